From an optimization exercise on the open Yosys and OpenROAD flow, aimed at small area and a short achievable clock period; shortcuts taken in it are not production practice. Where RTL was checked, it was by simulation tests only, not by an equivalence proof against the original. The runs stand in the order in which they began. Some may have run side by side, so a run need not build on the results above it, and the first need not be the original design. Not every run is shown, and edits may drop behaviour that the tests do not exercise. Only the layout flow was run in runs 2 to 4, 8 and 19; the RTL was not checked for function there. No activity file was given, so power comes from the tool's default toggle rates.

==> flow/design.v <==
`default_nettype none
package prince_pkg;
    localparam int BLOCK_W     = 64;
    localparam int KEY_W       = 128;
    localparam int NIBBLE_W    = 4;
    localparam int NUM_NIBBLES = 16;
    localparam int HALF_ROUNDS = 5;           
    typedef logic [BLOCK_W-1:0] block_t;
    localparam logic [12*BLOCK_W-1:0] RC_TABLE = {
        64'h0000000000000000, 64'h13198a2e03707344, 64'ha4093822299f31d0,
        64'h082efa98ec4e6c89, 64'h452821e638d01377, 64'hbe5466cf34e90c6c,
        64'h7ef84f78fd955cb1, 64'h85840851f1ac43aa, 64'hc882d32f25323c54,
        64'h64a51195e0e3610d, 64'hd3b5a399ca0c2399, 64'hc0ac29b7c97c50dd
    };
    localparam logic [63:0] SBOX_TABLE     = 64'hBF32AC916780E5D4;
    localparam logic [63:0] SBOX_INV_TABLE = 64'hB732FD89A6405EC1;
    localparam logic [63:0] SR_TABLE     = 64'h05AF49E38D27C16B;
    localparam logic [63:0] SR_INV_TABLE = 64'h0DA741EB852FC963;
    localparam logic [15:0] M_MASK_TABLE = 16'b0111_1011_1101_1110;
    function automatic logic [BLOCK_W-1:0] rc(input integer idx);
        rc = RC_TABLE[12*BLOCK_W-1-BLOCK_W*idx -: BLOCK_W];
    endfunction
    function automatic logic [NIBBLE_W-1:0] get_nibble(input logic [BLOCK_W-1:0] b, input integer idx);
        get_nibble = b[BLOCK_W-1-NIBBLE_W*idx -: NIBBLE_W];
    endfunction
    function automatic logic [BLOCK_W-1:0] sub_nibbles(input logic [BLOCK_W-1:0] b, input logic inv);
        logic [3:0] n;
        for (int i = 0; i < NUM_NIBBLES; i++)
        begin
            n = b[NIBBLE_W*i +: NIBBLE_W];
            sub_nibbles[NIBBLE_W*i +: NIBBLE_W] = inv ? SBOX_INV_TABLE[63-4*n -: 4]
                                                      : SBOX_TABLE[63-4*n -: 4];
        end
    endfunction
    function automatic logic [BLOCK_W-1:0] nibble_perm(input logic [BLOCK_W-1:0] b, input logic inv);
        logic [3:0] src;
        for (int i = 0; i < NUM_NIBBLES; i++)
        begin
            src = inv ? SR_INV_TABLE[63-4*i -: 4] : SR_TABLE[63-4*i -: 4];
            nibble_perm[BLOCK_W-1-NIBBLE_W*i -: NIBBLE_W] = b[BLOCK_W-1-NIBBLE_W*src -: NIBBLE_W];
        end
    endfunction
    function automatic logic [BLOCK_W-1:0] s_layer(input logic [BLOCK_W-1:0] b);
        s_layer = sub_nibbles(b, 1'b0);
    endfunction
    function automatic logic [BLOCK_W-1:0] s_inv_layer(input logic [BLOCK_W-1:0] b);
        s_inv_layer = sub_nibbles(b, 1'b1);
    endfunction
    function automatic logic [BLOCK_W-1:0] shift_rows(input logic [BLOCK_W-1:0] b);
        shift_rows = nibble_perm(b, 1'b0);
    endfunction
    function automatic logic [BLOCK_W-1:0] shift_rows_inv(input logic [BLOCK_W-1:0] b);
        shift_rows_inv = nibble_perm(b, 1'b1);
    endfunction
    function automatic logic [BLOCK_W-1:0] m_prime(input logic [BLOCK_W-1:0] b);
        logic [NIBBLE_W-1:0] acc;
        integer hat;
        for (int q = 0; q < 4; q++)
        begin
            hat = (q == 1 || q == 2) ? 1 : 0;     
            for (int row = 0; row < 4; row++)
            begin
                acc = '0;
                for (int col = 0; col < 4; col++)
                    acc = acc ^ (b[BLOCK_W-1-NIBBLE_W*(4*q+col) -: NIBBLE_W]
                                 & M_MASK_TABLE[15-4*((row + col + hat) % 4) -: 4]);
                m_prime[BLOCK_W-1-NIBBLE_W*(4*q+row) -: NIBBLE_W] = acc;
            end
        end
    endfunction
endpackage
`default_nettype wire
`timescale 1ns/1ps
`default_nettype none
module prince_pre_whiten
(
    input  wire                          clk,
    input  wire                          sys_rst,
    input  wire                          in_valid,
    input  wire [prince_pkg::KEY_W-1:0]  key,          
    input  wire prince_pkg::block_t      plain_text,
    output prince_pkg::block_t           state,
    output prince_pkg::block_t           k1,
    output prince_pkg::block_t           k0p,
    output logic                         valid
);
    prince_pkg::block_t k0_w;
    prince_pkg::block_t k1_w;
    prince_pkg::block_t k0p_w;
    assign k1_w = key[prince_pkg::KEY_W-1 -: prince_pkg::BLOCK_W];
    assign k0_w = key[prince_pkg::BLOCK_W-1:0];
    assign k0p_w = {k0_w[0], k0_w[prince_pkg::BLOCK_W-1:1]}
                 ^ {{(prince_pkg::BLOCK_W-1){1'b0}}, k0_w[prince_pkg::BLOCK_W-1]};
    always_ff @(posedge clk)
    begin
        if (sys_rst)
            valid <= 1'b0;
        else
            valid <= in_valid;
    end
    always_ff @(posedge clk)
    begin
        if (in_valid)
        begin
            state <= plain_text ^ k0_w ^ k1_w ^ prince_pkg::rc(0);    
            k1    <= k1_w;
            k0p   <= k0p_w;
        end
    end
endmodule
`default_nettype wire
`timescale 1ns/1ps
`default_nettype none
module prince_fwd_round
#(
    parameter int round_idx = 1               
)
(
    input  wire                      clk,
    input  wire                      sys_rst,
    input  wire prince_pkg::block_t  state_in,
    input  wire prince_pkg::block_t  k1_in,
    input  wire prince_pkg::block_t  k0p_in,
    input  wire                      valid_in,
    output prince_pkg::block_t       state_out,
    output prince_pkg::block_t       k1_out,
    output prince_pkg::block_t       k0p_out,
    output logic                     valid_out
);
    prince_pkg::block_t sub_out;
    prince_pkg::block_t lin_out;
    prince_pkg::block_t rnd_out;
    assign sub_out = prince_pkg::s_layer(state_in);
    assign lin_out = prince_pkg::shift_rows(prince_pkg::m_prime(sub_out));   
    assign rnd_out = lin_out ^ prince_pkg::rc(round_idx) ^ k1_in;
    always_ff @(posedge clk)
    begin
        if (sys_rst)
            valid_out <= 1'b0;
        else
            valid_out <= valid_in;
    end
    always_ff @(posedge clk)
    begin
        if (valid_in)
        begin
            state_out <= rnd_out;
            k1_out    <= k1_in;         
            k0p_out   <= k0p_in;
        end
    end
endmodule
`default_nettype wire
`timescale 1ns/1ps
`default_nettype none
module prince_middle
(
    input  wire                      clk,
    input  wire                      sys_rst,
    input  wire prince_pkg::block_t  state_in,
    input  wire prince_pkg::block_t  k1_in,
    input  wire prince_pkg::block_t  k0p_in,
    input  wire                      valid_in,
    output prince_pkg::block_t       state_out,
    output prince_pkg::block_t       k1_out,
    output prince_pkg::block_t       k0p_out,
    output logic                     valid_out
);
    prince_pkg::block_t sub_out;
    prince_pkg::block_t lin_out;
    assign sub_out = prince_pkg::s_layer(state_in);
    assign lin_out = prince_pkg::m_prime(sub_out);
    always_ff @(posedge clk)
    begin
        if (sys_rst)
            valid_out <= 1'b0;
        else
            valid_out <= valid_in;
    end
    always_ff @(posedge clk)
    begin
        if (valid_in)
        begin
            state_out <= prince_pkg::s_inv_layer(lin_out);
            k1_out    <= k1_in;
            k0p_out   <= k0p_in;       
        end
    end
endmodule
`default_nettype wire
`timescale 1ns/1ps
`default_nettype none
module prince_rev_round
#(
    parameter int round_idx = 6               
)
(
    input  wire                      clk,
    input  wire                      sys_rst,
    input  wire prince_pkg::block_t  state_in,
    input  wire prince_pkg::block_t  k1_in,
    input  wire prince_pkg::block_t  k0p_in,
    input  wire                      valid_in,
    output prince_pkg::block_t       state_out,
    output prince_pkg::block_t       k1_out,
    output prince_pkg::block_t       k0p_out,
    output logic                     valid_out
);
    prince_pkg::block_t key_out;
    prince_pkg::block_t lin_out;
    assign key_out = state_in ^ prince_pkg::rc(round_idx) ^ k1_in;
    assign lin_out = prince_pkg::m_prime(prince_pkg::shift_rows_inv(key_out));    
    always_ff @(posedge clk)
    begin
        if (sys_rst)
            valid_out <= 1'b0;
        else
            valid_out <= valid_in;
    end
    always_ff @(posedge clk)
    begin
        if (valid_in)
        begin
            state_out <= prince_pkg::s_inv_layer(lin_out);
            k1_out    <= k1_in;
            k0p_out   <= k0p_in;
        end
    end
endmodule
`default_nettype wire
`timescale 1ns/1ps
`default_nettype none
module prince_post_whiten
(
    input  wire                      clk,
    input  wire                      sys_rst,
    input  wire prince_pkg::block_t  state_in,
    input  wire prince_pkg::block_t  k1_in,
    input  wire prince_pkg::block_t  k0p_in,
    input  wire                      valid_in,
    output prince_pkg::block_t       cipher_text,
    output logic                     out_valid
);
    always_ff @(posedge clk)
    begin
        if (sys_rst)
            out_valid <= 1'b0;
        else
            out_valid <= valid_in;
    end
    always_ff @(posedge clk)
    begin
        if (valid_in)
            cipher_text <= state_in ^ prince_pkg::rc(11) ^ k1_in ^ k0p_in;    
    end
endmodule
`default_nettype wire
`timescale 1ns/1ps
`default_nettype none
module prince_top
(
    input  wire                          clk,
    input  wire                          sys_rst,
    input  wire                          in_valid,
    input  wire [prince_pkg::KEY_W-1:0]  key,
    input  wire prince_pkg::block_t      plain_text,
    output prince_pkg::block_t           cipher_text,
    output logic                         out_valid
);
    prince_pkg::block_t st_state [0:2*prince_pkg::HALF_ROUNDS+1];
    prince_pkg::block_t st_k1    [0:2*prince_pkg::HALF_ROUNDS+1];
    prince_pkg::block_t st_k0p   [0:2*prince_pkg::HALF_ROUNDS+1];
    logic               st_valid [0:2*prince_pkg::HALF_ROUNDS+1];
    prince_pre_whiten i_pre_whiten (
        .clk        (clk),
        .sys_rst    (sys_rst),
        .in_valid   (in_valid),
        .key        (key),
        .plain_text (plain_text),
        .state      (st_state[0]),
        .k1         (st_k1[0]),
        .k0p        (st_k0p[0]),
        .valid      (st_valid[0])
    );
    for (genvar g = 0; g < prince_pkg::HALF_ROUNDS; g++)
    begin : g_fwd
        prince_fwd_round #(.round_idx(g + 1)) i_round (
            .clk       (clk),
            .sys_rst   (sys_rst),
            .state_in  (st_state[g]),
            .k1_in     (st_k1[g]),
            .k0p_in    (st_k0p[g]),
            .valid_in  (st_valid[g]),
            .state_out (st_state[g+1]),
            .k1_out    (st_k1[g+1]),
            .k0p_out   (st_k0p[g+1]),
            .valid_out (st_valid[g+1])
        );
    end
    prince_middle i_middle (
        .clk       (clk),
        .sys_rst   (sys_rst),
        .state_in  (st_state[prince_pkg::HALF_ROUNDS]),
        .k1_in     (st_k1[prince_pkg::HALF_ROUNDS]),
        .k0p_in    (st_k0p[prince_pkg::HALF_ROUNDS]),
        .valid_in  (st_valid[prince_pkg::HALF_ROUNDS]),
        .state_out (st_state[prince_pkg::HALF_ROUNDS+1]),
        .k1_out    (st_k1[prince_pkg::HALF_ROUNDS+1]),
        .k0p_out   (st_k0p[prince_pkg::HALF_ROUNDS+1]),
        .valid_out (st_valid[prince_pkg::HALF_ROUNDS+1])
    );
    for (genvar g = 0; g < prince_pkg::HALF_ROUNDS; g++)
    begin : g_rev
        prince_rev_round #(.round_idx(prince_pkg::HALF_ROUNDS + 1 + g)) i_round (
            .clk       (clk),
            .sys_rst   (sys_rst),
            .state_in  (st_state[prince_pkg::HALF_ROUNDS+1+g]),
            .k1_in     (st_k1[prince_pkg::HALF_ROUNDS+1+g]),
            .k0p_in    (st_k0p[prince_pkg::HALF_ROUNDS+1+g]),
            .valid_in  (st_valid[prince_pkg::HALF_ROUNDS+1+g]),
            .state_out (st_state[prince_pkg::HALF_ROUNDS+2+g]),
            .k1_out    (st_k1[prince_pkg::HALF_ROUNDS+2+g]),
            .k0p_out   (st_k0p[prince_pkg::HALF_ROUNDS+2+g]),
            .valid_out (st_valid[prince_pkg::HALF_ROUNDS+2+g])
        );
    end
    prince_post_whiten i_post_whiten (
        .clk         (clk),
        .sys_rst     (sys_rst),
        .state_in    (st_state[2*prince_pkg::HALF_ROUNDS+1]),
        .k1_in       (st_k1[2*prince_pkg::HALF_ROUNDS+1]),
        .k0p_in      (st_k0p[2*prince_pkg::HALF_ROUNDS+1]),
        .valid_in    (st_valid[2*prince_pkg::HALF_ROUNDS+1]),
        .cipher_text (cipher_text),
        .out_valid   (out_valid)
    );
endmodule
`default_nettype wire
==> flow/run.sh <==
#!/bin/bash
# synth_recipe.tcl (not shown) runs the flow's synth.tcl, then flattens the netlist and writes it again
# the make line also repeats each setting of config.mk as NAME=value (left out here)
make -C /OpenROAD-flow-scripts/flow DESIGN_CONFIG=/design/flow/config.mk WORK_HOME=/design/flow/orfs CLKGATE_MAP_FILE= SYNTH_SCRIPT=/design/flow/synth_recipe.tcl finish
==> flow/config.mk <==
export PLATFORM = sky130hd
export DESIGN_NAME = prince_top
export DESIGN_NICKNAME = prince_top
export VERILOG_FILES = /design/flow/design.v
export SDC_FILE = /design/flow/constraint.sdc
export NUM_CORES = 4
export LEC_CHECK = 0
export CAP_MARGIN = 20
export CORE_MARGIN = 2
export CORE_UTILIZATION = 40
export SLEW_MARGIN = 20
==> flow/constraint.sdc <==
create_clock -name core_clock -period 3.2 [get_ports {clk}]
set_input_delay 0.6400 -clock core_clock [delete_from_list [all_inputs] [get_ports {clk}]]
set_output_delay 0.6400 -clock core_clock [all_outputs]
set_load 0.01 [all_outputs]
==> results of run 1 <==
kinds of logic after synthesis:
logic type	count (synthesis)	synth area share, %
AO/OA/AOI/OAI	796	4.070
AND/OR/NAND/NOR	661	2.621
adder cells (fa/ha/maj)	833	8.990
XOR/XNOR	1994	15.20
multiplexers	354	5.178
buffers and inverters	731	2.382
flip-flops	2381	61.56
where the power goes:
| group | internal (mW) | switching, mW | total [mW] |
|---|---|---|---|
| logic | 5.04 | 6.40 | 11.4 |
| clock network | 18.4 | 12.4 | 30.8 |
| registers | 36.0 | 1.12 | 37.1 |
state kept, by name, indices dropped and copies added (netlist names):
name and count:
g_fwd.i_round.k1_out 320, i_middle.state_out 64, i_middle.k0p_out 64, i_post_whiten.cipher_text 64
g_rev.i_round.valid_out 5, i_middle.k1_out 64, i_pre_whiten.valid 1, g_fwd.i_round.state_out 320
g_rev.i_round.k0p_out 320, g_rev.i_round.state_out 320, i_post_whiten.out_valid 1, i_middle.valid_out 1
g_rev.i_round.k1_out 320, i_pre_whiten.state 64, g_fwd.i_round.valid_out 5, i_pre_whiten.k0p 64
i_pre_whiten.k1 64, g_fwd.i_round.k0p_out 320
cell usage after synthesis (34+ instances only):
| cell type | number | area share [%] |
|---|---|---|
| edfxtp_1 | 2368 | 61 |
| xnor2_1 | 1516 | 11 |
| ha_1 | 833 | 9.0 |
| inv_1 | 711 | 2.3 |
| xor2_1 | 462 | 3.5 |
| o21ai_0 | 362 | 1.6 |
| nor2_1 | 226 | 0.73 |
| mux4_2 | 191 | 3.7 |
| a21oi_1 | 161 | 0.70 |
| nand2_1 | 138 | 0.45 |
| mux2i_1 | 131 | 1.1 |
| nor3_1 | 102 | 0.44 |
| nand3_1 | 88 | 0.38 |
| a21o_1 | 52 | 0.34 |
| nand2b_1 | 34 | 0.18 |
final cells by class:
type / instances / area, um2
diodes: 8 / 20.02
inverters: 711 / 2669
clock buffers: 317 / 6975
flip-flops and latches: 2381 / 71410
multi-input cells: 4638 / 41830
fillers: 24560 / 154300
repair buffers: 469 / 4436
well taps: 3781 / 4731
clock inverters: 154 / 1780
per-layer routing:
metal	GRT usage, %	wire length (um)
met1	23.04	112500
met4	9.801	16550
met3	2.259	12550
met2	33.98	144100
met5	0	0
repair_timing:
item / in CTS / in global routing
hold buffers: 0 / 0
setup buffers: 0 / 0
cloned: 0 / 0
pin swaps: 0 / 0
gates resized for setup: 1 / 2
setup endpoints to repair: 1 / 2
worst max-delay path, stage by stage (launching register included):
cell,delay [ns]
edfxtp_1,0.45
inv_1,0.15
ha_1,0.24
mux4_2,0.50
xor2_1,0.32
xnor2_1,0.21
inv_1,0.13
xnor2_1,0.18
nor2_1,0.09
a211oi_4,0.51
through the flow:
stage	hold slack [ns]	total power, mW	instance area, um2
3_3_place_gp	0.4005	49.02	125100
3_5_place_dp	0.4045	49.32	125100
2_1_floorplan	0.4003	44.95	115900
6_report	0.3643	79.29	133900
4_1_cts	0.2976	80.18	133800
5_1_grt	0.3295	82.10	133800
worst max-delay path by stage:
stage	cells past startpoint	from	endpoint
finish	9	g_fwd[4].i_round.state_out[20]	i_middle.state_out[17]
global route	9	g_fwd[4].i_round.state_out[20]	i_middle.state_out[17]
CTS	8	g_fwd[4].i_round.state_out[5]	i_middle.state_out[13]
detailed placement	9	g_fwd[4].i_round.state_out[20]	i_middle.state_out[17]
global placement	9	g_fwd[4].i_round.state_out[24]	i_middle.state_out[17]
floorplan	0	i_pre_whiten.valid	g_fwd[0].i_round.k0p_out[0]
cell usage in the layout, fill, tap and decap left out, drive strengths merged, types with 19 or more instances in the layout:
cell / n
a211oi: 33
a21o: 52
a21oi: 163
a221oi: 33
a22oi: 20
a31oi: 22
buf: 210
bufinv: 33
clkbuf: 318
clkdlybuf4s50: 258
clkinv: 98
edfxtp: 2368
ha: 833
inv: 726
mux2: 30
mux2i: 131
mux4: 193
nand2: 138
nand2b: 35
nand3: 88
nand3b: 19
nor2: 226
nor2b: 28
nor3: 102
o21ai: 373
o31ai: 20
xnor2: 1526
xor2: 466
==> impl_metrics.toml, run 1 <==
[timing]
tightest_slew_ns = 1.073
hold_viol_final = 0
fin_skew_ns = 0.03383
fmax_mhz = 327.2
slew_headroom_pct = 27.73
min_period_ns = 3.056
grt_setup_unrepaired = "no"
final.setup.tns_ns = 0
setup_viol = 0
fin_ws_ns = 0.1439
fin_crit_sh_pct = 95.50
drv_slew = 0

[placement]
place_congestion = 0.8803
dp.cells = 11980
dp_slack_ns = -0.05207
portBuffers = 259
dpl.hpwl_um = 232700

[min_path]
min_to = "i_pre_whiten.k0p[39]"
holdCritStartpoint = "in_valid"
holdPathStages = 1
hold_class = "primary input to register"

[power_and_ir_drop]
ir_worst_vdd_uv = 422.9
pwr_density_cell_nw_per_um2 = 592.3
power_leakage_nw = 47.83

[worst_setup_path]
cp.arrival_ns = 3.60
required_ns = 3.75
path_class = "register to register"
r2r_end = "i_middle.state_out[17]"
startpoint_type = "register"
cp-end-kind = "register"
r2r_start = "g_fwd[4].i_round.state_out[20]"
reg2reg_depth = 9
worstPathMaxFanout = 5
r2r_slack_ns = 0.14

[floorplan]
io_pins = 260
initial_utilization_pct = 40.24
die_area_um2 = 294200
die_x_um = 542.4
die_h_um = 542.4
core_area_um2 = 288100
rows = 197

[clock_network]
cts_sinks = 2381
clockBufferDepth = 4
h-tree-depth = 5
cts.clk_slew.worst_paths_ns = 0.06
cts_buffers = 266
cts_root_buf = "clkbuf_16"
cts_tree = "built"
clock_latency_ns = 0.84

[yosys]
synth_edf_count = 2368
synth.distinct_cells = 61
netlist_area_um2 = 115900
yosysWarnings = 18
yosysSeqAreaShare_pct = 61.56
synthFlopType = "edfxtp_1"
postSynthAreaPerCell_um2 = 14.96
ys_ff_latch = 2381
synth_cells = 7750
async_reset_ff_share_pct = 0
syn_nets = 8778

[detailed_routing]
dr.pass1.iters = 6
vias = 61410
detail_route.iter0.violations = 4761
antenna_left = 0
wl_per_cell_um = 22.93
drt-vias-per-instance = 4.929
routed_wl_um = 285700
drc = 0

[global_routing]
antenna_found_initial = 31
grt_pass1_wl_um = 412100
grt_max_degree = 88
grt-ovfl-total = 0
grt_pass1_vias = 61790
grt.total_usage_pct = 19.23

[layout]
area_growth_syn_to_layout_pct = 15.46
layout.nets = 9495
layout-drive-gt1-share_pct = 9.885
fin_cells = 12460
final_util_pct = 46.45

[run_status]
status = "no timing/DRC/antenna violations"

[flow_run]
drv_cap = 0
==> run 2: changes to the inputs <==
==> flow/design.v (replaced) <==
`default_nettype none
package prince_pkg;
    localparam int BLOCK_W     = 64;
    localparam int KEY_W       = 128;
    localparam int NIBBLE_W    = 4;
    localparam int NUM_NIBBLES = 16;
    localparam int HALF_ROUNDS = 5;
    typedef logic [BLOCK_W-1:0] block_t;
    localparam logic [63:0] SR_TABLE     = 64'h05AF49E38D27C16B;
    localparam logic [63:0] SR_INV_TABLE = 64'h0DA741EB852FC963;
    function automatic logic [3:0] sbox4(input logic [3:0] a);
        logic [3:0] y;
        logic f00, f01, f02, f03, f04, f05, f06;
        f06 = (~a[0]&~a[3]);
        f00 = (~a[2]) | (~a[3]);
        y[2] = (~a[1]&~f06) | (~f00);
        f01 = (~a[1]&~a[2]) | (~a[3]&~a[2]);
        y[1] = (~a[1]&~a[0]) | (f01);
        f02 = (~a[2]) | (~a[1]);
        f03 = (~a[3]);
        f04 = (~f03) | (~a[2]);
        f05 = (~a[0]&~f03) | (~f04);
        y[0] = (~a[1]&~f05) | (~a[1]&~f02) | (~a[0]&~f05) | (~f04&~f05) | (~a[0]&~f02) | (~f04&~f02);
        y[3] = (~a[0]&~f01) | (~a[1]&~a[3]);
        sbox4 = y;
    endfunction
    function automatic logic [3:0] sbox4_inv(input logic [3:0] a);
        logic [3:0] y;
        logic i00, i01, i02, i03, i04, i05, i06, i07, i08, i09, i10, i11, i12, i13;
        i13 = (~a[0]&~a[1]&~a[2]);
        i00 = (~a[0]);
        i01 = (~i00) | (~a[3]);
        y[2] = (~i01&~i13) | (~a[1]&~i13);
        i02 = (~a[1]);
        i03 = (~a[2]);
        i04 = (~i00&~i03) | (~i02&~i03);
        i05 = (~i00) | (~a[2]);
        i06 = (~i05) | (~i02) | (~a[3]);
        y[1] = (~a[3]&~i04) | (~i06);
        i07 = (~i03) | (~a[0]);
        i08 = (~i05&~i02) | (~i07&~i02);
        i09 = (~a[1]&~i00) | (~a[2]);
        y[0] = (~a[3]&~i08) | (~i09&~i08);
        i10 = (~i00&~i02) | (~i04);
        i11 = (~a[3]&~i03);
        i12 = (~i13&~i11);
        y[3] = (~i10) | (~i12);
        sbox4_inv = y;
    endfunction
    function automatic logic [BLOCK_W-1:0] s_layer(input logic [BLOCK_W-1:0] b);
        for (int i = 0; i < NUM_NIBBLES; i++)
            s_layer[NIBBLE_W*i +: NIBBLE_W] = sbox4(b[NIBBLE_W*i +: NIBBLE_W]);
    endfunction
    function automatic logic [BLOCK_W-1:0] s_inv_layer(input logic [BLOCK_W-1:0] b);
        for (int i = 0; i < NUM_NIBBLES; i++)
            s_inv_layer[NIBBLE_W*i +: NIBBLE_W] = sbox4_inv(b[NIBBLE_W*i +: NIBBLE_W]);
    endfunction
    function automatic logic [BLOCK_W-1:0] nibble_perm(input logic [BLOCK_W-1:0] b, input logic inv);
        logic [3:0] src;
        for (int i = 0; i < NUM_NIBBLES; i++)
        begin
            src = inv ? SR_INV_TABLE[63-4*i -: 4] : SR_TABLE[63-4*i -: 4];
            nibble_perm[BLOCK_W-1-NIBBLE_W*i -: NIBBLE_W] = b[BLOCK_W-1-NIBBLE_W*src -: NIBBLE_W];
        end
    endfunction
    function automatic logic [BLOCK_W-1:0] shift_rows(input logic [BLOCK_W-1:0] b);
        shift_rows = nibble_perm(b, 1'b0);
    endfunction
    function automatic logic [BLOCK_W-1:0] shift_rows_inv(input logic [BLOCK_W-1:0] b);
        shift_rows_inv = nibble_perm(b, 1'b1);
    endfunction
    function automatic logic [BLOCK_W-1:0] m_prime(input logic [BLOCK_W-1:0] b);
        integer hat;
        integer skip;
        logic [3:0] n0, n1, n2, n3;
        logic [3:0] p01, p23;
        for (int q = 0; q < 4; q++)
        begin
            hat = (q == 1 || q == 2) ? 1 : 0;
            n0 = b[BLOCK_W-1-16*q -: 4];
            n1 = b[BLOCK_W-5-16*q -: 4];
            n2 = b[BLOCK_W-9-16*q -: 4];
            n3 = b[BLOCK_W-13-16*q -: 4];
            p01 = n0 ^ n1;
            p23 = n2 ^ n3;
            for (int row = 0; row < 4; row++)
                for (int p = 0; p < 4; p++)
                begin
                    skip = (p - row - hat + 8) % 4;
                    case (skip)
                        0: m_prime[BLOCK_W-1-16*q-4*row-p] = p23[3-p] ^ n1[3-p];
                        1: m_prime[BLOCK_W-1-16*q-4*row-p] = p23[3-p] ^ n0[3-p];
                        2: m_prime[BLOCK_W-1-16*q-4*row-p] = p01[3-p] ^ n3[3-p];
                        default: m_prime[BLOCK_W-1-16*q-4*row-p] = p01[3-p] ^ n2[3-p];
                    endcase
                end
        end
    endfunction
endpackage
`default_nettype wire
`timescale 1ns/1ps
`default_nettype none
module prince_top
(
    input  wire          clk,
    input  wire          sys_rst,
    input  wire          in_valid,
    input  wire [127:0]  key,
    input  wire [63:0]   plain_text,
    output logic [63:0]  cipher_text,
    output logic         out_valid
);
    localparam int NST = 7;
    logic [NST-1:0] vld;
    always_ff @(posedge clk)
    begin
        if (sys_rst) vld <= '0;
        else         vld <= {vld[NST-2:0], in_valid};
    end
    assign out_valid = vld[NST-1];
    logic [63:0] k0_in, k1_in;
    assign k0_in = key[63:0];
    assign k1_in = key[127:64];
    logic [63:0] kf_w;
    assign kf_w = k1_in ^ {k0_in[0], k0_in[63:1]} ^ {63'b0, k0_in[63]} ^ 64'hc0ac29b7c97c50dd;
    logic [63:0] l0;
    assign l0 = plain_text ^ k0_in ^ k1_in ^ 64'h0000000000000000;
    logic [63:0] s1_st;
    logic [63:0] s1_k1, s1_kf;
    always_ff @(posedge clk) begin s1_st <= l0; s1_k1 <= k1_in; s1_kf <= kf_w; end
    logic [63:0] l1;
    assign l1 = prince_pkg::s_layer(s1_st);
    logic [63:0] l2;
    assign l2 = prince_pkg::shift_rows(prince_pkg::m_prime(l1)) ^ s1_k1 ^ 64'h13198a2e03707344;
    logic [63:0] l3;
    assign l3 = prince_pkg::s_layer(l2);
    logic [63:0] l4;
    assign l4 = prince_pkg::shift_rows(prince_pkg::m_prime(l3)) ^ s1_k1 ^ 64'ha4093822299f31d0;
    logic [63:0] s2_st;
    logic [63:0] s2_k1, s2_kf;
    always_ff @(posedge clk) begin s2_st <= l4; s2_k1 <= s1_k1; s2_kf <= s1_kf; end
    logic [63:0] l5;
    assign l5 = prince_pkg::s_layer(s2_st);
    logic [63:0] l6;
    assign l6 = prince_pkg::shift_rows(prince_pkg::m_prime(l5)) ^ s2_k1 ^ 64'h082efa98ec4e6c89;
    logic [63:0] l7;
    assign l7 = prince_pkg::s_layer(l6);
    logic [63:0] l8;
    assign l8 = prince_pkg::shift_rows(prince_pkg::m_prime(l7)) ^ s2_k1 ^ 64'h452821e638d01377;
    logic [63:0] s3_st;
    logic [63:0] s3_k1, s3_kf;
    always_ff @(posedge clk) begin s3_st <= l8; s3_k1 <= s2_k1; s3_kf <= s2_kf; end
    logic [63:0] l9;
    assign l9 = prince_pkg::s_layer(s3_st);
    logic [63:0] l10;
    assign l10 = prince_pkg::shift_rows(prince_pkg::m_prime(l9)) ^ s3_k1 ^ 64'hbe5466cf34e90c6c;
    logic [63:0] l11;
    assign l11 = prince_pkg::s_layer(l10);
    logic [63:0] l12;
    assign l12 = prince_pkg::m_prime(l11);
    logic [63:0] s4_st;
    logic [63:0] s4_k1, s4_kf;
    always_ff @(posedge clk) begin s4_st <= l12; s4_k1 <= s3_k1; s4_kf <= s3_kf; end
    logic [63:0] l13;
    assign l13 = prince_pkg::s_inv_layer(s4_st);
    logic [63:0] l14;
    assign l14 = prince_pkg::m_prime(prince_pkg::shift_rows_inv(l13 ^ s4_k1 ^ 64'h7ef84f78fd955cb1));
    logic [63:0] l15;
    assign l15 = prince_pkg::s_inv_layer(l14);
    logic [63:0] l16;
    assign l16 = prince_pkg::m_prime(prince_pkg::shift_rows_inv(l15 ^ s4_k1 ^ 64'h85840851f1ac43aa));
    logic [63:0] s5_st;
    logic [63:0] s5_k1, s5_kf;
    always_ff @(posedge clk) begin s5_st <= l16; s5_k1 <= s4_k1; s5_kf <= s4_kf; end
    logic [63:0] l17;
    assign l17 = prince_pkg::s_inv_layer(s5_st);
    logic [63:0] l18;
    assign l18 = prince_pkg::m_prime(prince_pkg::shift_rows_inv(l17 ^ s5_k1 ^ 64'hc882d32f25323c54));
    logic [63:0] l19;
    assign l19 = prince_pkg::s_inv_layer(l18);
    logic [63:0] l20;
    assign l20 = prince_pkg::m_prime(prince_pkg::shift_rows_inv(l19 ^ s5_k1 ^ 64'h64a51195e0e3610d));
    logic [63:0] s6_st;
    logic [63:0] s6_k1, s6_kf;
    always_ff @(posedge clk) begin s6_st <= l20; s6_k1 <= s5_k1; s6_kf <= s5_kf; end
    logic [63:0] l21;
    assign l21 = prince_pkg::s_inv_layer(s6_st);
    logic [63:0] l22;
    assign l22 = prince_pkg::m_prime(prince_pkg::shift_rows_inv(l21 ^ s6_k1 ^ 64'hd3b5a399ca0c2399));
    logic [63:0] l23;
    assign l23 = prince_pkg::s_inv_layer(l22);
    logic [63:0] l24;
    assign l24 = l23 ^ s6_kf;
    logic [63:0] s7_st;
    always_ff @(posedge clk) s7_st <= l24;
    assign cipher_text = s7_st;
endmodule
`default_nettype wire
==> run 2 against run 1 <==
Fmax shrank 2.7%. Critical path type unchanged. Synthesized area is 48% lower. Global-route usage is 4.6 points higher. Critical endpoint is now s6_st[28]. Still clean on timing, DRC and antenna. Register-to-register slack lost 0.08 ns.
==> impl_metrics.toml, run 2 <==
[run_status]
status = "no timing/DRC/antenna violations"

[worst_setup_path]
r2r_end = "s6_st[28]"
crit_start = "s5_st[25]"
r2r_start = "s5_st[25]"
startpoint_type = "register"
r2r_slack_ns = 0.06
cp.arrival_ns = 3.76
path_class = "register to register"
required_ns = 3.82
reg2reg_depth = 9
cp-end-kind = "register"
worstPathMaxFanout = 7

[min_path]
hold_class = "register to register"
min_to = "s4_kf[9]"
holdCritStartpoint = "s3_kf[9]"
holdPathStages = 0

[timing]
hold_viol_final = 0
fin_crit_sh_pct = 98.13
fin_skew_ns = 0.04331
fmax_mhz = 318.5
slew_headroom_pct = 43.43
tightest_slew_ns = 0.8425
setup_viol = 0
min_period_ns = 3.140
drv_slew = 0

[clock_network]
hold_buffers = 0
clock_latency_ns = 0.75
cts.clk_slew.worst_paths_ns = 0.07
cts_root_buf = "clkbuf_16"
cts_tree = "built"
clockBufferDepth = 3
cts_buffers = 120
cts_sinks = 1223
h-tree-depth = 3

[detailed_routing]
drt-vias-per-instance = 5.045
drc = 0
antenna_left = 0
detail_route.iter0.violations = 3158
routed_wl_um = 187100
wl_per_cell_um = 22.15
dr.pass1.iters = 5
vias = 42610

[yosys]
synth_top_cells_by_count = "1223 x dfxtp_1, 1207 x xnor2_1, 622 x xor2_1"
yosysTopAreaCell = "dfxtp_1"
async_reset_ff_share_pct = 0
syn_nets = 5916
synth_top_cell_area_share_pct = 40.93
yosysSeqAreaShare_pct = 40.93
synth_edf_count = 0
synth.most_common_cell = "dfxtp_1"
synth_area_leaders = "dfxtp_1 41%, xnor2_1 18%, xor2_1 9.1%"
synth_cells = 5721
postSynthAreaPerCell_um2 = 10.46
netlist_area_um2 = 59820
synthFlopType = "dfxtp_1"
yosysWarnings = 1
synth.distinct_cells = 83
ys_ff_latch = 1223

[layout]
final_common_cell = "dfxtp_1"
num-fill-cells = 13480
final_cell_mix = "1200 x dfxtp_1, 1179 x xnor2_1, 604 x xor2_1"
seq_area_um2 = 24510
multi_input_area_um2 = 34940
layout-drive-gt1-share_pct = 11.57
area_growth_syn_to_layout_pct = 20.63
final_util_pct = 48.69
layout.nets = 6606
fin_cells = 8447

[placement]
dp.cells = 8205
place_congestion = 0.9515
portBuffers = 259
dpl.hpwl_um = 156800

[floorplan]
initial_utilization_pct = 40.37
io_pins = 260
die_x_um = 390.7
die_h_um = 390.7
core_area_um2 = 148200
die_area_um2 = 152700
rows = 141

[global_routing]
antenna_found_initial = 13
grt-ovfl-total = 0
grt_pass1_wl_um = 264200
grt.total_usage_pct = 23.79
grt_pass1_vias = 40080
grt_max_degree = 18

[flow_run]
drv_cap = 0
## run 2: worst max-delay path by stage
| stage | endpoint | slack (ns) | cells past startpoint |
|---|---|---|---|
| 2_1_floorplan | s6_st[3] | 0.21 | 10 |
| 4_1_cts | s5_st[47] | 0.02 | 9 |
| 3_5_place_dp | s5_st[31] | -0.15 | 9 |
| 3_3_place_gp | s5_st[31] | -0.06 | 9 |
| 6_report | s6_st[28] | 0.06 | 9 |
| 5_1_grt | s5_st[27] | -0.006 | 10 |
## run 2: what timing repair did
action	CTS	global route
gates resized for setup	9	107
pin swaps	0	15
endpoints found under the setup margin	23	120
setup buffers	0	14
## run 2: layout make-up
type                            instances  share of cell area [%]
Multi-Input combinational cell       4279                   48.43
Sequential cell                      1223                   33.97
Timing Repair Buffer                  631                   7.463
Clock buffer                          161                   4.624
Tap cell                             1930                   3.346
Clock inverter                         66                   1.358
Inverter                              156                  0.8115
Antenna cell                            1                0.003468
## run 2: logic make-up (layout without fill, tap and decap cells)
kind of cell	Yosys count	count (layout)	share of synthesized area [%]
XOR/XNOR	2094	2094	36.63
AO/OA/AOI/OAI	1225	1225	12.91
flip-flops	1223	1223	40.93
AND/OR/NAND/NOR	882	882	6.716
buffers and inverters	219	1014	1.485
adder cells (fa/ha/maj)	45	45	0.7530
multiplexers	33	33	0.5815
other	0	1	0
## run 2: critical path, stage by stage (launching register included)
cell and delay, ns:
dfxtp_1 0.44, xnor2_1 0.11, a22oi_1 0.28, xor2_1 0.33, xor3_1 0.56, a21o_1 0.21, a22oi_1 0.31, xnor2_1 0.23
xnor3_1 0.41, xor2_1 0.16
## run 2: per-stage QoR
stage | hold WS (ns) | cell area, um2 | setup slack, ns | setup TNS, ns
after detailed placement | 0.3121 | 67210 | -0.1499 | -1.130
final | 0.3200 | 72160 | 0.05990 | 0
after global placement | 0.3097 | 67210 | -0.06181 | -0.2873
after global routing | 0.3156 | 72160 | -0.005901 | -0.01540
after CTS | 0.3230 | 71580 | 0.01806 | 0
after floorplan | 0.3096 | 59820 | 0.2082 | 0
## run 2: metal layers
layer,GRT usage (%),share of wire (%)
met1,30.82,43
met2,40.63,48
met3,2.933,4.8
met4,8.466,3.9
met5,0,0
Power of run 2 is left out: the tool's default activity adds up to more than one toggle a clock period on the data nets, which glitch-free logic cannot reach.
==> run 3: changes to the inputs <==
--- a/flow/design.v
+++ b/flow/design.v
@@ -159,15 +159,17 @@
     logic [63:0] l12;
     assign l12 = prince_pkg::m_prime(l11);
+    logic [63:0] kl12;
+    assign kl12 = prince_pkg::m_prime(prince_pkg::shift_rows_inv(s3_k1));
     logic [63:0] s4_st;
     logic [63:0] s4_k1, s4_kf;
-    always_ff @(posedge clk) begin s4_st <= l12; s4_k1 <= s3_k1; s4_kf <= s3_kf; end
+    always_ff @(posedge clk) begin s4_st <= l12; s4_k1 <= kl12; s4_kf <= s3_kf; end
     logic [63:0] l13;
     assign l13 = prince_pkg::s_inv_layer(s4_st);
     logic [63:0] l14;
-    assign l14 = prince_pkg::m_prime(prince_pkg::shift_rows_inv(l13 ^ s4_k1 ^ 64'h7ef84f78fd955cb1));
+    assign l14 = prince_pkg::m_prime(prince_pkg::shift_rows_inv(l13)) ^ s4_k1 ^ prince_pkg::m_prime(prince_pkg::shift_rows_inv(64'h7ef84f78fd955cb1));
     logic [63:0] l15;
     assign l15 = prince_pkg::s_inv_layer(l14);
     logic [63:0] l16;
-    assign l16 = prince_pkg::m_prime(prince_pkg::shift_rows_inv(l15 ^ s4_k1 ^ 64'h85840851f1ac43aa));
+    assign l16 = prince_pkg::m_prime(prince_pkg::shift_rows_inv(l15)) ^ s4_k1 ^ prince_pkg::m_prime(prince_pkg::shift_rows_inv(64'h85840851f1ac43aa));
     logic [63:0] s5_st;
     logic [63:0] s5_k1, s5_kf;
@@ -176,9 +178,9 @@
     assign l17 = prince_pkg::s_inv_layer(s5_st);
     logic [63:0] l18;
-    assign l18 = prince_pkg::m_prime(prince_pkg::shift_rows_inv(l17 ^ s5_k1 ^ 64'hc882d32f25323c54));
+    assign l18 = prince_pkg::m_prime(prince_pkg::shift_rows_inv(l17)) ^ s5_k1 ^ prince_pkg::m_prime(prince_pkg::shift_rows_inv(64'hc882d32f25323c54));
     logic [63:0] l19;
     assign l19 = prince_pkg::s_inv_layer(l18);
     logic [63:0] l20;
-    assign l20 = prince_pkg::m_prime(prince_pkg::shift_rows_inv(l19 ^ s5_k1 ^ 64'h64a51195e0e3610d));
+    assign l20 = prince_pkg::m_prime(prince_pkg::shift_rows_inv(l19)) ^ s5_k1 ^ prince_pkg::m_prime(prince_pkg::shift_rows_inv(64'h64a51195e0e3610d));
     logic [63:0] s6_st;
     logic [63:0] s6_k1, s6_kf;
@@ -187,5 +189,5 @@
     assign l21 = prince_pkg::s_inv_layer(s6_st);
     logic [63:0] l22;
-    assign l22 = prince_pkg::m_prime(prince_pkg::shift_rows_inv(l21 ^ s6_k1 ^ 64'hd3b5a399ca0c2399));
+    assign l22 = prince_pkg::m_prime(prince_pkg::shift_rows_inv(l21)) ^ s6_k1 ^ prince_pkg::m_prime(prince_pkg::shift_rows_inv(64'hd3b5a399ca0c2399));
     logic [63:0] l23;
     assign l23 = prince_pkg::s_inv_layer(l22);
--- a/flow/config.mk
+++ b/flow/config.mk
@@ -9,3 +9,4 @@
 export CORE_MARGIN = 2
 export CORE_UTILIZATION = 40
+export SETUP_SLACK_MARGIN = 0.8
 export SLEW_MARGIN = 20
==> run 3 against run 2 <==
Still clean on timing, DRC and antenna. Flip-flop and latch count is the same. Final cell count is 6.0% higher. Register-to-register slack improved by 0.42 ns. Design area is 22% higher. Clock skew grew 0.0090 ns. Largest cell class unchanged. Highest routed layer is now met5.
==> impl_metrics.toml, run 3 <==
[placement]
place_congestion = 0.9651
dpl.hpwl_um = 155200
portBuffers = 259

[yosys]
synth.most_common_cell = "xnor2_1"
synth_area_leaders = "dfxtp_1 42%, xnor2_1 23%, xor2_1 9.1%"
yosysWarnings = 1
async_reset_ff_share_pct = 0
syn_nets = 6095
netlist_area_um2 = 58220
synth_edf_count = 0
ys_ff_latch = 1223
synthFlopType = "dfxtp_1"
synth_cells = 5900
yosysSeqAreaShare_pct = 42.05
synth.distinct_cells = 89
synth_top_cells_by_count = "1549 x xnor2_1, 1223 x dfxtp_1, 608 x xor2_1"
yosysTopAreaCell = "dfxtp_1"
synth_top_cell_area_share_pct = 42.05
postSynthAreaPerCell_um2 = 9.868

[timing]
min_period_ns = 2.716
grt_setup_unrepaired = "yes"
tightest_slew_ns = 0.8276
final.setup.tns_ns = 0
fin_skew_ns = 0.05228
drv_slew = 0
fmax_mhz = 368.2
fin_crit_sh_pct = 84.87
setup_viol = 0
hold_viol_final = 0
slew_headroom_pct = 44.43

[layout]
area_growth_syn_to_layout_pct = 50.61
final_cell_mix = "944 x dfxtp_1, 921 x xnor2_1, 603 x buf_4"
layout.nets = 7128
num-fill-cells = 10990
layout-drive-gt1-share_pct = 41.33
final_common_cell = "dfxtp_1"

[worst_setup_path]
required_ns = 3.96
cp-end-kind = "register"
startpoint_type = "register"
cp.arrival_ns = 3.48
worstPathMaxFanout = 7
path_class = "register to register"

[min_path]
hold_class = "register to register"

[global_routing]
grt_max_degree = 17
grt_pass1_wl_um = 275000
grt_pass1_vias = 42740
grt.total_usage_pct = 25.52
antenna_found_initial = 17
grt-ovfl-total = 0

[detailed_routing]
drc = 0
antenna_left = 0
detail_route.iter0.violations = 2938
vias = 45850
routed_wl_um = 207600
dr.pass1.iters = 5
wl_per_cell_um = 23.20
drt-vias-per-instance = 5.122

[floorplan]
die_x_um = 385.5
core_area_um2 = 144000
initial_utilization_pct = 40.43
io_pins = 260
rows = 139
die_h_um = 385.5
die_area_um2 = 148600

[clock_network]
cts_tree = "built"
clockBufferDepth = 3
cts_sinks = 1223
cts_root_buf = "clkbuf_16"
h-tree-depth = 4
clock_latency_ns = 0.81
cts_buffers = 133
cts.clk_slew.worst_paths_ns = 0.06

[run_status]
status = "no timing/DRC/antenna violations"

[flow_run]
drv_cap = 0
## run 3: logic make-up after synthesis
group	count (synthesis)	share of synthesized area, %
xor+xnor	2218	34.39
fa+ha+maj	6	0.1075
buf+inv	252	1.784
mux	25	0.4685
simple gates	885	6.854
flops	1223	42.05
compound gates	1291	14.34
## run 3: stage by stage
step	std cells	cell area [um2]	util [%]	hold WS [ns]	setup slack [ns]
after floorplan	5900	58230	-	0.3096	0.8064
after global placement	8207	64440	44.75	0.3099	0.1268
after detailed placement	8207	64440	44.75	0.3121	0.1141
after CTS	8664	77890	54.09	0.3133	0.6268
after global routing	8942	87660	60.87	0.3178	0.4147
final	8951	87680	60.89	0.3175	0.4842
## run 3: layout make-up
| type | instances | area, um2 | share of cell area (%) |
|---|---|---|---|
| Multi-Input combinational cell | 4425 | 46350 | 52.86 |
| Sequential cell | 1223 | 25180 | 28.72 |
| Timing Repair Buffer | 963 | 8332 | 9.502 |
| Clock buffer | 170 | 3647 | 4.160 |
| Tap cell | 1903 | 2381 | 2.715 |
| Clock inverter | 71 | 1066 | 1.216 |
| Inverter | 187 | 704.4 | 0.8034 |
| Antenna cell | 9 | 22.52 | 0.02568 |
## run 3: critical path, stage by stage (launching register included)
cell,delay (ns)
dfxtp_4,0.36
xor2_2,0.18
a22oi_2,0.26
buf_4,0.17
xnor3_2,0.54
xor2_2,0.20
a22oi_2,0.29
buf_4,0.19
xnor2_2,0.07
xnor2_1,0.25
buf_4,0.15
## run 3: final timing paths
check,startpoint,endpoint,slack (ns),cells past startpoint
setup reg to reg,s5_st[2],s6_st[21],0.48,10
setup / recovery,s5_st[2],s6_st[21],0.48,10
hold / removal,s4_kf[35],s5_kf[35],0.32,0
hold reg to reg,s4_kf[35],s5_kf[35],0.32,0
## run 3: metal layers
layer / wire [um] / share of wire, % / vias up / global-route usage, %
met2: 98020 / 47 / 1489 / 42.16
met1: 79930 / 38 / 22130 / 29.83
met5: 14 / 0.0067 / - / 0
met3: 9993 / 4.8 / 637 / 3.970
met4: 19680 / 9.5 / 2 / 19.30
li1: - / - / 21590 / -
## run 3: timing repair
item | in CTS | in global routing
hold buffers | 0 | 0
endpoints found under the setup margin | 378 | 374
cloned | 0 | 0
resized for setup | 1367 | 1350
pin swaps | 364 | 637
setup buffers | 216 | 278
Power of run 3 is left out for the same reason.
==> run 4: changes to the inputs <==
--- a/flow/config.mk
+++ b/flow/config.mk
@@ -9,4 +9,3 @@
 export CORE_MARGIN = 2
 export CORE_UTILIZATION = 40
-export SETUP_SLACK_MARGIN = 0.8
 export SLEW_MARGIN = 20
==> run 4 against run 3 <==
Utilization decreased by 13 points. Critical path depth decreased by 2. Via count decreased by 9.4%. Final cell count decreased by 5.7%. Register-to-register slack got worse by 0.34 ns.
==> impl_metrics.toml, run 4 <==
[run_status]
status = "no timing/DRC/antenna violations"

[yosys]
synth_top_cell_area_share_pct = 42.05
synth.most_common_cell = "xnor2_1"
synth.distinct_cells = 89
synth_top_cells_by_count = "1549 x xnor2_1, 1223 x dfxtp_1, 608 x xor2_1"
syn_nets = 6095
async_reset_ff_share_pct = 0
yosysSeqAreaShare_pct = 42.05
netlist_area_um2 = 58220
yosysTopAreaCell = "dfxtp_1"
synth_area_leaders = "dfxtp_1 42%, xnor2_1 23%, xor2_1 9.1%"
ys_ff_latch = 1223
synth_edf_count = 0
yosysWarnings = 1
synthFlopType = "dfxtp_1"
postSynthAreaPerCell_um2 = 9.868
synth_cells = 5900

[placement]
dp.cells = 8194
postPlaceCellArea_um2 = 64330
portBuffers = 259
dpl.hpwl_um = 154400
place_congestion = 0.9394

[worst_setup_path]
startpoint_type = "register"
cp-end-kind = "register"
required_ns = 3.84
path_class = "register to register"
r2r_slack_ns = 0.14
reg2reg_depth = 8
cp.arrival_ns = 3.69
cp_cell_sequence = "a21oi_1 > o22ai_1 > xor2_1 > xnor2_2 > mux2_2 > a22oi_2 > xnor2_1 > xnor2_1"
worstPathMaxFanout = 8
path_common_cell = "xnor2_1"
max_stage_delay_ns = 0.47
crit_slowest_cell = "a22oi_2"
r2r_start = "s1_st[1]"
r2r_end = "s2_st[8]"

[timing]
hold_viol_final = 0
fin_crit_sh_pct = 95.48
drv_slew = 0
tightest_slew_ns = 0.8456
final.setup.tns_ns = 0
grt_setup_unrepaired = "yes"
slew_headroom_pct = 43.43
min_period_ns = 3.055
setup_viol = 0
fmax_mhz = 327.3
fin_skew_ns = 0.03062

[min_path]
holdCritStartpoint = "s3_kf[42]"
holdPathStages = 0
hold_class = "register to register"
min_to = "s4_kf[42]"

[detailed_routing]
detail_route.iter0.violations = 2880
wl_per_cell_um = 21.72
drt-vias-per-instance = 4.922
dr.pass1.iters = 8
routed_wl_um = 183300
vias = 41530
drc = 0
antenna_left = 0

[clock_network]
cts_sinks = 1223
clock_latency_ns = 0.79
cts_tree = "built"
clockBufferDepth = 3
h-tree-depth = 4
hold_buffers = 0
cts_buffers = 132
cts.clk_slew.worst_paths_ns = 0.06
post_cts_buffers = 0
cts_resized = 2
cts_root_buf = "clkbuf_16"

[global_routing]
grt_max_degree = 17
antenna_found_initial = 10
grt.total_usage_pct = 24.06
grt_pass1_vias = 39120
grt-ovfl-total = 0
grt_pass1_wl_um = 258300

[floorplan]
die_h_um = 385.5
initial_utilization_pct = 40.43
die_area_um2 = 148600
io_pins = 260
die_x_um = 385.5
rows = 139
core_area_um2 = 144000

[layout]
fin_cells = 8438
final_common_cell = "xnor2_1"
final_util_pct = 48.11
layout.nets = 6620
layout-drive-gt1-share_pct = 8.789
final_cell_mix = "1543 x xnor2_1, 1223 x dfxtp_1, 607 x xor2_1"
final_cell_area_um2 = 69280
area_growth_syn_to_layout_pct = 19.00

[flow_run]
drv_cap = 0
## run 4: cell counts after synthesis
Identical to the previous run, type by type.
## run 4: cell families after synthesis
family | share of synthesized area, %
AO/OA/AOI/OAI | 14.34
XOR/XNOR | 34.39
adder cells (fa/ha/maj) | 0.1075
buffers and inverters | 1.784
flip-flops | 42.05
multiplexers | 0.4685
AND/OR/NAND/NOR | 6.854
## run 4: worst max-delay path by stage
stage                          from        end  slack [ns]
final                      s1_st[1]   s2_st[8]        0.14
after global routing      s1_st[27]  s2_st[48]      -0.009
after CTS                 s1_st[11]  s2_st[56]        0.04
after detailed placement  s2_st[35]  s3_st[51]       -0.25
after global placement    s2_st[35]  s3_st[51]       -0.08
after floorplan           s5_st[16]  s6_st[19]        0.77
## run 4: critical path, delay by kind of cell (launching register included)
kind,cells,cell delay [ns]
xor+xnor,4,1.19
compound gates,3,0.87
flops,1,0.46
mux,1,0.39
## run 4: layout make-up
type                            instances  area (um2)
Clock buffer                          174        3711
Multi-Input combinational cell       4425       32760
Tap cell                             1903        2381
Clock inverter                         66        1160
Inverter                              187       701.9
Antenna cell                            4       10.01
Sequential cell                      1223       24480
Timing Repair Buffer                  456        4071
Fill cell                           13350       74720
## run 4: through the flow
step                      hold slack [ns]  setup WS, ns
after floorplan                    0.3096        0.7677
after global placement             0.3109      -0.08109
after detailed placement           0.3121       -0.2488
after CTS                          0.3123       0.03609
after global routing               0.3069     -0.008604
final                              0.3155        0.1447
## run 4: metal layers
layer | share of wire [%] | wire length (um) | vias to the layer above | track usage, %
met4 | 5.6 | 10310 | 0 | 12.58
met3 | 3.9 | 7187 | 312 | 3.078
met5 | 0 | 0 | - | 0
met2 | 48 | 87410 | 1047 | 41.03
met1 | 43 | 78360 | 19470 | 29.58
li1 | - | - | 20710 | -
Power of run 4 is left out for the same reason.
==> run 5: changes to the inputs <==
--- a/flow/design.v
+++ b/flow/design.v
@@ -111,5 +111,5 @@
     output logic         out_valid
 );
-    localparam int NST = 7;
+    localparam int NST = 10;
     logic [NST-1:0] vld;
     always_ff @(posedge clk)
@@ -126,13 +126,13 @@
     logic [63:0] l0;
     assign l0 = plain_text ^ k0_in ^ k1_in ^ 64'h0000000000000000;
+    logic [63:0] l1;
+    assign l1 = prince_pkg::s_layer(l0);
+    logic [63:0] l2;
+    assign l2 = prince_pkg::shift_rows(prince_pkg::m_prime(l1)) ^ k1_in ^ 64'h13198a2e03707344;
     logic [63:0] s1_st;
     logic [63:0] s1_k1, s1_kf;
-    always_ff @(posedge clk) begin s1_st <= l0; s1_k1 <= k1_in; s1_kf <= kf_w; end
-    logic [63:0] l1;
-    assign l1 = prince_pkg::s_layer(s1_st);
-    logic [63:0] l2;
-    assign l2 = prince_pkg::shift_rows(prince_pkg::m_prime(l1)) ^ s1_k1 ^ 64'h13198a2e03707344;
+    always_ff @(posedge clk) begin s1_st <= l2; s1_k1 <= k1_in; s1_kf <= kf_w; end
     logic [63:0] l3;
-    assign l3 = prince_pkg::s_layer(l2);
+    assign l3 = prince_pkg::s_layer(s1_st);
     logic [63:0] l4;
     assign l4 = prince_pkg::shift_rows(prince_pkg::m_prime(l3)) ^ s1_k1 ^ 64'ha4093822299f31d0;
@@ -144,57 +144,66 @@
     logic [63:0] l6;
     assign l6 = prince_pkg::shift_rows(prince_pkg::m_prime(l5)) ^ s2_k1 ^ 64'h082efa98ec4e6c89;
-    logic [63:0] l7;
-    assign l7 = prince_pkg::s_layer(l6);
-    logic [63:0] l8;
-    assign l8 = prince_pkg::shift_rows(prince_pkg::m_prime(l7)) ^ s2_k1 ^ 64'h452821e638d01377;
     logic [63:0] s3_st;
     logic [63:0] s3_k1, s3_kf;
-    always_ff @(posedge clk) begin s3_st <= l8; s3_k1 <= s2_k1; s3_kf <= s2_kf; end
+    always_ff @(posedge clk) begin s3_st <= l6; s3_k1 <= s2_k1; s3_kf <= s2_kf; end
+    logic [63:0] l7;
+    assign l7 = prince_pkg::s_layer(s3_st);
+    logic [63:0] l8;
+    assign l8 = prince_pkg::shift_rows(prince_pkg::m_prime(l7)) ^ s3_k1 ^ 64'h452821e638d01377;
+    logic [63:0] s4_st;
+    logic [63:0] s4_k1, s4_kf;
+    always_ff @(posedge clk) begin s4_st <= l8; s4_k1 <= s3_k1; s4_kf <= s3_kf; end
     logic [63:0] l9;
-    assign l9 = prince_pkg::s_layer(s3_st);
+    assign l9 = prince_pkg::s_layer(s4_st);
     logic [63:0] l10;
-    assign l10 = prince_pkg::shift_rows(prince_pkg::m_prime(l9)) ^ s3_k1 ^ 64'hbe5466cf34e90c6c;
+    assign l10 = prince_pkg::shift_rows(prince_pkg::m_prime(l9)) ^ s4_k1 ^ 64'hbe5466cf34e90c6c;
+    logic [63:0] kl10;
+    assign kl10 = prince_pkg::m_prime(prince_pkg::shift_rows_inv(s4_k1));
+    logic [63:0] s5_st;
+    logic [63:0] s5_k1, s5_kf;
+    always_ff @(posedge clk) begin s5_st <= l10; s5_k1 <= kl10; s5_kf <= s4_kf; end
     logic [63:0] l11;
-    assign l11 = prince_pkg::s_layer(l10);
+    assign l11 = prince_pkg::s_layer(s5_st);
     logic [63:0] l12;
     assign l12 = prince_pkg::m_prime(l11);
-    logic [63:0] kl12;
-    assign kl12 = prince_pkg::m_prime(prince_pkg::shift_rows_inv(s3_k1));
-    logic [63:0] s4_st;
-    logic [63:0] s4_k1, s4_kf;
-    always_ff @(posedge clk) begin s4_st <= l12; s4_k1 <= kl12; s4_kf <= s3_kf; end
     logic [63:0] l13;
-    assign l13 = prince_pkg::s_inv_layer(s4_st);
+    assign l13 = prince_pkg::s_inv_layer(l12);
+    logic [63:0] s6_st;
+    logic [63:0] s6_k1, s6_kf;
+    always_ff @(posedge clk) begin s6_st <= l13; s6_k1 <= s5_k1; s6_kf <= s5_kf; end
     logic [63:0] l14;
-    assign l14 = prince_pkg::m_prime(prince_pkg::shift_rows_inv(l13)) ^ s4_k1 ^ prince_pkg::m_prime(prince_pkg::shift_rows_inv(64'h7ef84f78fd955cb1));
+    assign l14 = prince_pkg::m_prime(prince_pkg::shift_rows_inv(s6_st)) ^ s6_k1 ^ prince_pkg::m_prime(prince_pkg::shift_rows_inv(64'h7ef84f78fd955cb1));
     logic [63:0] l15;
     assign l15 = prince_pkg::s_inv_layer(l14);
+    logic [63:0] s7_st;
+    logic [63:0] s7_k1, s7_kf;
+    always_ff @(posedge clk) begin s7_st <= l15; s7_k1 <= s6_k1; s7_kf <= s6_kf; end
     logic [63:0] l16;
-    assign l16 = prince_pkg::m_prime(prince_pkg::shift_rows_inv(l15)) ^ s4_k1 ^ prince_pkg::m_prime(prince_pkg::shift_rows_inv(64'h85840851f1ac43aa));
-    logic [63:0] s5_st;
-    logic [63:0] s5_k1, s5_kf;
-    always_ff @(posedge clk) begin s5_st <= l16; s5_k1 <= s4_k1; s5_kf <= s4_kf; end
+    assign l16 = prince_pkg::m_prime(prince_pkg::shift_rows_inv(s7_st)) ^ s7_k1 ^ prince_pkg::m_prime(prince_pkg::shift_rows_inv(64'h85840851f1ac43aa));
     logic [63:0] l17;
-    assign l17 = prince_pkg::s_inv_layer(s5_st);
+    assign l17 = prince_pkg::s_inv_layer(l16);
     logic [63:0] l18;
-    assign l18 = prince_pkg::m_prime(prince_pkg::shift_rows_inv(l17)) ^ s5_k1 ^ prince_pkg::m_prime(prince_pkg::shift_rows_inv(64'hc882d32f25323c54));
+    assign l18 = prince_pkg::m_prime(prince_pkg::shift_rows_inv(l17)) ^ s7_k1 ^ prince_pkg::m_prime(prince_pkg::shift_rows_inv(64'hc882d32f25323c54));
+    logic [63:0] s8_st;
+    logic [63:0] s8_k1, s8_kf;
+    always_ff @(posedge clk) begin s8_st <= l18; s8_k1 <= s7_k1; s8_kf <= s7_kf; end
     logic [63:0] l19;
-    assign l19 = prince_pkg::s_inv_layer(l18);
+    assign l19 = prince_pkg::s_inv_layer(s8_st);
     logic [63:0] l20;
-    assign l20 = prince_pkg::m_prime(prince_pkg::shift_rows_inv(l19)) ^ s5_k1 ^ prince_pkg::m_prime(prince_pkg::shift_rows_inv(64'h64a51195e0e3610d));
-    logic [63:0] s6_st;
-    logic [63:0] s6_k1, s6_kf;
-    always_ff @(posedge clk) begin s6_st <= l20; s6_k1 <= s5_k1; s6_kf <= s5_kf; end
+    assign l20 = prince_pkg::m_prime(prince_pkg::shift_rows_inv(l19)) ^ s8_k1 ^ prince_pkg::m_prime(prince_pkg::shift_rows_inv(64'h64a51195e0e3610d));
     logic [63:0] l21;
-    assign l21 = prince_pkg::s_inv_layer(s6_st);
+    assign l21 = prince_pkg::s_inv_layer(l20);
+    logic [63:0] s9_st;
+    logic [63:0] s9_k1, s9_kf;
+    always_ff @(posedge clk) begin s9_st <= l21; s9_k1 <= s8_k1; s9_kf <= s8_kf; end
     logic [63:0] l22;
-    assign l22 = prince_pkg::m_prime(prince_pkg::shift_rows_inv(l21)) ^ s6_k1 ^ prince_pkg::m_prime(prince_pkg::shift_rows_inv(64'hd3b5a399ca0c2399));
+    assign l22 = prince_pkg::m_prime(prince_pkg::shift_rows_inv(s9_st)) ^ s9_k1 ^ prince_pkg::m_prime(prince_pkg::shift_rows_inv(64'hd3b5a399ca0c2399));
     logic [63:0] l23;
     assign l23 = prince_pkg::s_inv_layer(l22);
     logic [63:0] l24;
-    assign l24 = l23 ^ s6_kf;
-    logic [63:0] s7_st;
-    always_ff @(posedge clk) s7_st <= l24;
-    assign cipher_text = s7_st;
+    assign l24 = l23 ^ s9_kf;
+    logic [63:0] s10_st;
+    always_ff @(posedge clk) s10_st <= l24;
+    assign cipher_text = s10_st;
 endmodule
 `default_nettype wire
==> run 5 against run 4 <==
Still clean. Non-clock buffer count down 125. Synthesized cell count grew 8.7%. Utilization shrank 0.71 points. Wire length grew 10%. First-iteration DRC count grew 8.8%. Worst setup slack gained 0.45 ns. Flip-flop and latch count rose by 579. Largest cell class is now flip-flops and latches. Highest routed layer is now met5.
==> impl_metrics.toml, run 5 <==
[run_status]
status = "no timing/DRC/antenna violations"

[worst_setup_path]
max_stage_delay_ns = 0.53
cp_top_family = "XOR/XNOR gates"
startpoint_type = "register"
cp-end-kind = "register"
cp_num_buf_inv = 0
cp.arrival_ns = 3.25
path_common_cell = "xnor2_1"
crit_slowest_cell = "o22ai_1"
required_ns = 3.85
cp_cell_sequence = "mux2_2 > o211ai_2 > xnor2_1 > xor3_2 > xnor2_1 > o22ai_1"
path_class = "register to register"
worstPathMaxFanout = 7

[timing]
grt_setup_unrepaired = "no"
hold_viol_final = 0
min_period_ns = 2.604
tightest_slew_ns = 1.004
drv_slew = 0
fin_crit_sh_pct = 81.38
fin_skew_ns = 0.07385
setup_viol = 0
slew_headroom_pct = 32.61
fmax_mhz = 384.0

[layout]
layout-drive-gt1-share_pct = 6.986
final_common_cell = "dfxtp_1"
fin_cells = 9356
seq_area_um2 = 36070
num-fill-cells = 15610
layout.nets = 7091
multi_input_area_um2 = 32580
final_cell_mix = "1802 x dfxtp_1, 1538 x xnor2_1, 681 x xor2_1"
area_growth_syn_to_layout_pct = 17.56

[yosys]
netlist_area_um2 = 69240
synth_comb_area_leader = "XOR/XNOR gates"
synthXorXnorAreaFrac_pct = 29.33
yosysWarnings = 1
synth.most_common_cell = "dfxtp_1"
yosysTopAreaCell = "dfxtp_1"
synth_edf_count = 0
synth.distinct_cells = 79
synth_top_cell_area_share_pct = 52.10
synth-simple-area-share_pct = 5.951
synth_area_leaders = "dfxtp_1 52%, xnor2_1 19%, xor2_1 8.6%"
synth_top_cells_by_count = "1802 x dfxtp_1, 1538 x xnor2_1, 681 x xor2_1"
ys_ff_latch = 1802
synth_fa_ha_area_share_pct = 0.6072
synthFlopType = "dfxtp_1"
synth_cells = 6413
yosysSeqAreaShare_pct = 52.10
syn_nets = 6608
muxShareOfSynthArea_pct = 0.4211
async_reset_ff_share_pct = 0
postSynthAreaPerCell_um2 = 10.80
synth_compound_area_share_pct = 10.74

[detailed_routing]
detail_route.iter0.violations = 3134
wl_per_cell_um = 21.60
antenna_left = 0
routed_wl_um = 202100
drc = 0
dr.pass1.iters = 6
drt-vias-per-instance = 4.802
vias = 44930

[clock_network]
hold_buffers = 0
cts_root_buf = "clkbuf_16"
clock_latency_ns = 0.81
h-tree-depth = 4
cts_resized = 0
clockBufferDepth = 3
cts_buffers = 177
cts.clk_slew.worst_paths_ns = 0.06
cts_sinks = 1802
post_cts_buffers = 0
cts_tree = "built"

[placement]
place_congestion = 0.8905
portBuffers = 259
dp.cells = 9027
dpl.hpwl_um = 167600

[flow_run]
drv_cap = 0

[min_path]
hold_class = "register to register"

[floorplan]
initial_utilization_pct = 40.32
rows = 152
io_pins = 260
die_h_um = 420.0
core_area_um2 = 171700
die_x_um = 420.0
die_area_um2 = 176400

[global_routing]
grt_max_degree = 17
grt_pass1_wl_um = 286400
grt_pass1_vias = 43310
grt.total_usage_pct = 22.46
grt-ovfl-total = 0
antenna_found_initial = 23
## run 5: cell count changes after synthesis, sizes merged, moves of 35 or more
cell    delta
a21oi     +56
o21ai     -54
xor2      +79
a22oi     -35
a211oi    +43
maj3      +36
inv       -67
dfxtp    +579
a211o     -36
## run 5: area by class of cell
class,count,share of cell area [%]
flip-flops and latches,1802,44.32
multi-input cells,4464,40.02
clock buffers,241,6.130
repair buffers,331,3.849
well taps,2310,3.551
clock inverters,85,1.569
inverters,120,0.5534
diodes,3,0.009223
## run 5: layer usage
metal  track usage (%)  vias to the layer above  wire [um]  part of all wire (%)
met3             3.037                      334       8874                   4.4
met1             28.04                    21230      86380                    43
met5                 0                        -         13                0.0064
met4             8.621                        2       7871                   3.9
met2             39.11                     1167      98920                    49
li1                  -                    22200          -                     -
## run 5: cell families after synthesis
kind of cell | Yosys count
buffers and inverters | 147
XOR/XNOR | 2269
AND/OR/NAND/NOR | 911
multiplexers | 28
flip-flops | 1802
AO/OA/AOI/OAI | 1214
adder cells (fa/ha/maj) | 42
## run 5: path summary, 6_finish.rpt
check / startpoint / to / slack [ns] / depth (start not counted)
worst max-delay path: s8_st[54] / s9_st[23] / 0.60 / 6
worst min-delay path: s1_kf[33] / s2_kf[33] / 0.25 / 0
worst max register to register: s8_st[54] / s9_st[23] / 0.60 / 6
worst min register to register: s1_kf[33] / s2_kf[33] / 0.25 / 0
## run 5: metrics by stage
step	area [um2]	hold slack, ns	setup WS, ns	utilization (%)	setup TNS [ns]
floorplan	69240	0.3096	1.055	-	0
global placement	75120	0.3097	-0.03829	43.74	-0.05891
detailed placement	75120	0.3121	0.04635	43.74	0
CTS	81390	0.2334	0.6237	47.39	0
global route	81390	0.2543	0.4879	47.39	0
finish	81400	0.2524	0.5960	47.40	0
Power of run 5 is left out for the same reason.
==> run 6: changes to the inputs <==
--- a/flow/config.mk
+++ b/flow/config.mk
@@ -8,4 +8,4 @@
 export CAP_MARGIN = 20
 export CORE_MARGIN = 2
-export CORE_UTILIZATION = 40
+export CORE_UTILIZATION = 65
 export SLEW_MARGIN = 20
==> run 6 against run 5 <==
Register-to-register slack improved by 0.04 ns. Count of clock-buffer cells in the layout fell by 11. Critical path type unchanged. Synthesized area did not move. Hold slack got worse by 0.00090 ns. Largest cell class unchanged. Critical path depth did not move. Via count rose by 2.7%. Global-route usage rose by 13 points. Synthesized cell count did not move. Wire length fell by 2.9%. Non-clock buffer count fell by 8. Final cell count fell by 10%. Sequential share of layout area rose by 0.93 points.
==> impl_metrics.toml, run 6 <==
[detailed_routing]
routed_wl_um = 196300
drt-vias-per-instance = 5.487
vias = 46130
dr.pass1.iters = 25
detail_route.iter0.violations = 4018
antenna_left = 0
drc = 0
wl_per_cell_um = 23.35

[worst_setup_path]
required_ns = 3.84
cp_num_buf_inv = 0
startpoint_type = "register"
max_stage_delay_ns = 0.56
cp-end-kind = "register"
cp_top_family = "compound AO/OA/AOI/OAI gates"
r2r_start = "s8_st[30]"
crit_start = "s8_st[30]"
cp.arrival_ns = 3.21
path_class = "register to register"
worstPathMaxFanout = 8
cp_cell_sequence = "a21bo_2 > a211oi_2 > xor2_1 > xnor2_1 > a21oi_1 > o22ai_1"
crit_slowest_cell = "xnor2_1"

[timing]
slew_headroom_pct = 33.47
min_period_ns = 2.565
fmax_mhz = 389.9
hold_slack_ns = 0.2515
drv_slew = 0
grt_setup_unrepaired = "no"
tightest_slew_ns = 0.9908
setup_viol = 0
fin_ws_ns = 0.6350
hold_viol_final = 0
final.setup.tns_ns = 0
fin_crit_sh_pct = 80.16
fin_skew_ns = 0.07619

[floorplan]
die_area_um2 = 109100
die_x_um = 330.4
rows = 119
core_area_um2 = 105400
initial_utilization_pct = 65.68
die_h_um = 330.4
io_pins = 260

[yosys]
synth_cells = 6413
async_reset_ff_share_pct = 0
synthFlopType = "dfxtp_1"
synth_comb_area_leader = "XOR/XNOR gates"
synth.most_common_cell = "dfxtp_1"
syn_nets = 6608
postSynthAreaPerCell_um2 = 10.80
synth_area_leaders = "dfxtp_1 52%, xnor2_1 19%, xor2_1 8.6%"
synth_fa_ha_area_share_pct = 0.6072
yosysWarnings = 1
yosysSeqAreaShare_pct = 52.10
synth-simple-area-share_pct = 5.951
synthXorXnorAreaFrac_pct = 29.33
yosysTopAreaCell = "dfxtp_1"
netlist_area_um2 = 69240
synth_top_cell_area_share_pct = 52.10
muxShareOfSynthArea_pct = 0.4211
synth_edf_count = 0
ys_ff_latch = 1802
synth.distinct_cells = 79
synth_top_cells_by_count = "1802 x dfxtp_1, 1538 x xnor2_1, 681 x xor2_1"
synth_compound_area_share_pct = 10.74

[clock_network]
hold_buffers = 0
cts_tree = "built"
clockBufferDepth = 3
cts_buffers = 170
clock_latency_ns = 0.80
cts_sinks = 1802
cts_root_buf = "clkbuf_16"
h-tree-depth = 4
post_cts_buffers = 0
cts.clk_slew.worst_paths_ns = 0.06
cts_resized = 0

[placement]
dp.cells = 8100
dp_slack_ns = 0.2727
place_congestion = 0.9835
dpl.hpwl_um = 156000
portBuffers = 259

[flow_run]
drv_cap = 0

[layout]
area_growth_syn_to_layout_pct = 15.15
layout-drive-gt1-share_pct = 6.605
layout.nets = 7076
final_common_cell = "dfxtp_1"
fin_cells = 8406
final_cell_mix = "1802 x dfxtp_1, 1538 x xnor2_1, 681 x xor2_1"

[run_status]
status = "no timing/DRC/antenna violations"

[global_routing]
grt_max_degree = 17
grt_pass1_vias = 44500
grt-ovfl-total = 0
grt.total_usage_pct = 35.38
antenna_found_initial = 25
grt_pass1_wl_um = 281000

[min_path]
holdCritStartpoint = "s2_kf[53]"
hold_class = "register to register"
-- run 6: cell families after synthesis --
family                     Yosys count
muxes                               28
AOI/OAI and AO/OA                 1214
adders and majority gates           42
and+or+nand+nor                    911
DFF                               1802
buffers and inverters              147
xor gates and xnor gates          2269
-- run 6: final cells by class --
class	instances	area, um2
clock buffer	230	4811
tap	1391	1740
timing repair buffer	323	3073
multi-input combinational	4464	32580
antenna	5	12.51
inverter	120	450.4
sequential	1802	36070
clock inverter	71	989.7
fill	7160	25690
-- run 6: metal layers --
metal / vias to the layer above / track usage, % / share of wire, %
met5: - / 0 / 0.019
met2: 1620 / 59.88 / 48
met1: 21890 / 42.98 / 40
met4: 6 / 18.85 / 5.8
met3: 460 / 6.336 / 6.7
li1: 22150 / - / -
-- run 6: worst paths after layout --
path | end | slack (ns) | cells past startpoint
worst max-delay path | s9_st[21] | 0.64 | 6
worst min-delay path | s3_kf[53] | 0.25 | 0
worst max register to register | s9_st[21] | 0.64 | 6
worst min register to register | s3_kf[53] | 0.25 | 0
-- run 6: stage by stage --
step / util, % / area [um2]
2_1_floorplan: - / 69240
3_3_place_gp: 70.12 / 73910
3_5_place_dp: 70.12 / 73910
4_1_cts: 75.62 / 79710
5_1_grt: 75.62 / 79710
6_report: 75.63 / 79730
-- run 6: worst register-to-register path, stage by stage (launching register included) --
cell and delay (ns):
dfxtp_1 0.43, a21bo_2 0.26, a211oi_2 0.38, xor2_1 0.17, xnor2_1 0.56, a21oi_1 0.17, o22ai_1 0.45
Power of run 6 is left out for the same reason.
==> run 7: changes to the inputs <==
--- a/flow/config.mk
+++ b/flow/config.mk
@@ -8,4 +8,5 @@
 export CAP_MARGIN = 20
 export CORE_MARGIN = 2
-export CORE_UTILIZATION = 65
+export CORE_UTILIZATION = 40
+export SETUP_SLACK_MARGIN = 0.75
 export SLEW_MARGIN = 20
==> run 7 against run 6 <==
Still clean on timing, DRC and antenna. Fmax increased by 5.8%. Synthesized cell count is the same. Wire length rose by 3.0%.
==> impl_metrics.toml, run 7 <==
[yosys]
yosysTopAreaCell = "dfxtp_1"
netlist_area_um2 = 69240
synth.most_common_cell = "dfxtp_1"
yosysWarnings = 1
yosysSeqAreaShare_pct = 52.10
postSynthAreaPerCell_um2 = 10.80
synth.distinct_cells = 79
synth_top_cell_area_share_pct = 52.10
synth_edf_count = 0
ys_ff_latch = 1802
synth_area_leaders = "dfxtp_1 52%, xnor2_1 19%, xor2_1 8.6%"
synth_cells = 6413
syn_nets = 6608
synthFlopType = "dfxtp_1"
synth_top_cells_by_count = "1802 x dfxtp_1, 1538 x xnor2_1, 681 x xor2_1"
async_reset_ff_share_pct = 0

[global_routing]
antenna_found_initial = 23
grt_pass1_vias = 43330
grtUsageMet3_pct = 3.023
met1_usage_pct = 28.05
grt.total_usage_pct = 22.47
grt-ovfl-total = 0
grt_pass1_wl_um = 286400
grt.busiest_layer = "met2"
grt_max_degree = 17
grtUsageMet2_pct = 39.14

[clock_network]
cts_sinks = 1802
clock_latency_ns = 0.82
cts.clk_slew.worst_paths_ns = 0.06
clockBufferDepth = 3
cts_root_buf = "clkbuf_16"
h-tree-depth = 4
cts_tree = "built"
post_cts_buffers = 0
cts_buffers = 177
hold_buffers = 0

[layout]
layout.nets = 7091
num-fill-cells = 15590
final_common_cell = "dfxtp_1"
final_cell_area_um2 = 81610
layout-drive-gt1-share_pct = 7.454
final_cell_mix = "1799 x dfxtp_1, 1516 x xnor2_1, 681 x xor2_1"
area_growth_syn_to_layout_pct = 17.87

[timing]
fin_skew_ns = 0.07448
setup_viol = 0
slew_headroom_pct = 34.53
tightest_slew_ns = 0.9750
fin_crit_sh_pct = 75.73
fmax_mhz = 412.7
drv_slew = 0
grt_setup_unrepaired = "yes"
hold_viol_final = 0
min_period_ns = 2.423

[detailed_routing]
drt-vias-per-instance = 4.800
antenna_left = 0
wl_per_cell_um = 21.61
dr.pass1.iters = 6
drc = 0
detail_route.iter0.violations = 3127
routed_wl_um = 202200
vias = 44910

[worst_setup_path]
worstPathMaxFanout = 6
r2r_end = "s8_st[29]"
path_class = "register to register"
required_ns = 3.90
r2r_slack_ns = 0.78
cp.arrival_ns = 3.13
r2r_start = "s7_st[20]"
reg2reg_depth = 6
cp-end-kind = "register"
startpoint_type = "register"

[min_path]
hold_class = "register to register"
min_to = "s2_kf[33]"
holdPathStages = 0
holdCritStartpoint = "s1_kf[33]"

[floorplan]
initial_utilization_pct = 40.32
core_area_um2 = 171700
io_pins = 260
rows = 152
die_x_um = 420.0
die_h_um = 420.0
die_area_um2 = 176400

[placement]
postPlaceCellArea_um2 = 75120
place_congestion = 0.8905
portBuffers = 259
dpl.hpwl_um = 167600

[run_status]
status = "no timing/DRC/antenna violations"

[flow_run]
drv_cap = 0
[run 7: changes by cell type in the layout (fill, tap and decap cells not counted), sizes merged]
cell           before  now
diode               5    3
bufinv             10   19
dlygate4sd2         0    6
clkinv             46   51
buf                64   72
clkbuf            230  241
clkdlybuf4s50     259  253
inv               126  123
clkinvlp            9   12
[run 7: cell type report]
class	count	area (um2)	area share, %
Multi-Input combinational cell	4464	32790	40.18
Clock buffer	241	4990	6.114
Clock inverter	85	1277	1.565
Inverter	120	450.4	0.5519
Sequential cell	1802	36080	44.21
Antenna cell	3	7.507	0.009199
Timing Repair Buffer	331	3126	3.830
Tap cell	2310	2890	3.542
[run 7: how the worst max path moves through the flow]
| stage | startpoint | end | cells after the start |
|---|---|---|---|
| after floorplan | plain_text[58] | s1_st[32] | 7 |
| after global placement | key[107] | s1_st[4] | 8 |
| after detailed placement | key[107] | s1_st[16] | 8 |
| after CTS | s8_st[54] | s9_st[21] | 7 |
| after global routing | s8_st[9] | s9_st[48] | 6 |
| final | s7_st[20] | s8_st[29] | 6 |
[run 7: cell families after synthesis]
| family | share of synthesized area [%] |
|---|---|
| xor gates and xnor gates | 29.33 |
| AOI/OAI and AO/OA | 10.74 |
| and+or+nand+nor | 5.951 |
| buffers and inverters | 0.8493 |
| muxes | 0.4210 |
| DFF | 52.10 |
| adders and majority gates | 0.6072 |
[run 7: metal layers]
layer / routed length, um / vias up / part of all wire (%)
li1: - / 22200 / -
met1: 86900 / 21220 / 43
met2: 98930 / 1159 / 49
met3: 8361 / 329 / 4.1
met4: 7953 / 2 / 3.9
met5: 13 / - / 0.0064
[run 7: worst max-delay path, cell delays in order (launching register included)]
cell	delay [ns]
dfxtp_1	0.53
xnor2_1	0.21
xnor2_1	0.64
a21oi_1	0.20
o22ai_1	0.31
xor2_1	0.31
xnor2_1	0.12
[run 7: stage by stage]
step	utilization [%]	hold WS, ns	setup WS [ns]	setup TNS [ns]	std cells
final	47.52	0.2518	0.7768	0	9356
after global routing	47.52	0.2543	0.7193	0	9354
after CTS	47.41	0.2334	0.6728	0	9353
after detailed placement	43.74	0.3121	0.04635	0	9027
after global placement	43.74	0.3097	-0.03829	-0.05891	9027
after floorplan	-	0.3096	1.055	0	6413
[run 7: timing repair]
item,CTS,global route
pin swaps,0,1
endpoints found under the setup margin,18,37
endpoints found under the hold margin,0,0
gates resized for setup,16,26
Power of run 7 is left out for the same reason.
==> run 8: changes to the inputs <==
--- a/flow/design.v
+++ b/flow/design.v
@@ -111,5 +111,5 @@
     output logic         out_valid
 );
-    localparam int NST = 10;
+    localparam int NST = 11;
     logic [NST-1:0] vld;
     always_ff @(posedge clk)
@@ -183,27 +183,30 @@
     logic [63:0] l17;
     assign l17 = prince_pkg::s_inv_layer(l16);
-    logic [63:0] l18;
-    assign l18 = prince_pkg::m_prime(prince_pkg::shift_rows_inv(l17)) ^ s7_k1 ^ prince_pkg::m_prime(prince_pkg::shift_rows_inv(64'hc882d32f25323c54));
     logic [63:0] s8_st;
     logic [63:0] s8_k1, s8_kf;
-    always_ff @(posedge clk) begin s8_st <= l18; s8_k1 <= s7_k1; s8_kf <= s7_kf; end
+    always_ff @(posedge clk) begin s8_st <= l17; s8_k1 <= s7_k1; s8_kf <= s7_kf; end
+    logic [63:0] l18;
+    assign l18 = prince_pkg::m_prime(prince_pkg::shift_rows_inv(s8_st)) ^ s8_k1 ^ prince_pkg::m_prime(prince_pkg::shift_rows_inv(64'hc882d32f25323c54));
     logic [63:0] l19;
-    assign l19 = prince_pkg::s_inv_layer(s8_st);
+    assign l19 = prince_pkg::s_inv_layer(l18);
+    logic [63:0] s9_st;
+    logic [63:0] s9_k1, s9_kf;
+    always_ff @(posedge clk) begin s9_st <= l19; s9_k1 <= s8_k1; s9_kf <= s8_kf; end
     logic [63:0] l20;
-    assign l20 = prince_pkg::m_prime(prince_pkg::shift_rows_inv(l19)) ^ s8_k1 ^ prince_pkg::m_prime(prince_pkg::shift_rows_inv(64'h64a51195e0e3610d));
+    assign l20 = prince_pkg::m_prime(prince_pkg::shift_rows_inv(s9_st)) ^ s9_k1 ^ prince_pkg::m_prime(prince_pkg::shift_rows_inv(64'h64a51195e0e3610d));
     logic [63:0] l21;
     assign l21 = prince_pkg::s_inv_layer(l20);
-    logic [63:0] s9_st;
-    logic [63:0] s9_k1, s9_kf;
-    always_ff @(posedge clk) begin s9_st <= l21; s9_k1 <= s8_k1; s9_kf <= s8_kf; end
+    logic [63:0] s10_st;
+    logic [63:0] s10_k1, s10_kf;
+    always_ff @(posedge clk) begin s10_st <= l21; s10_k1 <= s9_k1; s10_kf <= s9_kf; end
     logic [63:0] l22;
-    assign l22 = prince_pkg::m_prime(prince_pkg::shift_rows_inv(s9_st)) ^ s9_k1 ^ prince_pkg::m_prime(prince_pkg::shift_rows_inv(64'hd3b5a399ca0c2399));
+    assign l22 = prince_pkg::m_prime(prince_pkg::shift_rows_inv(s10_st)) ^ s10_k1 ^ prince_pkg::m_prime(prince_pkg::shift_rows_inv(64'hd3b5a399ca0c2399));
     logic [63:0] l23;
     assign l23 = prince_pkg::s_inv_layer(l22);
     logic [63:0] l24;
-    assign l24 = l23 ^ s9_kf;
-    logic [63:0] s10_st;
-    always_ff @(posedge clk) s10_st <= l24;
-    assign cipher_text = s10_st;
+    assign l24 = l23 ^ s10_kf;
+    logic [63:0] s11_st;
+    always_ff @(posedge clk) s11_st <= l24;
+    assign cipher_text = s11_st;
 endmodule
 `default_nettype wire
--- a/flow/config.mk
+++ b/flow/config.mk
@@ -9,4 +9,4 @@
 export CORE_MARGIN = 2
 export CORE_UTILIZATION = 40
-export SETUP_SLACK_MARGIN = 0.75
+export SETUP_SLACK_MARGIN = 1.0
 export SLEW_MARGIN = 20
==> run 8 against run 7 <==
Fmax increased by 9.9%. Global-route usage is 0.86 points lower. First-iteration DRC count decreased by 2.3%. Count of clock-buffer cells in the layout grew 20. Final cell count is 3.9% higher. Sequential share of layout area up 1.9 points. Highest routed layer unchanged.
==> impl_metrics.toml, run 8 <==
[worst_setup_path]
r2r_end = "s6_st[3]"
startpoint_type = "register"
r2r_start = "s5_st[9]"
path_class = "register to register"
cp-end-kind = "register"
reg2reg_depth = 7
r2r_slack_ns = 1.0
worstPathMaxFanout = 8
crit_start = "s5_st[9]"
cp.arrival_ns = 2.94
endpoint = "s6_st[3]"
required_ns = 3.93

[yosys]
synth.distinct_cells = 61
synth_top_cell_area_share_pct = 54.94
netlist_area_um2 = 72700
syn_nets = 6853
synth_cells = 6658
postSynthAreaPerCell_um2 = 10.92
synth_top_cells_by_count = "1995 x dfxtp_1, 1560 x xnor2_1, 638 x xor2_1"
ys_ff_latch = 1995
synth_edf_count = 0
synthFlopType = "dfxtp_1"
synth_area_leaders = "dfxtp_1 55%, xnor2_1 19%, xor2_1 7.7%"
yosysSeqAreaShare_pct = 54.94
async_reset_ff_share_pct = 0
synth.most_common_cell = "dfxtp_1"
yosysTopAreaCell = "dfxtp_1"
yosysWarnings = 1

[layout]
final_common_cell = "dfxtp_1"
num-fill-cells = 16190
final_cell_mix = "1986 x dfxtp_1, 1540 x xnor2_1, 600 x xor2_1"
layout.nets = 7376
area_growth_syn_to_layout_pct = 19.05
layout-drive-gt1-share_pct = 7.688

[clock_network]
cts_buffers = 195
clockBufferDepth = 3
hold_buffers = 0
h-tree-depth = 4
cts_sinks = 1995
clock_latency_ns = 0.85
cts.clk_slew.worst_paths_ns = 0.06
cts_tree = "built"
cts_root_buf = "clkbuf_16"

[detailed_routing]
drc = 0
vias = 46510
dr.pass1.iters = 5
wl_met1_um = 87090
wl_per_cell_um = 21.17
route.met3.wl_um = 8857
drt-vias-per-instance = 4.782
antenna_left = 0
detail_route.iter0.violations = 3056
maxUsedRoutingLayer = "met5"
wl_met2_um = 100700
routed_wl_um = 205900

[timing]
setup_viol = 0
tightest_slew_ns = 0.9774
min_period_ns = 2.204
fin_crit_sh_pct = 68.89
drv_slew = 0
final.setup.tns_ns = 0
grt_setup_unrepaired = "yes"
fmax_mhz = 453.6
hold_viol_final = 0
slew_headroom_pct = 34.37
fin_skew_ns = 0.07733

[placement]
portBuffers = 259
dpl.hpwl_um = 169800
place_congestion = 0.9214

[global_routing]
grt_pass1_vias = 44170
grt_pass1_wl_um = 291300
grt-ovfl-total = 0
grt.total_usage_pct = 21.61
antenna_found_initial = 22
grt_max_degree = 17

[flow_run]
drv_cap = 0

[floorplan]
die_area_um2 = 185200
io_pins = 260
rows = 156
initial_utilization_pct = 40.22
die_x_um = 430.3
core_area_um2 = 180700
die_h_um = 430.3

[min_path]
hold_class = "register to register"
holdPathStages = 0

[run_status]
status = "no timing/DRC/antenna violations"
[run 8: cells by family after synthesis]
family                     share of synthesized area [%]
buffers and inverters                             0.6144
AOI/OAI and AO/OA                                  9.908
muxes                                             0.4079
DFF                                                54.94
adders and majority gates                         0.5783
xor gates and xnor gates                           27.15
and+or+nand+nor                                    6.401
[run 8: timing repair]
action | CTS | global route
endpoints found under the setup margin | 83 | 56
setup buffers | 0 | 12
gates resized for setup | 102 | 82
pin swaps | 1 | 13
[run 8: worst min path at each step]
stage / from / endpoint / slack, ns
after global routing: s3_kf[59] / s4_kf[59] / 0.29
after global placement: s5_kf[63] / s6_kf[63] / 0.31
after detailed placement: s9_kf[23] / s10_kf[23] / 0.31
after floorplan: s9_kf[0] / s10_kf[0] / 0.31
final: s1_kf[37] / s2_kf[37] / 0.29
after CTS: s2_kf[1] / s3_kf[1] / 0.28
[run 8: worst max-delay path: stages (launching register included)]
cell      delay, ns
dfxtp_1        0.48
a21oi_1        0.15
nor2_1         0.30
xnor2_2        0.21
xor2_2         0.36
nor2_1         0.11
and3b_1        0.20
a211oi_1       0.30
[run 8: layer usage]
metal  global-route usage, %  up-vias
met5                       0        -
li1                        -    23010
met1                   26.78    21930
met3                   2.825      364
met4                   9.359        2
met2                   37.56     1197
[run 8: metrics by stage]
step | worst slack, ns | instance area [um2] | utilization [%] | hold WS [ns] | instances
global route | 0.8725 | 86540 | 47.88 | 0.2901 | 9719
CTS | 0.9136 | 85920 | 47.54 | 0.2847 | 9707
global placement | 0.1757 | 78700 | 43.54 | 0.3096 | 9342
floorplan | 1.043 | 72700 | - | 0.3096 | 6658
finish | 0.9956 | 86550 | 47.89 | 0.2897 | 9725
detailed placement | 0.1559 | 78700 | 43.54 | 0.3121 | 9342
[run 8: layout make-up]
type	count	area (um2)	area share [%]
clock buffer	261	5461	6.310
antenna	6	15.01	0.01735
inverter	112	420.4	0.4857
timing repair buffer	333	3082	3.561
tap	2370	2965	3.426
sequential	1995	39950	46.16
clock inverter	104	1667	1.926
multi-input combinational	4544	32990	38.12
Power of run 8 is left out for the same reason.
==> run 9: changes to the inputs <==
==> flow/design.v: back to that of run 5 <==
--- a/flow/config.mk
+++ b/flow/config.mk
@@ -9,4 +9,4 @@
 export CORE_MARGIN = 2
 export CORE_UTILIZATION = 40
-export SETUP_SLACK_MARGIN = 1.0
+export SETUP_SLACK_MARGIN = 1.15
 export SLEW_MARGIN = 20
==> run 9 against run 8 <==
Highest routed layer unchanged. Die area is 4.7% lower. First-iteration DRC count is 1.7% higher. Critical path type unchanged. Sequential share of layout area is 4.4 points lower. Wire length is 0.26% lower. Global-route usage is 0.92 points higher. Count of clock-buffer cells in the layout is 29 lower. Synthesized cell count is 3.7% lower. Utilization is 2.7 points higher. Hold slack worse by 0.16 ns.
==> impl_metrics.toml, run 9 <==
[timing]
min_period_ns = 2.150
fin_skew_ns = 0.06525
drv_slew = 0
fin_crit_sh_pct = 67.19
tightest_slew_ns = 0.9203
slew_headroom_pct = 38.65
grt_setup_unrepaired = "yes"
hold_viol_final = 0
fmax_mhz = 465.1
final.setup.tns_ns = 0
setup_viol = 0

[layout]
seq_area_um2 = 36290
area_growth_syn_to_layout_pct = 25.39
final_cell_mix = "1647 x dfxtp_1, 1297 x xnor2_1, 567 x xor2_1"
layout-drive-gt1-share_pct = 19.16
num-fill-cells = 14980
layout.nets = 7235
final_common_cell = "dfxtp_1"
multi_input_area_um2 = 36930

[worst_setup_path]
crit_start = "s8_st[55]"
worstPathMaxFanout = 7
r2r_start = "s8_st[55]"
cp-end-kind = "register"
cp_cell_sequence = "mux2_4 > o211ai_4 > xnor2_2 > xor3_2 > o21a_1 > o22ai_2"
cp.arrival_ns = 2.87
max_stage_delay_ns = 0.46
required_ns = 3.92
reg2reg_depth = 6
crit_slowest_cell = "xor3_2"
startpoint_type = "register"
path_class = "register to register"

[yosys]
synthFlopType = "dfxtp_1"
syn_nets = 6608
synth_area_leaders = "dfxtp_1 52%, xnor2_1 19%, xor2_1 8.6%"
synth_top_cell_area_share_pct = 52.10
ys_ff_latch = 1802
synth_edf_count = 0
synth_top_cells_by_count = "1802 x dfxtp_1, 1538 x xnor2_1, 681 x xor2_1"
synth.distinct_cells = 79
synth_cells = 6413
netlist_area_um2 = 69240
async_reset_ff_share_pct = 0
postSynthAreaPerCell_um2 = 10.80
yosysTopAreaCell = "dfxtp_1"
synth.most_common_cell = "dfxtp_1"
yosysWarnings = 1
yosysSeqAreaShare_pct = 52.10

[clock_network]
cts_sinks = 1802
clock_latency_ns = 0.82
cts.clk_slew.worst_paths_ns = 0.07
cts_root_buf = "clkbuf_16"
cts_buffers = 178
cts_tree = "built"
clockBufferDepth = 3
h-tree-depth = 4

[floorplan]
rows = 152
initial_utilization_pct = 40.32
core_area_um2 = 171700
die_area_um2 = 176400
die_x_um = 420.0
io_pins = 260
die_h_um = 420.0

[global_routing]
grt_pass1_vias = 43690
antenna_found_initial = 18
grt.total_usage_pct = 22.53
grtUsageMet3_pct = 3.048
grt_pass1_wl_um = 287100
grt.busiest_layer = "met2"
grt_max_degree = 17
grtUsageMet2_pct = 39.18
grt-ovfl-total = 0
met1_usage_pct = 27.69

[detailed_routing]
antenna_left = 0
vias = 46070
wl_per_cell_um = 21.59
drc = 0
routed_wl_um = 205400
detail_route.iter0.violations = 3109
dr.pass1.iters = 6
drt-vias-per-instance = 4.844

[min_path]
holdCritStartpoint = "key[97]"
hold_class = "primary input to register"
holdPathStages = 1

[flow_run]
drv_cap = 0

[run_status]
status = "no timing/DRC/antenna violations"

[placement]
place_congestion = 0.9188
portBuffers = 259
dpl.hpwl_um = 166500
[run 9: changes by cell type after synthesis, moves of 17 or more]
cell and change:
dfxtp_1 -193, nor2_1 -80, nand2_1 -75, xor2_1 +43, o21ai_0 +31, xnor2_2 +23
xnor2_1 -22, a22o_1 +18, buf_2 +18, o2bb2ai_1 +18, o22ai_1 -17
[run 9: cell families after synthesis]
family                   share of synthesized area (%)
XOR/XNOR                                         29.33
flip-flops                                       52.10
AO/OA/AOI/OAI                                    10.74
AND/OR/NAND/NOR                                  5.951
buffers and inverters                           0.8493
adder cells (fa/ha/maj)                         0.6072
multiplexers                                    0.4210
[run 9: metrics by stage]
stage / hold WS [ns] / std cells / worst slack, ns / util, % / instance area (um2)
4_1_cts: 0.2530 / 9412 / 0.9868 / 48.57 / 83410
3_5_place_dp: 0.3121 / 9031 / 0.1956 / 43.77 / 75160
3_3_place_gp: 0.3096 / 9031 / 0.1488 / 43.77 / 75160
6_report: 0.1261 / 9511 / 1.050 / 50.55 / 86820
5_1_grt: 0.07681 / 9498 / 1.028 / 50.53 / 86780
2_1_floorplan: 0.3096 / 6413 / 1.158 / - / 69250
[run 9: layer usage]
metal | wire, um | vias up
met5 | 13 | -
met4 | 10210 | 2
met3 | 9505 | 428
met2 | 100500 | 1284
met1 | 85130 | 21910
li1 | - | 22450
[run 9: area by class of cell]
class | count | area share, %
Clock inverter | 96 | 1.477
Multi-Input combinational cell | 4464 | 42.54
Timing Repair Buffer | 474 | 4.556
Inverter | 120 | 0.5188
Tap cell | 2310 | 3.329
Sequential cell | 1802 | 41.81
Clock buffer | 232 | 5.735
Antenna cell | 13 | 0.03747
[run 9: path summary, 6_finish.rpt]
kind,end,slack [ns]
max,s9_st[23],1.05
min,s1_k1[33],0.13
max reg2reg,s9_st[23],1.05
min reg2reg,s5_kf[62],0.27
[run 9: repair_timing]
item | 4_1_cts | 5_1_grt
pin swaps | 64 | 131
setup endpoints to repair | 238 | 235
setup buffers | 53 | 86
hold buffers | 0 | 0
endpoints found under the hold margin | 0 | 0
resized for setup | 589 | 483
[run 9: worst max-delay path: cells and delay by family, from the launching register on]
family         cells  cell delay [ns]
XOR/XNOR           2             0.62
flip-flops         1             0.37
AO/OA/AOI/OAI      3             0.74
multiplexers       1             0.30
Power of run 9 is left out for the same reason.
==> run 10: changes to the inputs <==
--- a/flow/config.mk
+++ b/flow/config.mk
@@ -9,4 +9,6 @@
 export CORE_MARGIN = 2
 export CORE_UTILIZATION = 40
-export SETUP_SLACK_MARGIN = 1.15
+export CTS_BUF_LIST = sky130_fd_sc_hd__clkbuf_8
+export CTS_CLUSTER_SIZE = 25
+export SETUP_SLACK_MARGIN = 0.95
 export SLEW_MARGIN = 20
==> run 10 against run 9 <==
Final cell count rose by 0.34%. Critical path depth rose by 2. Via count fell by 0.73%. Worst setup slack got worse by 0.14 ns. Register-to-register slack got worse by 0.14 ns. Global-route usage rose by 0.18 points. First-iteration DRC count fell by 5.1%. Highest routed layer unchanged. Still clean. Die area did not move.
==> impl_metrics.toml, run 10 <==
[yosys]
synthFlopType = "dfxtp_1"
yosysSeqAreaShare_pct = 52.10
syn_nets = 6608
postSynthAreaPerCell_um2 = 10.80
synth.most_common_cell = "dfxtp_1"
synth_top_cells_by_count = "1802 x dfxtp_1, 1538 x xnor2_1, 681 x xor2_1"
ys_ff_latch = 1802
yosysTopAreaCell = "dfxtp_1"
synth_cells = 6413
synth.distinct_cells = 79
synth_top_cell_area_share_pct = 52.10
synth_area_leaders = "dfxtp_1 52%, xnor2_1 19%, xor2_1 8.6%"
netlist_area_um2 = 69240
async_reset_ff_share_pct = 0
synth_edf_count = 0
yosysWarnings = 1

[worst_setup_path]
path_class = "register to register"
required_ns = 4.06
startpoint_type = "register"
worstPathMaxFanout = 8
cp-end-kind = "register"
cp.arrival_ns = 3.14

[timing]
hold_viol_final = 0
hold_slack_ns = 0.2260
tightest_slew_ns = 0.8382
fin_crit_sh_pct = 71.47
fin_ws_ns = 0.9130
fin_skew_ns = 0.1143
fmax_mhz = 437.2
slew_headroom_pct = 43.53
grt_setup_unrepaired = "yes"
setup_viol = 0
drv_slew = 0
min_period_ns = 2.287

[layout]
final_cell_mix = "1766 x dfxtp_1, 1443 x xnor2_1, 647 x xor2_1"
layout-drive-gt1-share_pct = 12.48
layout.nets = 7232
final_cell_area_um2 = 82400
area_growth_syn_to_layout_pct = 19.01
final_common_cell = "dfxtp_1"
num-fill-cells = 15610
fin_cells = 9543

[detailed_routing]
routed_wl_um = 204500
wl_per_cell_um = 21.43
vias = 45740
drc = 0
detail_route.iter0.violations = 2951
drt-vias-per-instance = 4.793
antenna_left = 0
dr.pass1.iters = 6

[global_routing]
grt.total_usage_pct = 22.70
grt_pass1_wl_um = 289600
grt-ovfl-total = 0
antenna_found_initial = 25
grt_max_degree = 17
grt_pass1_vias = 44380

[clock_network]
cts.clk_slew.worst_paths_ns = 0.06
cts_root_buf = "clkbuf_8"
clockBufferDepth = 4
h-tree-depth = 5
cts_sinks = 1802
clock_latency_ns = 1.02
hold_buffers = 0
cts_tree = "built"
cts_buffers = 304

[placement]
dpl.hpwl_um = 167600
dp_slack_ns = 0.04635
portBuffers = 259
place_congestion = 0.8905
postPlaceCellArea_um2 = 75120
dp.cells = 9027

[floorplan]
initial_utilization_pct = 40.32
core_area_um2 = 171700
rows = 152
die_x_um = 420.0
io_pins = 260
die_area_um2 = 176400
die_h_um = 420.0

[flow_run]
drv_cap = 0

[min_path]
hold_class = "register to register"

[run_status]
status = "no timing/DRC/antenna violations"
[run 10: cell count changes in the layout (fill, tap and decap cells not counted), sizes merged, moves of 7 or more]
cell	delta
inv	+67
bufinv	-7
clkdlybuf4s15	+11
clkinvlp	-16
clkbuf	+157
clkinv	-33
buf	-142
[run 10: stage by stage]
step | setup TNS [ns] | utilization, %
after floorplan | 0 | -
after global placement | -0.05891 | 43.74
after detailed placement | 0 | 43.74
after CTS | 0 | 47.40
after global routing | 0 | 47.97
final | 0 | 47.98
[run 10: path summary, 6_finish.rpt]
kind / start / end / slack, ns / cells after the start
min reg2reg: s1_kf[33] / s2_kf[33] / 0.23 / 0
max reg2reg: s7_k1[9] / s8_st[55] / 0.91 / 8
max: s7_k1[9] / s8_st[55] / 0.91 / 8
min: s1_kf[33] / s2_kf[33] / 0.23 / 0
[run 10: final cells by class]
| type | instances | area [um2] | area share (%) |
|---|---|---|---|
| flip-flops and latches | 1802 | 36130 | 43.85 |
| multi-input cells | 4464 | 33840 | 41.06 |
| clock buffers | 388 | 5340 | 6.481 |
| repair buffers | 345 | 3022 | 3.667 |
| well taps | 2310 | 2890 | 3.507 |
| clock inverters | 107 | 714.4 | 0.8670 |
| inverters | 120 | 450.4 | 0.5466 |
| diodes | 7 | 17.52 | 0.02126 |
[run 10: metal layers]
metal | share of wire [%] | GRT usage, % | vias up
met2 | 49 | 39.14 | 1255
met3 | 4.3 | 3.203 | 445
met5 | 0.0088 | 0 | -
met1 | 43 | 27.98 | 21560
li1 | - | - | 22480
met4 | 4.6 | 10.30 | 2
[run 10: what timing repair did]
item	CTS	global route
pin swaps	5	19
endpoints found under the setup margin	140	134
gates resized for setup	325	148
setup buffers	2	12
[run 10: cell families after synthesis]
kind of cell	count (synthesis)	share of synthesized area, %
xor+xnor	2269	29.33
flops	1802	52.10
compound gates	1214	10.74
simple gates	911	5.951
buf+inv	147	0.8493
fa+ha+maj	42	0.6072
mux	28	0.4210
[run 10: critical path: stages, from the launching register on]
cell and delay [ns]:
dfxtp_1 0.57, xnor2_1 0.17, xnor2_2 0.41, nor2_1 0.10, nor2_1 0.09, o21ai_0 0.12, buf_4 0.20, xor2_1 0.19
xnor2_1 0.34
Power of run 10 is left out for the same reason.
==> run 11: changes to the inputs <==
--- a/flow/config.mk
+++ b/flow/config.mk
@@ -9,6 +9,4 @@
 export CORE_MARGIN = 2
 export CORE_UTILIZATION = 40
-export CTS_BUF_LIST = sky130_fd_sc_hd__clkbuf_8
-export CTS_CLUSTER_SIZE = 25
 export SETUP_SLACK_MARGIN = 0.95
 export SLEW_MARGIN = 20
==> run 11 against run 10 <==
Wire length down 0.82%. Design area rose by 0.53%. Clock skew down 0.040 ns.
==> impl_metrics.toml, run 11 <==
[detailed_routing]
detail_route.iter0.violations = 3130
drc = 0
wl_per_cell_um = 21.62
drt-vias-per-instance = 4.795
dr.pass1.iters = 5
routed_wl_um = 202800
antenna_left = 0
vias = 44990

[min_path]
hold_class = "register to register"

[global_routing]
grt.total_usage_pct = 22.50
grt_max_degree = 17
grt_pass1_wl_um = 286900
antenna_found_initial = 23
grt-ovfl-total = 0
grt_pass1_vias = 43420

[yosys]
netlist_area_um2 = 69240
postSynthAreaPerCell_um2 = 10.80
synth_edf_count = 0
yosysTopAreaCell = "dfxtp_1"
synthFlopType = "dfxtp_1"
synth.distinct_cells = 79
syn_nets = 6608
yosysSeqAreaShare_pct = 52.10
synth_top_cells_by_count = "1802 x dfxtp_1, 1538 x xnor2_1, 681 x xor2_1"
synth_top_cell_area_share_pct = 52.10
async_reset_ff_share_pct = 0
ys_ff_latch = 1802
synth_cells = 6413
synth_area_leaders = "dfxtp_1 52%, xnor2_1 19%, xor2_1 8.6%"
yosysWarnings = 1
synth.most_common_cell = "dfxtp_1"

[clock_network]
cts_root_buf = "clkbuf_16"
hold_buffers = 0
cts.clk_slew.worst_paths_ns = 0.06
cts_tree = "built"
h-tree-depth = 4
clockBufferDepth = 3
cts_sinks = 1802
cts_buffers = 177
clock_latency_ns = 0.82

[worst_setup_path]
startpoint_type = "register"
cp_cell_sequence = "a21bo_2 > a221oi_2 > xor2_1 > xnor2_2 > buf_4 > buf_4 > buf_4 > o22ai_2"
path_class = "register to register"
worstPathMaxFanout = 7
cp-end-kind = "register"
path_common_cell = "buf_4"
cp.arrival_ns = 2.99
crit_slowest_cell = "dfxtp_2"
cp_top_family = "compound AO/OA/AOI/OAI gates"
cp_num_buf_inv = 3
required_ns = 3.91
max_stage_delay_ns = 0.39

[placement]
postPlaceCellArea_um2 = 75120
dpl.hpwl_um = 167600
portBuffers = 259
place_congestion = 0.8905
dp.cells = 9027

[layout]
layout-drive-gt1-share_pct = 10.09
final_cell_mix = "1778 x dfxtp_1, 1442 x xnor2_1, 647 x xor2_1"
num-fill-cells = 15530
seq_area_um2 = 36100
final_cell_area_um2 = 82840
area_growth_syn_to_layout_pct = 19.64
fin_cells = 9383
layout.nets = 7115
multi_input_area_um2 = 33870
final_common_cell = "dfxtp_1"
final_util_pct = 48.24

[floorplan]
die_area_um2 = 176400
initial_utilization_pct = 40.32
io_pins = 260
core_area_um2 = 171700
die_x_um = 420.0
die_h_um = 420.0
rows = 152

[run_status]
status = "no timing/DRC/antenna violations"

[timing]
fin_crit_sh_pct = 71.31
slew_headroom_pct = 36.37
hold_viol_final = 0
setup_viol = 0
fin_skew_ns = 0.07468
fmax_mhz = 438.2
drv_slew = 0
tightest_slew_ns = 0.9477
grt_setup_unrepaired = "yes"
min_period_ns = 2.282

[flow_run]
drv_cap = 0
-- run 11: what timing repair did --
action | CTS | global route
setup buffers | 0 | 24
resized for setup | 130 | 154
endpoints found under the setup margin | 144 | 150
pin swaps | 2 | 24
-- run 11: layout make-up --
cell class / count / share of cell area (%)
timing repair buffer: 355 / 3.906
inverter: 120 / 0.5438
tap: 2310 / 3.489
antenna: 6 / 0.01813
sequential: 1802 / 43.59
clock buffer: 241 / 6.024
clock inverter: 85 / 1.542
multi-input combinational: 4464 / 40.89
-- run 11: through the flow --
step	hold WS (ns)	TNS, ns	worst slack (ns)
2_1_floorplan	0.3096	0	1.055
3_3_place_gp	0.3097	-0.05891	-0.03829
3_5_place_dp	0.3121	0	0.04635
4_1_cts	0.2334	0	0.8387
5_1_grt	0.2543	0	0.8641
6_report	0.2522	0	0.9180
-- run 11: worst register-to-register path, stage by stage, from the launching register on --
cell and delay [ns]:
dfxtp_2 0.39, a21bo_2 0.24, a221oi_2 0.34, xor2_1 0.39, xnor2_2 0.09, buf_4 0.17, buf_4 0.14, buf_4 0.12
o22ai_2 0.29
-- run 11: metal layers --
layer / GRT usage [%] / wire (um) / vias to the layer above
li1: - / - / 22220
met3: 2.982 / 8295 / 318
met1: 28.14 / 86830 / 21320
met5: 0 / 13 / -
met4: 8.694 / 7929 / 2
met2: 39.14 / 99750 / 1123
-- run 11: path summary, 6_finish.rpt --
path,slack (ns),cells past startpoint,endpoint,from
worst max-delay path,0.92,8,s9_st[21],s8_st[54]
worst max register to register,0.92,8,s9_st[21],s8_st[54]
worst min-delay path,0.25,0,s2_kf[33],s1_kf[33]
worst min register to register,0.25,0,s2_kf[33],s1_kf[33]
-- run 11: kinds of logic (layout without fill, tap and decap cells) --
family / Yosys count / after routing / share of synthesized area (%)
multiplexers: 28 / 28 / 0.4210
adder cells (fa/ha/maj): 42 / 42 / 0.6072
other: 0 / 6 / 0
AND/OR/NAND/NOR: 911 / 911 / 5.951
flip-flops: 1802 / 1802 / 52.10
buffers and inverters: 147 / 801 / 0.8493
XOR/XNOR: 2269 / 2269 / 29.33
AO/OA/AOI/OAI: 1214 / 1214 / 10.74
Power of run 11 is left out for the same reason.
==> run 12: changes to the inputs <==
--- a/flow/config.mk
+++ b/flow/config.mk
@@ -9,4 +9,6 @@
 export CORE_MARGIN = 2
 export CORE_UTILIZATION = 40
+export CTS_CLUSTER_DIAMETER = 200
+export CTS_CLUSTER_SIZE = 30
 export SETUP_SLACK_MARGIN = 0.95
 export SLEW_MARGIN = 20
==> run 12 against run 11 <==
Still clean on timing, DRC and antenna. Wire length down 1.4%. Synthesized cell count unchanged. Design area decreased by 4.9%. Highest routed layer unchanged.
==> impl_metrics.toml, run 12 <==
[detailed_routing]
antenna_left = 0
route.met3.wl_um = 7341
drt-vias-per-instance = 4.825
wl_met2_um = 97850
wl_per_cell_um = 21.89
dr.pass1.iters = 6
routed_wl_um = 200000
wl_met1_um = 86500
vias = 44080
detail_route.iter0.violations = 3225
maxUsedRoutingLayer = "met5"
drc = 0

[floorplan]
rows = 152
die_area_um2 = 176400
initial_utilization_pct = 40.32
core_area_um2 = 171700
die_h_um = 420.0
die_x_um = 420.0
io_pins = 260

[worst_setup_path]
cp.arrival_ns = 2.88
startpoint_type = "register"
cp_num_buf_inv = 0
worstPathMaxFanout = 7
required_ns = 3.81
cp-end-kind = "register"
crit_slowest_cell = "a221oi_2"
max_stage_delay_ns = 0.48
path_class = "register to register"
cp_cell_sequence = "a21bo_2 > a221oi_2 > xor2_2 > xnor2_2 > a21boi_2 > o221a_1"
cp_top_family = "compound AO/OA/AOI/OAI gates"

[yosys]
synth.distinct_cells = 79
syn_nets = 6608
async_reset_ff_share_pct = 0
synth_top_cells_by_count = "1802 x dfxtp_1, 1538 x xnor2_1, 681 x xor2_1"
synth_top_cell_area_share_pct = 52.10
synth.most_common_cell = "dfxtp_1"
synth_edf_count = 0
ys_ff_latch = 1802
synth_cells = 6413
yosysSeqAreaShare_pct = 52.10
yosysTopAreaCell = "dfxtp_1"
synthFlopType = "dfxtp_1"
netlist_area_um2 = 69240
synth_area_leaders = "dfxtp_1 52%, xnor2_1 19%, xor2_1 8.6%"
postSynthAreaPerCell_um2 = 10.80
yosysWarnings = 1

[clock_network]
cts_tree = "built"
clockBufferDepth = 3
cts_root_buf = "clkbuf_16"
hold_buffers = 0
cts_sinks = 1802
cts_buffers = 70
clock_latency_ns = 0.74
h-tree-depth = 3
cts.clk_slew.worst_paths_ns = 0.11

[layout]
layout.nets = 7007
layout-drive-gt1-share_pct = 7.671
area_growth_syn_to_layout_pct = 13.74
final_cell_mix = "1767 x dfxtp_1, 1427 x xnor2_1, 643 x xor2_1"
num-fill-cells = 15870
final_common_cell = "dfxtp_1"

[run_status]
status = "no timing/DRC/antenna violations"

[timing]
fmax_mhz = 439.5
grt_setup_unrepaired = "yes"
hold_slack_ns = 0.2846
drv_slew = 0
fin_crit_sh_pct = 71.10
fin_skew_ns = 0.08521
setup_viol = 0
tightest_slew_ns = 0.8983
slew_headroom_pct = 39.69
min_period_ns = 2.275
final.setup.tns_ns = 0
hold_viol_final = 0

[global_routing]
grt_pass1_vias = 42220
grt-ovfl-total = 0
grt_pass1_wl_um = 281600
grt.total_usage_pct = 22.09
antenna_found_initial = 27
grt_max_degree = 31

[min_path]
hold_class = "register to register"

[placement]
portBuffers = 259
place_congestion = 0.8905
dpl.hpwl_um = 167600

[flow_run]
drv_cap = 0
-- run 12: cell types whose count changed in the layout (fill, tap and decap cells not counted), moves of 7 or more --
cell,delta
bufinv_16,-19
clkbuf_1,-32
clkbuf_16,-107
clkbuf_8,-32
clkinv_2,-33
clkinv_4,-7
clkinvlp_4,-12
dfxtp_1,-11
dfxtp_2,+9
xnor2_1,-15
xnor2_2,+11
-- run 12: kinds of logic (layout without fill, tap and decap cells) --
group                      after synthesis  in the layout  share of synthesized area, %
muxes                                   28             28                        0.4210
buffers and inverters                  147            552                        0.8493
xor gates and xnor gates              2269           2269                         29.33
adders and majority gates               42             42                        0.6072
and+or+nand+nor                        911            911                         5.951
other                                    0              7                             0
DFF                                   1802           1802                         52.10
AOI/OAI and AO/OA                     1214           1214                         10.74
-- run 12: worst paths after layout --
check / cells past startpoint / startpoint / to / slack (ns)
setup / recovery: 6 / s8_st[43] / s9_st[27] / 0.92
hold / removal: 0 / s3_kf[21] / s4_kf[21] / 0.28
setup reg to reg: 6 / s8_st[43] / s9_st[27] / 0.92
hold reg to reg: 0 / s3_kf[21] / s4_kf[21] / 0.28
-- run 12: metrics by stage --
step,worst slack (ns),instances,utilization (%),cell area (um2)
detailed placement,0.04635,9027,43.74,75120
floorplan,1.055,6413,-,69240
global placement,-0.03829,9027,43.74,75120
finish,0.9248,9135,45.86,78750
global route,0.8640,9129,45.85,78730
CTS,0.8859,9108,45.16,77550
-- run 12: layout make-up --
| type | instances | area [um2] | area share [%] |
|---|---|---|---|
| inverters | 120 | 450.4 | 0.5720 |
| clock buffers | 70 | 1752 | 2.224 |
| clock inverters | 8 | 216.5 | 0.2749 |
| multi-input cells | 4464 | 34080 | 43.27 |
| well taps | 2310 | 2890 | 3.670 |
| flip-flops and latches | 1802 | 36120 | 45.87 |
| repair buffers | 354 | 3223 | 4.093 |
| diodes | 7 | 17.52 | 0.02224 |
-- run 12: layer usage --
metal | GRT usage [%] | up-vias
met5 | 0 | -
met3 | 2.100 | 306
li1 | - | 21830
met2 | 38.75 | 1055
met1 | 27.95 | 20890
met4 | 8.322 | 2
-- run 12: repair_timing --
item                                    CTS  global route
setup buffers                             3            20
gates resized for setup                 158           165
endpoints found under the setup margin  164           140
pin swaps                                 6            26
Power of run 12 is left out for the same reason.
==> run 13: changes to the inputs <==
--- a/flow/design.v
+++ b/flow/design.v
@@ -111,5 +111,5 @@
     output logic         out_valid
 );
-    localparam int NST = 10;
+    localparam int NST = 12;
     logic [NST-1:0] vld;
     always_ff @(posedge clk)
@@ -167,43 +167,49 @@
     logic [63:0] l12;
     assign l12 = prince_pkg::m_prime(l11);
-    logic [63:0] l13;
-    assign l13 = prince_pkg::s_inv_layer(l12);
     logic [63:0] s6_st;
     logic [63:0] s6_k1, s6_kf;
-    always_ff @(posedge clk) begin s6_st <= l13; s6_k1 <= s5_k1; s6_kf <= s5_kf; end
+    always_ff @(posedge clk) begin s6_st <= l12; s6_k1 <= s5_k1; s6_kf <= s5_kf; end
+    logic [63:0] l13;
+    assign l13 = prince_pkg::s_inv_layer(s6_st);
     logic [63:0] l14;
-    assign l14 = prince_pkg::m_prime(prince_pkg::shift_rows_inv(s6_st)) ^ s6_k1 ^ prince_pkg::m_prime(prince_pkg::shift_rows_inv(64'h7ef84f78fd955cb1));
-    logic [63:0] l15;
-    assign l15 = prince_pkg::s_inv_layer(l14);
+    assign l14 = prince_pkg::m_prime(prince_pkg::shift_rows_inv(l13)) ^ s6_k1 ^ prince_pkg::m_prime(prince_pkg::shift_rows_inv(64'h7ef84f78fd955cb1));
     logic [63:0] s7_st;
     logic [63:0] s7_k1, s7_kf;
-    always_ff @(posedge clk) begin s7_st <= l15; s7_k1 <= s6_k1; s7_kf <= s6_kf; end
+    always_ff @(posedge clk) begin s7_st <= l14; s7_k1 <= s6_k1; s7_kf <= s6_kf; end
+    logic [63:0] l15;
+    assign l15 = prince_pkg::s_inv_layer(s7_st);
     logic [63:0] l16;
-    assign l16 = prince_pkg::m_prime(prince_pkg::shift_rows_inv(s7_st)) ^ s7_k1 ^ prince_pkg::m_prime(prince_pkg::shift_rows_inv(64'h85840851f1ac43aa));
-    logic [63:0] l17;
-    assign l17 = prince_pkg::s_inv_layer(l16);
-    logic [63:0] l18;
-    assign l18 = prince_pkg::m_prime(prince_pkg::shift_rows_inv(l17)) ^ s7_k1 ^ prince_pkg::m_prime(prince_pkg::shift_rows_inv(64'hc882d32f25323c54));
+    assign l16 = prince_pkg::m_prime(prince_pkg::shift_rows_inv(l15)) ^ s7_k1 ^ prince_pkg::m_prime(prince_pkg::shift_rows_inv(64'h85840851f1ac43aa));
     logic [63:0] s8_st;
     logic [63:0] s8_k1, s8_kf;
-    always_ff @(posedge clk) begin s8_st <= l18; s8_k1 <= s7_k1; s8_kf <= s7_kf; end
-    logic [63:0] l19;
-    assign l19 = prince_pkg::s_inv_layer(s8_st);
-    logic [63:0] l20;
-    assign l20 = prince_pkg::m_prime(prince_pkg::shift_rows_inv(l19)) ^ s8_k1 ^ prince_pkg::m_prime(prince_pkg::shift_rows_inv(64'h64a51195e0e3610d));
-    logic [63:0] l21;
-    assign l21 = prince_pkg::s_inv_layer(l20);
+    always_ff @(posedge clk) begin s8_st <= l16; s8_k1 <= s7_k1; s8_kf <= s7_kf; end
+    logic [63:0] l17;
+    assign l17 = prince_pkg::s_inv_layer(s8_st);
+    logic [63:0] l18;
+    assign l18 = prince_pkg::m_prime(prince_pkg::shift_rows_inv(l17)) ^ s8_k1 ^ prince_pkg::m_prime(prince_pkg::shift_rows_inv(64'hc882d32f25323c54));
     logic [63:0] s9_st;
     logic [63:0] s9_k1, s9_kf;
-    always_ff @(posedge clk) begin s9_st <= l21; s9_k1 <= s8_k1; s9_kf <= s8_kf; end
+    always_ff @(posedge clk) begin s9_st <= l18; s9_k1 <= s8_k1; s9_kf <= s8_kf; end
+    logic [63:0] l19;
+    assign l19 = prince_pkg::s_inv_layer(s9_st);
+    logic [63:0] l20;
+    assign l20 = prince_pkg::m_prime(prince_pkg::shift_rows_inv(l19)) ^ s9_k1 ^ prince_pkg::m_prime(prince_pkg::shift_rows_inv(64'h64a51195e0e3610d));
+    logic [63:0] s10_st;
+    logic [63:0] s10_k1, s10_kf;
+    always_ff @(posedge clk) begin s10_st <= l20; s10_k1 <= s9_k1; s10_kf <= s9_kf; end
+    logic [63:0] l21;
+    assign l21 = prince_pkg::s_inv_layer(s10_st);
     logic [63:0] l22;
-    assign l22 = prince_pkg::m_prime(prince_pkg::shift_rows_inv(s9_st)) ^ s9_k1 ^ prince_pkg::m_prime(prince_pkg::shift_rows_inv(64'hd3b5a399ca0c2399));
+    assign l22 = prince_pkg::m_prime(prince_pkg::shift_rows_inv(l21)) ^ s10_k1 ^ prince_pkg::m_prime(prince_pkg::shift_rows_inv(64'hd3b5a399ca0c2399));
+    logic [63:0] s11_st;
+    logic [63:0] s11_k1, s11_kf;
+    always_ff @(posedge clk) begin s11_st <= l22; s11_k1 <= s10_k1; s11_kf <= s10_kf; end
     logic [63:0] l23;
-    assign l23 = prince_pkg::s_inv_layer(l22);
+    assign l23 = prince_pkg::s_inv_layer(s11_st);
     logic [63:0] l24;
-    assign l24 = l23 ^ s9_kf;
-    logic [63:0] s10_st;
-    always_ff @(posedge clk) s10_st <= l24;
-    assign cipher_text = s10_st;
+    assign l24 = l23 ^ s11_kf;
+    logic [63:0] s12_st;
+    always_ff @(posedge clk) s12_st <= l24;
+    assign cipher_text = s12_st;
 endmodule
 `default_nettype wire
--- a/flow/config.mk
+++ b/flow/config.mk
@@ -9,6 +9,4 @@
 export CORE_MARGIN = 2
 export CORE_UTILIZATION = 40
-export CTS_CLUSTER_DIAMETER = 200
-export CTS_CLUSTER_SIZE = 30
-export SETUP_SLACK_MARGIN = 0.95
+export SETUP_SLACK_MARGIN = 1.2
 export SLEW_MARGIN = 20
==> run 13 against run 12 <==
Still clean. Die area up 8.9%. Utilization up 1.7 points. Synthesized cell count up 3.2%. Highest routed layer unchanged. Clock skew down 0.021 ns. Wire length up 4.5%. Fmax up 13%. Critical path depth down 2. Worst setup slack better by 0.27 ns.
==> impl_metrics.toml, run 13 <==
[yosys]
postSynthAreaPerCell_um2 = 11.40
yosysTopAreaCell = "dfxtp_1"
synth_cells = 6616
synth.most_common_cell = "dfxtp_1"
yosysSeqAreaShare_pct = 56.36
synth_top_cells_by_count = "2124 x dfxtp_1, 1364 x xnor2_1, 620 x xor2_1"
synth_area_leaders = "dfxtp_1 56%, xnor2_1 16%, xor2_1 7.2%"
synthFlopType = "dfxtp_1"
synth.distinct_cells = 59
synth_edf_count = 0
async_reset_ff_share_pct = 0
netlist_area_um2 = 75450
yosysWarnings = 1
synth_top_cell_area_share_pct = 56.36
syn_nets = 6811
ys_ff_latch = 2124

[detailed_routing]
wl_per_cell_um = 21.34
antenna_left = 0
route.met3.wl_um = 8666
drt-vias-per-instance = 4.749
dr.pass1.iters = 8
maxUsedRoutingLayer = "met5"
wl_met1_um = 86450
vias = 46530
routed_wl_um = 209000
wl_met2_um = 103800
drc = 0
detail_route.iter0.violations = 3353

[clock_network]
cts.clk_slew.worst_paths_ns = 0.07
h-tree-depth = 4
cts_buffers = 198
cts_root_buf = "clkbuf_16"
cts_sinks = 2124
clock_latency_ns = 0.86
clockBufferDepth = 3
cts_tree = "built"

[global_routing]
antenna_found_initial = 16
grt_max_degree = 18
grt_pass1_vias = 44930
grt-ovfl-total = 0
grt.total_usage_pct = 21.14
grt_pass1_wl_um = 294900

[layout]
seq_area_um2 = 42550
layout-drive-gt1-share_pct = 8.276
area_growth_syn_to_layout_pct = 18.16
final_cell_mix = "2104 x dfxtp_1, 1354 x xnor2_1, 617 x xor2_1"
multi_input_area_um2 = 32450
layout.nets = 7308
num-fill-cells = 16750
final_common_cell = "dfxtp_1"

[worst_setup_path]
required_ns = 3.92
r2r_slack_ns = 1.19
cp.arrival_ns = 2.73
path_class = "register to register"
r2r_start = "s1_st[7]"
crit_start = "s1_st[7]"
endpoint = "s2_st[48]"
worstPathMaxFanout = 7
r2r_end = "s2_st[48]"
startpoint_type = "register"
reg2reg_depth = 4
cp-end-kind = "register"

[timing]
setup_viol = 0
fmax_mhz = 497.8
min_period_ns = 2.009
final.setup.tns_ns = 0
grt_setup_unrepaired = "yes"
hold_viol_final = 0
slew_headroom_pct = 37.02
tightest_slew_ns = 0.9348
fin_skew_ns = 0.06420
drv_slew = 0
fin_crit_sh_pct = 62.77

[min_path]
hold_class = "primary input to register"

[floorplan]
die_x_um = 438.3
initial_utilization_pct = 40.22
io_pins = 260
rows = 159
die_area_um2 = 192100
core_area_um2 = 187600
die_h_um = 438.3

[flow_run]
drv_cap = 0

[run_status]
status = "no timing/DRC/antenna violations"

[placement]
portBuffers = 259
place_congestion = 0.9124
dpl.hpwl_um = 173300
[run 13: changes by cell type in the layout (fill, tap and decap cells not counted), sizes merged, moves of 48 or more]
cell / delta
xnor2: -205
inv: +60
nand2b: +69
dlygate4sd2: -66
nand2: -63
nor3: +48
clkbuf: +198
dfxtp: +322
xor2: -73
xnor3: +58
[run 13: logic make-up after synthesis]
family	Yosys count	synth area share, %
flip-flops	2124	56.36
XOR/XNOR	2073	25.72
AO/OA/AOI/OAI	1304	10.92
AND/OR/NAND/NOR	865	5.328
buffers and inverters	200	0.9950
adder cells (fa/ha/maj)	33	0.4378
multiplexers	17	0.2438
[run 13: per-layer routing]
layer / track usage (%) / vias to the layer above
li1: - / 23150
met1: 25.28 / 21860
met2: 37.56 / 1167
met3: 2.773 / 346
met4: 9.605 / 4
met5: 0 / -
[run 13: final cells by class]
cell class	count	share of cell area, %
clock buffer	267	6.275
multi-input combinational	4292	36.40
clock inverter	106	2.109
sequential	2124	47.72
timing repair buffer	322	3.210
inverter	175	0.7368
tap	2495	3.502
antenna	16	0.04491
[run 13: metrics by stage]
step | area [um2] | hold WS [ns] | util [%] | setup WS [ns] | cells
after floorplan | 75560 | 0.3096 | - | 1.097 | 6616
after global placement | 81650 | 0.3097 | 43.52 | 0.2412 | 9407
after detailed placement | 81650 | 0.3121 | 43.52 | 0.2174 | 9407
after CTS | 89020 | 0.2573 | 47.45 | 1.011 | 9780
after global routing | 89110 | 0.1147 | 47.50 | 1.177 | 9782
final | 89150 | 0.1504 | 47.52 | 1.191 | 9797
[run 13: repair_timing]
| action | CTS | global route |
|---|---|---|
| setup endpoints to repair | 90 | 33 |
| resized for setup | 313 | 26 |
| cloned | 0 | 0 |
| hold buffers | 0 | 0 |
| pin swaps | 0 | 6 |
| setup buffers | 0 | 1 |
[run 13: how the worst min path moves through the flow]
stage	start	slack [ns]	cells past startpoint	end
after floorplan	s9_kf[0]	0.31	0	s10_kf[0]
after global placement	s8_kf[5]	0.31	0	s9_kf[5]
after detailed placement	s9_kf[25]	0.31	0	s10_kf[25]
after CTS	key[125]	0.26	1	s1_k1[61]
after global routing	key[123]	0.11	1	s1_k1[59]
final	key[123]	0.15	1	s1_k1[59]
[run 13: worst max-delay path: stages (launching register included)]
cell	delay [ns]
dfxtp_1	0.41
maj3_1	0.39
a21oi_1	0.59
xor2_1	0.22
xnor2_1	0.30
Power of run 13 is left out for the same reason.
==> run 14: changes to the inputs <==
==> flow/design.v: back to that of run 5 <==
--- a/flow/config.mk
+++ b/flow/config.mk
@@ -9,4 +9,6 @@
 export CORE_MARGIN = 2
 export CORE_UTILIZATION = 40
-export SETUP_SLACK_MARGIN = 1.2
+export CTS_CLUSTER_DIAMETER = 100
+export CTS_CLUSTER_SIZE = 30
+export SETUP_SLACK_MARGIN = 0.95
 export SLEW_MARGIN = 20
==> run 14 against run 13 <==
Largest cell class unchanged. Still clean. Die area is 8.2% lower. Critical path depth is 2 higher. Clock skew is 0.014 ns lower. Final cell count is 6.7% lower. Highest routed layer unchanged.
==> impl_metrics.toml, run 14 <==
[detailed_routing]
detail_route.iter0.violations = 3165
wl_per_cell_um = 21.92
routed_wl_um = 200300
vias = 44080
dr.pass1.iters = 6
drt-vias-per-instance = 4.823
drc = 0
antenna_left = 0

[timing]
setup_viol = 0
tightest_slew_ns = 0.9050
min_period_ns = 2.254
grt_setup_unrepaired = "yes"
drv_slew = 0
fin_skew_ns = 0.05047
slew_headroom_pct = 39.23
fin_crit_sh_pct = 70.43
hold_viol_final = 0
hold_slack_ns = 0.3012
fmax_mhz = 443.7

[global_routing]
antenna_found_initial = 24
grt-ovfl-total = 0
grt_pass1_vias = 42220
grt.total_usage_pct = 22.11
grt_pass1_wl_um = 281600
grt_max_degree = 31

[yosys]
synthXorXnorAreaFrac_pct = 29.33
yosysTopAreaCell = "dfxtp_1"
synth-simple-area-share_pct = 5.951
synth_cells = 6413
muxShareOfSynthArea_pct = 0.4211
yosysWarnings = 1
synth.distinct_cells = 79
postSynthAreaPerCell_um2 = 10.80
syn_nets = 6608
yosysSeqAreaShare_pct = 52.10
synthFlopType = "dfxtp_1"
ys_ff_latch = 1802
synth_comb_area_leader = "XOR/XNOR gates"
synth_area_leaders = "dfxtp_1 52%, xnor2_1 19%, xor2_1 8.6%"
synth_top_cells_by_count = "1802 x dfxtp_1, 1538 x xnor2_1, 681 x xor2_1"
synth_fa_ha_area_share_pct = 0.6072
netlist_area_um2 = 69240
async_reset_ff_share_pct = 0
synth.most_common_cell = "dfxtp_1"
synth_compound_area_share_pct = 10.74
synth_top_cell_area_share_pct = 52.10
synth_edf_count = 0

[layout]
num-fill-cells = 15890
final_cell_mix = "1766 x dfxtp_1, 1427 x xnor2_1, 649 x xor2_1"
final_common_cell = "dfxtp_1"
area_growth_syn_to_layout_pct = 13.80
layout-drive-gt1-share_pct = 7.651
layout.nets = 7004
final_cell_area_um2 = 78790

[clock_network]
cts_buffers = 72
hold_buffers = 0
cts_sinks = 1802
clock_latency_ns = 0.74
cts_root_buf = "clkbuf_16"
cts.clk_slew.worst_paths_ns = 0.11
h-tree-depth = 3
clockBufferDepth = 3
cts_tree = "built"

[min_path]
hold_class = "register to register"
holdPathStages = 0
min_to = "s4_kf[21]"
holdCritStartpoint = "s3_kf[21]"

[placement]
portBuffers = 259
place_congestion = 0.8905
postPlaceCellArea_um2 = 75120
dpl.hpwl_um = 167600

[floorplan]
io_pins = 260
core_area_um2 = 171700
rows = 152
initial_utilization_pct = 40.32
die_h_um = 420.0
die_x_um = 420.0
die_area_um2 = 176400

[worst_setup_path]
reg2reg_depth = 6
cp-end-kind = "register"
worstPathMaxFanout = 6
r2r_start = "s8_st[19]"
r2r_end = "s9_st[35]"
r2r_slack_ns = 0.95
path_common_cell = "xnor2_1"
crit_slowest_cell = "dfxtp_1"
required_ns = 3.83
cp_cell_sequence = "nand2b_1 > a21oi_1 > xnor2_1 > xnor2_1 > xor2_1 > o22ai_1"
max_stage_delay_ns = 0.50
startpoint_type = "register"
cp.arrival_ns = 2.88
path_class = "register to register"

[run_status]
status = "no timing/DRC/antenna violations"

[flow_run]
drv_cap = 0
==> run 14: what timing repair did <==
| item | CTS | global route |
|---|---|---|
| setup buffers | 3 | 15 |
| gates resized for setup | 151 | 168 |
| setup endpoints to repair | 155 | 140 |
| pin swaps | 6 | 24 |
==> run 14: logic make-up (layout without fill, tap and decap cells) <==
family,Yosys count,in the layout
xor gates and xnor gates,2269,2269
DFF,1802,1802
AOI/OAI and AO/OA,1214,1214
and+or+nand+nor,911,911
buffers and inverters,147,557
adders and majority gates,42,42
muxes,28,28
other,0,6
==> run 14: cell type report <==
cell class              count  area [um2]  area share, %
diodes                      6       15.01        0.01906
inverters                 120       450.4         0.5717
multi-input cells        4464       34030          43.20
clock buffers              72        1802          2.287
repair buffers            349        3186          4.043
well taps                2310        2890          3.668
flip-flops and latches   1802       36120          45.85
clock inverters            16       287.8         0.3652
==> run 14: worst max-delay path by stage <==
stage / startpoint / slack (ns) / depth (start not counted) / endpoint
2_1_floorplan: plain_text[58] / 1.05 / 7 / s1_st[32]
6_report: s8_st[19] / 0.95 / 6 / s9_st[35]
3_5_place_dp: key[107] / 0.05 / 8 / s1_st[16]
5_1_grt: s8_st[29] / 0.86 / 6 / s9_st[23]
4_1_cts: s8_st[40] / 0.89 / 7 / s9_st[23]
3_3_place_gp: key[107] / -0.04 / 8 / s1_st[4]
==> run 14: stage by stage <==
stage | cells | util (%) | setup TNS (ns) | setup WS [ns]
after global placement | 9027 | 43.74 | -0.05891 | -0.03829
after floorplan | 6413 | - | 0 | 1.055
after CTS | 9118 | 45.20 | 0 | 0.8928
final | 9139 | 45.88 | 0 | 0.9462
after global routing | 9133 | 45.87 | 0 | 0.8595
after detailed placement | 9027 | 43.74 | 0 | 0.04635
==> run 14: routing by layer <==
layer | GRT usage [%] | up-vias | part of all wire, %
li1 | - | 21850 | -
met1 | 28.06 | 20860 | 43
met2 | 38.60 | 1043 | 49
met3 | 2.059 | 322 | 3.6
met4 | 8.548 | 2 | 4.4
met5 | 0 | - | 0.0035
==> run 14: critical path: cells and delay by family (launching register included) <==
| family | cells | cell delay, ns |
|---|---|---|
| xor gates and xnor gates | 3 | 0.87 |
| AOI/OAI and AO/OA | 2 | 0.65 |
| DFF | 1 | 0.50 |
| and+or+nand+nor | 1 | 0.13 |
Power of run 14 is left out for the same reason.
==> run 15: changes to the inputs <==
==> flow/design.v: back to that of run 13 <==
--- a/flow/config.mk
+++ b/flow/config.mk
@@ -10,5 +10,5 @@
 export CORE_UTILIZATION = 40
 export CTS_CLUSTER_DIAMETER = 100
-export CTS_CLUSTER_SIZE = 30
-export SETUP_SLACK_MARGIN = 0.95
+export CTS_CLUSTER_SIZE = 25
+export SETUP_SLACK_MARGIN = 1.2
 export SLEW_MARGIN = 20
==> run 15 against run 14 <==
Hold slack got worse by 0.12 ns. Non-clock buffer count decreased by 23. First-iteration DRC count increased by 3.1%. Synthesized area increased by 9.0%. Flip-flop and latch count increased by 322. Utilization decreased by 0.95 points. Global-route usage decreased by 1.4 points. Fmax increased by 12%. Critical path type is now primary input to register. Largest cell class unchanged.
==> impl_metrics.toml, run 15 <==
[clock_network]
cts_root_buf = "clkbuf_16"
cts_sinks = 2124
cts_tree = "built"
cts_buffers = 94
h-tree-depth = 3
clock_latency_ns = 0.78
clockBufferDepth = 3
cts.clk_slew.worst_paths_ns = 0.10
hold_buffers = 0

[floorplan]
initial_utilization_pct = 40.22
die_x_um = 438.3
core_area_um2 = 187600
rows = 159
die_h_um = 438.3
die_area_um2 = 192100
io_pins = 260

[worst_setup_path]
r2r_end = "s2_st[48]"
cp_num_buf_inv = 2
endpoint = "s1_st[60]"
crit_start = "key[56]"
cp-end-kind = "register"
cp_top_family = "XOR/XNOR gates"
crit_slowest_cell = "clkdlybuf4s50_1"
startpoint_type = "primary input"
r2r_start = "s1_st[6]"
cp_cell_sequence = "clkdlybuf4s50_1 > xnor3_2 > buf_4 > o21ai_0 > a32o_2 > xor2_2 > xor3_1"
cp.arrival_ns = 2.64
worstPathMaxFanout = 5
cp.depth = 7
reg2reg_depth = 5
path_class = "primary input to register"
max_stage_delay_ns = 0.51
r2r_slack_ns = 1.21
required_ns = 3.82

[detailed_routing]
antenna_left = 0
drc = 0
vias = 45640
drt-vias-per-instance = 4.791
wl_per_cell_um = 21.60
routed_wl_um = 205700
detail_route.iter0.violations = 3264
dr.pass1.iters = 6

[placement]
dpl.hpwl_um = 173300
portBuffers = 259
place_congestion = 0.9124

[yosys]
synth_top_cell_area_share_pct = 56.36
yosysWarnings = 1
yosysTopAreaCell = "dfxtp_1"
yosysSeqAreaShare_pct = 56.36
synth_edf_count = 0
synth.most_common_cell = "dfxtp_1"
syn_nets = 6811
synth_area_leaders = "dfxtp_1 56%, xnor2_1 16%, xor2_1 7.2%"
synth.distinct_cells = 59
synthFlopType = "dfxtp_1"
synth_cells = 6616
postSynthAreaPerCell_um2 = 11.40
synth_top_cells_by_count = "2124 x dfxtp_1, 1364 x xnor2_1, 620 x xor2_1"
ys_ff_latch = 2124
netlist_area_um2 = 75450
async_reset_ff_share_pct = 0

[global_routing]
grt-ovfl-total = 0
met1_usage_pct = 25.24
grtUsageMet3_pct = 1.978
grt.busiest_layer = "met2"
grt.total_usage_pct = 20.72
grtUsageMet2_pct = 37.22
grt_max_degree = 26
grt_pass1_vias = 43640
grt_pass1_wl_um = 289100
antenna_found_initial = 9

[timing]
setup_viol = 0
drv_slew = 0
hold_viol_final = 0
min_period_ns = 2.016
grt_setup_unrepaired = "yes"
fmax_mhz = 496.1
final.setup.tns_ns = 0
slew_headroom_pct = 36.75
tightest_slew_ns = 0.9388
fin_skew_ns = 0.05900
fin_crit_sh_pct = 63.00

[layout]
seq_area_um2 = 42550
final_common_cell = "dfxtp_1"
layout.nets = 7208
num-fill-cells = 17190
final_cell_mix = "2098 x dfxtp_1, 1349 x xnor2_1, 614 x xor2_1"
multi_input_area_um2 = 32570
area_growth_syn_to_layout_pct = 11.71
layout-drive-gt1-share_pct = 5.642

[flow_run]
drv_cap = 0

[run_status]
status = "no timing/DRC/antenna violations"

[min_path]
hold_class = "primary input to register"
-- run 15: changes by cell type after synthesis, sizes merged, moves of 30 or more --
cell,change
xor2,-73
o31a,+30
a31o,+33
o21ai,-44
inv,+55
a22oi,-34
nor2,-44
dfxtp,+322
nand2,-63
nand2b,+69
nor3,+48
xnor2,-205
a32oi,+38
xnor3,+58
-- run 15: worst min path at each step --
stage	start	endpoint	cells after the start
floorplan	s9_kf[0]	s10_kf[0]	0
global placement	s8_kf[5]	s9_kf[5]	0
detailed placement	s9_kf[25]	s10_kf[25]	0
CTS	s2_kf[19]	s3_kf[19]	0
global route	key[118]	s1_k1[54]	1
finish	key[118]	s1_k1[54]	1
-- run 15: final cells by class --
type	count	area share, %
flip-flops and latches	2124	50.49
multi-input cells	4292	38.64
well taps	2495	3.704
repair buffers	326	3.321
clock buffers	95	2.795
inverters	175	0.7793
clock inverters	7	0.2375
diodes	12	0.03563
-- run 15: worst reg2reg max path: cells and delay by family (launching register included) --
kind	cells	cell delay [ns]
buffers and inverters	1	0.06
AOI/OAI and AO/OA	1	0.56
xor gates and xnor gates	2	0.55
adders and majority gates	1	0.33
DFF	1	0.42
-- run 15: kinds of logic (layout without fill, tap and decap cells) --
logic type | count (synthesis) | after routing | synth area share, %
compound gates | 1304 | 1304 | 10.92
xor+xnor | 2073 | 2073 | 25.72
fa+ha+maj | 33 | 33 | 0.4378
buf+inv | 200 | 603 | 0.9950
flops | 2124 | 2124 | 56.36
mux | 17 | 17 | 0.2438
other cells | 0 | 12 | 0
simple gates | 865 | 865 | 5.328
-- run 15: what timing repair did --
| action | 4_1_cts | 5_1_grt |
|---|---|---|
| pin swaps | 2 | 15 |
| setup endpoints to repair | 105 | 54 |
| gates resized for setup | 305 | 56 |
| setup buffers | 2 | 3 |
-- run 15: layer usage --
layer | vias up | wire length (um) | part of all wire [%]
met1 | 21590 | 86500 | 42
met5 | - | 0 | 0
met4 | 0 | 9651 | 4.7
met2 | 1020 | 102400 | 50
met3 | 281 | 7145 | 3.5
li1 | 22750 | - | -
-- run 15: stage by stage --
step | utilization (%) | area [um2] | std cells | hold slack [ns] | setup WS [ns]
detailed placement | 43.52 | 81650 | 9407 | 0.3121 | 0.2174
global route | 44.91 | 84260 | 9515 | 0.1512 | 1.171
global placement | 43.52 | 81650 | 9407 | 0.3097 | 0.2412
floorplan | - | 75560 | 6616 | 0.3096 | 1.097
finish | 44.93 | 84290 | 9526 | 0.1785 | 1.184
CTS | 44.84 | 84110 | 9511 | 0.2723 | 1.076
Power of run 15 is left out for the same reason.
==> run 16: changes to the inputs <==
==> flow/flow/run.sh (new file) <==
#!/bin/bash
# Own layout flow: the standard layout (standard.sh), with the port buffers that global
# placement inserts on every input and output made with sky130_fd_sc_hd__buf_2 instead of the
# buffer the flow picks by default. Synthesis is the standard one, run unchanged.
set -euo pipefail
bash standard.sh synth > run_synth.log 2>&1
bash standard.sh "BUFFER_PORTS_ARGS=-buffer_cell sky130_fd_sc_hd__buf_2" finish > run_finish.log 2>&1
==> flow/standard.sh (new file) <==
#!/bin/bash
# synth_recipe.tcl (not shown) runs the flow's synth.tcl, then flattens the netlist and writes it again
# the make line also repeats each setting of config.mk as NAME=value (left out here)
make -C /OpenROAD-flow-scripts/flow DESIGN_CONFIG=/design/flow/config.mk WORK_HOME=/design/flow/orfs CLKGATE_MAP_FILE= SYNTH_SCRIPT=/design/flow/synth_recipe.tcl "${@:-finish}"
--- a/flow/config.mk
+++ b/flow/config.mk
@@ -11,4 +11,4 @@
 export CTS_CLUSTER_DIAMETER = 100
 export CTS_CLUSTER_SIZE = 25
-export SETUP_SLACK_MARGIN = 1.2
+export SETUP_SLACK_MARGIN = 1.35
 export SLEW_MARGIN = 20
removed: flow/run.sh
==> run 16 against run 15 <==
Still clean on timing, DRC and antenna. Global-route usage fell by 0.13 points. Wire length fell by 1.1%. Count of clock-buffer cells in the layout rose by 1. Via count fell by 0.11%. Clock skew up 0.0015 ns. Critical path type is now register to register.
==> impl_metrics.toml, run 16 <==
[floorplan]
die_x_um = 438.3
core_area_um2 = 187600
initial_utilization_pct = 40.22
io_pins = 260
rows = 159
die_h_um = 438.3
die_area_um2 = 192100

[timing]
drv_slew = 0
fin_ws_ns = 1.292
tightest_slew_ns = 0.9498
grt_setup_unrepaired = "yes"
final.setup.tns_ns = 0
min_period_ns = 1.908
slew_headroom_pct = 36.01
hold_slack_ns = 0.06503
fin_crit_sh_pct = 59.62
hold_viol_final = 0
setup_viol = 0
fmax_mhz = 524.1
fin_skew_ns = 0.06048

[clock_network]
cts.clk_slew.worst_paths_ns = 0.10
clockBufferDepth = 3
cts_tree = "built"
cts_buffers = 96
hold_buffers = 0
clock_latency_ns = 0.77
h-tree-depth = 3
cts_sinks = 2124
cts_root_buf = "clkbuf_16"

[placement]
place_congestion = 0.9079
dp_slack_ns = 0.2774
dpl.hpwl_um = 170800
portBuffers = 259

[yosys]
synth_top_cell_area_share_pct = 56.36
synth_top_cells_by_count = "2124 x dfxtp_1, 1364 x xnor2_1, 620 x xor2_1"
postSynthAreaPerCell_um2 = 11.40
yosysSeqAreaShare_pct = 56.36
synth_area_leaders = "dfxtp_1 56%, xnor2_1 16%, xor2_1 7.2%"
yosysTopAreaCell = "dfxtp_1"
yosysWarnings = 1
synth_cells = 6616
synth_edf_count = 0
ys_ff_latch = 2124
netlist_area_um2 = 75450
synth.most_common_cell = "dfxtp_1"
synthFlopType = "dfxtp_1"
syn_nets = 6811
async_reset_ff_share_pct = 0
synth.distinct_cells = 59

[run_status]
status = "no timing/DRC/antenna violations"

[detailed_routing]
detail_route.iter0.violations = 3591
routed_wl_um = 203500
drt-vias-per-instance = 4.810
wl_per_cell_um = 21.47
drc = 0
vias = 45590
antenna_left = 0
dr.pass1.iters = 6

[min_path]
hold_class = "primary input to register"

[flow_run]
drv_cap = 0

[global_routing]
grt.total_usage_pct = 20.58
antenna_found_initial = 24
grt_pass1_vias = 43680
grt_pass1_wl_um = 288500
grt_max_degree = 26
grt-ovfl-total = 0

[worst_setup_path]
cp-end-kind = "register"
worstPathMaxFanout = 7
required_ns = 3.82
cp.arrival_ns = 2.53
startpoint_type = "register"
path_class = "register to register"

[layout]
num-fill-cells = 17220
area_growth_syn_to_layout_pct = 10.79
final_common_cell = "dfxtp_1"
layout-drive-gt1-share_pct = 8.722
final_cell_mix = "2086 x dfxtp_1, 1309 x xnor2_1, 615 x xor2_1"
layout.nets = 7156
## run 16: cell counts after synthesis
Identical to the previous run, type by type.
## run 16: cells by family (layout without fill, tap and decap cells)
logic type | Yosys count | count (layout) | share of synthesized area [%]
mux | 17 | 17 | 0.2438
simple gates | 865 | 865 | 5.328
other cells | 0 | 12 | 0
flops | 2124 | 2124 | 56.36
buf+inv | 200 | 555 | 0.9950
xor+xnor | 2073 | 2073 | 25.72
fa+ha+maj | 33 | 33 | 0.4378
compound gates | 1304 | 1304 | 10.92
## run 16: layout make-up
| cell class | instances | area [um2] | share of cell area (%) |
|---|---|---|---|
| Antenna cell | 12 | 30.03 | 0.03592 |
| Clock buffer | 96 | 2402 | 2.874 |
| Clock inverter | 12 | 279.0 | 0.3338 |
| Inverter | 175 | 656.9 | 0.7858 |
| Multi-Input combinational cell | 4292 | 32910 | 39.37 |
| Sequential cell | 2124 | 42570 | 50.93 |
| Tap cell | 2495 | 3122 | 3.735 |
| Timing Repair Buffer | 272 | 1619 | 1.937 |
## run 16: worst paths after layout
check / cells past startpoint / slack (ns) / startpoint / to
worst min-delay path: 1 / 0.07 / key[124] / s1_k1[60]
worst max register to register: 5 / 1.29 / s9_st[2] / s10_st[19]
worst max-delay path: 5 / 1.29 / s9_st[2] / s10_st[19]
worst min register to register: 0 / 0.29 / s6_kf[40] / s7_kf[40]
## run 16: timing repair
action | in CTS | in global routing
pin swaps | 3 | 4
resized for setup | 118 | 60
setup buffers | 1 | 0
setup endpoints to repair | 120 | 104
## run 16: worst max-delay path: stages (launching register included)
cell and delay, ns:
dfxtp_1 0.48, xor2_1 0.18, nor2_1 0.06, a21oi_1 0.37, xnor2_1 0.22, xnor2_2 0.45
## run 16: layer usage
metal	share of wire [%]	up-vias	routed length [um]	track usage (%)
met5	0	-	0	0
met4	5.1	0	10420	9.071
met3	4.1	291	8386	2.230
met2	49	1074	99420	36.32
met1	42	21580	85230	25.25
li1	-	22650	-	-
## run 16: per-stage QoR
step / util (%) / cells / cell area (um2)
2_1_floorplan: - / 6616 / 75610
3_5_place_dp: 42.66 / 9357 / 80020
5_1_grt: 44.54 / 9466 / 83560
6_report: 44.56 / 9478 / 83590
4_1_cts: 44.38 / 9466 / 83260
3_3_place_gp: 42.66 / 9357 / 80020
Power of run 16 is left out for the same reason.
==> run 17: changes to the inputs <==
--- a/flow/config.mk
+++ b/flow/config.mk
@@ -8,7 +8,7 @@
 export CAP_MARGIN = 20
 export CORE_MARGIN = 2
-export CORE_UTILIZATION = 40
+export CORE_UTILIZATION = 60
 export CTS_CLUSTER_DIAMETER = 100
 export CTS_CLUSTER_SIZE = 25
-export SETUP_SLACK_MARGIN = 1.35
+export SETUP_SLACK_MARGIN = 1.5
 export SLEW_MARGIN = 20
==> run 17 against run 16 <==
Critical endpoint is now cipher_text[35]. Design area up 0.59%. Clock skew grew 0.013 ns. Worst setup slack improved by 0.0099 ns. Now fails the layout checks on antenna rules. Synthesized area unchanged. Global-route usage increased by 9.2 points. Critical path depth fell by 4. Final cell count down 8.8%. Critical path type is now register to output pin. Register-to-register slack improved by 0.20 ns. Fmax increased by 0.52%. Non-clock buffer count is 7 higher. Highest routed layer is now met5. Via count rose by 0.73%.
==> impl_metrics.toml, run 17 <==
[run_status]
status = "complete, but fails checks"
failed_checks = "antenna rules"

[worst_setup_path]
cp-end-kind = "output pin"
cp.arrival_ns = 1.26
reg2reg_depth = 4
r2r_slack_ns = 1.49
r2r_end = "s11_st[8]"
startpoint_type = "register"
cp_cell_sequence = "buf_6"
cp_top_family = "flip-flops"
max_stage_delay_ns = 0.37
worstPathMaxFanout = 1
path_class = "register to output pin"
cp_num_buf_inv = 1
crit_slowest_cell = "dfxtp_4"
required_ns = 2.56
r2r_start = "s10_st[26]"

[flow_run]
drv_cap = 0

[floorplan]
die_x_um = 358.6
rows = 130
initial_utilization_pct = 60.24
die_area_um2 = 128600
die_h_um = 358.6
io_pins = 260
core_area_um2 = 125200

[timing]
fin_skew_ns = 0.07298
fin_crit_sh_pct = 59.31
drv_slew = 0
setup_viol = 0
fin_ws_ns = 1.302
final.setup.tns_ns = 0
tightest_slew_ns = 1.153
fmax_mhz = 526.9
grt_setup_unrepaired = "yes"
hold_viol_final = 0
min_period_ns = 1.898
slew_headroom_pct = 22.59

[layout]
area_growth_syn_to_layout_pct = 11.45
seq_area_um2 = 42640
final_common_cell = "dfxtp_1"
num-fill-cells = 9506
final_cell_mix = "2038 x dfxtp_1, 1265 x xnor2_1, 583 x xor2_1"
layout.nets = 7162
multi_input_area_um2 = 34260
fin_cells = 8646
layout-drive-gt1-share_pct = 12.27

[detailed_routing]
vias = 45930
routed_wl_um = 196100
wl_per_cell_um = 22.68
dr.pass1.iters = 8
drt-vias-per-instance = 5.312
detail_route.iter0.violations = 3484
drc = 0
antenna_left = 1

[clock_network]
cts_buffers = 95
clock_latency_ns = 0.77
h-tree-depth = 3
cts.clk_slew.worst_paths_ns = 0.10
cts_root_buf = "clkbuf_16"
cts_sinks = 2124
clockBufferDepth = 3
cts_tree = "built"

[min_path]
min_to = "s1_k1[63]"
hold_class = "primary input to register"
holdPathStages = 1
holdCritStartpoint = "key[127]"

[placement]
portBuffers = 259
dp.cells = 8504
dpl.hpwl_um = 160900
place_congestion = 0.9377
dp_slack_ns = 0.7035

[global_routing]
grt-ovfl-total = 0
antenna_found_initial = 25
grt_max_degree = 26
grt_pass1_wl_um = 276600
grt_pass1_vias = 42930
grt.total_usage_pct = 29.78

[yosys]
postSynthAreaPerCell_um2 = 11.40
yosysSeqAreaShare_pct = 56.36
synth.distinct_cells = 59
syn_nets = 6811
synthFlopType = "dfxtp_1"
synth_cells = 6616
yosysTopAreaCell = "dfxtp_1"
synth.most_common_cell = "dfxtp_1"
yosysWarnings = 1
synth_top_cell_area_share_pct = 56.36
ys_ff_latch = 2124
async_reset_ff_share_pct = 0
synth_top_cells_by_count = "2124 x dfxtp_1, 1364 x xnor2_1, 620 x xor2_1"
synth_edf_count = 0
netlist_area_um2 = 75450
synth_area_leaders = "dfxtp_1 56%, xnor2_1 16%, xor2_1 7.2%"
## run 17: cell count changes in the layout (fill, tap and decap cells not counted), moves of 28 or more
cell,delta
dfxtp_1,-48
xor2_1,-32
o22ai_1,-29
dfxtp_2,+43
xor2_2,+28
xnor2_1,-44
a21oi_1,-36
xnor2_2,+40
## run 17: kinds of logic (layout without fill, tap and decap cells)
| group | Yosys count | count (layout) | share of synthesized area [%] |
|---|---|---|---|
| xor+xnor | 2073 | 2073 | 25.72 |
| mux | 17 | 17 | 0.2438 |
| flops | 2124 | 2124 | 56.36 |
| other cells | 0 | 21 | 0 |
| simple gates | 865 | 865 | 5.328 |
| fa+ha+maj | 33 | 33 | 0.4378 |
| compound gates | 1304 | 1304 | 10.92 |
| buf+inv | 200 | 559 | 0.9950 |
## run 17: stage by stage
stage | instance area [um2] | util [%] | hold slack [ns]
after floorplan | 75830 | - | 0.3096
after global placement | 79130 | 63.18 | 0.3095
after detailed placement | 79130 | 63.18 | 0.3121
after CTS | 82770 | 66.09 | 0.009733
after global routing | 84060 | 67.11 | 0.03459
final | 84090 | 67.14 | 0.06057
## run 17: how the worst max path moves through the flow
stage | startpoint | end | depth (start not counted)
after detailed placement | key[107] | s1_st[4] | 6
after global placement | key[107] | s1_st[4] | 6
after CTS | s12_st[35] | cipher_text[35] | 1
after floorplan | plain_text[55] | s1_st[60] | 5
final | s12_st[35] | cipher_text[35] | 1
after global routing | s12_st[35] | cipher_text[35] | 1
## run 17: timing repair
action / 4_1_cts / 5_1_grt
setup buffers: 3 / 13
setup endpoints to repair: 191 / 243
pin swaps: 20 / 37
endpoints found under the hold margin: 0 / 0
hold buffers: 0 / 0
gates resized for setup: 197 / 237
## run 17: routing by layer
metal	vias up	GRT usage, %	wire (um)
li1	22670	-	-
met1	21730	36.94	80460
met2	1185	51.86	95770
met3	335	3.614	9576
met4	10	13.60	10260
met5	-	0	65
## run 17: area by class of cell
type                       count  area share, %
timing repair buffer         279          2.107
clock inverter                10         0.3065
sequential                  2124          50.71
antenna                       21        0.06250
tap                         1650          2.455
clock buffer                  95          2.827
multi-input combinational   4292          40.75
inverter                     175         0.7812
Power of run 17 is left out for the same reason.
==> run 18: changes to the inputs <==
--- a/flow/config.mk
+++ b/flow/config.mk
@@ -8,5 +8,5 @@
 export CAP_MARGIN = 20
 export CORE_MARGIN = 2
-export CORE_UTILIZATION = 60
+export CORE_UTILIZATION = 40
 export CTS_CLUSTER_DIAMETER = 100
 export CTS_CLUSTER_SIZE = 25
==> run 18 against run 17 <==
Now clean on timing, DRC and antenna. Global-route usage shrank 9.3 points. Wire length grew 3.4%. Flip-flop and latch count is the same. Design area grew 0.97%. Die area grew 49%. Synthesized cell count is the same. Synthesized area is the same.
==> impl_metrics.toml, run 18 <==
[yosys]
synth_cells = 6616
postSynthAreaPerCell_um2 = 11.40
ys_ff_latch = 2124
async_reset_ff_share_pct = 0
synth_top_cells_by_count = "2124 x dfxtp_1, 1364 x xnor2_1, 620 x xor2_1"
yosysWarnings = 1
synth.most_common_cell = "dfxtp_1"
syn_nets = 6811
synth_area_leaders = "dfxtp_1 56%, xnor2_1 16%, xor2_1 7.2%"
synthFlopType = "dfxtp_1"
synth_top_cell_area_share_pct = 56.36
netlist_area_um2 = 75450
yosysTopAreaCell = "dfxtp_1"
synth.distinct_cells = 59
yosysSeqAreaShare_pct = 56.36
synth_edf_count = 0

[timing]
fin_crit_sh_pct = 58.70
final.setup.tns_ns = 0
fin_skew_ns = 0.08504
hold_viol_final = 0
slew_headroom_pct = 35.86
hold_slack_ns = 0.06657
fmax_mhz = 532.4
min_period_ns = 1.878
drv_slew = 0
setup_viol = 0
grt_setup_unrepaired = "yes"
tightest_slew_ns = 0.9552

[layout]
multi_input_area_um2 = 34160
num-fill-cells = 17100
final_cell_mix = "2060 x dfxtp_1, 1277 x xnor2_1, 579 x xor2_1"
layout.nets = 7162
final_common_cell = "dfxtp_1"
layout-drive-gt1-share_pct = 11.77
fin_cells = 9486
area_growth_syn_to_layout_pct = 12.53
seq_area_um2 = 42620
final_util_pct = 45.26

[detailed_routing]
dr.pass1.iters = 6
routed_wl_um = 202800
route.met3.wl_um = 8424
wl_met1_um = 86060
drc = 0
drt-vias-per-instance = 4.830
maxUsedRoutingLayer = "met5"
wl_met2_um = 98600
vias = 45820
detail_route.iter0.violations = 3402
antenna_left = 0
wl_per_cell_um = 21.38

[worst_setup_path]
crit_slowest_cell = "dfxtp_4"
cp-end-kind = "output pin"
cp.arrival_ns = 1.24
path_class = "register to output pin"
required_ns = 2.56
startpoint_type = "register"
worstPathMaxFanout = 1
max_stage_delay_ns = 0.37
cp_top_family = "flip-flops"
cp_cell_sequence = "buf_6"
cp_num_buf_inv = 1

[floorplan]
io_pins = 260
initial_utilization_pct = 40.22
core_area_um2 = 187600
die_area_um2 = 192100
die_h_um = 438.3
die_x_um = 438.3
rows = 159

[global_routing]
grt-ovfl-total = 0
grt_pass1_wl_um = 287500
grt_pass1_vias = 43720
grt_max_degree = 26
antenna_found_initial = 30
grt.total_usage_pct = 20.48

[run_status]
status = "no timing/DRC/antenna violations"

[placement]
portBuffers = 259
dpl.hpwl_um = 168100
place_congestion = 0.9258
dp.cells = 9356

[min_path]
hold_class = "primary input to register"

[clock_network]
cts_root_buf = "clkbuf_16"
cts_buffers = 96
cts_sinks = 2124
clock_latency_ns = 0.80
cts_tree = "built"
clockBufferDepth = 3
cts.clk_slew.worst_paths_ns = 0.10
h-tree-depth = 3

[flow_run]
drv_cap = 0
## run 18: layout make-up
cell class                 instances  share of cell area [%]
multi-input combinational       4292                   40.23
sequential                      2124                   50.19
antenna                           15                 0.04421
timing repair buffer             278                   1.963
clock inverter                    11                  0.2888
clock buffer                      96                   2.829
tap                             2495                   3.677
inverter                         175                  0.7737
## run 18: stage by stage
| step | cell area [um2] | setup slack, ns |
|---|---|---|
| finish | 84900 | 1.322 |
| global route | 84870 | 1.258 |
| CTS | 83990 | 1.254 |
| detailed placement | 80240 | 0.6930 |
| global placement | 80240 | 0.7390 |
| floorplan | 75830 | 1.098 |
## run 18: logic make-up (layout without fill, tap and decap cells)
logic type / after synthesis / in the layout / synth area share, %
muxes: 17 / 17 / 0.2438
other: 0 / 15 / 0
AOI/OAI and AO/OA: 1304 / 1304 / 10.92
adders and majority gates: 33 / 33 / 0.4378
and+or+nand+nor: 865 / 865 / 5.328
xor gates and xnor gates: 2073 / 2073 / 25.72
DFF: 2124 / 2124 / 56.36
buffers and inverters: 200 / 560 / 0.9950
## run 18: final timing paths
path | from | end | slack, ns | cells past startpoint
setup / recovery | s12_st[42] | cipher_text[42] | 1.32 | 1
hold / removal | key[120] | s1_k1[56] | 0.07 | 1
setup reg to reg | s1_st[10] | s2_st[24] | 1.47 | 5
hold reg to reg | s5_k1[44] | s6_k1[44] | 0.27 | 0
## run 18: metal layers
metal	GRT usage, %	vias to the layer above
met5	0	-
met4	9.049	2
met3	2.035	313
met2	35.60	1161
met1	25.68	21670
li1	-	22670
## run 18: what timing repair did
action / 4_1_cts / 5_1_grt
setup endpoints to repair: 208 / 194
resized for setup: 231 / 158
setup buffers: 3 / 4
hold buffers: 1 / 0
endpoints found under the hold margin: 1 / 0
pin swaps: 12 / 25
Power of run 18 is left out for the same reason.
==> run 19: changes to the inputs <==
==> flow/design.v: back to that of run 8 <==
==> run 19 against run 18 <==
Fmax shrank 6.3%. Worst setup slack lost 0.13 ns. Synthesized cell count grew 0.63%. Wire length grew 5.4%. Still clean on timing, DRC and antenna. Critical path depth grew 7. Sequential share of layout area shrank 5.8 points. Highest routed layer unchanged.
==> impl_metrics.toml, run 19 <==
[yosys]
yosysTopAreaCell = "dfxtp_1"
synth.distinct_cells = 61
synth.most_common_cell = "dfxtp_1"
async_reset_ff_share_pct = 0
postSynthAreaPerCell_um2 = 10.92
yosysSeqAreaShare_pct = 54.94
netlist_area_um2 = 72700
synth_edf_count = 0
synth_cells = 6658
synth_top_cell_area_share_pct = 54.94
synth_top_cells_by_count = "1995 x dfxtp_1, 1560 x xnor2_1, 638 x xor2_1"
synthFlopType = "dfxtp_1"
synth_area_leaders = "dfxtp_1 55%, xnor2_1 19%, xor2_1 7.7%"
yosysWarnings = 1
ys_ff_latch = 1995
syn_nets = 6853

[min_path]
hold_class = "primary input to register"
holdCritStartpoint = "key[93]"
min_to = "s1_k1[29]"
holdPathStages = 1

[global_routing]
antenna_found_initial = 22
grt.total_usage_pct = 21.92
grt_max_degree = 27
grt_pass1_wl_um = 296300
grt_pass1_vias = 44890
grt-ovfl-total = 0

[worst_setup_path]
cp.arrival_ns = 2.66
worstPathMaxFanout = 8
crit_slowest_cell = "dfxtp_2"
path_class = "register to register"
required_ns = 3.86
r2r_start = "s5_st[21]"
cp-end-kind = "register"
r2r_end = "s6_st[23]"
cp_top_family = "simple AND/OR/NAND/NOR gates"
max_stage_delay_ns = 0.44
startpoint_type = "register"
reg2reg_depth = 8
r2r_slack_ns = 1.20
crit_start = "s5_st[21]"
cp_num_buf_inv = 1
cp_cell_sequence = "a21oi_2 > nor2_4 > xnor2_2 > buf_4 > xor2_2 > and2_1 > nand2b_1 > a211oi_1"

[timing]
setup_viol = 0
fin_ws_ns = 1.196
final.setup.tns_ns = 0
tightest_slew_ns = 0.9221
min_period_ns = 2.004
fin_skew_ns = 0.04750
fin_crit_sh_pct = 62.63
slew_headroom_pct = 38.32
fmax_mhz = 498.9
drv_slew = 0
hold_viol_final = 0
grt_setup_unrepaired = "yes"

[detailed_routing]
drc = 0
routed_wl_um = 213700
drt-vias-per-instance = 4.902
detail_route.iter0.violations = 3426
vias = 47180
dr.pass1.iters = 6
antenna_left = 0
wl_per_cell_um = 22.20

[placement]
portBuffers = 259
postPlaceCellArea_um2 = 79080
dp_slack_ns = 0.7538
place_congestion = 0.9169
dpl.hpwl_um = 171400

[floorplan]
core_area_um2 = 180700
die_area_um2 = 185200
die_x_um = 430.3
initial_utilization_pct = 40.22
rows = 156
die_h_um = 430.3
io_pins = 260

[clock_network]
hold_buffers = 0
clockBufferDepth = 3
h-tree-depth = 3
cts_sinks = 1995
cts_buffers = 91
cts_root_buf = "clkbuf_16"
cts_tree = "built"
cts.clk_slew.worst_paths_ns = 0.10
clock_latency_ns = 0.77

[layout]
layout-drive-gt1-share_pct = 24.62
layout.nets = 7429
final_common_cell = "dfxtp_1"
final_cell_mix = "1801 x dfxtp_1, 1134 x xnor2_1, 458 x xor2_1"
final_cell_area_um2 = 90840
num-fill-cells = 15620
area_growth_syn_to_layout_pct = 24.95
final_util_pct = 50.26

[run_status]
status = "no timing/DRC/antenna violations"

[flow_run]
drv_cap = 0
## run 19: changes by cell type in the layout (fill, tap and decap cells not counted), moves of 70 or more
cell,delta
xnor2_4,+83
nor2_1,+94
xnor2_1,-143
xor2_1,-121
xor2_4,+80
xor2_2,+70
dfxtp_1,-259
nand2_1,+128
dfxtp_2,+85
nand2b_1,-103
xnor2_2,+262
buf_4,+159
## run 19: cell families after synthesis
family | share of synthesized area (%)
xor+xnor | 27.15
flops | 54.94
compound gates | 9.908
simple gates | 6.401
buf+inv | 0.6144
fa+ha+maj | 0.5783
mux | 0.4079
## run 19: worst reg2reg max path, cell delays in order (launching register included)
cell and delay (ns):
dfxtp_2 0.44, a21oi_2 0.11, nor2_4 0.22, xnor2_2 0.10, buf_4 0.17, xor2_2 0.23
and2_1 0.22, nand2b_1 0.16, a211oi_1 0.27
## run 19: worst max-delay path by stage
stage	to	slack, ns	cells after the start
after floorplan	s1_st[16]	1.06	6
after global placement	s1_st[20]	0.76	8
after detailed placement	s1_st[0]	0.75	7
after CTS	cipher_text[28]	1.19	1
after global routing	s6_st[47]	1.10	9
final	s6_st[23]	1.20	8
## run 19: area by class of cell
cell class	count	area [um2]	area share [%]
multi-input cells	4544	40910	45.04
flip-flops and latches	1995	40310	44.37
repair buffers	490	3660	4.029
well taps	2370	2965	3.264
clock buffers	93	2295	2.526
inverters	112	420.4	0.4628
clock inverters	11	250.2	0.2755
diodes	11	27.53	0.03030
## run 19: what timing repair did
item,CTS,global route
resized for setup,635,618
setup endpoints to repair,343,412
hold endpoints to repair,0,0
setup buffers,117,100
cloned,0,0
pin swaps,136,195
## run 19: metal layers
layer	global-route usage (%)	up-vias	routed length [um]	part of all wire (%)
li1	-	22900	-	-
met1	28.17	22770	90340	42
met2	38.32	1189	106100	50
met3	2.350	317	9151	4.3
met4	7.368	2	8077	3.8
met5	0	-	12	0.0056
## run 19: per-stage QoR
stage	std cells	hold WS (ns)
3_3_place_gp	9294	0.3098
6_report	9626	0.06638
4_1_cts	9515	0.03615
5_1_grt	9616	0.02321
2_1_floorplan	6658	0.3096
3_5_place_dp	9294	0.3121
Power of run 19 is left out for the same reason.
==> run 20: changes to the inputs <==
==> flow/design.v: back to that of run 13 <==
--- a/flow/config.mk
+++ b/flow/config.mk
@@ -10,5 +10,5 @@
 export CORE_UTILIZATION = 40
 export CTS_CLUSTER_DIAMETER = 100
-export CTS_CLUSTER_SIZE = 25
-export SETUP_SLACK_MARGIN = 1.5
+export CTS_CLUSTER_SIZE = 28
+export SETUP_SLACK_MARGIN = 1.42
 export SLEW_MARGIN = 20
==> run 20 against run 19 <==
Still clean on timing, DRC and antenna. Fmax is 8.0% higher. Hold slack got worse by 0.0035 ns. Largest cell class is now flip-flops and latches. Count of clock-buffer cells in the layout down 4.
==> impl_metrics.toml, run 20 <==
[yosys]
synth_compound_area_share_pct = 10.92
postSynthAreaPerCell_um2 = 11.40
synth_top_cells_by_count = "2124 x dfxtp_1, 1364 x xnor2_1, 620 x xor2_1"
synth.distinct_cells = 59
ys_ff_latch = 2124
synth_fa_ha_area_share_pct = 0.4378
synth_cells = 6616
yosysWarnings = 1
yosysSeqAreaShare_pct = 56.36
async_reset_ff_share_pct = 0
synth_area_leaders = "dfxtp_1 56%, xnor2_1 16%, xor2_1 7.2%"
yosysTopAreaCell = "dfxtp_1"
synthXorXnorAreaFrac_pct = 25.72
synth-simple-area-share_pct = 5.328
synth_top_cell_area_share_pct = 56.36
synthFlopType = "dfxtp_1"
syn_nets = 6811
netlist_area_um2 = 75450
synth_edf_count = 0
synth.most_common_cell = "dfxtp_1"
synth_comb_area_leader = "XOR/XNOR gates"
muxShareOfSynthArea_pct = 0.2438

[detailed_routing]
dr.pass1.iters = 6
detail_route.iter0.violations = 3003
drt-vias-per-instance = 4.817
vias = 45630
drc = 0
wl_per_cell_um = 21.55
routed_wl_um = 204100
antenna_left = 0

[layout]
layout.nets = 7152
layout-drive-gt1-share_pct = 10.28
final_common_cell = "dfxtp_1"
final_cell_mix = "2069 x dfxtp_1, 1302 x xnor2_1, 598 x xor2_1"
area_growth_syn_to_layout_pct = 11.29

[timing]
slew_headroom_pct = 38.77
hold_viol_final = 0
min_period_ns = 1.855
fmax_mhz = 539.0
fin_crit_sh_pct = 57.98
drv_slew = 0
setup_viol = 0
tightest_slew_ns = 0.9120
final.setup.tns_ns = 0
fin_skew_ns = 0.03806
grt_setup_unrepaired = "yes"

[worst_setup_path]
cp_cell_sequence = "buf_6"
cp_num_buf_inv = 1
cp_top_family = "flip-flops"
endpoint = "cipher_text[40]"
crit_slowest_cell = "dfxtp_4"
r2r_slack_ns = 1.40
crit_start = "s12_st[40]"
path_class = "register to output pin"
cp.arrival_ns = 1.22
r2r_start = "s6_st[17]"
reg2reg_depth = 5
startpoint_type = "register"
worstPathMaxFanout = 1
r2r_end = "s7_st[40]"
cp.depth = 1
required_ns = 2.56
cp-end-kind = "output pin"
max_stage_delay_ns = 0.37

[floorplan]
initial_utilization_pct = 40.22
io_pins = 260
die_h_um = 438.3
rows = 159
die_x_um = 438.3
die_area_um2 = 192100
core_area_um2 = 187600

[global_routing]
antenna_found_initial = 29
grt_pass1_vias = 43410
grt-ovfl-total = 0
grt.total_usage_pct = 20.64
grt_pass1_wl_um = 289500
grt_max_degree = 29

[clock_network]
cts_buffers = 87
cts_tree = "built"
cts.clk_slew.worst_paths_ns = 0.12
cts_root_buf = "clkbuf_16"
clockBufferDepth = 3
hold_buffers = 0
clock_latency_ns = 0.75
h-tree-depth = 3
cts_sinks = 2124

[min_path]
hold_class = "primary input to register"

[run_status]
status = "no timing/DRC/antenna violations"

[placement]
portBuffers = 259
dpl.hpwl_um = 170800
place_congestion = 0.9099

[flow_run]
drv_cap = 0
-- run 20: worst min path at each step --
| stage | from | to | slack, ns | cells after the start |
|---|---|---|---|---|
| 2_1_floorplan | s9_kf[0] | s10_kf[0] | 0.31 | 0 |
| 3_3_place_gp | s4_kf[61] | s5_kf[61] | 0.31 | 0 |
| 3_5_place_dp | s9_kf[16] | s10_kf[16] | 0.31 | 0 |
| 4_1_cts | key[127] | s1_k1[63] | 0.01 | 1 |
| 5_1_grt | key[127] | s1_k1[63] | 0.02 | 1 |
| 6_report | key[127] | s1_k1[63] | 0.06 | 1 |
-- run 20: metal layers --
layer | wire length (um) | up-vias | track usage (%)
li1 | - | 22640 | -
met1 | 87300 | 21630 | 25.89
met2 | 100600 | 1065 | 36.64
met3 | 7890 | 287 | 2.294
met4 | 8274 | 8 | 7.041
met5 | 59 | - | 0
-- run 20: per-stage QoR --
step	utilization, %	hold WS [ns]	std cells	setup slack [ns]	area, um2
floorplan	-	0.3096	6616	1.098	75820
global placement	42.77	0.3095	9357	0.6603	80240
detailed placement	42.77	0.3121	9357	0.6880	80240
CTS	44.48	0.01259	9461	1.256	83450
global route	44.75	0.02357	9464	1.268	83950
finish	44.76	0.06285	9472	1.345	83970
-- run 20: what timing repair did --
action	4_1_cts	5_1_grt
endpoints found under the hold margin	0	0
pin swaps	9	8
cloned	0	0
endpoints found under the setup margin	160	132
resized for setup	174	99
setup buffers	5	1
-- run 20: cells by family after synthesis --
kind of cell               count (synthesis)
adders and majority gates                 33
DFF                                     2124
and+or+nand+nor                          865
buffers and inverters                    200
AOI/OAI and AO/OA                       1304
muxes                                     17
xor gates and xnor gates                2073
-- run 20: layout make-up --
class / count / area [um2]
sequential: 2124 / 42600
clock buffer: 89 / 2205
inverter: 175 / 656.9
timing repair buffer: 277 / 1715
clock inverter: 10 / 187.7
tap: 2495 / 3122
antenna: 10 / 25.02
fill: 17100 / 103600
multi-input combinational: 4292 / 33460
Power of run 20 is left out for the same reason.
==> run 21: changes to the inputs <==
--- a/flow/config.mk
+++ b/flow/config.mk
@@ -10,5 +10,6 @@
 export CORE_UTILIZATION = 40
 export CTS_CLUSTER_DIAMETER = 100
-export CTS_CLUSTER_SIZE = 28
-export SETUP_SLACK_MARGIN = 1.42
+export CTS_CLUSTER_SIZE = 25
+export GPL_ROUTABILITY_DRIVEN = 0
+export SETUP_SLACK_MARGIN = 1.5
 export SLEW_MARGIN = 20
==> run 21 against run 20 <==
First-iteration DRC count up 5.3%. Via count increased by 0.56%. Utilization is 0.43 points higher. Clock skew is 0.010 ns higher. Die area stayed put. Wire length fell by 1.7%. Still clean. Synthesized cell count unchanged. Non-clock buffer count shrank 1.
==> impl_metrics.toml, run 21 <==
[layout]
layout-drive-gt1-share_pct = 11.73
layout.nets = 7159
final_cell_area_um2 = 84770
final_common_cell = "dfxtp_1"
final_cell_mix = "2051 x dfxtp_1, 1277 x xnor2_1, 586 x xor2_1"
area_growth_syn_to_layout_pct = 12.35

[yosys]
synth_top_cells_by_count = "2124 x dfxtp_1, 1364 x xnor2_1, 620 x xor2_1"
muxShareOfSynthArea_pct = 0.2438
postSynthAreaPerCell_um2 = 11.40
yosysTopAreaCell = "dfxtp_1"
synth-simple-area-share_pct = 5.328
synth.most_common_cell = "dfxtp_1"
synth_fa_ha_area_share_pct = 0.4378
netlist_area_um2 = 75450
synth_compound_area_share_pct = 10.92
yosysWarnings = 1
synth.distinct_cells = 59
synthXorXnorAreaFrac_pct = 25.72
ys_ff_latch = 2124
synth_area_leaders = "dfxtp_1 56%, xnor2_1 16%, xor2_1 7.2%"
async_reset_ff_share_pct = 0
synth_top_cell_area_share_pct = 56.36
synth_comb_area_leader = "XOR/XNOR gates"
synth_edf_count = 0
syn_nets = 6811
yosysSeqAreaShare_pct = 56.36
synth_cells = 6616
synthFlopType = "dfxtp_1"

[flow_run]
drv_cap = 0

[global_routing]
grt.total_usage_pct = 20.22
grt_max_degree = 26
grt-ovfl-total = 0
grt_pass1_vias = 43650
antenna_found_initial = 20
grtUsageMet2_pct = 35.31
grt.busiest_layer = "met2"
grt_pass1_wl_um = 284400
grtUsageMet3_pct = 2.247
met1_usage_pct = 25.47

[timing]
grt_setup_unrepaired = "yes"
fin_skew_ns = 0.04822
setup_viol = 0
hold_viol_final = 0
slew_headroom_pct = 42.70
tightest_slew_ns = 0.8566
final.setup.tns_ns = 0
fin_crit_sh_pct = 58.14
fmax_mhz = 537.5
drv_slew = 0
min_period_ns = 1.860

[worst_setup_path]
startpoint_type = "register"
cp_cell_sequence = "buf_6"
required_ns = 2.56
path_class = "register to output pin"
max_stage_delay_ns = 0.36
cp.arrival_ns = 1.22
cp_top_family = "flip-flops"
worstPathMaxFanout = 1
crit_slowest_cell = "dfxtp_4"
cp_num_buf_inv = 1
r2r_slack_ns = 1.50
cp-end-kind = "output pin"

[detailed_routing]
drc = 0
detail_route.iter0.violations = 3162
antenna_left = 0
routed_wl_um = 200800
vias = 45880
dr.pass1.iters = 5
wl_per_cell_um = 21.18
drt-vias-per-instance = 4.840

[floorplan]
die_area_um2 = 192100
die_x_um = 438.3
initial_utilization_pct = 40.22
rows = 159
die_h_um = 438.3
io_pins = 260
core_area_um2 = 187600

[clock_network]
cts_root_buf = "clkbuf_16"
cts_buffers = 95
cts.clk_slew.worst_paths_ns = 0.11
h-tree-depth = 3
cts_sinks = 2124
clockBufferDepth = 3
cts_tree = "built"
clock_latency_ns = 0.76

[placement]
postPlaceCellArea_um2 = 80190
portBuffers = 259
dpl.hpwl_um = 166300

[min_path]
hold_class = "primary input to register"

[run_status]
status = "no timing/DRC/antenna violations"
## run 21: cell counts after synthesis
No cell type changed its count.
## run 21: final cells by class
class                   count  area [um2]
diodes                     13       32.53
flip-flops and latches   2124       42620
fillers                 17080      102800
well taps                2495        3122
multi-input cells        4292       34080
repair buffers            276        1688
clock buffers              97        2406
inverters                 175       656.9
clock inverters             8       165.2
## run 21: worst reg2reg max path, cell delays in order, from the launching register on
cell and delay (ns):
dfxtp_1 0.43, nand2_1 0.12, a31o_2 0.27, xor2_1 0.20, xnor2_1 0.49
## run 21: per-layer routing
metal / wire (um) / up-vias
met5: 20 / -
met4: 9105 / 2
met3: 8744 / 319
met2: 97550 / 1110
met1: 85350 / 21830
li1: - / 22620
## run 21: worst paths after layout
check / from / endpoint / cells after the start
worst max register to register: s9_st[55] / s10_st[21] / 4
worst min register to register: s5_k1[44] / s6_k1[44] / 0
worst min-delay path: key[125] / s1_k1[61] / 1
worst max-delay path: s12_st[43] / cipher_text[43] / 1
## run 21: what timing repair did
| action | 4_1_cts | 5_1_grt |
|---|---|---|
| hold endpoints to repair | 3 | 0 |
| hold buffers | 3 | 0 |
| endpoints found under the setup margin | 210 | 203 |
| pin swaps | 12 | 28 |
| gates resized for setup | 234 | 159 |
| setup buffers | 4 | 5 |
## run 21: through the flow
stage / cells / worst slack (ns) / hold slack (ns) / util (%)
after floorplan: 6616 / 1.098 / 0.3096 / -
after global placement: 9350 / 0.7206 / 0.3097 / 42.75
after detailed placement: 9350 / 0.7272 / 0.3121 / 42.75
after CTS: 9462 / 1.252 / 0.001184 / 44.75
after global routing: 9470 / 1.256 / 0.002975 / 45.17
final: 9480 / 1.340 / 0.05734 / 45.19
## run 21: kinds of logic (layout without fill, tap and decap cells)
kind of cell / Yosys count / in the layout
flip-flops: 2124 / 2124
buffers and inverters: 200 / 556
AND/OR/NAND/NOR: 865 / 865
AO/OA/AOI/OAI: 1304 / 1304
XOR/XNOR: 2073 / 2073
multiplexers: 17 / 17
adder cells (fa/ha/maj): 33 / 33
other: 0 / 13
Power of run 21 is left out for the same reason.
==> run 22: changes to the inputs <==
--- a/flow/config.mk
+++ b/flow/config.mk
@@ -11,5 +11,5 @@
 export CTS_CLUSTER_DIAMETER = 100
 export CTS_CLUSTER_SIZE = 25
-export GPL_ROUTABILITY_DRIVEN = 0
-export SETUP_SLACK_MARGIN = 1.5
+export PLACE_DENSITY = 0.8
+export SETUP_SLACK_MARGIN = 1.42
 export SLEW_MARGIN = 20
==> run 22 against run 21 <==
Register-to-register slack got worse by 0.13 ns. Hold slack lost 0.014 ns. Fmax hardly changed. Worst setup slack got worse by 0.0016 ns. Wire length down 1.0%. Synthesized area stayed put. Global-route usage decreased by 0.26 points. Flip-flop and latch count did not move.
==> impl_metrics.toml, run 22 <==
[run_status]
status = "no timing/DRC/antenna violations"

[floorplan]
die_x_um = 438.3
core_area_um2 = 187600
rows = 159
die_area_um2 = 192100
io_pins = 260
initial_utilization_pct = 40.22
die_h_um = 438.3

[layout]
layout.nets = 7162
fin_cells = 9477
seq_area_um2 = 42570
multi_input_area_um2 = 33430
final_cell_area_um2 = 84060
final_common_cell = "dfxtp_1"
layout-drive-gt1-share_pct = 9.878
final_cell_mix = "2091 x dfxtp_1, 1298 x xnor2_1, 606 x xor2_1"
area_growth_syn_to_layout_pct = 11.41
num-fill-cells = 16650

[detailed_routing]
wl_met2_um = 93970
routed_wl_um = 198700
drt-vias-per-instance = 4.957
drc = 0
maxUsedRoutingLayer = "met5"
wl_per_cell_um = 20.97
antenna_left = 0
detail_route.iter0.violations = 4112
wl_met1_um = 81450
vias = 46980
dr.pass1.iters = 6
route.met3.wl_um = 10840

[worst_setup_path]
r2r_slack_ns = 1.37
max_stage_delay_ns = 0.34
cp-end-kind = "output pin"
cp_top_family = "flip-flops"
cp.arrival_ns = 1.22
path_class = "register to output pin"
cp_num_buf_inv = 1
startpoint_type = "register"
crit_slowest_cell = "dfxtp_2"
cp_cell_sequence = "buf_6"
worstPathMaxFanout = 1
required_ns = 2.56

[yosys]
synth_top_cells_by_count = "2124 x dfxtp_1, 1364 x xnor2_1, 620 x xor2_1"
synth_cells = 6616
syn_nets = 6811
ys_ff_latch = 2124
postSynthAreaPerCell_um2 = 11.40
yosysTopAreaCell = "dfxtp_1"
synth_area_leaders = "dfxtp_1 56%, xnor2_1 16%, xor2_1 7.2%"
synth_edf_count = 0
async_reset_ff_share_pct = 0
synthFlopType = "dfxtp_1"
yosysSeqAreaShare_pct = 56.36
netlist_area_um2 = 75450
synth.most_common_cell = "dfxtp_1"
synth_top_cell_area_share_pct = 56.36
synth.distinct_cells = 59
yosysWarnings = 1

[timing]
min_period_ns = 1.862
final.setup.tns_ns = 0
tightest_slew_ns = 0.8531
fmax_mhz = 537.1
fin_crit_sh_pct = 58.19
setup_viol = 0
grt_setup_unrepaired = "yes"
slew_headroom_pct = 43.13
hold_slack_ns = 0.04299
hold_viol_final = 0
fin_skew_ns = 0.03542
drv_slew = 0

[clock_network]
clockBufferDepth = 3
cts_root_buf = "clkbuf_16"
cts_buffers = 95
cts_tree = "built"
clock_latency_ns = 0.77
cts.clk_slew.worst_paths_ns = 0.11
h-tree-depth = 3
cts_sinks = 2124

[global_routing]
grt_pass1_vias = 45360
grt.total_usage_pct = 19.96
antenna_found_initial = 33
grt_max_degree = 26
grt_pass1_wl_um = 286000
grt-ovfl-total = 0

[placement]
portBuffers = 259
postPlaceCellArea_um2 = 80250
place_congestion = 0.9503
dp.cells = 9358
dpl.hpwl_um = 162300

[min_path]
hold_class = "primary input to register"

[flow_run]
drv_cap = 0
## run 22: final cells by class
class                   instances  area share [%]
well taps                    2495           3.714
inverters                     175          0.7815
flip-flops and latches       2124           50.64
multi-input cells            4292           39.77
clock inverters                 8          0.2739
diodes                          7         0.02084
clock buffers                  97           2.874
repair buffers                279           1.925
## run 22: worst paths after layout
kind / cells past startpoint / endpoint / start
worst max-delay path: 1 / cipher_text[36] / s12_st[36]
worst min-delay path: 2 / s1_kf[37] / key[38]
worst max register to register: 4 / s2_st[19] / s1_st[37]
worst min register to register: 0 / s11_kf[25] / s10_kf[25]
## run 22: repair_timing
action,4_1_cts,5_1_grt
hold buffers,1,0
pin swaps,7,15
gates resized for setup,114,98
endpoints found under the hold margin,1,0
setup buffers,2,4
endpoints found under the setup margin,131,127
## run 22: stage by stage
step	utilization [%]	setup slack, ns
floorplan	-	1.098
global placement	42.77	0.5955
detailed placement	42.77	0.6301
CTS	44.52	1.235
global route	44.80	1.268
finish	44.81	1.338
## run 22: per-layer routing
layer	vias to the layer above	GRT usage, %
li1	22640	-
met1	22390	24.36
met2	1524	34.07
met3	412	2.827
met4	16	10.57
met5	-	0
## run 22: cells by family (layout without fill, tap and decap cells)
family	after synthesis	after routing	share of synthesized area, %
AO/OA/AOI/OAI	1304	1304	10.92
flip-flops	2124	2124	56.36
AND/OR/NAND/NOR	865	865	5.328
XOR/XNOR	2073	2073	25.72
other	0	7	0
buffers and inverters	200	559	0.9950
multiplexers	17	17	0.2438
adder cells (fa/ha/maj)	33	33	0.4378
Power of run 22 is left out for the same reason.
==> run 23: changes to the inputs <==
--- a/flow/config.mk
+++ b/flow/config.mk
@@ -11,5 +11,5 @@
 export CTS_CLUSTER_DIAMETER = 100
 export CTS_CLUSTER_SIZE = 25
-export PLACE_DENSITY = 0.8
-export SETUP_SLACK_MARGIN = 1.42
+export PLACE_DENSITY = 0.9
+export SETUP_SLACK_MARGIN = 1.45
 export SLEW_MARGIN = 20
==> run 23 against run 22 <==
Via count down 0.24%. Global-route usage rose by 0.43 points. Final cell count is essentially flat. Fmax fell by 1.2%. Die area did not move. Worst setup slack worse by 0.023 ns. Synthesized cell count unchanged. Flip-flop and latch count did not move. Utilization is 0.11 points higher. Hold slack better by 0.015 ns. Synthesized area stayed put. First-iteration DRC count rose by 0.92%. Still clean.
==> impl_metrics.toml, run 23 <==
[yosys]
netlist_area_um2 = 75450
synth_comb_area_leader = "XOR/XNOR gates"
synth_compound_area_share_pct = 10.92
synth_top_cells_by_count = "2124 x dfxtp_1, 1364 x xnor2_1, 620 x xor2_1"
synth_edf_count = 0
synth_area_leaders = "dfxtp_1 56%, xnor2_1 16%, xor2_1 7.2%"
postSynthAreaPerCell_um2 = 11.40
yosysWarnings = 1
synth_top_cell_area_share_pct = 56.36
synth-simple-area-share_pct = 5.328
synth_fa_ha_area_share_pct = 0.4378
async_reset_ff_share_pct = 0
ys_ff_latch = 2124
synth.distinct_cells = 59
synth_cells = 6616
yosysTopAreaCell = "dfxtp_1"
muxShareOfSynthArea_pct = 0.2438
synthXorXnorAreaFrac_pct = 25.72
synthFlopType = "dfxtp_1"
syn_nets = 6811
synth.most_common_cell = "dfxtp_1"
yosysSeqAreaShare_pct = 56.36

[layout]
seq_area_um2 = 42580
final_cell_mix = "2074 x dfxtp_1, 1274 x xnor2_1, 597 x xor2_1"
num-fill-cells = 16860
multi_input_area_um2 = 33720
area_growth_syn_to_layout_pct = 11.67
final_common_cell = "dfxtp_1"
layout.nets = 7157
layout-drive-gt1-share_pct = 10.62

[worst_setup_path]
cp-end-kind = "register"
path_class = "register to register"
worstPathMaxFanout = 6
cp.arrival_ns = 2.49
startpoint_type = "register"
required_ns = 3.80

[clock_network]
cts.clk_slew.worst_paths_ns = 0.10
cts_root_buf = "clkbuf_16"
h-tree-depth = 3
cts_buffers = 94
clock_latency_ns = 0.75
cts_tree = "built"
clockBufferDepth = 3
cts_sinks = 2124

[timing]
min_period_ns = 1.885
hold_slack_ns = 0.05826
hold_viol_final = 0
fin_crit_sh_pct = 58.92
setup_viol = 0
drv_slew = 0
slew_headroom_pct = 41.42
fmax_mhz = 530.4
fin_skew_ns = 0.03721
grt_setup_unrepaired = "yes"
final.setup.tns_ns = 0
tightest_slew_ns = 0.8787

[detailed_routing]
antenna_left = 0
wl_per_cell_um = 21.27
drt-vias-per-instance = 4.950
routed_wl_um = 201400
vias = 46870
dr.pass1.iters = 6
drc = 0
detail_route.iter0.violations = 4150

[placement]
dpl.hpwl_um = 167200
place_congestion = 0.9592
portBuffers = 259

[floorplan]
die_x_um = 438.3
io_pins = 260
rows = 159
die_area_um2 = 192100
die_h_um = 438.3
initial_utilization_pct = 40.22
core_area_um2 = 187600

[global_routing]
grt-ovfl-total = 0
grt.total_usage_pct = 20.39
antenna_found_initial = 31
grt_pass1_wl_um = 291600
grt_pass1_vias = 45570
grt_max_degree = 26

[flow_run]
drv_cap = 0

[min_path]
hold_class = "primary input to register"

[run_status]
status = "no timing/DRC/antenna violations"
run 23: cell counts after synthesis:
Identical to the previous run, type by type.
run 23: critical path, cell delays in order (launching register included):
cell and delay (ns):
dfxtp_1 0.45, a211oi_1 0.12, a311oi_2 0.55, xor2_2 0.21
xnor2_2 0.42
run 23: layer usage:
layer / vias up / share of wire (%) / GRT usage (%)
met4: 14 / 6.8 / 11.87
met5: - / 0.048 / 0
met3: 415 / 5.6 / 2.773
li1: 22640 / - / -
met2: 1592 / 46 / 33.84
met1: 22210 / 41 / 25.34
run 23: timing repair:
action	CTS	global route
gates resized for setup	151	127
hold endpoints to repair	0	0
gates cloned	0	0
pin swaps	11	19
hold buffers	0	0
setup endpoints to repair	177	160
setup buffers	1	3
run 23: area by class of cell:
cell class                 instances  area share [%]
clock buffer                      98           2.885
sequential                      2124           50.54
clock inverter                     4          0.1025
multi-input combinational       4292           40.02
timing repair buffer             275           1.948
antenna                            5         0.01485
inverter                         175          0.7796
tap                             2495           3.705
run 23: final timing paths:
path / end / slack, ns / start / cells after the start
max: s4_st[20] / 1.31 / s3_st[54] / 4
max reg2reg: s4_st[20] / 1.31 / s3_st[54] / 4
min reg2reg: s11_kf[50] / 0.32 / s10_kf[50] / 0
min: s1_k1[29] / 0.06 / key[93] / 1
run 23: logic make-up (layout without fill, tap and decap cells):
| family | Yosys count | count (layout) |
|---|---|---|
| buffers and inverters | 200 | 552 |
| adders and majority gates | 33 | 33 |
| xor gates and xnor gates | 2073 | 2073 |
| other | 0 | 5 |
| and+or+nand+nor | 865 | 865 |
| AOI/OAI and AO/OA | 1304 | 1304 |
| muxes | 17 | 17 |
| DFF | 2124 | 2124 |
run 23: through the flow:
step / std cells / instance area, um2 / util, % / setup slack [ns]
after floorplan: 6616 / 75830 / - / 1.098
after global placement: 9357 / 80250 / 42.77 / 0.2211
after detailed placement: 9357 / 80250 / 42.77 / 0.2578
after CTS: 9460 / 83580 / 44.55 / 1.286
after global routing: 9463 / 84240 / 44.91 / 1.275
final: 9468 / 84260 / 44.91 / 1.315
Power of run 23 is left out for the same reason.
==> run 24: changes to the inputs <==
--- a/flow/config.mk
+++ b/flow/config.mk
@@ -11,5 +11,5 @@
 export CTS_CLUSTER_DIAMETER = 100
 export CTS_CLUSTER_SIZE = 25
-export PLACE_DENSITY = 0.9
-export SETUP_SLACK_MARGIN = 1.45
+export PLACE_DENSITY = 0.8
+export SETUP_SLACK_MARGIN = 1.5
 export SLEW_MARGIN = 20
==> run 24 against run 23 <==
Wire length is 0.57% higher. First-iteration DRC count fell by 4.5%. Count of clock-buffer cells in the layout did not move. Clock skew fell by 0.011 ns. Design area is 0.98% higher. Utilization rose by 0.44 points. Via count grew 0.43%. Worst setup slack improved by 0.038 ns. Register-to-register slack better by 0.17 ns.
==> impl_metrics.toml, run 24 <==
[run_status]
status = "no timing/DRC/antenna violations"

[clock_network]
cts_root_buf = "clkbuf_16"
h-tree-depth = 3
clockBufferDepth = 3
hold_buffers = 0
cts.clk_slew.worst_paths_ns = 0.10
cts_tree = "built"
cts_sinks = 2124
cts_buffers = 96
clock_latency_ns = 0.75

[timing]
grt_setup_unrepaired = "yes"
drv_slew = 0
fin_skew_ns = 0.02655
min_period_ns = 1.847
hold_viol_final = 0
setup_viol = 0
fin_ws_ns = 1.353
slew_headroom_pct = 38.63
final.setup.tns_ns = 0
fin_crit_sh_pct = 57.73
fmax_mhz = 541.3
tightest_slew_ns = 0.9140

[placement]
dp_slack_ns = 0.6748
dpl.hpwl_um = 164200
portBuffers = 259
place_congestion = 0.9702

[worst_setup_path]
cp.arrival_ns = 1.21
startpoint_type = "register"
required_ns = 2.56
crit_slowest_cell = "dfxtp_2"
cp_top_family = "flip-flops"
cp_num_buf_inv = 1
path_class = "register to output pin"
cp_cell_sequence = "buf_6"
cp-end-kind = "output pin"
max_stage_delay_ns = 0.37
worstPathMaxFanout = 1

[yosys]
async_reset_ff_share_pct = 0
synthFlopType = "dfxtp_1"
synth.most_common_cell = "dfxtp_1"
ys_ff_latch = 2124
synth_top_cells_by_count = "2124 x dfxtp_1, 1364 x xnor2_1, 620 x xor2_1"
synth_cells = 6616
yosysTopAreaCell = "dfxtp_1"
postSynthAreaPerCell_um2 = 11.40
synth_edf_count = 0
syn_nets = 6811
netlist_area_um2 = 75450
yosysWarnings = 1
synth.distinct_cells = 59
synth_top_cell_area_share_pct = 56.36
synth_area_leaders = "dfxtp_1 56%, xnor2_1 16%, xor2_1 7.2%"
yosysSeqAreaShare_pct = 56.36

[floorplan]
core_area_um2 = 187600
die_h_um = 438.3
die_area_um2 = 192100
die_x_um = 438.3
initial_utilization_pct = 40.22
rows = 159
io_pins = 260

[flow_run]
drv_cap = 0

[global_routing]
grt-ovfl-total = 0
grt_max_degree = 26
met1_usage_pct = 24.87
grt.busiest_layer = "met2"
grtUsageMet3_pct = 2.740
antenna_found_initial = 20
grt_pass1_wl_um = 290400
grtUsageMet2_pct = 34.57
grt_pass1_vias = 45830
grt.total_usage_pct = 20.30

[detailed_routing]
vias = 47070
antenna_left = 0
detail_route.iter0.violations = 3964
drt-vias-per-instance = 4.956
routed_wl_um = 202500
dr.pass1.iters = 6
wl_per_cell_um = 21.32
drc = 0

[layout]
final_cell_mix = "2055 x dfxtp_1, 1261 x xnor2_1, 588 x xor2_1"
area_growth_syn_to_layout_pct = 12.77
layout-drive-gt1-share_pct = 12.36
layout.nets = 7184
final_common_cell = "dfxtp_1"

[min_path]
hold_class = "primary input to register"
run 24: cell counts after synthesis:
No cell type changed its count.
run 24: kinds of logic (layout without fill, tap and decap cells):
group / Yosys count / count (layout) / share of synthesized area [%]
compound gates: 1304 / 1304 / 10.92
xor+xnor: 2073 / 2073 / 25.72
fa+ha+maj: 33 / 33 / 0.4378
buf+inv: 200 / 582 / 0.9950
flops: 2124 / 2124 / 56.36
mux: 17 / 17 / 0.2438
other cells: 0 / 5 / 0
simple gates: 865 / 865 / 5.328
run 24: final cells by class:
type                            instances  area [um2]
Antenna cell                            5       12.51
Clock buffer                           98        2452
Clock inverter                          9       162.7
Fill cell                           16640      102500
Inverter                              175       656.9
Multi-Input combinational cell       4292       34280
Sequential cell                      2124       42610
Tap cell                             2495        3122
Timing Repair Buffer                  300        1785
run 24: metal layers:
| metal | part of all wire, % | vias up | routed length [um] |
|---|---|---|---|
| met5 | 0 | - | 0 |
| met4 | 6.4 | 0 | 12900 |
| met3 | 5.3 | 393 | 10760 |
| met2 | 47 | 1496 | 95820 |
| met1 | 41 | 22500 | 83020 |
| li1 | - | 22690 | - |
run 24: path summary, 6_finish.rpt:
check / depth (start not counted) / slack, ns / end / start
max: 1 / 1.35 / cipher_text[37] / s12_st[37]
min: 1 / 0.05 / s1_k1[29] / key[93]
max reg2reg: 6 / 1.48 / s8_st[46] / s7_st[19]
min reg2reg: 0 / 0.32 / s6_k1[50] / s5_k1[50]
run 24: per-stage QoR:
stage	area (um2)	hold WS [ns]	instances	utilization (%)
floorplan	75830	0.3096	6616	-
global placement	80300	0.3108	9364	42.80
detailed placement	80300	0.3121	9364	42.80
CTS	84160	0.007540	9479	44.86
global route	85070	0.02197	9494	45.35
finish	85080	0.05031	9498	45.35
run 24: repair_timing:
action | in CTS | in global routing
setup buffers | 8 | 14
setup endpoints to repair | 190 | 201
pin swaps | 24 | 32
resized for setup | 224 | 167
Power of run 24 is left out for the same reason.
==> run 25: changes to the inputs <==
--- a/flow/config.mk
+++ b/flow/config.mk
@@ -8,8 +8,8 @@
 export CAP_MARGIN = 20
 export CORE_MARGIN = 2
-export CORE_UTILIZATION = 40
+export CORE_UTILIZATION = 55
 export CTS_CLUSTER_DIAMETER = 100
 export CTS_CLUSTER_SIZE = 25
-export PLACE_DENSITY = 0.8
+export PLACE_DENSITY = 0.85
 export SETUP_SLACK_MARGIN = 1.5
 export SLEW_MARGIN = 20
==> run 25 against run 24 <==
Synthesized area unchanged. Flip-flop and latch count stayed put. First-iteration DRC count shrank 3.2%. Die area decreased by 27%. Wire length down 2.7%. Hold slack gained 0.0035 ns. Still clean on timing, DRC and antenna. Register-to-register slack got worse by 0.05 ns.
==> impl_metrics.toml, run 25 <==
[run_status]
status = "no timing/DRC/antenna violations"

[worst_setup_path]
cp-end-kind = "output pin"
startpoint_type = "register"
reg2reg_depth = 4
crit_slowest_cell = "dfxtp_4"
cp.depth = 1
path_class = "register to output pin"
worstPathMaxFanout = 1
cp_cell_sequence = "buf_6"
cp_top_family = "flip-flops"
cp.arrival_ns = 1.26
required_ns = 2.56
cp_num_buf_inv = 1
max_stage_delay_ns = 0.38

[layout]
layout-drive-gt1-share_pct = 11.56
area_growth_syn_to_layout_pct = 11.08
num-fill-cells = 10260
final_common_cell = "dfxtp_1"
layout.nets = 7166
fin_cells = 8766
final_util_pct = 61.71
final_cell_mix = "2055 x dfxtp_1, 1285 x xnor2_1, 592 x xor2_1"

[detailed_routing]
dr.pass1.iters = 5
routed_wl_um = 197000
wl_per_cell_um = 22.48
detail_route.iter0.violations = 3838
antenna_left = 0
drt-vias-per-instance = 5.406
vias = 47390
drc = 0

[floorplan]
core_area_um2 = 135800
io_pins = 260
die_area_um2 = 140200
initial_utilization_pct = 55.56
rows = 135
die_h_um = 374.4
die_x_um = 374.4

[clock_network]
h-tree-depth = 3
clock_latency_ns = 0.79
cts.clk_slew.worst_paths_ns = 0.10
cts_root_buf = "clkbuf_16"
hold_buffers = 0
clockBufferDepth = 3
cts_tree = "built"
cts_buffers = 95
cts_sinks = 2124

[yosys]
synth.distinct_cells = 59
synth_top_cells_by_count = "2124 x dfxtp_1, 1364 x xnor2_1, 620 x xor2_1"
async_reset_ff_share_pct = 0
synthFlopType = "dfxtp_1"
synth_area_leaders = "dfxtp_1 56%, xnor2_1 16%, xor2_1 7.2%"
postSynthAreaPerCell_um2 = 11.40
yosysTopAreaCell = "dfxtp_1"
synth_edf_count = 0
ys_ff_latch = 2124
yosysSeqAreaShare_pct = 56.36
syn_nets = 6811
synth_top_cell_area_share_pct = 56.36
synth_cells = 6616
synth.most_common_cell = "dfxtp_1"
yosysWarnings = 1
netlist_area_um2 = 75450

[global_routing]
grt_pass1_vias = 45720
grt_max_degree = 26
antenna_found_initial = 26
grt_pass1_wl_um = 280900
grt.total_usage_pct = 27.08
grt-ovfl-total = 0

[placement]
place_congestion = 0.9613
dp_slack_ns = 0.7325
portBuffers = 259
dpl.hpwl_um = 157200
dp.cells = 8639

[timing]
drv_slew = 0
fin_skew_ns = 0.06718
tightest_slew_ns = 0.8818
final.setup.tns_ns = 0
fmax_mhz = 525.7
slew_headroom_pct = 40.79
grt_setup_unrepaired = "yes"
setup_viol = 0
min_period_ns = 1.902
fin_ws_ns = 1.298
hold_viol_final = 0
fin_crit_sh_pct = 59.45

[min_path]
hold_class = "primary input to register"
holdPathStages = 1

[flow_run]
drv_cap = 0
[run 25: cell count changes in the layout (fill, tap and decap cells not counted), sizes merged]
cell / change
inv: -4
clkbuf: -1
clkinv: +5
bufinv: -1
clkinvlp: +1
buf: -18
[run 25: final cells by class]
class | count | area (um2) | share of cell area [%]
Timing Repair Buffer | 283 | 1723 | 2.056
Tap cell | 1781 | 2228 | 2.659
Clock inverter | 10 | 219.0 | 0.2613
Sequential cell | 2124 | 42620 | 50.85
Multi-Input combinational cell | 4292 | 33970 | 40.53
Antenna cell | 5 | 12.51 | 0.01493
Inverter | 175 | 656.9 | 0.7838
Clock buffer | 96 | 2381 | 2.841
[run 25: per-layer routing]
layer | vias up | part of all wire, % | global-route usage (%)
met5 | - | 0.017 | 0
met4 | 6 | 7.5 | 18.10
met3 | 492 | 5.2 | 3.540
met2 | 1559 | 49 | 46.92
met1 | 22660 | 39 | 31.31
li1 | 22670 | - | -
[run 25: what timing repair did]
item	4_1_cts	5_1_grt
pin swaps	11	30
gates resized for setup	197	171
setup endpoints to repair	189	195
setup buffers	6	10
[run 25: logic make-up after synthesis]
kind of cell               share of synthesized area [%]
buffers and inverters                             0.9950
DFF                                                56.36
muxes                                             0.2438
AOI/OAI and AO/OA                                  10.92
xor gates and xnor gates                           25.72
adders and majority gates                         0.4378
and+or+nand+nor                                    5.328
[run 25: path summary, 6_finish.rpt]
kind,end,slack [ns],startpoint
hold / removal,s1_k1[29],0.05,key[93]
setup / recovery,cipher_text[42],1.30,s12_st[42]
hold reg to reg,s6_k1[57],0.27,s5_k1[57]
setup reg to reg,s5_st[45],1.43,s4_st[36]
[run 25: metrics by stage]
stage / hold WS, ns / area, um2
after CTS: 0.01341 / 82970
after detailed placement: 0.3121 / 79320
after global placement: 0.3097 / 79320
after floorplan: 0.3096 / 75830
after global routing: 0.02644 / 83800
final: 0.05381 / 83810
Power of run 25 is left out for the same reason.

==> re-timing with driven ports <==
The flow's constraints put no driver on any port. The routed layouts listed below were extracted and timed again, unchanged, in two steps.
Step 1: set_driving_cell puts a clkbuf_16 on clk and a buf_2 on each other input, an assumption about the parent block.
Step 2 times the ports against the registers' clock, not the clock port: input delays grow and output delays shrink by t, the midpoint of the rising clock arrivals with the driver on.
a / b / c = ideal / step 1 / step 2; a / b = the first two.
run	t, ns	setup slack, ns	hold slack, ns	pins driven straight from the clock port
run 1	0.922	0.144 / 0.144 / 0.144	0.364 / 0.294 / 0.403	1
run 2	0.809	0.060 / 0.060 / 0.060	0.320 / 0.320 / 0.320	1
run 3	0.867	0.484 / 0.484 / 0.484	0.318 / 0.315 / 0.318	1
run 4	0.848	0.145 / 0.145 / 0.145	0.315 / 0.315 / 0.315	1
run 5	0.872	0.596 / 0.596 / -0.104	0.252 / 0.252 / 0.252	1
run 6	0.843	0.635 / 0.580 / 0.248	0.251 / 0.251 / 0.251	1
run 7	0.873	0.777 / 0.742 / -0.016	0.252 / 0.252 / 0.252	1
run 8	0.900	0.996 / 0.970 / 0.194	0.290 / 0.290 / 0.290	1
run 9	0.881	1.050 / 1.050 / 0.297	0.126 / 0.070 / 0.265	1
run 10	1.051	0.913 / 0.913 / 0.033	0.226 / 0.199 / 0.226	1
run 11	0.871	0.918 / 0.918 / 0.219	0.252 / 0.252 / 0.252	1
run 12	0.795	0.925 / 0.925 / 0.262	0.285 / 0.285 / 0.285	1
run 13	0.920	1.191 / 1.157 / 0.346	0.150 / 0.078 / 0.274	1
run 14	0.800	0.946 / 0.946 / 0.269	0.301 / 0.301 / 0.301	1
run 15	0.834	1.184 / 1.183 / 0.398	0.178 / 0.108 / 0.289	1
run 16	0.833	1.292 / 1.221 / 0.594	0.065 / 0.005 / 0.287	1
run 17	0.814	1.302 / 1.223 / 0.736	0.061 / 0.014 / 0.299	1
run 18	0.842	1.322 / 1.240 / 0.693	0.067 / 0.011 / 0.265	1
run 19	0.821	1.196 / 1.154 / 0.795	0.066 / 0.011 / 0.307	1
run 20	0.821	1.345 / 1.256 / 0.688	0.063 / 0.000 / 0.308	1
run 21	0.828	1.340 / 1.255 / 0.745	0.057 / 0.002 / 0.319	1
run 22	0.831	1.338 / 1.263 / 0.637	0.043 / -0.008 / 0.321	1
run 23	0.816	1.315 / 1.284 / 0.649	0.058 / -0.005 / 0.323	1
run 24	0.819	1.353 / 1.272 / 0.681	0.050 / -0.001 / 0.324	1
run 25	0.844	1.298 / 1.213 / 0.692	0.054 / 0.001 / 0.271	1
Met with ideal ports but missed after step 2: setup timing in run 5 and run 7. The setup slack of run 10, which loses most, moves by 0.000 ns with the drivers and by -0.880 ns with both steps.
